This is an optimization exercise on Yosys and OpenROAD, whose aim is small area, not a production implementation.
RTL that was checked went through simulation tests only; none was proved equivalent to the original.
Order is by start time. A run may have started before the one above it ended, and the first run may already hold edits.
Not every run is shown, and edits may drop behaviour that the tests do not exercise.
The RTL of runs 2 to 5 was laid out without a check of its function.
Power figures rest on the tool's default switching activity, not on a simulated workload.

### flow/run.sh
#!/bin/bash
# synth_recipe.tcl (not shown) runs the flow's synth.tcl, then flattens the netlist and writes it again
# the make line also repeats each setting of config.mk as NAME=value (left out here)
make -C /OpenROAD-flow-scripts/flow DESIGN_CONFIG=/design/flow/config.mk WORK_HOME=/design/flow/orfs CLKGATE_MAP_FILE= SYNTH_SCRIPT=/design/flow/synth_recipe.tcl finish
### flow/design.v
`default_nettype none
package sonar_pkg;
    localparam int BUS_W = 16;                  
    localparam logic [3:0] SOC_REGION = 4'd3;   
    typedef enum logic [8:0] {
        GLB_STATUS    = 9'd0,
        GLB_PRESCALER = 9'd1
    } glb_reg_e;
    typedef enum logic [3:0] {
        CH_THRESH = 4'd0,   
        CH_SAMPLE = 4'd1,   
        CH_LEVEL  = 4'd2    
    } chan_reg_e;
    typedef struct packed {
        logic             sel;       
        logic             we;
        chan_reg_e        reg_ofs;
        logic [BUS_W-1:0] wdat;
    } chan_req_t;
    typedef struct packed {
        logic [BUS_W-1:0] rdat;
    } chan_rsp_t;
    typedef struct packed {
        logic ce_pdm;
        logic ce_pcm;
    } clk_en_t;
endpackage
`default_nettype wire
`timescale 1ns/100ps
`default_nettype none
module sonar_clock_gen
#(
    parameter int PDM_DIV = 4
) (
    input  wire logic        wb_clk_i,
    input  wire logic        wb_rst_i,
    input  wire logic [31:0] prescaler_i,
    input  wire logic        prescaler_wr_i,
    output sonar_pkg::clk_en_t          clk_en_o,
    output logic             mclk_o
);
    localparam int CNT_W = (PDM_DIV > 2) ? $clog2(PDM_DIV) : 1;
    localparam logic [CNT_W-1:0] DIV_LAST = CNT_W'(PDM_DIV - 1);
    logic [CNT_W-1:0] div_cnt;
    logic [CNT_W-1:0] div_nxt;
    logic             ce_pdm;
    logic [31:0]      pcm_cnt;
    assign div_nxt = (div_cnt == DIV_LAST) ? '0 : div_cnt + 1'b1;
    always_ff @(posedge wb_clk_i) begin
        if (wb_rst_i) begin
            div_cnt <= DIV_LAST;
            mclk_o  <= 1'b0;
            ce_pdm  <= 1'b0;
        end else begin
            div_cnt <= div_nxt;
            mclk_o  <= (div_nxt < CNT_W'(PDM_DIV / 2));   
            ce_pdm  <= (div_nxt == '0);
        end
    end
    assign clk_en_o.ce_pdm = ce_pdm;
    assign clk_en_o.ce_pcm = ce_pdm && (pcm_cnt == prescaler_i);
    always_ff @(posedge wb_clk_i) begin
        if (wb_rst_i || prescaler_wr_i)
            pcm_cnt <= '0;
        else if (clk_en_o.ce_pcm)
            pcm_cnt <= '0;
        else if (ce_pdm)
            pcm_cnt <= pcm_cnt + 1'b1;
    end
endmodule
`default_nettype wire
`timescale 1ns/100ps
`default_nettype none
module pdm_decimator
(
    input  wire logic       wb_clk_i,
    input  wire logic       wb_rst_i,
    input  wire sonar_pkg::clk_en_t    clk_en_i,
    input  wire logic       pdm_i,
    output logic [sonar_pkg::BUS_W-1:0] sample_o,
    output logic            sample_stb_o
);
    logic [sonar_pkg::BUS_W-1:0] ones_cnt;
    logic [sonar_pkg::BUS_W-1:0] ones_nxt;
    assign ones_nxt = ones_cnt + sonar_pkg::BUS_W'(pdm_i);
    always_ff @(posedge wb_clk_i) begin
        if (wb_rst_i) begin
            ones_cnt     <= '0;
            sample_o     <= '0;
            sample_stb_o <= 1'b0;
        end else begin
            sample_stb_o <= 1'b0;
            if (clk_en_i.ce_pcm) begin   
                sample_o     <= ones_nxt;
                sample_stb_o <= 1'b1;
                ones_cnt     <= '0;
            end else if (clk_en_i.ce_pdm) begin
                ones_cnt <= ones_nxt;
            end
        end
    end
endmodule
`default_nettype wire
`timescale 1ns/100ps
`default_nettype none
module sample_window
#(
    parameter int WIN_LOG2 = 2
) (
    input  wire logic             wb_clk_i,
    input  wire logic             wb_rst_i,
    input  wire logic [sonar_pkg::BUS_W-1:0] sample_i,
    input  wire logic             sample_stb_i,
    output logic [sonar_pkg::BUS_W-1:0]      level_o,
    output logic                  level_stb_o
);
    localparam int WIN_LEN = 1 << WIN_LOG2;
    localparam int SUM_W   = sonar_pkg::BUS_W + WIN_LOG2;
    logic [sonar_pkg::BUS_W-1:0] win [WIN_LEN];
    logic [SUM_W-1:0] sum_q;
    logic [SUM_W-1:0] sum_nxt;
    assign sum_nxt = sum_q + SUM_W'(sample_i) - SUM_W'(win[WIN_LEN-1]);
    always_ff @(posedge wb_clk_i) begin
        if (wb_rst_i) begin
            for (int i = 0; i < WIN_LEN; i++)
                win[i] <= '0;
            sum_q       <= '0;
            level_o     <= '0;
            level_stb_o <= 1'b0;
        end else begin
            level_stb_o <= sample_stb_i;
            if (sample_stb_i) begin
                win[0] <= sample_i;
                for (int i = 1; i < WIN_LEN; i++)
                    win[i] <= win[i-1];
                sum_q   <= sum_nxt;
                level_o <= sonar_pkg::BUS_W'(sum_nxt >> WIN_LOG2);   
            end
        end
    end
endmodule
`default_nettype wire
`timescale 1ns/100ps
`default_nettype none
module sonar_channel
#(
    parameter int WIN_LOG2 = 2
) (
    input  wire logic      wb_clk_i,
    input  wire logic      wb_rst_i,
    input  wire sonar_pkg::chan_req_t req_i,
    output sonar_pkg::chan_rsp_t      rsp_o,
    input  wire sonar_pkg::clk_en_t   clk_en_i,
    input  wire logic      pdm_i,
    input  wire logic      mclear_i,
    output logic           echo_o
);
    logic [sonar_pkg::BUS_W-1:0] thresh_q;
    logic [sonar_pkg::BUS_W-1:0] sample;
    logic             sample_stb;
    logic [sonar_pkg::BUS_W-1:0] level;
    logic             level_stb;
    logic             thresh_wr;
    pdm_decimator u_dec (
        .wb_clk_i     (wb_clk_i),
        .wb_rst_i     (wb_rst_i),
        .clk_en_i     (clk_en_i),
        .pdm_i        (pdm_i),
        .sample_o     (sample),
        .sample_stb_o (sample_stb)
    );
    sample_window #(
        .WIN_LOG2 (WIN_LOG2)
    ) u_win (
        .wb_clk_i     (wb_clk_i),
        .wb_rst_i     (wb_rst_i),
        .sample_i     (sample),
        .sample_stb_i (sample_stb),
        .level_o      (level),
        .level_stb_o  (level_stb)
    );
    assign thresh_wr = req_i.sel && req_i.we && (req_i.reg_ofs == sonar_pkg::CH_THRESH);
    always_ff @(posedge wb_clk_i) begin
        if (wb_rst_i) begin
            thresh_q <= '1;   
            echo_o   <= 1'b0;
        end else begin
            if (thresh_wr)
                thresh_q <= req_i.wdat;
            if (mclear_i || thresh_wr)
                echo_o <= 1'b0;
            else if (level_stb && (level > thresh_q))
                echo_o <= 1'b1;
        end
    end
    always_comb begin
        case (req_i.reg_ofs)
            sonar_pkg::CH_THRESH: rsp_o.rdat = thresh_q;
            sonar_pkg::CH_SAMPLE: rsp_o.rdat = sample;
            sonar_pkg::CH_LEVEL:  rsp_o.rdat = level;
            default:   rsp_o.rdat = '0;
        endcase
    end
endmodule
`default_nettype wire
`timescale 1ns/100ps
`default_nettype none
module wb_sonar_regs
#(
    parameter int N_CHANNELS = 4
) (
    input  wire logic                        wb_clk_i,
    input  wire logic                        wb_rst_i,
    input  wire logic                        wbs_cyc_i,
    input  wire logic                        wbs_stb_i,
    input  wire logic                        wbs_we_i,
    input  wire logic [3:0]                  wbs_sel_i,
    input  wire logic [31:0]                 wbs_adr_i,
    input  wire logic [31:0]                 wbs_dat_i,
    output logic                             wbs_ack_o,
    output logic [31:0]                      wbs_dat_o,
    output logic [N_CHANNELS*(6+sonar_pkg::BUS_W)-1:0] chan_req_o,   
    input  wire logic [N_CHANNELS*sonar_pkg::BUS_W-1:0]  chan_rsp_i,
    input  wire logic [N_CHANNELS-1:0]       echo_i,
    output logic [31:0]                      prescaler_o,
    output logic                             prescaler_wr_o,
    output logic                             irq_o
);
    localparam int REQ_W = 2 + 4 + sonar_pkg::BUS_W;   
    logic                  acc;       
    logic                  wr_en;
    sonar_pkg::glb_reg_e              word;
    logic [8:0]            chan_ofs;
    logic [4:0]            chan_num;
    logic                  is_chan;
    logic [sonar_pkg::BUS_W-1:0]      ch_rdat;
    logic [31:0]           rd_nxt;
    logic [N_CHANNELS-1:0] status_q;
    assign acc = wbs_cyc_i && wbs_stb_i && (wbs_adr_i[31:28] == sonar_pkg::SOC_REGION) && !wbs_ack_o;
    assign wr_en = wbs_we_i && wbs_sel_i[0];
    assign word     = sonar_pkg::glb_reg_e'(wbs_adr_i[10:2]);
    assign chan_ofs = wbs_adr_i[10:2] - 9'd2;
    assign chan_num = chan_ofs[8:4];
    assign is_chan  = (wbs_adr_i[10:2] >= 9'd2);
    assign prescaler_wr_o = acc && wr_en && (word == sonar_pkg::GLB_PRESCALER);
    assign irq_o = |status_q;
    always_comb begin
        for (int c = 0; c < N_CHANNELS; c++) begin
            chan_req_o[c*REQ_W +: REQ_W] = {acc && is_chan && (chan_num == c),
                                            wr_en,
                                            chan_ofs[3:0],
                                            wbs_dat_i[sonar_pkg::BUS_W-1:0]};
        end
    end
    always_comb begin
        ch_rdat = '0;   
        for (int c = 0; c < N_CHANNELS; c++) begin
            if (is_chan && (chan_num == c))
                ch_rdat = chan_rsp_i[c*sonar_pkg::BUS_W +: sonar_pkg::BUS_W];
        end
        case (word)
            sonar_pkg::GLB_STATUS:    rd_nxt = 32'(status_q);
            sonar_pkg::GLB_PRESCALER: rd_nxt = prescaler_o;
            default:       rd_nxt = {{(32-sonar_pkg::BUS_W){ch_rdat[sonar_pkg::BUS_W-1]}}, ch_rdat};
        endcase
    end
    always_ff @(posedge wb_clk_i) begin
        if (wb_rst_i) begin
            wbs_ack_o   <= 1'b0;
            status_q    <= '0;
            prescaler_o <= 32'd49;
        end else begin
            wbs_ack_o <= acc;
            status_q  <= echo_i;
            if (prescaler_wr_o)
                prescaler_o <= wbs_dat_i;
        end
    end
    always_ff @(posedge wb_clk_i) begin
        if (acc)
            wbs_dat_o <= rd_nxt;   
    end
endmodule
`default_nettype wire
`timescale 1ns/100ps
`default_nettype none
module sonar_top
#(
    parameter int N_CHANNELS = 4,
    parameter int PDM_DIV    = 4,
    parameter int WIN_LOG2   = 2
) (
    input  wire logic                  wb_clk_i,
    input  wire logic                  wb_rst_i,
    input  wire logic                  wbs_cyc_i,
    input  wire logic                  wbs_stb_i,
    input  wire logic                  wbs_we_i,
    input  wire logic [3:0]            wbs_sel_i,
    input  wire logic [31:0]           wbs_adr_i,
    input  wire logic [31:0]           wbs_dat_i,
    output logic                       wbs_ack_o,
    output logic [31:0]                wbs_dat_o,
    input  wire logic [N_CHANNELS-1:0] pdm_i,
    input  wire logic                  mclear_i,
    output logic                       mclk_o,
    output logic                       irq_o
);
    sonar_pkg::clk_en_t                   clk_en;
    logic [31:0]               prescaler;
    logic                      prescaler_wr;
    localparam int REQ_W = 2 + 4 + sonar_pkg::BUS_W;   
    logic [N_CHANNELS*REQ_W-1:0]            chan_req;
    logic [N_CHANNELS*sonar_pkg::BUS_W-1:0] chan_rsp;
    logic [N_CHANNELS-1:0]     echo;
    sonar_clock_gen #(
        .PDM_DIV (PDM_DIV)
    ) u_clk (
        .wb_clk_i       (wb_clk_i),
        .wb_rst_i       (wb_rst_i),
        .prescaler_i    (prescaler),
        .prescaler_wr_i (prescaler_wr),
        .clk_en_o       (clk_en),
        .mclk_o         (mclk_o)
    );
    wb_sonar_regs #(
        .N_CHANNELS (N_CHANNELS)
    ) u_regs (
        .wb_clk_i       (wb_clk_i),
        .wb_rst_i       (wb_rst_i),
        .wbs_cyc_i      (wbs_cyc_i),
        .wbs_stb_i      (wbs_stb_i),
        .wbs_we_i       (wbs_we_i),
        .wbs_sel_i      (wbs_sel_i),
        .wbs_adr_i      (wbs_adr_i),
        .wbs_dat_i      (wbs_dat_i),
        .wbs_ack_o      (wbs_ack_o),
        .wbs_dat_o      (wbs_dat_o),
        .chan_req_o     (chan_req),
        .chan_rsp_i     (chan_rsp),
        .echo_i         (echo),
        .prescaler_o    (prescaler),
        .prescaler_wr_o (prescaler_wr),
        .irq_o          (irq_o)
    );
    for (genvar c = 0; c < N_CHANNELS; c++) begin : g_chan
        sonar_channel #(
            .WIN_LOG2 (WIN_LOG2)
        ) u_chan (
            .wb_clk_i (wb_clk_i),
            .wb_rst_i (wb_rst_i),
            .req_i    (chan_req[c*REQ_W +: REQ_W]),
            .rsp_o    (chan_rsp[c*sonar_pkg::BUS_W +: sonar_pkg::BUS_W]),
            .clk_en_i (clk_en),
            .pdm_i    (pdm_i[c]),
            .mclear_i (mclear_i),
            .echo_o   (echo[c])
        );
    end
endmodule
`default_nettype wire
### flow/constraint.sdc
create_clock -name core_clock -period 6.0 [get_ports {wb_clk_i}]
set_input_delay 1.2000 -clock core_clock [delete_from_list [all_inputs] [get_ports {wb_clk_i}]]
set_output_delay 1.2000 -clock core_clock [all_outputs]
set_load 0.01 [all_outputs]
### flow/config.mk
export PLATFORM = sky130hd
export DESIGN_NAME = sonar_top
export DESIGN_NICKNAME = sonar_top
export VERILOG_FILES = /design/flow/design.v
export SDC_FILE = /design/flow/constraint.sdc
export NUM_CORES = 4
export LEC_CHECK = 0
export CAP_MARGIN = 20
export CORE_MARGIN = 2
export CORE_UTILIZATION = 40
export SLEW_MARGIN = 20
==> summary.txt, run 1 <==
Setup path
  • Critical Path AT: 4760 ps
  • Worst path cell trace: clkdlybuf4s50_1 -> inv_1 -> ha_1 -> xor2_1 -> nand2b_1 -> nor3_2 -> inv_2 -> a2111oi_4 -> and3_1 -> buf_4 -> nor2b_1 -> a211o_1
  • Worst R2R Setup Slack: 2310 ps
  • Critical path's slowest cell: and3_1
  • Worst setup SP type: input port
  • Crit path capture type: flip-flop
  • Worst Path Max Fanout: 19
  • WS Path Type: in2reg
  • Critical Path Max Stage Delay: 580 ps
  • Critical Path RT: 6510 ps

Die
  • DIE AREA: 0.08437 mm²
  • Core box area: 0.08172 mm²
  • I/O pin total: 113
  • Initial Utilization: 0.4017
  • Die Height: 290.5 µm
  • Die width: 290.5 µm
  • Row cnt: 105

Finish
  • Final nets: 3,990
  • Commonest non-fill, non-tap cells in the layout: dfxtp_1 (597), nor2_1 (572), mux2i_1 (403)
  • Final instance area: 0.03697 mm²
  • Area of the multi-input gates: 0.01774 mm²
  • Fill cells: 8,051
  • Area delta synth->final: 12.63%
  • Sequential Area: 0.01296 mm²
  • ANT cells: 0
  • Layout cell share with drive strength beyond 1: 0.04738
  • Most common cell after layout, fill and taps aside: dfxtp_1

Pwr
  • Pleak: 0.01479 µW
  • Peak supply drop: 156.9 µV
  • PD cells: 246.1 mW/mm²
  • Total power: 9100 µW

Timing
  • Final min period: 4251 ps
  • Hold Violations, Final: 0
  • Worst slew margin: 0.2873
  • Worst-Margin Slew: 1069 ps
  • Final max-slew violation count: 0
  • RSZ-0062 raised after global routing: false
  • Fin Clk Skew: 27.76 ps
  • Part of the cycle the worst path needs: 0.7086
  • Setup violators final: 0
  • F_max: 0.2352 GHz
  • Fin Setup TNS: 0 ps
  • Hold_ws: 479.9 ps
  • Post-route worst setup slack: 1749 ps

CTS
  • H-tree depth: 3
  • Inserted Clock Buffers: 70
  • Clock Tree Root: clkbuf_16
  • CTS max path bufs: 3
  • Post-CTS Hold Buffers: 0
  • Buffer count from post-CTS setup fixing: 0
  • CTS tree: built
  • Clock Pin Slew Worst Setup and Hold Paths: 60 ps
  • Gates resized, CTS repair: 0
  • Worst-Skew Late Latency: 630 ps
  • CTS sink cnt: 631

Placement
  • PortBufs: 90
  • Place WS: 1168 ps
  • Placed inst area: 0.03451 mm²
  • Post-DP HPWL: 57,830 µm
  • Gpl congestion: 0.9226

Global routing
  • First-pass GRT wire length: 130,900 µm
  • Tot GR Track Use: 0.1929
  • Grt total ovfl: 0
  • Pin count of the biggest net entering global routing: 177
  • Initial antenna violation count: 1
  • Vias in the first global route: 23,490

Synth
  • Post-synth EDFFs: 32
  • Register area share after synthesis: 0.3946
  • Mapped Area: 0.03283 mm²
  • Most used DFF post-synth: dfxtp_1
  • Syn_nets: 3,991
  • Mapped Cells: 3,701
  • Asr flop ratio synth: 0
  • Distinct cells, synth: 80
  • Synthesis-stage register bit count: 631
  • Avg Cell Area, Syn: 8.870 µm²
  • YS warnings: 6

Drt
  • DR vias: 24,690
  • First-iteration detailed-routing DRC count: 1,680
  • Routed wire per std cell: 17.08 µm
  • Length of the first detailed-routing pass in iterations: 5
  • Final wirelength: 82,440 µm
  • Vias/cell: 5.115
  • DRC: 0
  • Post-DRT Antenna Nets: 0

Outcome
  • Status: timing/DRC/antenna clean

Run
  • Number of max-cap violations: 0

Hold path
  • Worst Hold Class: reg2reg
-- stage by stage --
stage / util / instances
final: 0.4524 / 4827
after global routing: 0.4524 / 4827
after CTS: 0.4524 / 4827
after detailed placement: 0.4224 / 4698
after global placement: 0.4223 / 4698
after floorplan: - / 3701
-- state kept, by name, indices dropped and copies added, names as in the netlist --
signal and cells:
u_regs.wbs_ack_o 1, u_clk.div_cnt 2, u_regs.prescaler_o 32, g_chan.u_chan.u_dec.sample_o 64, u_regs.status_q 4, g_chan.u_chan.u_win.level_o 64, u_regs.wbs_dat_o 32, g_chan.u_chan.echo_o 4
u_clk.ce_pdm 1, g_chan.u_chan.thresh_q 64, g_chan.u_chan.u_win.sum_q 8, g_chan.u_chan.u_win.win 256, g_chan.u_chan.u_win.level_stb_o 1, g_chan.u_chan.u_dec.ones_cnt 64, u_clk.pcm_cnt 32, g_chan.u_chan.u_dec.sample_stb_o 1
u_clk.mclk_o 1
-- where the power goes --
group          internal (µW)  total (µW)  switching [µW]
Combinational           99.4         322             223
Sequential              4230        4240            7.27
Clock                   2750        4540            1790
Total                   7080        9100            2020
-- final timing paths --
path	end	startpoint	cells past startpoint
worst max-delay path	g_chan[0].u_chan.thresh_q[0]$_SDFFE_PP1P_	wbs_adr_i[4]	12
worst min-delay path	g_chan[1].u_chan.u_win.win[1][15]$_SDFFE_PP0P_	g_chan[1].u_chan.u_win.win[0][15]$_SDFFE_PP0P_	2
worst max register to register	g_chan[3].u_chan.u_win.level_o[13]$_SDFFE_PP0P_	g_chan[3].u_chan.u_dec.sample_o[1]$_SDFFE_PP0P_	12
worst min register to register	g_chan[1].u_chan.u_win.win[1][15]$_SDFFE_PP0P_	g_chan[1].u_chan.u_win.win[0][15]$_SDFFE_PP0P_	2
-- cells by family (layout without fill, tap and decap cells) --
group | after synthesis | count (layout) | share of synthesized area
multiplexers | 405 | 405 | 0.1236
AO/OA/AOI/OAI | 524 | 524 | 0.1055
adder cells (fa/ha/maj) | 212 | 212 | 0.09544
flip-flops | 631 | 631 | 0.3946
AND/OR/NAND/NOR | 1171 | 1171 | 0.1583
buffers and inverters | 545 | 601 | 0.06575
XOR/XNOR | 213 | 213 | 0.05683
-- synth_stat cells, types with 5 or more instances --
library cell,count,area [µm²]
a211o_1,50,437.9
a211oi_1,27,202.7
a21o_1,44,330.3
a21oi_1,133,665.6
a221o_1,11,110.1
a221oi_1,17,148.9
a22oi_1,14,105.1
a31oi_1,5,31.28
and2_1,7,43.79
and3_1,35,219.0
and4_1,8,70.07
buf_1,41,153.9
buf_2,30,150.1
buf_4,12,90.09
clkbuf_1,109,409.1
dfxtp_1,599,11990
edfxtp_1,32,960.9
fa_1,64,1281
ha_1,148,1852
inv_1,348,1306
mux2i_1,403,4034
nand2_1,290,1089
nand2b_1,7,43.79
nand3_1,46,230.2
nand3b_1,27,202.7
nand4_1,47,294.0
nor2_1,573,2151
nor2b_1,32,200.2
nor3_1,48,240.2
nor4_1,10,62.56
o211ai_1,6,45.04
o21a_1,27,202.7
o21ai_0,117,585.6
o21ai_1,10,50.05
o21bai_1,7,52.55
o22ai_1,7,43.79
o311ai_0,6,52.55
o31ai_1,9,67.56
or2_2,6,37.54
or3_1,7,43.79
xnor2_1,73,639.4
xor2_1,140,1226
-- cell type report --
| type | count | area share |
|---|---|---|
| clock buffer | 105 | 0.05584 |
| clock inverter | 24 | 0.01063 |
| inverter | 349 | 0.03543 |
| multi-input combinational | 2525 | 0.4797 |
| sequential | 631 | 0.3505 |
| tap | 1070 | 0.03621 |
| timing repair buffer | 123 | 0.03168 |
-- metal layers --
metal  track usage  wire length [µm]
met5             0                 0
met1        0.2641             39250
met3       0.02677              3931
met4       0.05295              1724
met2        0.3182             37530
-- worst max-delay path: cells and delay by family --
| kind | cells | cell delay, ps |
|---|---|---|
| buf+inv | 4 | 1130 |
| xor+xnor | 1 | 170 |
| fa+ha+maj | 1 | 230 |
| compound gates | 2 | 720 |
| simple gates | 4 | 1320 |
==> inputs of run 2 (changes only) <==
==> flow/design.v (replaced) <==
`default_nettype none
package sonar_pkg;
    localparam int BUS_W = 16;                  
    localparam logic [3:0] SOC_REGION = 4'd3;   
endpackage
`default_nettype wire
`timescale 1ns/100ps
`default_nettype none
module sonar_clock_gen (
    input  wire logic        wb_clk_i,
    input  wire logic        wb_rst_i,
    input  wire logic [31:0] wdat_i,
    input  wire logic        presc_wr_i,
    output logic [31:0]      presc_o,
    output logic             ce_pdm_o,
    output logic             ce_pcm_o,
    output logic             sstb_o,      
    output logic             lstb_o,      
    output logic             mclk_o
);
    logic ph1, ph0;
    always_ff @(posedge wb_clk_i) begin
        if (wb_rst_i) begin
            ph1 <= 1'b1;
            ph0 <= 1'b0;
        end else begin
            ph1 <= ph0;
            ph0 <= ~ph1;
        end
    end
    assign mclk_o   = ~ph1;
    assign ce_pdm_o = ~ph1 & ~ph0;
    logic [31:0] presc_d;
    logic [31:0] pcnt;
    assign ce_pcm_o = ce_pdm_o && (pcnt == 32'd0);
    assign presc_d  = wb_rst_i ? 32'd49 : (presc_wr_i ? wdat_i : presc_o);
    always_ff @(posedge wb_clk_i) begin
        presc_o <= presc_d;
        if (wb_rst_i || presc_wr_i || ce_pcm_o)
            pcnt <= presc_d;
        else if (ce_pdm_o)
            pcnt <= pcnt - 32'd1;
    end
    always_ff @(posedge wb_clk_i) begin
        if (wb_rst_i) begin
            sstb_o <= 1'b0;
            lstb_o <= 1'b0;
        end else begin
            sstb_o <= ce_pcm_o;
            lstb_o <= sstb_o;
        end
    end
endmodule
`default_nettype wire
`timescale 1ns/100ps
`default_nettype none
module sonar_channel (
    input  wire logic                        wb_clk_i,
    input  wire logic                        wb_rst_i,
    input  wire logic                        ce_pdm_i,
    input  wire logic                        ce_pcm_i,
    input  wire logic                        sstb_i,
    input  wire logic                        lstb_i,
    input  wire logic                        pdm_i,
    input  wire logic                        mclear_i,
    input  wire logic                        thresh_wr_i,
    input  wire logic [sonar_pkg::BUS_W-1:0] wdat_i,
    output logic [sonar_pkg::BUS_W-1:0]      sample_o,
    output logic [sonar_pkg::BUS_W-1:0]      level_o,
    output logic [sonar_pkg::BUS_W-1:0]      thresh_o,
    output logic                             echo_o
);
    localparam int W = sonar_pkg::BUS_W;
    logic [W-1:0] cnt;
    logic [W:0]   a1, a2;      
    logic [W:0]   pair;        
    logic [W+1:0] sum;
    assign pair = (W+1)'(sample_o) + (W+1)'(cnt);
    assign sum  = (W+2)'(pair) + (W+2)'(a2);
    always_ff @(posedge wb_clk_i) begin
        if (wb_rst_i) begin
            cnt      <= '0;
            sample_o <= '0;
        end else if (ce_pcm_i) begin
            cnt      <= sample_o;
            sample_o <= cnt + W'(pdm_i);
        end else if (sstb_i) begin
            cnt      <= '0;
        end else if (ce_pdm_i) begin
            cnt      <= cnt + W'(pdm_i);
        end
    end
    always_ff @(posedge wb_clk_i) begin
        if (wb_rst_i) begin
            a1      <= '0;
            a2      <= '0;
            level_o <= '0;
        end else if (sstb_i) begin
            a1      <= pair;
            a2      <= a1;
            level_o <= sum[W+1:2];
        end
    end
    always_ff @(posedge wb_clk_i) begin
        if (wb_rst_i) begin
            thresh_o <= '1;
            echo_o   <= 1'b0;
        end else begin
            if (thresh_wr_i)
                thresh_o <= wdat_i;
            if (mclear_i || thresh_wr_i)
                echo_o <= 1'b0;
            else if (lstb_i && (level_o > thresh_o))
                echo_o <= 1'b1;
        end
    end
endmodule
`default_nettype wire
`timescale 1ns/100ps
`default_nettype none
module wb_sonar_regs
#(
    parameter int N_CHANNELS = 4
) (
    input  wire logic                                   wb_clk_i,
    input  wire logic                                   wb_rst_i,
    input  wire logic                                   wbs_cyc_i,
    input  wire logic                                   wbs_stb_i,
    input  wire logic                                   wbs_we_i,
    input  wire logic [3:0]                             wbs_sel_i,
    input  wire logic [31:0]                            wbs_adr_i,
    output logic                                        wbs_ack_o,
    output logic [31:0]                                 wbs_dat_o,
    input  wire logic [N_CHANNELS*sonar_pkg::BUS_W-1:0] sample_i,
    input  wire logic [N_CHANNELS*sonar_pkg::BUS_W-1:0] level_i,
    input  wire logic [N_CHANNELS*sonar_pkg::BUS_W-1:0] thresh_i,
    input  wire logic [N_CHANNELS-1:0]                  echo_i,
    input  wire logic [31:0]                            presc_i,
    output logic                                        presc_wr_o,
    output logic [N_CHANNELS-1:0]                       thresh_wr_o,
    output logic                                        irq_o
);
    localparam int W = sonar_pkg::BUS_W;
    logic            acc;
    logic            wr;
    logic [8:0]      word;
    logic [W-1:0]    ch_rdat;
    logic [31:0]     rd_nxt;
    logic [N_CHANNELS-1:0] status_q;
    assign acc  = wbs_cyc_i && wbs_stb_i && (wbs_adr_i[31:28] == sonar_pkg::SOC_REGION) && !wbs_ack_o;
    assign wr   = acc && wbs_we_i && wbs_sel_i[0];
    assign word = wbs_adr_i[10:2];
    assign presc_wr_o = wr && (word == 9'd1);
    for (genvar c = 0; c < N_CHANNELS; c++) begin : g_wr
        assign thresh_wr_o[c] = wr && (word == 9'(2 + 16 * c));
    end
    always_comb begin
        ch_rdat = '0;
        if (word[8:6] == 3'd0) begin
            case (word[3:0])
                4'd2: ch_rdat = thresh_i[word[5:4]*W +: W];
                4'd3: ch_rdat = sample_i[word[5:4]*W +: W];
                4'd4: ch_rdat = level_i[word[5:4]*W +: W];
                default: ch_rdat = '0;
            endcase
        end
        case (word)
            9'd0:    rd_nxt = 32'(status_q);
            9'd1:    rd_nxt = presc_i;
            default: rd_nxt = {{(32-W){ch_rdat[W-1]}}, ch_rdat};
        endcase
    end
    always_ff @(posedge wb_clk_i) begin
        if (wb_rst_i) begin
            wbs_ack_o <= 1'b0;
            status_q  <= '0;
        end else begin
            wbs_ack_o <= acc;
            status_q  <= echo_i;
        end
    end
    always_ff @(posedge wb_clk_i) begin
        if (acc)
            wbs_dat_o <= rd_nxt;
    end
    assign irq_o = |status_q;
endmodule
`default_nettype wire
`timescale 1ns/100ps
`default_nettype none
module sonar_top
#(
    parameter int N_CHANNELS = 4,
    parameter int PDM_DIV    = 4,
    parameter int WIN_LOG2   = 2
) (
    input  wire logic                  wb_clk_i,
    input  wire logic                  wb_rst_i,
    input  wire logic                  wbs_cyc_i,
    input  wire logic                  wbs_stb_i,
    input  wire logic                  wbs_we_i,
    input  wire logic [3:0]            wbs_sel_i,
    input  wire logic [31:0]           wbs_adr_i,
    input  wire logic [31:0]           wbs_dat_i,
    output logic                       wbs_ack_o,
    output logic [31:0]                wbs_dat_o,
    input  wire logic [N_CHANNELS-1:0] pdm_i,
    input  wire logic                  mclear_i,
    output logic                       mclk_o,
    output logic                       irq_o
);
    localparam int W = sonar_pkg::BUS_W;
    logic        ce_pdm, ce_pcm, sstb, lstb;
    logic [31:0] presc;
    logic        presc_wr;
    logic [N_CHANNELS-1:0]   thresh_wr;
    logic [N_CHANNELS*W-1:0] sample, level, thresh;
    logic [N_CHANNELS-1:0]   echo;
    sonar_clock_gen u_clk (
        .wb_clk_i   (wb_clk_i),
        .wb_rst_i   (wb_rst_i),
        .wdat_i     (wbs_dat_i),
        .presc_wr_i (presc_wr),
        .presc_o    (presc),
        .ce_pdm_o   (ce_pdm),
        .ce_pcm_o   (ce_pcm),
        .sstb_o     (sstb),
        .lstb_o     (lstb),
        .mclk_o     (mclk_o)
    );
    wb_sonar_regs #(
        .N_CHANNELS (N_CHANNELS)
    ) u_regs (
        .wb_clk_i    (wb_clk_i),
        .wb_rst_i    (wb_rst_i),
        .wbs_cyc_i   (wbs_cyc_i),
        .wbs_stb_i   (wbs_stb_i),
        .wbs_we_i    (wbs_we_i),
        .wbs_sel_i   (wbs_sel_i),
        .wbs_adr_i   (wbs_adr_i),
        .wbs_ack_o   (wbs_ack_o),
        .wbs_dat_o   (wbs_dat_o),
        .sample_i    (sample),
        .level_i     (level),
        .thresh_i    (thresh),
        .echo_i      (echo),
        .presc_i     (presc),
        .presc_wr_o  (presc_wr),
        .thresh_wr_o (thresh_wr),
        .irq_o       (irq_o)
    );
    for (genvar c = 0; c < N_CHANNELS; c++) begin : g_chan
        sonar_channel u_chan (
            .wb_clk_i    (wb_clk_i),
            .wb_rst_i    (wb_rst_i),
            .ce_pdm_i    (ce_pdm),
            .ce_pcm_i    (ce_pcm),
            .sstb_i      (sstb),
            .lstb_i      (lstb),
            .pdm_i       (pdm_i[c]),
            .mclear_i    (mclear_i),
            .thresh_wr_i (thresh_wr[c]),
            .wdat_i      (wbs_dat_i[W-1:0]),
            .sample_o    (sample[c*W +: W]),
            .level_o     (level[c*W +: W]),
            .thresh_o    (thresh[c*W +: W]),
            .echo_o      (echo[c])
        );
    end
endmodule
`default_nettype wire
==> run 2 against run 1 <==
Against the previous run: setup slack worse by 230 ps; die area decreased by 13%; critical path depth increased by 5; combinational power increased by 73%; critical path type is now reg2reg; sequential share of layout area fell by 1.8 points; flip-flop and latch count is 130 lower; non-clock buffer count is the same; worst hold slack lost 42 ps; still clean; power fell by 18%; sequential power shrank 17%.
==> summary.txt, run 2 <==
Outcome
  • Status: timing/DRC/antenna clean

Setup path
  • Worst r2r path cells: 17
  • Critical Path Source: g_chan[3].u_chan.sample_o[0]$_SDFFE_PP0P_
  • Worst setup SP type: flip-flop
  • Critical Path AT: 4950 ps
  • Worst Path Max Fanout: 6
  • Critical path's slowest cell: a2111oi_0
  • Critical Path Max Stage Delay: 470 ps
  • Crit path capture type: flip-flop
  • Reg2reg start: g_chan[3].u_chan.sample_o[0]$_SDFFE_PP0P_
  • CP endpoint: g_chan[3].u_chan.level_o[15]$_SDFFE_PP0P_
  • Worst path cell trace: ha_1 -> inv_1 -> fa_1 -> nor2b_1 -> o21ai_0 -> a21boi_0 -> o41a_1 -> o211ai_1 -> a31oi_1 -> nor2_1 -> ha_1 -> a21o_1 -> a21o_1 -> o311ai_0 -> o21ai_0 -> a2111oi_0 -> nor3_1
  • Worst R2R Setup Slack: 1520 ps
  • End of the worst register-to-register path: g_chan[3].u_chan.level_o[15]$_SDFFE_PP0P_
  • WS Path Type: reg2reg
  • Critical Path RT: 6460 ps

Global routing
  • Tot GR Track Use: 0.2220
  • Vias in the first global route: 22,600
  • Pin count of the biggest net entering global routing: 126
  • Initial antenna violation count: 1
  • First-pass GRT wire length: 131,500 µm
  • Grt total ovfl: 0

Die
  • Row cnt: 98
  • Core box area: 0.07112 mm²
  • Die width: 271.5 µm
  • Die Height: 271.5 µm
  • Initial Utilization: 0.4026
  • I/O pin total: 113
  • DIE AREA: 0.07373 mm²

Drt
  • DRC: 0
  • First-iteration detailed-routing DRC count: 2,109
  • DR vias: 24,020
  • Routed wire per std cell: 19.45 µm
  • Post-DRT Antenna Nets: 0
  • Length of the first detailed-routing pass in iterations: 6
  • Vias/cell: 5.653
  • Final wirelength: 82,660 µm

Synth
  • Mapped Cells: 3,267
  • Most used DFF post-synth: dfxtp_1
  • Asr flop ratio synth: 0
  • Avg Cell Area, Syn: 8.763 µm²
  • YS warnings: 3
  • Area leader, netlist: dfxtp_1
  • Synth top cells by count: dfxtp_1 (437), nor2_1 (395), nand2_1 (313)
  • Distinct cells, synth: 81
  • Post-synth top area share: 0.3056
  • Syn_nets: 3,554
  • Register area share after synthesis: 0.3727
  • Mapped Area: 0.02863 mm²
  • Post-synth EDFFs: 64
  • Synthesis-stage register bit count: 501
  • Synth area leaders: dfxtp_1 (31%), ha_1 (9.0%), edfxtp_1 (6.7%), nor2_1 (5.2%), nand2_1 (4.1%)
  • Most frequent cell after synthesis: dfxtp_1

Placement
  • Gpl congestion: 0.9356
  • Post-DP HPWL: 57,620 µm
  • Cell count after placement: 4,147
  • Placed inst area: 0.03026 mm²
  • PortBufs: 90

Timing
  • Setup violators final: 0
  • Fin Setup TNS: 0 ps
  • Hold Violations, Final: 0
  • F_max: 0.2230 GHz
  • Worst-Margin Slew: 1050 ps
  • Final min period: 4484 ps
  • Part of the cycle the worst path needs: 0.7474
  • Final max-slew violation count: 0
  • Worst slew margin: 0.3003
  • Fin Clk Skew: 29.58 ps
  • RSZ-0062 raised after global routing: false
  • Hold_ws: 437.4 ps

Hold path
  • WHS Path Cells: 2
  • Worst Hold Class: reg2reg

Finish
  • ANT cells: 0
  • Commonest non-fill, non-tap cells in the layout: dfxtp_1 (436), nor2_1 (388), nand2_1 (312)
  • Post-route insts no fill: 4,249
  • Layout cell share with drive strength beyond 1: 0.06547
  • Final nets: 3,542
  • Area delta synth->final: 12.12%
  • Top Registers: g_chan.u_chan.a1 x68, g_chan.u_chan.a2 x68
  • Final instance area: 0.03210 mm²
  • Most common cell after layout, fill and taps aside: dfxtp_1

CTS
  • Clock Tree Root: clkbuf_16
  • Post-CTS Hold Buffers: 0
  • CTS max path bufs: 3
  • Worst-Skew Late Latency: 630 ps
  • H-tree depth: 2
  • CTS sink cnt: 501
  • Clock Pin Slew Worst Setup and Hold Paths: 60 ps
  • CTS tree: built
  • Gates resized, CTS repair: 0
  • Inserted Clock Buffers: 56
  • Buffer count from post-CTS setup fixing: 0

Pwr
  • PD cells: 233.7 mW/mm²
  • Pleak: 0.01337 µW
  • Peak supply drop: 207.7 µV

Run
  • Number of max-cap violations: 0
[run 2: cell types whose count changed after synthesis, sizes merged, moves of 63 or more]
cell	change
inv	-225
mux2i	-290
o211ai	+72
nor2	-178
dfxtp	-162
nor3	+63
a211oi	+86
[run 2: through the flow]
stage                 util  power (µW)  setup slack [ps]
global placement    0.4255        4118              1206
finish              0.4514        7502              1516
CTS                 0.4514        7573              1498
floorplan                -        3923              1129
detailed placement  0.4255        4121              1053
global route        0.4514        7772             932.6
[run 2: cell type report]
| cell class | instances | area [µm²] |
|---|---|---|
| sequential | 501 | 10670 |
| tap | 950 | 1189 |
| clock inverter | 8 | 80.08 |
| multi-input combinational | 2448 | 16740 |
| timing repair buffer | 123 | 1191 |
| clock buffer | 94 | 1757 |
| fill | 6988 | 39020 |
| inverter | 125 | 469.2 |
[run 2: worst min-delay path by stage]
stage                                    startpoint                                  end  slack (ps)
2_1_floorplan  g_chan[0].u_chan.echo_o$_SDFFE_PP0P_        u_regs.status_q[0]$_SDFF_PP0_         410
6_report       g_chan[2].u_chan.echo_o$_SDFFE_PP0P_        u_regs.status_q[2]$_SDFF_PP0_         440
4_1_cts        g_chan[2].u_chan.echo_o$_SDFFE_PP0P_        u_regs.status_q[2]$_SDFF_PP0_         440
5_1_grt         g_chan[1].u_chan.a1[5]$_SDFFE_PP0P_  g_chan[1].u_chan.a1[5]$_SDFFE_PP0P_         480
3_5_place_dp   g_chan[2].u_chan.echo_o$_SDFFE_PP0P_        u_regs.status_q[2]$_SDFF_PP0_         430
3_3_place_gp   g_chan[2].u_chan.echo_o$_SDFFE_PP0P_        u_regs.status_q[2]$_SDFF_PP0_         430
[run 2: cells by family after synthesis]
group	Yosys count	synth area share
buf+inv	318	0.04510
fa+ha+maj	209	0.09239
mux	113	0.03951
xor+xnor	173	0.05292
compound gates	891	0.2287
simple gates	1062	0.1687
flops	501	0.3727
[run 2: worst max-delay path: cells and delay by family, from the launching register on]
kind,cells,cell delay [ps]
simple gates,3,280
compound gates,10,2620
fa+ha+maj,3,970
flops,1,410
buf+inv,1,50
[run 2: report_power, final]
part           leakage [µW]  switching (µW)  internal, µW
Combinational       0.00825             354           203
Clock              0.000894            1430          2020
Sequential          0.00423            56.0          3440
[run 2: layer usage]
metal,up-vias,GRT usage,routed length [µm]
met1,11330,0.3177,39010
met3,135,0.03202,5161
met5,-,0,0
met4,0,0.07128,2585
met2,646,0.3428,35910
li1,11910,-,-
==> inputs of run 3 (changes only) <==
--- a/flow/config.mk
+++ b/flow/config.mk
@@ -9,3 +9,5 @@
 export CORE_MARGIN = 2
 export CORE_UTILIZATION = 40
+export CTS_BUF_LIST = sky130_fd_sc_hd__clkbuf_4
+export CTS_CLUSTER_SIZE = 30
 export SLEW_MARGIN = 20
==> run 3 against run 2 <==
Against the previous run: largest power group unchanged; highest routed layer unchanged; synthesized cell count is the same; clock-buffer cell count grew 107; clock skew grew 61 ps; largest cell class unchanged; die area is the same.
==> summary.txt, run 3 <==
Finish
  • Commonest non-fill, non-tap cells in the layout: dfxtp_1 (436), nor2_1 (388), nand2_1 (312)
  • Top Registers: g_chan.u_chan.a1 x68, g_chan.u_chan.a2 x68
  • Layout cell share with drive strength beyond 1: 0.1006
  • Most common cell after layout, fill and taps aside: dfxtp_1
  • Final nets: 3,629
  • Area delta synth->final: 12.15%

Synth
  • Syn_nets: 3,554
  • Mapped Area: 0.02863 mm²
  • Area leader, netlist: dfxtp_1
  • Synth area leaders: dfxtp_1 (31%), ha_1 (9.0%), edfxtp_1 (6.7%), nor2_1 (5.2%), nand2_1 (4.1%)
  • Post-synth EDFFs: 64
  • Post-synth top area share: 0.3056
  • Synth top cells by count: dfxtp_1 (437), nor2_1 (395), nand2_1 (313)
  • Distinct cells, synth: 81
  • YS warnings: 3
  • Register area share after synthesis: 0.3727
  • Asr flop ratio synth: 0
  • Avg Cell Area, Syn: 8.763 µm²
  • Synthesis-stage register bit count: 501
  • Most used DFF post-synth: dfxtp_1
  • Mapped Cells: 3,267
  • Most frequent cell after synthesis: dfxtp_1

Pwr
  • Peak supply drop: 165.2 µV
  • Total power: 7340 µW
  • Pleak: 0.01355 µW
  • PD cells: 228.6 mW/mm²

Die
  • Initial Utilization: 0.4026
  • Row cnt: 98
  • Die width: 271.5 µm
  • I/O pin total: 113
  • Core box area: 0.07112 mm²
  • DIE AREA: 0.07373 mm²
  • Die Height: 271.5 µm

Timing
  • Hold Violations, Final: 0
  • Worst-Margin Slew: 1007 ps
  • RSZ-0062 raised after global routing: false
  • Part of the cycle the worst path needs: 0.7564
  • Final max-slew violation count: 0
  • Setup violators final: 0
  • Worst slew margin: 0.3285
  • Fin Setup TNS: 0 ps
  • Fin Clk Skew: 90.16 ps
  • Final min period: 4538 ps
  • Post-route worst setup slack: 1462 ps
  • F_max: 0.2204 GHz

CTS
  • Post-CTS Hold Buffers: 0
  • Gates resized, CTS repair: 0
  • Inserted Clock Buffers: 143
  • H-tree depth: 4
  • Worst-Skew Late Latency: 1010 ps
  • CTS sink cnt: 501
  • Clock Tree Root: clkbuf_4
  • CTS tree: built
  • Buffer count from post-CTS setup fixing: 0
  • CTS max path bufs: 3
  • Clock Pin Slew Worst Setup and Hold Paths: 70 ps

Drt
  • Length of the first detailed-routing pass in iterations: 8
  • Final wirelength: 83,600 µm
  • DRC: 0
  • Vias/cell: 5.641
  • Post-DRT Antenna Nets: 0
  • Routed wire per std cell: 19.00 µm
  • First-iteration detailed-routing DRC count: 2,250
  • DR vias: 24,820

Setup path
  • Crit path capture type: flip-flop
  • Worst path cell trace: ha_1 -> inv_1 -> fa_1 -> nor2b_1 -> o21ai_0 -> a21boi_0 -> o41a_1 -> o211ai_1 -> a31oi_1 -> nor2_1 -> ha_1 -> a21o_1 -> a21o_1 -> o311ai_0 -> o21ai_0 -> a2111oi_0 -> nor3_1
  • Worst Path Max Fanout: 6
  • WS Path Type: reg2reg
  • Critical Path AT: 5340 ps
  • Critical Path Max Stage Delay: 470 ps
  • Worst setup SP type: flip-flop
  • Critical Path RT: 6800 ps
  • Critical path's slowest cell: a2111oi_0

Global routing
  • First-pass GRT wire length: 132,400 µm
  • Grt total ovfl: 0
  • Tot GR Track Use: 0.2258
  • Pin count of the biggest net entering global routing: 126
  • Vias in the first global route: 23,320
  • Initial antenna violation count: 1

Hold path
  • Worst Hold Class: reg2reg

Placement
  • Gpl congestion: 0.9356
  • PortBufs: 90
  • Place WS: 1053 ps
  • Post-DP HPWL: 57,620 µm

Outcome
  • Status: timing/DRC/antenna clean

Run
  • Number of max-cap violations: 0
## run 3: cell families (layout without fill, tap and decap cells)
logic type,Yosys count,after routing,synth area share
compound gates,891,891,0.2287
xor+xnor,173,173,0.05292
fa+ha+maj,209,209,0.09239
buf+inv,318,500,0.04510
flops,501,501,0.3727
mux,113,113,0.03951
other cells,0,1,0
simple gates,1062,1062,0.1687
## run 3: power by group
part | total (µW) | leakage, µW | internal [µW] | switching, µW
registers | 3500 | 0.00423 | 3440 | 55.9
clock network | 3280 | 0.00108 | 1760 | 1530
logic | 557 | 0.00825 | 203 | 354
## run 3: final cells by class
cell class	instances	area, µm²
Tap cell	950	1189
Clock inverter	51	334.1
Clock buffer	201	1509
Fill cell	7051	39010
Antenna cell	1	2.502
Multi-Input combinational cell	2448	16740
Inverter	125	469.2
Timing Repair Buffer	123	1191
Sequential cell	501	10670
## run 3: metal layers
layer	part of all wire	GRT usage	vias to the layer above
li1	-	-	12200
met1	0.47	0.3132	11670
met2	0.44	0.3467	790
met3	0.065	0.04264	166
met4	0.030	0.08618	0
met5	0	0	-
## run 3: stage by stage
| step | cells | util | cell area (µm²) | hold slack [ps] |
|---|---|---|---|---|
| 2_1_floorplan | 3267 | - | 28630 | 411.5 |
| 3_3_place_gp | 4147 | 0.4255 | 30260 | 425.2 |
| 3_5_place_dp | 4147 | 0.4255 | 30260 | 429.4 |
| 4_1_cts | 4399 | 0.4515 | 32110 | 438.2 |
| 5_1_grt | 4400 | 0.4515 | 32110 | 475.6 |
| 6_report | 4400 | 0.4515 | 32110 | 437.7 |
## run 3: path summary, 6_finish.rpt
check | startpoint | slack, ps | cells after the start | endpoint
worst max-delay path | g_chan[3].u_chan.sample_o[0]$_SDFFE_PP0P_ | 1460 | 17 | g_chan[3].u_chan.level_o[15]$_SDFFE_PP0P_
worst min-delay path | g_chan[2].u_chan.echo_o$_SDFFE_PP0P_ | 440 | 2 | u_regs.status_q[2]$_SDFF_PP0_
worst max register to register | g_chan[3].u_chan.sample_o[0]$_SDFFE_PP0P_ | 1460 | 17 | g_chan[3].u_chan.level_o[15]$_SDFFE_PP0P_
worst min register to register | g_chan[2].u_chan.echo_o$_SDFFE_PP0P_ | 440 | 2 | u_regs.status_q[2]$_SDFF_PP0_
## run 3: critical path, delay by kind of cell, from the launching register on
kind                       cells  cell delay, ps
adders and majority gates      3             970
DFF                            1             430
buffers and inverters          1              60
AOI/OAI and AO/OA             10            2620
and+or+nand+nor                3             280
==> inputs of run 4 (changes only) <==
--- a/flow/design.v
+++ b/flow/design.v
@@ -17,4 +17,5 @@
     output logic             sstb_o,      
     output logic             lstb_o,      
+    output logic             wclr_o,      
     output logic             mclk_o
 );
@@ -31,15 +32,18 @@
     assign mclk_o   = ~ph1;
     assign ce_pdm_o = ~ph1 & ~ph0;
-    logic [31:0] presc_d;
     logic [31:0] pcnt;
-    assign ce_pcm_o = ce_pdm_o && (pcnt == 32'd0);
-    assign presc_d  = wb_rst_i ? 32'd49 : (presc_wr_i ? wdat_i : presc_o);
-    always_ff @(posedge wb_clk_i) begin
-        presc_o <= presc_d;
+    assign ce_pcm_o = ce_pdm_o && (pcnt == presc_o);
+    always_ff @(posedge wb_clk_i) begin
+        if (wb_rst_i) begin
+            presc_o <= 32'd49;
+        end else if (presc_wr_i) begin
+            presc_o <= wdat_i;
+        end
         if (wb_rst_i || presc_wr_i || ce_pcm_o)
-            pcnt <= presc_d;
-        else if (ce_pdm_o)
-            pcnt <= pcnt - 32'd1;
-    end
+            pcnt <= '0;
+        else
+            pcnt <= pcnt + 32'(ce_pdm_o);
+    end
+    logic rst_q1, rst_q2;
     always_ff @(posedge wb_clk_i) begin
         if (wb_rst_i) begin
@@ -50,5 +54,8 @@
             lstb_o <= sstb_o;
         end
-    end
+        rst_q1 <= wb_rst_i;
+        rst_q2 <= rst_q1;
+    end
+    assign wclr_o = rst_q1 | rst_q2;
 endmodule
 `default_nettype wire
@@ -62,4 +69,5 @@
     input  wire logic                        sstb_i,
     input  wire logic                        lstb_i,
+    input  wire logic                        wclr_i,      
     input  wire logic                        pdm_i,
     input  wire logic                        mclear_i,
@@ -78,27 +86,31 @@
     assign pair = (W+1)'(sample_o) + (W+1)'(cnt);
     assign sum  = (W+2)'(pair) + (W+2)'(a2);
-    always_ff @(posedge wb_clk_i) begin
-        if (wb_rst_i) begin
-            cnt      <= '0;
+    logic [W-1:0] inc;
+    assign inc = cnt + W'(ce_pdm_i & pdm_i);
+    always_ff @(posedge wb_clk_i) begin
+        if (wb_rst_i || sstb_i)
+            cnt <= '0;
+        else if (ce_pcm_i)
+            cnt <= sample_o;
+        else
+            cnt <= inc;
+    end
+    always_ff @(posedge wb_clk_i) begin
+        if (wb_rst_i)
             sample_o <= '0;
-        end else if (ce_pcm_i) begin
-            cnt      <= sample_o;
-            sample_o <= cnt + W'(pdm_i);
-        end else if (sstb_i) begin
-            cnt      <= '0;
-        end else if (ce_pdm_i) begin
-            cnt      <= cnt + W'(pdm_i);
-        end
-    end
-    always_ff @(posedge wb_clk_i) begin
-        if (wb_rst_i) begin
-            a1      <= '0;
-            a2      <= '0;
+        else if (ce_pcm_i)
+            sample_o <= inc;
+    end
+    always_ff @(posedge wb_clk_i) begin
+        if (sstb_i || wclr_i) begin
+            a1 <= pair;
+            a2 <= a1;
+        end
+    end
+    always_ff @(posedge wb_clk_i) begin
+        if (wb_rst_i)
             level_o <= '0;
-        end else if (sstb_i) begin
-            a1      <= pair;
-            a2      <= a1;
+        else if (sstb_i)
             level_o <= sum[W+1:2];
-        end
     end
     always_ff @(posedge wb_clk_i) begin
@@ -181,6 +193,5 @@
     end
     always_ff @(posedge wb_clk_i) begin
-        if (acc)
-            wbs_dat_o <= rd_nxt;
+        wbs_dat_o <= rd_nxt;
     end
     assign irq_o = |status_q;
@@ -211,5 +222,5 @@
 );
     localparam int W = sonar_pkg::BUS_W;
-    logic        ce_pdm, ce_pcm, sstb, lstb;
+    logic        ce_pdm, ce_pcm, sstb, lstb, wclr;
     logic [31:0] presc;
     logic        presc_wr;
@@ -227,4 +238,5 @@
         .sstb_o     (sstb),
         .lstb_o     (lstb),
+        .wclr_o     (wclr),
         .mclk_o     (mclk_o)
     );
@@ -258,4 +270,5 @@
             .sstb_i      (sstb),
             .lstb_i      (lstb),
+            .wclr_i      (wclr),
             .pdm_i       (pdm_i[c]),
             .mclear_i    (mclear_i),
--- a/flow/config.mk
+++ b/flow/config.mk
@@ -9,5 +9,6 @@
 export CORE_MARGIN = 2
 export CORE_UTILIZATION = 40
-export CTS_BUF_LIST = sky130_fd_sc_hd__clkbuf_4
-export CTS_CLUSTER_SIZE = 30
+export CTS_BUF_LIST = sky130_fd_sc_hd__clkbuf_16
+export CTS_CLUSTER_DIAMETER = 60
+export CTS_CLUSTER_SIZE = 20
 export SLEW_MARGIN = 20
==> run 4 against run 3 <==
Against the previous run: still clean; clock power is 8.2% lower; critical path depth grew 2; routed wire length shrank 17%; clock-buffer cell count is 155 lower; largest power group unchanged; final cell count fell by 17%; synthesized cell count shrank 16%; highest routed layer unchanged; sequential share of layout area grew 5.8 points; sequential power grew 2%.
==> summary.txt, run 4 <==
Outcome
  • Status: timing/DRC/antenna clean

Finish
  • Area delta synth->final: 12.70%
  • Top Registers: g_chan.u_chan.a1 x68, g_chan.u_chan.a2 x68
  • Most common cell after layout, fill and taps aside: dfxtp_1
  • ANT cells: 0
  • Commonest non-fill, non-tap cells in the layout: dfxtp_1 (366), nor2_1 (322), nand2_1 (267)
  • Layout cell share with drive strength beyond 1: 0.04735
  • Final nets: 3,063

Pwr
  • PD cells: 235.7 mW/mm²
  • Pleak: 0.01333 µW
  • Peak supply drop: 151.2 µV

Drt
  • Length of the first detailed-routing pass in iterations: 6
  • Highest routed metal layer: met4
  • M1 WL: 30,970 µm
  • Met3 WL post-DR: 3770 µm
  • Vias/cell: 5.439
  • First-iteration detailed-routing DRC count: 1,326
  • Met2 wire length: 32,590 µm
  • DRC: 0
  • DR vias: 19,930
  • Final wirelength: 69,460 µm
  • Post-DRT Antenna Nets: 0
  • Routed wire per std cell: 18.96 µm

CTS
  • Inserted Clock Buffers: 43
  • CTS tree: built
  • Worst-Skew Late Latency: 610 ps
  • Post-CTS Hold Buffers: 0
  • Clock Tree Root: clkbuf_16
  • H-tree depth: 2
  • Gates resized, CTS repair: 0
  • Buffer count from post-CTS setup fixing: 0
  • Clock Pin Slew Worst Setup and Hold Paths: 80 ps
  • CTS sink cnt: 503
  • CTS max path bufs: 3

Timing
  • Worst slew margin: 0.3256
  • Hold Violations, Final: 0
  • Fin Setup TNS: 0 ps
  • F_max: 0.2241 GHz
  • Final min period: 4462 ps
  • RSZ-0062 raised after global routing: false
  • Part of the cycle the worst path needs: 0.7436
  • Fin Clk Skew: 40.93 ps
  • Worst-Margin Slew: 1011 ps
  • Final max-slew violation count: 0
  • Hold_ws: 356.4 ps
  • Setup violators final: 0

Synth
  • Register area share after synthesis: 0.4403
  • Area leader, netlist: dfxtp_1
  • Synth top cells by count: dfxtp_1 (367), nor2_1 (324), nand2_1 (268)
  • Post-synth top area share: 0.2830
  • Synthesis-stage register bit count: 503
  • Distinct cells, synth: 65
  • Syn_nets: 3,017
  • Synth area leaders: dfxtp_1 (28%), edfxtp_1 (16%), ha_1 (9.9%), mux2i_1 (4.8%), xnor2_1 (4.8%)
  • Avg Cell Area, Syn: 9.513 µm²
  • Most used DFF post-synth: dfxtp_1
  • Mapped Area: 0.02596 mm²
  • Post-synth EDFFs: 136
  • YS warnings: 3
  • Asr flop ratio synth: 0
  • Mapped Cells: 2,729
  • Most frequent cell after synthesis: dfxtp_1

Placement
  • Post-DP HPWL: 50,680 µm
  • PortBufs: 90
  • Gpl congestion: 0.8931

Setup path
  • Worst Path Max Fanout: 4
  • Critical Path AT: 4920 ps
  • Worst R2R Setup Slack: 1540 ps
  • Top cell family by delay on the critical path: compound AO/OA/AOI/OAI gates
  • Worst path cell trace: ha_1 -> inv_1 -> fa_1 -> nor2b_1 -> o21a_1 -> o21ai_0 -> a21oi_1 -> o31ai_1 -> nand2b_1 -> xor2_1 -> ha_1 -> a21oi_1 -> o21ai_0 -> a21o_1 -> a221o_1 -> a31oi_1 -> o21ai_0 -> xnor2_1 -> o21ai_0
  • WS Path Type: reg2reg
  • Buf/Inv on CP: 1
  • Worst setup SP type: flip-flop
  • Critical Path Max Stage Delay: 360 ps
  • Most Frequent Cell on Critical Path: o21ai_0
  • Critical path's slowest cell: dfxtp_1
  • Critical Path RT: 6460 ps
  • Crit path capture type: flip-flop

Global routing
  • Vias in the first global route: 19,260
  • Pin count of the biggest net entering global routing: 125
  • First-pass GRT wire length: 107,900 µm
  • Grt total ovfl: 0
  • Tot GR Track Use: 0.2035
  • Initial antenna violation count: 0

Hold path
  • Worst Hold Class: reg2reg

Run
  • Number of max-cap violations: 0

Die
  • Core box area: 0.06435 mm²
  • DIE AREA: 0.06695 mm²
  • Die Height: 258.8 µm
  • Row cnt: 93
  • I/O pin total: 113
  • Initial Utilization: 0.4034
  • Die width: 258.8 µm
## run 4: changes by cell type in the layout (fill, tap and decap cells not counted), sizes merged, moves of 35 or more
| cell | before | now |
|---|---|---|
| clkbuf | 201 | 46 |
| a211oi | 114 | 31 |
| nor3 | 114 | 36 |
| edfxtp | 64 | 136 |
| dfxtp | 437 | 367 |
| nor2 | 396 | 327 |
| o211ai | 78 | 18 |
| xnor2 | 94 | 142 |
| nand2 | 315 | 268 |
| a221oi | 56 | 13 |
| o21ai | 109 | 66 |
| a21o | 87 | 52 |
## run 4: power breakdown
group	leakage, µW	internal [µW]	switching [µW]	total, µW
Sequential	0.00446	3550	23.6	3570
Clock	0.000746	1520	1480	3010
Combinational	0.00813	111	211	323
Total	0.0133	5180	1720	6900
## run 4: cells by family after synthesis
kind of cell	synth area share
adder cells (fa/ha/maj)	0.1024
multiplexers	0.04820
AND/OR/NAND/NOR	0.1500
AO/OA/AOI/OAI	0.1521
buffers and inverters	0.03345
flip-flops	0.4403
XOR/XNOR	0.07355
## run 4: cell type report
cell class / count / area [µm²]
tap: 855 / 1070
sequential: 503 / 11430
timing repair buffer: 114 / 1111
clock inverter: 33 / 365.4
multi-input combinational: 2006 / 13730
fill: 5993 / 35090
clock buffer: 46 / 1151
inverter: 107 / 401.6
## run 4: metal layers
metal  up-vias  global-route usage
li1       9826                   -
met1      9514              0.2675
met2       484              0.3438
met3       105             0.02836
met4         0             0.06792
met5         -                   0
## run 4: per-stage QoR
step	std cells	cell area (µm²)	setup WS [ps]	total power [µW]	utilization
floorplan	2729	25960	1620	3819	-
detailed placement	3584	27710	1407	3968	0.4307
global route	3664	29260	1301	7122	0.4547
CTS	3663	29230	1550	6980	0.4543
global placement	3584	27710	1490	3961	0.4306
finish	3664	29260	1538	6897	0.4547
## run 4: worst paths after layout
path                                                                 from                                   endpoint  cells past startpoint
worst min-delay path                                 u_clk.rst_q1$_DFF_P_                       u_clk.rst_q2$_DFF_P_                      0
worst max-delay path            g_chan[1].u_chan.sample_o[0]$_SDFFE_PP0P_  g_chan[1].u_chan.level_o[13]$_SDFFE_PP0P_                     19
worst min register to register                       u_clk.rst_q1$_DFF_P_                       u_clk.rst_q2$_DFF_P_                      0
worst max register to register  g_chan[1].u_chan.sample_o[0]$_SDFFE_PP0P_  g_chan[1].u_chan.level_o[13]$_SDFFE_PP0P_                     19
==> inputs of run 5 (changes only) <==
--- a/flow/config.mk
+++ b/flow/config.mk
@@ -9,6 +9,6 @@
 export CORE_MARGIN = 2
 export CORE_UTILIZATION = 40
-export CTS_BUF_LIST = sky130_fd_sc_hd__clkbuf_16
-export CTS_CLUSTER_DIAMETER = 60
-export CTS_CLUSTER_SIZE = 20
+export CTS_BUF_LIST = sky130_fd_sc_hd__clkbuf_8
+export CTS_CLUSTER_DIAMETER = 50
+export CTS_CLUSTER_SIZE = 18
 export SLEW_MARGIN = 20
==> run 5 against run 4 <==
Against the previous run: die area unchanged; largest cell class unchanged; sequential share of layout area increased by 0.46 points; critical endpoint is now g_chan[1].u_chan.level_o[15]$_SDFFE_PP0P_; power decreased by 7.7%; critical path type unchanged; highest routed layer unchanged; final cell count increased by 0.46%.
==> summary.txt, run 5 <==
Global routing
  • Vias in the first global route: 19,290
  • Tot GR Track Use: 0.2034
  • Grt total ovfl: 0
  • First-pass GRT wire length: 107,400 µm
  • Initial antenna violation count: 0
  • Pin count of the biggest net entering global routing: 125

Setup path
  • Critical Path AT: 4960 ps
  • WS Path Type: reg2reg
  • Crit path capture type: flip-flop
  • Critical Path RT: 6530 ps
  • Worst Path Max Fanout: 4
  • Worst setup SP type: flip-flop

Timing
  • Hold Violations, Final: 0
  • Post-route worst setup slack: 1565 ps
  • F_max: 0.2255 GHz
  • Fin Clk Skew: 44.95 ps
  • Final min period: 4436 ps
  • Setup violators final: 0
  • Worst slew margin: 0.3535
  • Final max-slew violation count: 0
  • RSZ-0062 raised after global routing: false
  • Fin Setup TNS: 0 ps
  • Part of the cycle the worst path needs: 0.7393
  • Worst-Margin Slew: 960.9 ps

Synth
  • Synth top cells by count: dfxtp_1 (367), nor2_1 (324), nand2_1 (268)
  • Mapped Area: 0.02596 mm²
  • Syn_nets: 3,017
  • Area leader, netlist: dfxtp_1
  • Post-synth top area share: 0.2830
  • YS warnings: 3
  • Avg Cell Area, Syn: 9.513 µm²
  • Synthesis-stage register bit count: 503
  • Distinct cells, synth: 65
  • Most frequent cell after synthesis: dfxtp_1
  • Asr flop ratio synth: 0
  • Synth area leaders: dfxtp_1 (28%), edfxtp_1 (16%), ha_1 (9.9%), mux2i_1 (4.8%), xnor2_1 (4.8%)
  • Most used DFF post-synth: dfxtp_1
  • Mapped Cells: 2,729
  • Post-synth EDFFs: 136
  • Register area share after synthesis: 0.4403

Pwr
  • Pleak: 0.01318 µW
  • Peak supply drop: 134.9 µV
  • PD cells: 220.1 mW/mm²

Run
  • Number of max-cap violations: 0

CTS
  • Worst-Skew Late Latency: 700 ps
  • CTS sink cnt: 503
  • Post-CTS Hold Buffers: 0
  • H-tree depth: 2
  • Inserted Clock Buffers: 51
  • Buffer count from post-CTS setup fixing: 0
  • CTS tree: built
  • Clock Tree Root: clkbuf_8
  • CTS max path bufs: 3
  • Gates resized, CTS repair: 0
  • Clock Pin Slew Worst Setup and Hold Paths: 100 ps

Placement
  • Place WS: 1407 ps
  • Post-DP HPWL: 50,680 µm
  • PortBufs: 90
  • Cell count after placement: 3,584
  • Placed inst area: 0.02771 mm²
  • Gpl congestion: 0.8931

Finish
  • Post-layout util: 0.4494
  • Most common cell after layout, fill and taps aside: dfxtp_1
  • Final nets: 3,071
  • Layout cell share with drive strength beyond 1: 0.05310
  • Area of the multi-input gates: 0.01373 mm²
  • Final instance area: 0.02892 mm²
  • Area delta synth->final: 11.39%
  • Fill cells: 6,024
  • Top Registers: g_chan.u_chan.a1 x68, g_chan.u_chan.a2 x68
  • Commonest non-fill, non-tap cells in the layout: dfxtp_1 (366), nor2_1 (322), nand2_1 (267)
  • Post-route insts no fill: 3,681
  • Sequential Area: 0.01143 mm²

Die
  • Core box area: 0.06435 mm²
  • Die Height: 258.8 µm
  • DIE AREA: 0.06695 mm²
  • Initial Utilization: 0.4034
  • Row cnt: 93
  • Die width: 258.8 µm
  • I/O pin total: 113

Drt
  • Length of the first detailed-routing pass in iterations: 5
  • Post-DRT Antenna Nets: 0
  • DRC: 0
  • DR vias: 19,990
  • First-iteration detailed-routing DRC count: 1,317
  • Routed wire per std cell: 18.82 µm
  • Final wirelength: 69,270 µm
  • Vias/cell: 5.431

Hold path
  • Worst Hold Class: reg2reg

Outcome
  • Status: timing/DRC/antenna clean
run 5: cell families (layout without fill, tap and decap cells):
logic type,Yosys count,count (layout),share of synthesized area
other,0,1,0
and+or+nand+nor,869,869,0.1500
buffers and inverters,220,316,0.03345
xor gates and xnor gates,218,218,0.07355
DFF,503,503,0.4403
muxes,125,125,0.04820
AOI/OAI and AO/OA,584,584,0.1521
adders and majority gates,210,210,0.1024
run 5: layout make-up:
cell class              instances  share of cell area
clock inverters                41             0.01484
well taps                     855             0.03700
inverters                     107             0.01389
flip-flops and latches        503              0.3954
diodes                          1          0.00008654
repair buffers                114             0.03842
clock buffers                  54             0.02570
multi-input cells            2006              0.4747
run 5: path summary, 6_finish.rpt:
path                                               end  slack [ps]                                       from  depth (start not counted)
min reg2reg                       u_clk.rst_q2$_DFF_P_         360                       u_clk.rst_q1$_DFF_P_                          0
max reg2reg  g_chan[1].u_chan.level_o[15]$_SDFFE_PP0P_        1560  g_chan[1].u_chan.sample_o[0]$_SDFFE_PP0P_                         19
min                               u_clk.rst_q2$_DFF_P_         360                       u_clk.rst_q1$_DFF_P_                          0
max          g_chan[1].u_chan.level_o[15]$_SDFFE_PP0P_        1560  g_chan[1].u_chan.sample_o[0]$_SDFFE_PP0P_                         19
run 5: worst max-delay path: stages, from the launching register on:
cell and delay [ps]:
dfxtp_1 370, ha_1 210, inv_1 70, fa_1 200, nor2b_1 60, o21a_1 180
o21ai_0 250, a21oi_1 130, o31ai_1 320, nand2b_1 120, xor2_1 300, ha_1 310
a21oi_1 170, o21ai_0 130, a21o_1 190, a221o_1 290, a31oi_1 340, o21ai_0 230
a21oi_1 310, o22ai_1 110
run 5: metal layers:
layer | global-route usage | part of all wire
met1 | 0.2669 | 0.45
met3 | 0.03032 | 0.057
met2 | 0.3395 | 0.46
met4 | 0.07402 | 0.036
met5 | 0 | 0
run 5: where the power goes:
group	leakage, µW	total [µW]	switching, µW	internal [µW]
logic	0.00813	323	212	111
clock network	0.000594	2470	1470	998
registers	0.00446	3570	23.5	3550
run 5: per-stage QoR:
step	total power, µW	hold slack, ps
after floorplan	3819	323.0
after global placement	3961	337.4
after detailed placement	3968	344.0
after CTS	6444	361.3
after global routing	6602	369.0
final	6364	360.1
==> inputs of run 6 (changes only) <==
--- a/flow/design.v
+++ b/flow/design.v
@@ -58,4 +58,32 @@
     end
     assign wclr_o = rst_q1 | rst_q2;
+endmodule
+`default_nettype wire
+`timescale 1ns/100ps
+`default_nettype none
+module sonar_add
+#(
+    parameter int N = 16,
+    parameter int K = 3,
+    parameter int R = 0      
+) (
+    input  wire logic [N-1:0] a_i,
+    input  wire logic [N-1:0] b_i,
+    input  wire logic         c_i,
+    output logic [N:0]        s_o
+);
+    localparam int NB = R + (N - R + K - 1) / K;
+    logic [NB:0] c;
+    assign c[0] = c_i;
+    for (genvar j = 0; j < NB; j++) begin : g_blk
+        localparam int LO = (j < R) ? j : R + (j - R) * K;
+        localparam int BK = (j < R) ? 1 : K;
+        localparam int BW = (LO + BK <= N) ? BK : N - LO;
+        logic [BW:0] t;
+        assign t = {1'b0, a_i[LO +: BW]} + {1'b0, b_i[LO +: BW]} + {{BW{1'b0}}, c[j]};
+        assign s_o[LO +: BW] = t[BW-1:0];
+        assign c[j+1] = t[BW];
+    end
+    assign s_o[N] = c[NB];
 endmodule
 `default_nettype wire
@@ -84,6 +112,6 @@
     logic [W:0]   pair;        
     logic [W+1:0] sum;
-    assign pair = (W+1)'(sample_o) + (W+1)'(cnt);
-    assign sum  = (W+2)'(pair) + (W+2)'(a2);
+    sonar_add #(.N(W))   u_pair (.a_i(sample_o), .b_i(cnt), .c_i(1'b0), .s_o(pair));
+    sonar_add #(.N(W+1)) u_sum  (.a_i(pair),     .b_i(a2),  .c_i(1'b0), .s_o(sum));
     logic [W-1:0] inc;
     assign inc = cnt + W'(ce_pdm_i & pdm_i);
==> run 6 against run 5 <==
Against the previous run: sequential power barely moved; worst hold slack got worse by 5.1 ps; clock power rose by 7%; routed wire length fell by 7.6%; flip-flop and latch count did not move; clock-buffer cell count rose by 5; die area fell by 3.5%; via count fell by 8.8%; combinational power fell by 6%; critical path depth rose by 10; core utilization rose by 0.20 points; critical path type unchanged; largest cell class unchanged.
==> summary.txt, run 6 <==
CTS
  • Clock Pin Slew Worst Setup and Hold Paths: 100 ps
  • CTS max path bufs: 3
  • Clock Tree Root: clkbuf_8
  • Post-CTS Hold Buffers: 0
  • CTS tree: built
  • H-tree depth: 2
  • Buffer count from post-CTS setup fixing: 0
  • Gates resized, CTS repair: 0
  • Inserted Clock Buffers: 54
  • CTS sink cnt: 503
  • Worst-Skew Late Latency: 710 ps

Setup path
  • Worst setup SP type: flip-flop
  • Critical Path AT: 6180 ps
  • End of the worst register-to-register path: g_chan[3].u_chan.level_o[14]$_SDFFE_PP0P_
  • WS Path Type: reg2reg
  • Critical Path Source: g_chan[3].u_chan.sample_o[0]$_SDFFE_PP0P_
  • Worst Path Max Fanout: 4
  • Critical path's slowest cell: fa_1
  • Critical Path RT: 6570 ps
  • Crit path capture type: flip-flop
  • Reg2reg start: g_chan[3].u_chan.sample_o[0]$_SDFFE_PP0P_
  • Worst r2r path cells: 29
  • Critical Path Max Stage Delay: 470 ps
  • Worst R2R Setup Slack: 390 ps
  • Most Frequent Cell on Critical Path: inv_1

Synth
  • Register area share after synthesis: 0.4566
  • Post-synth EDFFs: 136
  • YS warnings: 3
  • Asr flop ratio synth: 0
  • Syn_nets: 2,848
  • Post-synth top area share: 0.2935
  • Synth top cells by count: dfxtp_1 (367), nor2_1 (300), inv_1 (255)
  • Synthesis-stage register bit count: 503
  • Avg Cell Area, Syn: 9.888 µm²
  • Most used DFF post-synth: dfxtp_1
  • Mapped Area: 0.02504 mm²
  • Mapped Cells: 2,532
  • Area leader, netlist: dfxtp_1
  • Most frequent cell after synthesis: dfxtp_1
  • Distinct cells, synth: 54
  • Synth area leaders: dfxtp_1 (29%), edfxtp_1 (16%), ha_1 (7.9%), fa_1 (6.4%), xnor2_1 (4.5%)

Outcome
  • Status: timing/DRC/antenna clean

Placement
  • Post-DP HPWL: 45,380 µm
  • Gpl congestion: 0.8766
  • PortBufs: 90

Finish
  • Final nets: 2,880
  • Area delta synth->final: 11.46%
  • Most common cell after layout, fill and taps aside: dfxtp_1
  • ANT cells: 0
  • Post-layout util: 0.4514
  • Layout cell share with drive strength beyond 1: 0.05287
  • Fill cells: 5,717
  • Top Registers: g_chan.u_chan.a1 x68, g_chan.u_chan.a2 x68
  • Commonest non-fill, non-tap cells in the layout: dfxtp_1 (366), nor2_1 (300), inv_1 (255)

Timing
  • Final max-slew violation count: 0
  • RSZ-0062 raised after global routing: false
  • Worst slew margin: 0.3465
  • Hold_ws: 355.0 ps
  • Hold Violations, Final: 0
  • Fin Setup TNS: 0 ps
  • F_max: 0.1783 GHz
  • Setup violators final: 0
  • Final min period: 5608 ps
  • Fin Clk Skew: 50.81 ps
  • Worst-Margin Slew: 980.3 ps
  • Part of the cycle the worst path needs: 0.9346

Die
  • Die width: 254.2 µm
  • Die Height: 254.2 µm
  • Core box area: 0.06183 mm²
  • Row cnt: 91
  • DIE AREA: 0.06461 mm²
  • I/O pin total: 113
  • Initial Utilization: 0.4050

Pwr
  • PD cells: 234.0 mW/mm²
  • Sw Share: 0.2647
  • Clock power frac: 0.406
  • Int Pwr: 4801 µW
  • Reg power frac: 0.547
  • Switch Pwr: 1729 µW
  • Pleak: 0.01174 µW
  • Logic pwr share: 0.047
  • Peak supply drop: 132.9 µV

Drt
  • Post-DRT Antenna Nets: 0
  • Length of the first detailed-routing pass in iterations: 5
  • M1 WL: 30,280 µm
  • Highest routed metal layer: met5
  • Vias/cell: 5.289
  • Met3 WL post-DR: 3742 µm
  • Met2 wire length: 28,530 µm
  • First-iteration detailed-routing DRC count: 1,291
  • DRC: 0
  • Final wirelength: 64,020 µm
  • Routed wire per std cell: 18.57 µm
  • DR vias: 18,230

Hold path
  • Hold Path Sink: u_clk.rst_q2$_DFF_P_
  • WHS Path Cells: 0
  • Worst Hold Class: reg2reg
  • Worst hold start: u_clk.rst_q1$_DFF_P_

Global routing
  • Grt total ovfl: 0
  • Initial antenna violation count: 2
  • Tot GR Track Use: 0.1991
  • First-pass GRT wire length: 100,200 µm
  • Vias in the first global route: 17,600
  • Pin count of the biggest net entering global routing: 86

Run
  • Number of max-cap violations: 0
run 6: changes by cell type after synthesis, sizes merged, moves of 48 or more:
cell    change
ha         -48
fa         +76
mux2i      -97
a211oi    +116
nand2      -89
inv       +149
run 6: cell type report:
class                   count  area (µm²)  share of cell area
multi-input cells        1642       12140              0.4351
flip-flops and latches    503       11430              0.4097
repair buffers            108        1050             0.03762
well taps                 837        1047             0.03753
inverters                 255       957.2             0.03430
clock buffers              59       812.0             0.02910
clock inverters            43       464.2             0.01663
run 6: cell families after synthesis:
group / count (synthesis) / share of synthesized area
flip-flops: 503 / 0.4566
adder cells (fa/ha/maj): 238 / 0.1429
multiplexers: 28 / 0.01119
XOR/XNOR: 158 / 0.05527
buffers and inverters: 387 / 0.06032
AO/OA/AOI/OAI: 546 / 0.1531
AND/OR/NAND/NOR: 672 / 0.1206
run 6: worst max-delay path: cells and delay by family, from the launching register on:
family / cells / cell delay (ps)
simple gates: 1 / 50
flops: 1 / 430
buf+inv: 8 / 660
mux: 1 / 140
compound gates: 10 / 1000
fa+ha+maj: 9 / 3210
run 6: layer usage:
layer | up-vias | GRT usage
met4 | 2 | 0.05160
met1 | 8815 | 0.2870
met2 | 454 | 0.3135
li1 | 8868 | -
met5 | - | 0
met3 | 92 | 0.02848
run 6: power groups by stage:
stage / Sequential [µW] / Combinational [µW] / Clock, µW
2_1_floorplan: 3650 / 151 / 0
3_3_place_gp: 3650 / 300 / 0
3_5_place_dp: 3650 / 303 / 0
4_1_cts: 3570 / 305 / 2720
5_1_grt: 3580 / 326 / 2850
6_report: 3570 / 305 / 2650
run 6: worst max-delay path by stage:
| stage | end | cells after the start | slack, ps |
|---|---|---|---|
| 2_1_floorplan | g_chan[1].u_chan.level_o[14]$_SDFFE_PP0P_ | 26 | 890 |
| 3_3_place_gp | g_chan[3].u_chan.level_o[14]$_SDFFE_PP0P_ | 29 | 340 |
| 3_5_place_dp | g_chan[3].u_chan.level_o[14]$_SDFFE_PP0P_ | 29 | 380 |
| 4_1_cts | g_chan[3].u_chan.level_o[14]$_SDFFE_PP0P_ | 29 | 350 |
| 5_1_grt | g_chan[3].u_chan.level_o[14]$_SDFFE_PP0P_ | 29 | 10 |
| 6_report | g_chan[3].u_chan.level_o[14]$_SDFFE_PP0P_ | 29 | 390 |
run 6: through the flow:
step / worst slack (ps) / cell area [µm²] / cells / power (µW)
floorplan: 892.3 / 25040 / 2532 / 3799
global placement: 339.8 / 26630 / 3345 / 3946
detailed placement: 383.0 / 26630 / 3345 / 3953
CTS: 354.1 / 27910 / 3447 / 6596
global route: 11.32 / 27910 / 3447 / 6752
finish: 392.4 / 27910 / 3447 / 6530
==> inputs of run 7 (changes only) <==
==> flow/flow/run.sh (new file) <==
#!/bin/bash
# Standard layout, with clock tree synthesis told not to add dummy loads and to
# cluster sinks into groups a clkbuf_8 can drive within the clock-pin slew limit.
set -euo pipefail
CTS="-sink_clustering_enable -repair_clock_nets -dont_use_dummy_load"
CTS="$CTS -sink_clustering_size 18 -sink_clustering_max_diameter 50"
CTS="$CTS -buf_list sky130_fd_sc_hd__clkbuf_8"
bash standard.sh "CTS_ARGS=$CTS" finish > standard.log 2>&1
==> flow/standard.sh (new file) <==
#!/bin/bash
# synth_recipe.tcl (not shown) runs the flow's synth.tcl, then flattens the netlist and writes it again
# the make line also repeats each setting of config.mk as NAME=value (left out here)
make -C /OpenROAD-flow-scripts/flow DESIGN_CONFIG=/design/flow/config.mk WORK_HOME=/design/flow/orfs CLKGATE_MAP_FILE= SYNTH_SCRIPT=/design/flow/synth_recipe.tcl "${@:-finish}"
--- a/flow/config.mk
+++ b/flow/config.mk
@@ -9,6 +9,3 @@
 export CORE_MARGIN = 2
 export CORE_UTILIZATION = 40
-export CTS_BUF_LIST = sky130_fd_sc_hd__clkbuf_8
-export CTS_CLUSTER_DIAMETER = 50
-export CTS_CLUSTER_SIZE = 18
 export SLEW_MARGIN = 20
removed: flow/run.sh
==> run 7 against run 6 <==
Against the previous run: still clean on timing, DRC and antenna; via count is 0.64% lower; power decreased by 11%; final cell count decreased by 1.4%; non-clock buffer count unchanged; global-route usage decreased by 0.057 points; largest cell class unchanged.
==> summary.txt, run 7 <==
Outcome
  • Status: timing/DRC/antenna clean

CTS
  • Worst-Skew Late Latency: 690 ps
  • CTS tree: built
  • CTS sink cnt: 503
  • Post-CTS Hold Buffers: 0
  • Buffer count from post-CTS setup fixing: 0
  • Clock Tree Root: clkbuf_8
  • H-tree depth: 2
  • Inserted Clock Buffers: 54
  • Clock Pin Slew Worst Setup and Hold Paths: 100 ps
  • Gates resized, CTS repair: 0
  • CTS max path bufs: 3

Die
  • DIE AREA: 0.06461 mm²
  • Core box area: 0.06183 mm²
  • Die width: 254.2 µm
  • I/O pin total: 113
  • Die Height: 254.2 µm
  • Row cnt: 91
  • Initial Utilization: 0.4050

Global routing
  • Vias in the first global route: 17,600
  • First-pass GRT wire length: 100,000 µm
  • Met2 usage: 0.3123
  • Grt met1 use: 0.2836
  • GRT busiest layer: met2
  • Grt total ovfl: 0
  • Initial antenna violation count: 3
  • Pin count of the biggest net entering global routing: 86
  • M3 GR Usage: 0.03480
  • Tot GR Track Use: 0.1985

Synth
  • Avg Cell Area, Syn: 9.888 µm²
  • Post-synth EDFFs: 136
  • Synth top cells by count: dfxtp_1 (367), nor2_1 (300), inv_1 (255)
  • Synthesis-stage register bit count: 503
  • Most used DFF post-synth: dfxtp_1
  • Syn_nets: 2,848
  • Distinct cells, synth: 54
  • Synth area leaders: dfxtp_1 (29%), edfxtp_1 (16%), ha_1 (7.9%), fa_1 (6.4%), xnor2_1 (4.5%)
  • Asr flop ratio synth: 0
  • Post-synth top area share: 0.2935
  • Area leader, netlist: dfxtp_1
  • Mapped Area: 0.02504 mm²
  • Mapped Cells: 2,532
  • Register area share after synthesis: 0.4566
  • YS warnings: 3
  • Most frequent cell after synthesis: dfxtp_1

Finish
  • Commonest non-fill, non-tap cells in the layout: dfxtp_1 (366), nor2_1 (300), inv_1 (255)
  • Most common cell after layout, fill and taps aside: dfxtp_1
  • Fill cells: 5,741
  • Layout cell share with drive strength beyond 1: 0.03513
  • Post-layout util: 0.4428
  • ANT cells: 0
  • Post-route insts no fill: 3,399
  • Final nets: 2,880
  • Top Registers: g_chan.u_chan.a1 x68, g_chan.u_chan.a2 x68
  • Area delta synth->final: 9.336%
  • Final instance area: 0.02737 mm²

Timing
  • RSZ-0062 raised after global routing: false
  • Hold Violations, Final: 0
  • Final min period: 5605 ps
  • Fin Clk Skew: 74.96 ps
  • Worst-Margin Slew: 982.5 ps
  • Worst slew margin: 0.3450
  • Hold_ws: 350.6 ps
  • Setup violators final: 0
  • Fin Setup TNS: 0 ps
  • F_max: 0.1784 GHz
  • Part of the cycle the worst path needs: 0.9341
  • Final max-slew violation count: 0

Drt
  • First-iteration detailed-routing DRC count: 1,269
  • Post-DRT Antenna Nets: 0
  • Vias/cell: 5.329
  • Routed wire per std cell: 18.78 µm
  • DR vias: 18,110
  • Length of the first detailed-routing pass in iterations: 5
  • DRC: 0
  • Final wirelength: 63,840 µm

Run
  • Number of max-cap violations: 0

Placement
  • Cell count after placement: 3,345
  • Gpl congestion: 0.8766
  • Post-DP HPWL: 45,380 µm
  • PortBufs: 90
  • Placed inst area: 0.02663 mm²

Setup path
  • Worst r2r path cells: 26
  • WS Path Type: reg2reg
  • Critical Path AT: 6130 ps
  • Crit path capture type: flip-flop
  • Worst Path Max Fanout: 5
  • Worst setup SP type: flip-flop
  • Critical Path RT: 6520 ps

Hold path
  • WHS Path Cells: 0
  • Worst Hold Class: reg2reg

Pwr
  • Pleak: 0.01148 µW
  • Peak supply drop: 97.04 µV
  • PD cells: 213.1 mW/mm²
[run 7: routing by layer]
| layer | share of wire | up-vias |
|---|---|---|
| met4 | 0.021 | 4 |
| met1 | 0.47 | 8748 |
| met2 | 0.45 | 451 |
| met3 | 0.062 | 102 |
| li1 | - | 8809 |
| met5 | 0.00047 | - |
[run 7: cell type report]
type	instances	area, µm²	share of cell area
Tap cell	837	1047	0.03826
Sequential cell	503	11430	0.4177
Multi-Input combinational cell	1642	12140	0.4435
Timing Repair Buffer	108	1050	0.03835
Inverter	255	957.2	0.03497
Clock buffer	54	743.2	0.02715
[run 7: path summary, 6_finish.rpt]
kind | startpoint | to | slack [ps]
max | g_chan[0].u_chan.sample_o[1]$_SDFFE_PP0P_ | g_chan[0].u_chan.level_o[14]$_SDFFE_PP0P_ | 400
min | u_clk.rst_q1$_DFF_P_ | u_clk.rst_q2$_DFF_P_ | 350
max reg2reg | g_chan[0].u_chan.sample_o[1]$_SDFFE_PP0P_ | g_chan[0].u_chan.level_o[14]$_SDFFE_PP0P_ | 400
min reg2reg | u_clk.rst_q1$_DFF_P_ | u_clk.rst_q2$_DFF_P_ | 350
[run 7: cells by family after synthesis]
family / Yosys count / synth area share
and+or+nand+nor: 672 / 0.1206
adders and majority gates: 238 / 0.1429
AOI/OAI and AO/OA: 546 / 0.1531
xor gates and xnor gates: 158 / 0.05527
muxes: 28 / 0.01119
buffers and inverters: 387 / 0.06032
DFF: 503 / 0.4566
[run 7: report_power, final]
group	leakage [µW]	internal [µW]	switching [µW]
Combinational	0.00663	107	198
Clock	0.000388	796	1160
Sequential	0.00446	3550	25.8
[run 7: per-stage QoR]
step | total power [µW] | setup WS [ps]
detailed placement | 3953 | 383.0
global route | 6048 | 33.19
global placement | 3946 | 339.8
CTS | 5906 | 369.5
floorplan | 3799 | 892.3
finish | 5833 | 395.3
[run 7: worst max-delay path, stage by stage (launching register included)]
cell	delay, ps
dfxtp_1	380
ha_1	300
a21o_1	120
a21oi_1	80
fa_1	430
inv_1	80
a21o_1	100
a21oi_1	90
fa_1	440
inv_1	80
a21o_1	100
a21oi_1	80
fa_1	410
inv_1	70
a21o_1	100
a21oi_1	80
fa_1	410
fa_1	490
inv_1	80
ha_1	280
a21o_1	100
a21oi_1	80
fa_1	360
inv_1	80
fa_1	410
mux2i_1	140
nor2_1	50
==> inputs of run 8 (changes only) <==
==> flow/flow/run.sh (replaced) <==
#!/bin/bash
# Standard layout with two changes: ports get the smallest buffer (buf_1)
# instead of clkdlybuf4s50_1, and clock tree synthesis adds no dummy loads and
# clusters sinks into groups a clkbuf_8 can drive within the clock-pin slew limit.
set -euo pipefail
CTS="-sink_clustering_enable -repair_clock_nets -dont_use_dummy_load"
CTS="$CTS -sink_clustering_size 18 -sink_clustering_max_diameter 50"
CTS="$CTS -buf_list sky130_fd_sc_hd__clkbuf_8"
bash standard.sh "CTS_ARGS=$CTS" "BUFFER_PORTS_ARGS=-buffer_cell sky130_fd_sc_hd__buf_1" finish > standard.log 2>&1
==> run 8 against run 7 <==
Against the previous run: still clean; setup slack gained 9.5 ps; synthesized area unchanged; core utilization fell by 1.0 points; flip-flop and latch count is the same; global-route usage decreased by 0.34 points; combinational power shrank 11%; non-clock buffer count shrank 1; worst hold slack improved by 9.4 ps; cell area shrank 2.3%; sequential power about the same; via count about the same.
==> summary.txt, run 8 <==
Drt
  • Post-DRT Antenna Nets: 0
  • Vias/cell: 5.336
  • Routed wire per std cell: 18.57 µm
  • DR vias: 18,100
  • DRC: 0
  • Length of the first detailed-routing pass in iterations: 5
  • Final wirelength: 63,020 µm
  • First-iteration detailed-routing DRC count: 1,329

Synth
  • Avg Cell Area, Syn: 9.888 µm²
  • Post-synth EDFFs: 136
  • Complex-gate fraction of the synthesized area: 0.1531
  • Syn_nets: 2,848
  • YS warnings: 3
  • Fraction of the mapped netlist area in simple logic gates: 0.1206
  • Most used DFF post-synth: dfxtp_1
  • Largest family of logic cells by synthesized area: compound AO/OA/AOI/OAI gates
  • Mux cell area share after synthesis: 0.01119
  • Post-synth top area share: 0.2935
  • Most frequent cell after synthesis: dfxtp_1
  • Synthesis-stage register bit count: 503
  • Adder-Cell Fraction of Synth Area: 0.1429
  • Asr flop ratio synth: 0
  • Register area share after synthesis: 0.4566
  • Distinct cells, synth: 54
  • Synth area leaders: dfxtp_1 (29%), edfxtp_1 (16%), ha_1 (7.9%), fa_1 (6.4%), xnor2_1 (4.5%)
  • Synth top cells by count: dfxtp_1 (367), nor2_1 (300), inv_1 (255)
  • Mapped Area: 0.02504 mm²
  • Area leader, netlist: dfxtp_1
  • Xor/xnor share of the synthesized area: 0.05527
  • Mapped Cells: 2,532

Setup path
  • Critical Path Max Stage Delay: 490 ps
  • Critical Path AT: 6120 ps
  • WS Path Type: reg2reg
  • Worst r2r path cells: 29
  • Worst Path Max Fanout: 4
  • End of the worst register-to-register path: g_chan[3].u_chan.level_o[14]$_SDFFE_PP0P_
  • Buf/Inv on CP: 8
  • Worst setup SP type: flip-flop
  • Reg2reg start: g_chan[3].u_chan.sample_o[0]$_SDFFE_PP0P_
  • Worst R2R Setup Slack: 400 ps
  • Critical Path RT: 6530 ps
  • Top cell family by delay on the critical path: adder cells
  • Crit path capture type: flip-flop
  • CP endpoint: g_chan[3].u_chan.level_o[14]$_SDFFE_PP0P_
  • Critical Path Source: g_chan[3].u_chan.sample_o[0]$_SDFFE_PP0P_
  • Most Frequent Cell on Critical Path: inv_1
  • Levels on crit path: 29
  • Critical path's slowest cell: fa_1

Die
  • I/O pin total: 113
  • Initial Utilization: 0.4050
  • DIE AREA: 0.06461 mm²
  • Die Height: 254.2 µm
  • Die width: 254.2 µm
  • Core box area: 0.06183 mm²
  • Row cnt: 91

Finish
  • Commonest non-fill, non-tap cells in the layout: dfxtp_1 (365), nor2_1 (300), inv_1 (255)
  • Area delta synth->final: 6.822%
  • Final instance area: 0.02674 mm²
  • Area of the multi-input gates: 0.01215 mm²
  • Most common cell after layout, fill and taps aside: dfxtp_1
  • Top Registers: g_chan.u_chan.a1 x68, g_chan.u_chan.a2 x68
  • Fill cells: 5,866
  • Sequential Area: 0.01144 mm²
  • Post-route insts no fill: 3,393
  • Final nets: 2,874
  • Layout cell share with drive strength beyond 1: 0.03404
  • ANT cells: 0

Timing
  • Final max-slew violation count: 0
  • Hold Violations, Final: 0
  • F_max: 0.1787 GHz
  • RSZ-0062 raised after global routing: false
  • Part of the cycle the worst path needs: 0.9325
  • Final min period: 5595 ps
  • Fin Setup TNS: 0 ps
  • Fin Clk Skew: 77.18 ps
  • Worst slew margin: 0.2486
  • Worst-Margin Slew: 1127 ps
  • Setup violators final: 0

CTS
  • Clock Pin Slew Worst Setup and Hold Paths: 110 ps
  • Post-CTS Hold Buffers: 0
  • Worst-Skew Late Latency: 670 ps
  • CTS sink cnt: 503
  • CTS max path bufs: 3
  • Inserted Clock Buffers: 49
  • Clock Tree Root: clkbuf_8
  • H-tree depth: 2
  • CTS tree: built
  • Buffer count from post-CTS setup fixing: 0

Placement
  • PortBufs: 90
  • Cell count after placement: 3,344
  • Post-DP HPWL: 45,500 µm
  • Placed inst area: 0.02607 mm²
  • Gpl congestion: 0.8801

Run
  • Number of max-cap violations: 0

Global routing
  • First-pass GRT wire length: 98,950 µm
  • Pin count of the biggest net entering global routing: 96
  • GRT busiest layer: met2
  • M3 GR Usage: 0.03133
  • Grt total ovfl: 0
  • Initial antenna violation count: 5
  • Grt met1 use: 0.2770
  • Tot GR Track Use: 0.1951
  • Vias in the first global route: 17,570
  • Met2 usage: 0.3090

Outcome
  • Status: timing/DRC/antenna clean

Hold path
  • Worst Hold Class: reg2reg

Pwr
  • Pleak: 0.01121 µW
  • Peak supply drop: 113.3 µV
  • PD cells: 213.5 mW/mm²
-- run 8: cell types whose count changed in the layout (fill, tap and decap cells not counted) --
cell             before  now
buf_4                17   16
clkdlybuf4s50_1      89    0
dfxtp_1             366  365
or2_2                 3    2
clkbuf_4              0    1
dfxtp_2               0    1
clkbuf_8             54   49
buf_6                 1    0
buf_1                 0   89
nand2_1             179  178
nand2_2               0    1
or2_4                 0    1
or3_1                 4    3
or3_2                 0    1
-- run 8: how the worst min path moves through the flow --
| stage | startpoint | end | depth (start not counted) |
|---|---|---|---|
| 2_1_floorplan | u_clk.rst_q1$_DFF_P_ | u_clk.rst_q2$_DFF_P_ | 0 |
| 3_3_place_gp | u_clk.rst_q1$_DFF_P_ | u_clk.rst_q2$_DFF_P_ | 0 |
| 3_5_place_dp | u_clk.rst_q1$_DFF_P_ | u_clk.rst_q2$_DFF_P_ | 0 |
| 4_1_cts | u_clk.rst_q1$_DFF_P_ | u_clk.rst_q2$_DFF_P_ | 0 |
| 5_1_grt | u_clk.rst_q1$_DFF_P_ | u_clk.rst_q2$_DFF_P_ | 0 |
| 6_report | u_clk.rst_q1$_DFF_P_ | u_clk.rst_q2$_DFF_P_ | 0 |
-- run 8: cell type report --
class	count	share of cell area
Clock buffer	49	0.02522
Inverter	255	0.03579
Multi-Input combinational cell	1642	0.4542
Sequential cell	503	0.4276
Tap cell	837	0.03916
Timing Repair Buffer	107	0.01801
-- run 8: kinds of logic after synthesis --
| group | after synthesis |
|---|---|
| simple gates | 672 |
| compound gates | 546 |
| flops | 503 |
| buf+inv | 387 |
| fa+ha+maj | 238 |
| xor+xnor | 158 |
| mux | 28 |
-- run 8: repair_timing --
item / 4_1_cts / 5_1_grt
hold endpoints to repair: 0 / 0
resized for setup: 0 / 1
endpoints found under the setup margin: 0 / 1
-- run 8: routing by layer --
| layer | vias to the layer above | share of wire |
|---|---|---|
| met1 | 8734 | 0.47 |
| li1 | 8798 | - |
| met5 | - | 0.00070 |
| met3 | 97 | 0.062 |
| met4 | 6 | 0.024 |
| met2 | 469 | 0.45 |
-- run 8: worst reg2reg max path: cells and delay by family (launching register included) --
family                   cells  cell delay [ps]
adder cells (fa/ha/maj)      9             3160
AO/OA/AOI/OAI               10             1020
flip-flops                   1              410
multiplexers                 1              150
buffers and inverters        8              680
AND/OR/NAND/NOR              1               50
-- run 8: report_power, final --
group	switching (µW)	leakage [µW]	internal, µW
clock	1140	0.000352	726
combinational	193	0.00640	79.3
sequential	26.1	0.00446	3550
-- run 8: per-stage QoR --
stage | hold WS, ps | util | total power [µW] | worst slack (ps)
final | 360.0 | 0.4326 | 5711 | 404.7
after global routing | 377.8 | 0.4326 | 5932 | 31.31
after CTS | 362.9 | 0.4325 | 5773 | 312.1
after detailed placement | 346.4 | 0.4216 | 3922 | 351.4
after global placement | 337.5 | 0.4216 | 3916 | 367.3
after floorplan | 323.0 | - | 3799 | 892.3
==> inputs of run 9 (changes only) <==
--- a/flow/config.mk
+++ b/flow/config.mk
@@ -8,4 +8,4 @@
 export CAP_MARGIN = 20
 export CORE_MARGIN = 2
-export CORE_UTILIZATION = 40
+export CORE_UTILIZATION = 65
 export SLEW_MARGIN = 20
==> run 9 against run 8 <==
Against the previous run: critical path type unchanged; flip-flop and latch count stayed put; first-iteration DRC count is 2.9% higher; clock power decreased by 3%; largest cell class unchanged; sequential power is essentially flat; sequential share of layout area increased by 0.73 points; combinational power decreased by 2%; cell area shrank 1.7%; still clean; global-route usage is 10 points higher; routed wire length shrank 5.8%; synthesized area did not move; via count increased by 0.97%.
==> summary.txt, run 9 <==
Finish
  • Commonest non-fill, non-tap cells in the layout: dfxtp_1 (366), nor2_1 (300), inv_1 (255)
  • Sequential Area: 0.01143 mm²
  • Area of the multi-input gates: 0.01215 mm²
  • Layout cell share with drive strength beyond 1: 0.03251
  • Area delta synth->final: 5.023%
  • ANT cells: 0
  • Final nets: 2,871
  • Most common cell after layout, fill and taps aside: dfxtp_1
  • Top Registers: g_chan.u_chan.a1 x68, g_chan.u_chan.a2 x68
  • Fill cells: 2,981

Pwr
  • Reg power frac: 0.632
  • Int Pwr: 4336 µW
  • Logic pwr share: 0.047
  • Pleak: 0.01119 µW
  • PD cells: 214.9 mW/mm²
  • Total power: 5651 µW
  • Peak supply drop: 198.9 µV
  • Sw Share: 0.2327
  • Switch Pwr: 1315 µW
  • Clock power frac: 0.321

Setup path
  • Critical Path Max Stage Delay: 500 ps
  • WS Path Type: reg2reg
  • Worst Path Max Fanout: 6
  • Critical Path AT: 6120 ps
  • Top cell family by delay on the critical path: adder cells
  • Reg2reg start: g_chan[1].u_chan.cnt[1]$_SDFF_PP0_
  • Most Frequent Cell on Critical Path: fa_1
  • Critical Path RT: 6490 ps
  • Buf/Inv on CP: 5
  • Worst setup SP type: flip-flop
  • Crit path capture type: flip-flop
  • Critical Path Source: g_chan[1].u_chan.cnt[1]$_SDFF_PP0_
  • Critical path's slowest cell: fa_1

Drt
  • Vias/cell: 5.966
  • Final wirelength: 59,360 µm
  • Length of the first detailed-routing pass in iterations: 5
  • Routed wire per std cell: 19.37 µm
  • First-iteration detailed-routing DRC count: 1,368
  • DRC: 0
  • Post-DRT Antenna Nets: 0
  • DR vias: 18,280

Die
  • I/O pin total: 113
  • Die width: 200.3 µm
  • Row cnt: 71
  • DIE AREA: 0.04010 mm²
  • Core box area: 0.03784 mm²
  • Die Height: 200.3 µm
  • Initial Utilization: 0.6616

CTS
  • Inserted Clock Buffers: 48
  • CTS sink cnt: 503
  • Buffer count from post-CTS setup fixing: 0
  • Clock Pin Slew Worst Setup and Hold Paths: 100 ps
  • CTS max path bufs: 3
  • CTS tree: built
  • Post-CTS Hold Buffers: 0
  • Gates resized, CTS repair: 0
  • H-tree depth: 2
  • Worst-Skew Late Latency: 670 ps
  • Clock Tree Root: clkbuf_8

Placement
  • Gpl congestion: 0.9138
  • Place WS: 460.5 ps
  • PortBufs: 90
  • Post-DP HPWL: 42,410 µm

Outcome
  • Status: timing/DRC/antenna clean

Global routing
  • Vias in the first global route: 17,680
  • Initial antenna violation count: 1
  • Pin count of the biggest net entering global routing: 71
  • Tot GR Track Use: 0.2980
  • First-pass GRT wire length: 95,470 µm
  • Grt total ovfl: 0

Synth
  • Syn_nets: 2,848
  • Most frequent cell after synthesis: dfxtp_1
  • Mapped Cells: 2,532
  • Register area share after synthesis: 0.4566
  • Most used DFF post-synth: dfxtp_1
  • Mapped Area: 0.02504 mm²
  • Post-synth EDFFs: 136
  • Asr flop ratio synth: 0
  • Synth area leaders: dfxtp_1 (29%), edfxtp_1 (16%), ha_1 (7.9%), fa_1 (6.4%), xnor2_1 (4.5%)
  • Area leader, netlist: dfxtp_1
  • YS warnings: 3
  • Avg Cell Area, Syn: 9.888 µm²
  • Synth top cells by count: dfxtp_1 (367), nor2_1 (300), inv_1 (255)
  • Post-synth top area share: 0.2935
  • Distinct cells, synth: 54
  • Synthesis-stage register bit count: 503

Timing
  • Worst slew margin: 0.2901
  • Part of the cycle the worst path needs: 0.9393
  • Post-route worst setup slack: 364.4 ps
  • Setup violators final: 0
  • Hold Violations, Final: 0
  • Hold_ws: 368.5 ps
  • Final max-slew violation count: 0
  • RSZ-0062 raised after global routing: false
  • Fin Setup TNS: 0 ps
  • Fin Clk Skew: 58.14 ps
  • Final min period: 5636 ps
  • Worst-Margin Slew: 1065 ps
  • F_max: 0.1774 GHz

Run
  • Number of max-cap violations: 0

Hold path
  • Worst hold start: u_clk.rst_q1$_DFF_P_
  • Worst Hold Class: reg2reg
## run 9: cell counts after synthesis
No cell type changed its count.
## run 9: path summary, 6_finish.rpt
kind	end	slack (ps)	cells after the start
min	u_clk.rst_q2$_DFF_P_	370	0
max	g_chan[1].u_chan.level_o[14]$_SDFFE_PP0P_	360	26
max reg2reg	g_chan[1].u_chan.level_o[14]$_SDFFE_PP0P_	360	26
min reg2reg	u_clk.rst_q2$_DFF_P_	370	0
## run 9: worst reg2reg max path, delay by kind of cell (launching register included)
kind / cells / cell delay (ps)
muxes: 1 / 140
buffers and inverters: 5 / 340
AOI/OAI and AO/OA: 10 / 1320
and+or+nand+nor: 1 / 50
adders and majority gates: 9 / 3230
DFF: 1 / 390
## run 9: cell families after synthesis
kind of cell,count (synthesis),synth area share
AO/OA/AOI/OAI,546,0.1531
XOR/XNOR,158,0.05527
adder cells (fa/ha/maj),238,0.1429
buffers and inverters,387,0.06032
flip-flops,503,0.4566
multiplexers,28,0.01119
AND/OR/NAND/NOR,672,0.1206
## run 9: metal layers
metal  wire, µm  vias to the layer above  share of wire  global-route usage
met5          0                        -              0                   0
met4       1741                        0          0.029             0.08968
met3       4545                      126          0.077             0.05565
met2      27430                      554           0.46              0.4830
met1      25640                     8820           0.43              0.4090
li1           -                     8779              -                   -
## run 9: cell type report
type	instances	share of cell area
Multi-Input combinational cell	1642	0.4620
Inverter	255	0.03640
Timing Repair Buffer	105	0.01727
Tap cell	511	0.02432
Sequential cell	503	0.4349
Clock buffer	48	0.02512
## run 9: power groups by stage
| stage | Combinational [µW] | Clock, µW | Sequential [µW] |
|---|---|---|---|
| CTS | 264 | 1850 | 3570 |
| detailed placement | 263 | 0 | 3650 |
| global placement | 259 | 0 | 3650 |
| floorplan | 151 | 0 | 3650 |
| global route | 287 | 1980 | 3580 |
| finish | 267 | 1810 | 3570 |
## run 9: per-stage QoR
| stage | util | std cells | area [µm²] |
|---|---|---|---|
| global placement | 0.6772 | 3016 | 25630 |
| floorplan | - | 2532 | 25040 |
| CTS | 0.6947 | 3064 | 26290 |
| detailed placement | 0.6772 | 3016 | 25630 |
| finish | 0.6948 | 3064 | 26290 |
| global route | 0.6948 | 3064 | 26290 |
==> inputs of run 10 (changes only) <==
--- a/flow/design.v
+++ b/flow/design.v
@@ -62,4 +62,25 @@
 `timescale 1ns/100ps
 `default_nettype none
+module sonar_ripple
+#(
+    parameter int N = 8
+) (
+    input  wire logic [N-1:0] a_i,
+    input  wire logic [N-1:0] b_i,
+    input  wire logic         c_i,
+    output logic [N-1:0]      s_o,
+    output logic              c_o
+);
+    logic [N:0] c;
+    assign c[0] = c_i;
+    for (genvar i = 0; i < N; i++) begin : g_bit
+        assign s_o[i]  = a_i[i] ^ b_i[i] ^ c[i];
+        assign c[i+1]  = (a_i[i] & b_i[i]) | (a_i[i] & c[i]) | (b_i[i] & c[i]);
+    end
+    assign c_o = c[N];
+endmodule
+`default_nettype wire
+`timescale 1ns/100ps
+`default_nettype none
 module sonar_add
 #(
@@ -108,17 +129,34 @@
 );
     localparam int W = sonar_pkg::BUS_W;
+    localparam int L = 7;                  
+    localparam int H = W + 1 - L;          
     logic [W-1:0] cnt;
     logic [W:0]   a1, a2;      
-    logic [W:0]   pair;        
-    logic [W+1:0] sum;
-    sonar_add #(.N(W))   u_pair (.a_i(sample_o), .b_i(cnt), .c_i(1'b0), .s_o(pair));
-    sonar_add #(.N(W+1)) u_sum  (.a_i(pair),     .b_i(a2),  .c_i(1'b0), .s_o(sum));
-    logic [W-1:0] inc;
+    logic [W-1:0] inc;         
+    logic         tp;          
+    logic         ic;          
+    logic [L-1:0] pair_lo, sum_lo;
+    logic         pc_raw, pc, sc;
+    logic [W-1:0] tmp;         
     assign inc = cnt + W'(ce_pdm_i & pdm_i);
+    assign tp  = ce_pcm_i & pdm_i;
+    assign ic  = tp & (&cnt[L-1:0]);
+    sonar_ripple #(.N(L)) u_pair_lo (.a_i(cnt[L-1:0]), .b_i(sample_o[L-1:0]), .c_i(tp),
+                                     .s_o(pair_lo), .c_o(pc_raw));
+    sonar_ripple #(.N(L)) u_sum_lo  (.a_i(pair_lo), .b_i(a2[L-1:0]), .c_i(1'b0),
+                                     .s_o(sum_lo), .c_o(sc));
+    assign pc  = pc_raw & ~ic;
+    assign tmp = {sample_o[W-1:L], sum_lo[L-1:2], sc, pc};
+    logic [H-1:0] pair_hi;
+    logic [H:0]   sum_hi;
+    sonar_ripple #(.N(H-1)) u_pair_hi (.a_i(sample_o[W-1:L]), .b_i(cnt[W-1:L]), .c_i(cnt[0]),
+                                       .s_o(pair_hi[H-2:0]), .c_o(pair_hi[H-1]));
+    sonar_ripple #(.N(H)) u_sum_hi    (.a_i(pair_hi), .b_i(a2[W:L]), .c_i(cnt[1]),
+                                       .s_o(sum_hi[H-1:0]), .c_o(sum_hi[H]));
     always_ff @(posedge wb_clk_i) begin
         if (wb_rst_i || sstb_i)
             cnt <= '0;
         else if (ce_pcm_i)
-            cnt <= sample_o;
+            cnt <= tmp;
         else
             cnt <= inc;
@@ -131,7 +169,11 @@
     end
     always_ff @(posedge wb_clk_i) begin
+        if (ce_pcm_i || wclr_i) begin
+            a1[L-1:0] <= pair_lo;
+            a2[L-1:0] <= a1[L-1:0];
+        end
         if (sstb_i || wclr_i) begin
-            a1 <= pair;
-            a2 <= a1;
+            a1[W:L] <= pair_hi;
+            a2[W:L] <= a1[W:L];
         end
     end
@@ -140,5 +182,5 @@
             level_o <= '0;
         else if (sstb_i)
-            level_o <= sum[W+1:2];
+            level_o <= {sum_hi, cnt[L-1:2]};
     end
     always_ff @(posedge wb_clk_i) begin
@@ -197,9 +239,18 @@
     always_comb begin
         ch_rdat = '0;
-        if (word[8:6] == 3'd0) begin
-            case (word[3:0])
-                4'd2: ch_rdat = thresh_i[word[5:4]*W +: W];
-                4'd3: ch_rdat = sample_i[word[5:4]*W +: W];
-                4'd4: ch_rdat = level_i[word[5:4]*W +: W];
+        if (word[8:6] == 3'd0 && word[3:0] >= 4'd2 && word[3:0] <= 4'd4) begin
+            case ({word[5:4], word[1:0]})
+                4'b0010: ch_rdat = thresh_i[0*W +: W];
+                4'b0011: ch_rdat = sample_i[0*W +: W];
+                4'b0000: ch_rdat = level_i[0*W +: W];
+                4'b0110: ch_rdat = thresh_i[1*W +: W];
+                4'b0111: ch_rdat = sample_i[1*W +: W];
+                4'b0100: ch_rdat = level_i[1*W +: W];
+                4'b1010: ch_rdat = thresh_i[2*W +: W];
+                4'b1011: ch_rdat = sample_i[2*W +: W];
+                4'b1000: ch_rdat = level_i[2*W +: W];
+                4'b1110: ch_rdat = thresh_i[3*W +: W];
+                4'b1111: ch_rdat = sample_i[3*W +: W];
+                4'b1100: ch_rdat = level_i[3*W +: W];
                 default: ch_rdat = '0;
             endcase
==> run 10 against run 9 <==
Against the previous run: still clean on timing, DRC and antenna; first-iteration DRC count is 20% higher; die area decreased by 5.4%; non-clock buffer count grew 19; global-route usage up 4.4 points; core utilization rose by 0.76 points; synthesized cell count shrank 12%; clock-buffer cell count unchanged; critical endpoint is now g_chan[2].u_chan.level_o[14]$_SDFFE_PP0P_; largest cell class is now registers.
==> summary.txt, run 10 <==
Run
  • Number of max-cap violations: 0

Setup path
  • Worst Path Max Fanout: 4
  • Critical Path AT: 6100 ps
  • WS Path Type: reg2reg
  • Worst setup SP type: flip-flop
  • Crit path capture type: flip-flop
  • Critical Path RT: 6490 ps

Timing
  • Hold Violations, Final: 0
  • Hold_ws: 362.7 ps
  • Fin Setup TNS: 0 ps
  • RSZ-0062 raised after global routing: false
  • Final min period: 5614 ps
  • Worst slew margin: 0.2963
  • Setup violators final: 0
  • F_max: 0.1781 GHz
  • Fin Clk Skew: 52.71 ps
  • Worst-Margin Slew: 1056 ps
  • Part of the cycle the worst path needs: 0.9356
  • Final max-slew violation count: 0

Placement
  • Gpl congestion: 1.001
  • Cell count after placement: 2,684
  • PortBufs: 90
  • Post-DP HPWL: 45,780 µm

Finish
  • Top Registers: g_chan.u_chan.a1 x68, g_chan.u_chan.a2 x68
  • ANT cells: 0
  • Final nets: 2,552
  • Post-route insts no fill: 2,735
  • Area delta synth->final: 5.910%
  • Most common cell after layout, fill and taps aside: dfxtp_1
  • Commonest non-fill, non-tap cells in the layout: dfxtp_1 (366), nor2_1 (274), nand2_1 (203)
  • Layout cell share with drive strength beyond 1: 0.05761

Outcome
  • Status: timing/DRC/antenna clean

Synth
  • Avg Cell Area, Syn: 10.66 µm²
  • Synth area leaders: dfxtp_1 (31%), edfxtp_1 (17%), fa_1 (10%), nor2_1 (4.4%), ha_1 (4.1%)
  • Most frequent cell after synthesis: dfxtp_1
  • Area leader, netlist: dfxtp_1
  • Most used DFF post-synth: dfxtp_1
  • Mapped Cells: 2,218
  • Mapped Area: 0.02365 mm²
  • Distinct cells, synth: 56
  • Register area share after synthesis: 0.4834
  • Synthesis-stage register bit count: 503
  • Syn_nets: 2,494
  • Asr flop ratio synth: 0
  • Post-synth EDFFs: 136
  • YS warnings: 3
  • Post-synth top area share: 0.3107
  • Synth top cells by count: dfxtp_1 (367), nor2_1 (275), nand2_1 (204)

Drt
  • DRC: 0
  • Vias/cell: 6.315
  • Routed wire per std cell: 23.46 µm
  • First-iteration detailed-routing DRC count: 1,648
  • Final wirelength: 64,170 µm
  • Post-DRT Antenna Nets: 0
  • DR vias: 17,270
  • Length of the first detailed-routing pass in iterations: 6

CTS
  • Clock Tree Root: clkbuf_8
  • Clock Pin Slew Worst Setup and Hold Paths: 70 ps
  • CTS tree: built
  • CTS sink cnt: 503
  • Gates resized, CTS repair: 0
  • CTS max path bufs: 3
  • Inserted Clock Buffers: 48
  • Buffer count from post-CTS setup fixing: 0
  • H-tree depth: 2
  • Post-CTS Hold Buffers: 0
  • Worst-Skew Late Latency: 660 ps

Die
  • Die Height: 194.7 µm
  • Die width: 194.7 µm
  • DIE AREA: 0.03792 mm²
  • Initial Utilization: 0.6632
  • Core box area: 0.03566 mm²
  • I/O pin total: 113
  • Row cnt: 69

Global routing
  • Pin count of the biggest net entering global routing: 83
  • Grt total ovfl: 0
  • Initial antenna violation count: 0
  • First-pass GRT wire length: 98,950 µm
  • Vias in the first global route: 16,940
  • Tot GR Track Use: 0.3423

Pwr
  • PD cells: 224.4 mW/mm²
  • Peak supply drop: 216.8 µV
  • Pleak: 0.01038 µW

Hold path
  • Worst Hold Class: reg2reg
## run 10: changes by cell type after synthesis, sizes merged, moves of 40 or more
cell / before / now
fa: 80 / 120
o211ai: 5 / 63
a221o: 60 / 1
a211o: 64 / 0
a21oi: 176 / 67
a211oi: 147 / 87
ha: 158 / 78
inv: 255 / 93
xnor2: 129 / 74
## run 10: worst max-delay path, cell delays in order (launching register included)
cell and delay [ps]:
dfxtp_1 400, fa_1 510, fa_1 530, fa_1 500, fa_1 440, fa_1 420
fa_1 420, fa_1 420, fa_1 440, fa_1 400, fa_1 390, fa_1 430
mux2i_1 140, nor2_1 50
## run 10: report_power, final
part | internal (µW) | switching (µW) | leakage, µW
registers | 3550 | 34.8 | 0.00446
clock network | 713 | 1090 | 0.000345
logic | 64.0 | 163 | 0.00558
## run 10: layout make-up
class	count	area [µm²]
flip-flops and latches	503	11430
multi-input cells	1506	11390
fillers	2694	10610
clock buffers	48	660.6
repair buffers	124	629.4
well taps	461	576.8
inverters	93	349.1
## run 10: cell families (layout without fill, tap and decap cells)
| logic type | after synthesis | count (layout) | share of synthesized area |
|---|---|---|---|
| adder cells (fa/ha/maj) | 198 | 198 | 0.1429 |
| AND/OR/NAND/NOR | 708 | 708 | 0.1360 |
| buffers and inverters | 209 | 265 | 0.03762 |
| AO/OA/AOI/OAI | 412 | 412 | 0.1268 |
| XOR/XNOR | 121 | 121 | 0.04482 |
| flip-flops | 503 | 503 | 0.4834 |
| multiplexers | 67 | 67 | 0.02841 |
## run 10: per-stage QoR
step | total power (µW) | utilization | setup slack, ps | cell area, µm²
3_5_place_dp | 3881 | 0.6822 | 444.3 | 24320
6_report | 5619 | 0.7024 | 386.3 | 25040
2_1_floorplan | 3778 | - | 946.4 | 23650
4_1_cts | 5645 | 0.7007 | 427.1 | 24990
5_1_grt | 5783 | 0.7024 | 148.1 | 25040
3_3_place_gp | 3873 | 0.6822 | 509.9 | 24320
## run 10: path summary, 6_finish.rpt
path         depth (start not counted)  slack [ps]                                        end                          startpoint
min                                  0         360                       u_clk.rst_q2$_DFF_P_                u_clk.rst_q1$_DFF_P_
max                                 13         390  g_chan[2].u_chan.level_o[14]$_SDFFE_PP0P_  g_chan[2].u_chan.cnt[0]$_SDFF_PP0_
max reg2reg                         13         390  g_chan[2].u_chan.level_o[14]$_SDFFE_PP0P_  g_chan[2].u_chan.cnt[0]$_SDFF_PP0_
min reg2reg                          0         360                       u_clk.rst_q2$_DFF_P_                u_clk.rst_q1$_DFF_P_
## run 10: routing by layer
metal | wire [µm] | up-vias | global-route usage
met5 | 0 | - | 0
met3 | 5073 | 141 | 0.05674
met1 | 27420 | 8483 | 0.4823
met4 | 2316 | 0 | 0.1185
li1 | - | 7901 | -
met2 | 29350 | 747 | 0.5416
==> inputs of run 11 (changes only) <==
--- a/flow/flow/run.sh
+++ b/flow/flow/run.sh
@@ -6,4 +6,4 @@
 CTS="-sink_clustering_enable -repair_clock_nets -dont_use_dummy_load"
 CTS="$CTS -sink_clustering_size 18 -sink_clustering_max_diameter 50"
-CTS="$CTS -buf_list sky130_fd_sc_hd__clkbuf_8"
+CTS="$CTS -buf_list {sky130_fd_sc_hd__clkbuf_4 sky130_fd_sc_hd__clkbuf_8}"
 bash standard.sh "CTS_ARGS=$CTS" "BUFFER_PORTS_ARGS=-buffer_cell sky130_fd_sc_hd__buf_1" finish > standard.log 2>&1
==> run 11 against run 10 <==
Against the previous run: largest power group unchanged; clock-buffer cell count did not move; highest routed layer unchanged; maximum frequency unchanged; setup slack did not move; clock skew unchanged; core utilization unchanged; routed wire length unchanged; sequential power about the same.
==> summary.txt, run 11 <==
Outcome
  • Status: timing/DRC/antenna clean

Setup path
  • Worst setup SP type: flip-flop
  • Buf/Inv on CP: 0
  • Critical path's slowest cell: fa_1
  • Top cell family by delay on the critical path: adder cells
  • Most Frequent Cell on Critical Path: fa_1
  • Worst path cell trace: fa_1 -> fa_1 -> fa_1 -> fa_1 -> fa_1 -> fa_1 -> fa_1 -> fa_1 -> fa_1 -> fa_1 -> fa_1 -> mux2i_1 -> nor2_1
  • Crit path capture type: flip-flop
  • Critical Path AT: 6100 ps
  • WS Path Type: reg2reg
  • Worst Path Max Fanout: 4
  • Critical Path RT: 6490 ps
  • Critical Path Max Stage Delay: 530 ps

Pwr
  • Total power: 5619 µW
  • Switch Pwr: 1293 µW
  • Reg power frac: 0.638
  • Clock power frac: 0.322
  • Pleak: 0.01038 µW
  • Peak supply drop: 216.8 µV
  • Int Pwr: 4327 µW
  • PD cells: 224.4 mW/mm²
  • Sw Share: 0.2300
  • Logic pwr share: 0.040

Hold path
  • Worst Hold Class: reg2reg

Global routing
  • Vias in the first global route: 16,940
  • Grt total ovfl: 0
  • Pin count of the biggest net entering global routing: 83
  • Initial antenna violation count: 0
  • Tot GR Track Use: 0.3423
  • First-pass GRT wire length: 98,950 µm

Drt
  • Highest routed metal layer: met4
  • M1 WL: 27,420 µm
  • Met2 wire length: 29,350 µm
  • DRC: 0
  • Vias/cell: 6.315
  • Length of the first detailed-routing pass in iterations: 6
  • Routed wire per std cell: 23.46 µm
  • Post-DRT Antenna Nets: 0
  • Final wirelength: 64,170 µm
  • DR vias: 17,270
  • First-iteration detailed-routing DRC count: 1,648
  • Met3 WL post-DR: 5073 µm

Placement
  • Placed inst area: 0.02432 mm²
  • Gpl congestion: 1.001
  • Post-DP HPWL: 45,780 µm
  • PortBufs: 90
  • Cell count after placement: 2,684

Timing
  • Fin Setup TNS: 0 ps
  • Worst slew margin: 0.2963
  • Worst-Margin Slew: 1056 ps
  • Fin Clk Skew: 52.71 ps
  • Final min period: 5614 ps
  • Hold Violations, Final: 0
  • Final max-slew violation count: 0
  • Part of the cycle the worst path needs: 0.9356
  • Setup violators final: 0
  • RSZ-0062 raised after global routing: false
  • F_max: 0.1781 GHz

Finish
  • Final nets: 2,552
  • Most common cell after layout, fill and taps aside: dfxtp_1
  • Layout cell share with drive strength beyond 1: 0.05761
  • Post-route insts no fill: 2,735
  • Commonest non-fill, non-tap cells in the layout: dfxtp_1 (366), nor2_1 (274), nand2_1 (203)
  • Final instance area: 0.02504 mm²
  • ANT cells: 0
  • Area delta synth->final: 5.910%
  • Top Registers: g_chan.u_chan.a1 x68, g_chan.u_chan.a2 x68

Die
  • Row cnt: 69
  • Die Height: 194.7 µm
  • Core box area: 0.03566 mm²
  • Initial Utilization: 0.6632
  • Die width: 194.7 µm
  • I/O pin total: 113
  • DIE AREA: 0.03792 mm²

CTS
  • H-tree depth: 2
  • Clock Tree Root: clkbuf_8
  • Post-CTS Hold Buffers: 0
  • Worst-Skew Late Latency: 660 ps
  • Gates resized, CTS repair: 0
  • Buffer count from post-CTS setup fixing: 0
  • CTS sink cnt: 503
  • CTS tree: built
  • Clock Pin Slew Worst Setup and Hold Paths: 70 ps
  • Inserted Clock Buffers: 48
  • CTS max path bufs: 3

Synth
  • Post-synth EDFFs: 136
  • Mapped Area: 0.02365 mm²
  • Most frequent cell after synthesis: dfxtp_1
  • Register area share after synthesis: 0.4834
  • Synth area leaders: dfxtp_1 (31%), edfxtp_1 (17%), fa_1 (10%), nor2_1 (4.4%), ha_1 (4.1%)
  • Avg Cell Area, Syn: 10.66 µm²
  • YS warnings: 3
  • Most used DFF post-synth: dfxtp_1
  • Distinct cells, synth: 56
  • Synth top cells by count: dfxtp_1 (367), nor2_1 (275), nand2_1 (204)
  • Synthesis-stage register bit count: 503
  • Area leader, netlist: dfxtp_1
  • Post-synth top area share: 0.3107
  • Mapped Cells: 2,218
  • Syn_nets: 2,494
  • Asr flop ratio synth: 0

Run
  • Number of max-cap violations: 0
==> run 11: worst reg2reg max path, cell delays in order (launching register included) <==
cell and delay [ps]:
dfxtp_1 400, fa_1 510, fa_1 530, fa_1 510
fa_1 440, fa_1 420, fa_1 420, fa_1 420
fa_1 440, fa_1 400, fa_1 390, fa_1 430
mux2i_1 140, nor2_1 50
==> run 11: per-layer routing <==
layer | track usage | vias to the layer above
met4 | 0.1185 | 0
met5 | 0 | -
met2 | 0.5416 | 747
li1 | - | 7901
met3 | 0.05674 | 141
met1 | 0.4823 | 8483
==> run 11: worst paths after layout <==
check                                                                 end  depth (start not counted)                          startpoint  slack [ps]
worst max-delay path            g_chan[2].u_chan.level_o[14]$_SDFFE_PP0P_                         13  g_chan[2].u_chan.cnt[0]$_SDFF_PP0_         390
worst min-delay path                                 u_clk.rst_q2$_DFF_P_                          0                u_clk.rst_q1$_DFF_P_         360
worst max register to register  g_chan[2].u_chan.level_o[14]$_SDFFE_PP0P_                         13  g_chan[2].u_chan.cnt[0]$_SDFF_PP0_         390
worst min register to register                       u_clk.rst_q2$_DFF_P_                          0                u_clk.rst_q1$_DFF_P_         360
==> run 11: kinds of logic after synthesis <==
logic type,after synthesis,share of synthesized area
and+or+nand+nor,708,0.1360
DFF,503,0.4834
AOI/OAI and AO/OA,412,0.1268
buffers and inverters,209,0.03762
adders and majority gates,198,0.1429
muxes,67,0.02841
xor gates and xnor gates,121,0.04482
==> run 11: layout make-up <==
type                    instances  area [µm²]
clock buffers                  48       660.6
repair buffers                124       629.4
fillers                      2694       10610
flip-flops and latches        503       11430
multi-input cells            1506       11390
inverters                      93       349.1
well taps                     461       576.8
==> run 11: power by group through the flow <==
stage	Combinational, µW	Sequential (µW)	Clock (µW)
6_report	227	3580	1810
5_1_grt	244	3590	1950
4_1_cts	220	3590	1840
3_5_place_dp	219	3660	0
3_3_place_gp	214	3660	0
2_1_floorplan	124	3650	0
==> run 11: metrics by stage <==
stage	hold WS [ps]	setup WS [ps]	util
global route	381.4	148.1	0.7024
detailed placement	354.9	444.3	0.6822
finish	362.7	386.3	0.7024
floorplan	337.7	946.4	-
CTS	364.9	427.1	0.7007
global placement	349.8	509.9	0.6822
==> inputs of run 12 (changes only) <==
--- a/flow/design.v
+++ b/flow/design.v
@@ -239,18 +239,9 @@
     always_comb begin
         ch_rdat = '0;
-        if (word[8:6] == 3'd0 && word[3:0] >= 4'd2 && word[3:0] <= 4'd4) begin
-            case ({word[5:4], word[1:0]})
-                4'b0010: ch_rdat = thresh_i[0*W +: W];
-                4'b0011: ch_rdat = sample_i[0*W +: W];
-                4'b0000: ch_rdat = level_i[0*W +: W];
-                4'b0110: ch_rdat = thresh_i[1*W +: W];
-                4'b0111: ch_rdat = sample_i[1*W +: W];
-                4'b0100: ch_rdat = level_i[1*W +: W];
-                4'b1010: ch_rdat = thresh_i[2*W +: W];
-                4'b1011: ch_rdat = sample_i[2*W +: W];
-                4'b1000: ch_rdat = level_i[2*W +: W];
-                4'b1110: ch_rdat = thresh_i[3*W +: W];
-                4'b1111: ch_rdat = sample_i[3*W +: W];
-                4'b1100: ch_rdat = level_i[3*W +: W];
+        if (word[8:6] == 3'd0) begin
+            case (word[3:0])
+                4'd2: ch_rdat = thresh_i[word[5:4]*W +: W];
+                4'd3: ch_rdat = sample_i[word[5:4]*W +: W];
+                4'd4: ch_rdat = level_i[word[5:4]*W +: W];
                 default: ch_rdat = '0;
             endcase
--- a/flow/flow/run.sh
+++ b/flow/flow/run.sh
@@ -6,4 +6,4 @@
 CTS="-sink_clustering_enable -repair_clock_nets -dont_use_dummy_load"
 CTS="$CTS -sink_clustering_size 18 -sink_clustering_max_diameter 50"
-CTS="$CTS -buf_list {sky130_fd_sc_hd__clkbuf_4 sky130_fd_sc_hd__clkbuf_8}"
+CTS="$CTS -buf_list sky130_fd_sc_hd__clkbuf_8"
 bash standard.sh "CTS_ARGS=$CTS" "BUFFER_PORTS_ARGS=-buffer_cell sky130_fd_sc_hd__buf_1" finish > standard.log 2>&1
==> run 12 against run 11 <==
Against the previous run: still clean on timing, DRC and antenna; combinational power is 14% higher; non-clock buffer count is 13 lower; flip-flop and latch count stayed put; cell area is 0.36% lower; sequential power hardly changed.
==> summary.txt, run 12 <==
Timing
  • Part of the cycle the worst path needs: 0.9202
  • Post-route worst setup slack: 478.5 ps
  • Fin Setup TNS: 0 ps
  • Final min period: 5521 ps
  • Fin Clk Skew: 41.18 ps
  • F_max: 0.1811 GHz
  • Final max-slew violation count: 0
  • Hold Violations, Final: 0
  • Worst-Margin Slew: 868.9 ps
  • Setup violators final: 0
  • RSZ-0062 raised after global routing: false
  • Worst slew margin: 0.4207

Pwr
  • Reg power frac: 0.643
  • Logic pwr share: 0.046
  • Pleak: 0.01026 µW
  • Int Pwr: 4280 µW
  • Switch Pwr: 1293 µW
  • Peak supply drop: 228.1 µV
  • Sw Share: 0.2320
  • Clock power frac: 0.311
  • PD cells: 223.3 mW/mm²

Drt
  • DR vias: 16,750
  • DRC: 0
  • First-iteration detailed-routing DRC count: 1,274
  • Post-DRT Antenna Nets: 0
  • Length of the first detailed-routing pass in iterations: 9
  • Vias/cell: 6.133
  • Final wirelength: 57,780 µm
  • Routed wire per std cell: 21.15 µm

Outcome
  • Status: timing/DRC/antenna clean

CTS
  • Clock Pin Slew Worst Setup and Hold Paths: 90 ps
  • Gates resized, CTS repair: 0
  • Inserted Clock Buffers: 44
  • Clock Tree Root: clkbuf_8
  • CTS tree: built
  • Worst-Skew Late Latency: 650 ps
  • H-tree depth: 2
  • Buffer count from post-CTS setup fixing: 0
  • CTS sink cnt: 503
  • CTS max path bufs: 3
  • Post-CTS Hold Buffers: 0

Synth
  • Most frequent cell after synthesis: dfxtp_1
  • Synth top cells by count: dfxtp_1 (367), nor2_1 (313), nand2_1 (170)
  • Post-synth EDFFs: 136
  • Most used DFF post-synth: dfxtp_1
  • Post-synth top area share: 0.3086
  • Avg Cell Area, Syn: 10.62 µm²
  • Synth area leaders: dfxtp_1 (31%), edfxtp_1 (17%), fa_1 (10%), nor2_1 (4.9%), ha_1 (4.1%)
  • YS warnings: 3
  • Mapped Cells: 2,241
  • Mapped Area: 0.02380 mm²
  • Synthesis-stage register bit count: 503
  • Distinct cells, synth: 56
  • Syn_nets: 2,517
  • Area leader, netlist: dfxtp_1
  • Register area share after synthesis: 0.4802
  • Asr flop ratio synth: 0

Die
  • Initial Utilization: 0.6549
  • I/O pin total: 113
  • Row cnt: 70
  • Die Height: 195.4 µm
  • Die width: 195.4 µm
  • Core box area: 0.03635 mm²
  • DIE AREA: 0.03817 mm²

Hold path
  • Worst hold start: u_clk.rst_q1$_DFF_P_
  • Worst Hold Class: reg2reg
  • Hold Path Sink: u_clk.rst_q2$_DFF_P_
  • WHS Path Cells: 0

Global routing
  • First-pass GRT wire length: 91,340 µm
  • Initial antenna violation count: 6
  • Pin count of the biggest net entering global routing: 112
  • Grt met1 use: 0.4314
  • Met2 usage: 0.4878
  • Grt total ovfl: 0
  • Vias in the first global route: 16,300
  • Tot GR Track Use: 0.3100
  • GRT busiest layer: met2
  • M3 GR Usage: 0.06045

Setup path
  • Worst Path Max Fanout: 4
  • Critical Path RT: 6500 ps
  • End of the worst register-to-register path: g_chan[3].u_chan.level_o[14]$_SDFFE_PP0P_
  • Crit path capture type: flip-flop
  • Worst setup SP type: flip-flop
  • Worst r2r path cells: 13
  • Critical Path AT: 6020 ps
  • Reg2reg start: g_chan[3].u_chan.cnt[0]$_SDFF_PP0_
  • WS Path Type: reg2reg
  • Worst R2R Setup Slack: 480 ps

Placement
  • Place WS: 551.3 ps
  • Gpl congestion: 0.9117
  • Post-DP HPWL: 40,930 µm
  • PortBufs: 90

Finish
  • Area delta synth->final: 4.825%
  • Top Registers: g_chan.u_chan.a1 x68, g_chan.u_chan.a2 x68
  • Most common cell after layout, fill and taps aside: dfxtp_1
  • Layout cell share with drive strength beyond 1: 0.03977
  • Final nets: 2,541
  • Commonest non-fill, non-tap cells in the layout: dfxtp_1 (366), nor2_1 (313), nand2_1 (170)
  • Fill cells: 2,756

Run
  • Number of max-cap violations: 0
run 12: changes by cell type after synthesis, sizes merged, moves of 12 or more:
| cell | change |
|---|---|
| a21oi | +68 |
| a211o | +65 |
| a221o | +60 |
| o211ai | -59 |
| nand2 | -44 |
| nor2 | +41 |
| a21o | -37 |
| a221oi | -37 |
| a22o | -32 |
| a22oi | -14 |
| clkbuf | +13 |
| a31oi | -12 |
| or4 | +12 |
run 12: how the worst max path moves through the flow:
stage                                             startpoint  depth (start not counted)                                        end  slack (ps)
final                     g_chan[3].u_chan.cnt[0]$_SDFF_PP0_                         13  g_chan[3].u_chan.level_o[14]$_SDFFE_PP0P_         480
after floorplan           g_chan[2].u_chan.cnt[7]$_SDFF_PP0_                         13  g_chan[2].u_chan.level_o[14]$_SDFFE_PP0P_         950
after detailed placement  g_chan[3].u_chan.cnt[0]$_SDFF_PP0_                         13  g_chan[3].u_chan.level_o[14]$_SDFFE_PP0P_         550
after global placement    g_chan[3].u_chan.cnt[7]$_SDFF_PP0_                         13  g_chan[3].u_chan.level_o[14]$_SDFFE_PP0P_         680
after CTS                 g_chan[3].u_chan.cnt[0]$_SDFF_PP0_                         13  g_chan[3].u_chan.level_o[14]$_SDFFE_PP0P_         480
after global routing      g_chan[3].u_chan.cnt[7]$_SDFF_PP0_                         13  g_chan[3].u_chan.level_o[14]$_SDFFE_PP0P_         340
run 12: cell families (layout without fill, tap and decap cells):
kind of cell,count (synthesis),in the layout,share of synthesized area
AO/OA/AOI/OAI,420,420,0.1255
buffers and inverters,219,241,0.03984
adder cells (fa/ha/maj),198,198,0.1419
AND/OR/NAND/NOR,716,716,0.1411
other,0,1,0
XOR/XNOR,121,121,0.04452
multiplexers,64,64,0.02691
flip-flops,503,503,0.4802
run 12: layer usage:
metal / routed length (µm) / share of wire / vias up
li1: - / - / 7912
met1: 25560 / 0.44 / 8200
met2: 26170 / 0.45 / 512
met3: 4018 / 0.070 / 122
met4: 1925 / 0.033 / 8
met5: 108 / 0.0019 / -
run 12: critical path, cell delays in order, from the launching register on:
cell and delay (ps):
dfxtp_1 360, fa_1 470, fa_1 520, fa_1 470, fa_1 420, fa_1 430
fa_1 420, fa_1 420, fa_1 420, fa_1 390, fa_1 400, fa_1 440
mux2i_1 170, nor2_1 60
run 12: cell type report:
cell class,count,area [µm²],area share
diodes,1,2.502,0.0001003
clock buffers,44,605.6,0.02427
inverters,86,322.8,0.01294
multi-input cells,1519,11460,0.4595
flip-flops and latches,503,11430,0.4583
well taps,468,585.6,0.02347
repair buffers,111,536.8,0.02151
run 12: power by group through the flow:
stage	Combinational, µW	Clock [µW]	Sequential, µW
global placement	247	0	3660
detailed placement	249	0	3660
finish	259	1730	3580
floorplan	141	0	3660
global route	275	1870	3590
CTS	250	1770	3590
run 12: per-stage QoR:
stage | hold slack, ps | util | instances | total power [µW] | instance area [µm²]
after floorplan | 337.7 | - | 2241 | 3797 | 23800
after global placement | 349.6 | 0.6691 | 2686 | 3905 | 24320
after detailed placement | 360.1 | 0.6691 | 2686 | 3911 | 24320
after CTS | 344.9 | 0.6857 | 2730 | 5606 | 24930
after global routing | 357.1 | 0.6865 | 2732 | 5740 | 24950
final | 352.4 | 0.6865 | 2732 | 5573 | 24950
==> inputs of run 13 (changes only) <==
--- a/flow/flow/run.sh
+++ b/flow/flow/run.sh
@@ -5,5 +5,5 @@
 set -euo pipefail
 CTS="-sink_clustering_enable -repair_clock_nets -dont_use_dummy_load"
-CTS="$CTS -sink_clustering_size 18 -sink_clustering_max_diameter 50"
+CTS="$CTS -sink_clustering_size 20 -sink_clustering_max_diameter 55"
 CTS="$CTS -buf_list sky130_fd_sc_hd__clkbuf_8"
 bash standard.sh "CTS_ARGS=$CTS" "BUFFER_PORTS_ARGS=-buffer_cell sky130_fd_sc_hd__buf_1" finish > standard.log 2>&1
==> run 13 against run 12 <==
Against the previous run: still clean; sequential share of layout area is 0.055 points higher; clock power hardly changed; critical path depth unchanged; maximum frequency decreased by 0.29%; synthesized cell count unchanged; worst hold slack got worse by 11 ps; cell area down 0.12%; critical path type unchanged; critical endpoint unchanged; largest power group unchanged; highest routed layer unchanged.
==> summary.txt, run 13 <==
Timing
  • Worst-Margin Slew: 876.3 ps
  • Hold Violations, Final: 0
  • Setup violators final: 0
  • Final max-slew violation count: 0
  • Fin Setup TNS: 0 ps
  • RSZ-0062 raised after global routing: false
  • Worst slew margin: 0.4158
  • Part of the cycle the worst path needs: 0.9229
  • Final min period: 5537 ps
  • Fin Clk Skew: 41.26 ps
  • F_max: 0.1806 GHz

Synth
  • Most used DFF post-synth: dfxtp_1
  • Area leader, netlist: dfxtp_1
  • Synth top cells by count: dfxtp_1 (367), nor2_1 (313), nand2_1 (170)
  • Register area share after synthesis: 0.4802
  • Mapped Cells: 2,241
  • Synthesis-stage register bit count: 503
  • Avg Cell Area, Syn: 10.62 µm²
  • Mapped Area: 0.02380 mm²
  • Asr flop ratio synth: 0
  • Synth area leaders: dfxtp_1 (31%), edfxtp_1 (17%), fa_1 (10%), nor2_1 (4.9%), ha_1 (4.1%)
  • Post-synth top area share: 0.3086
  • Distinct cells, synth: 56
  • Most frequent cell after synthesis: dfxtp_1
  • Post-synth EDFFs: 136
  • YS warnings: 3
  • Syn_nets: 2,517

Die
  • Core box area: 0.03635 mm²
  • Die width: 195.4 µm
  • I/O pin total: 113
  • DIE AREA: 0.03817 mm²
  • Die Height: 195.4 µm
  • Initial Utilization: 0.6549
  • Row cnt: 70

Finish
  • ANT cells: 0
  • Final instance area: 0.02492 mm²
  • Layout cell share with drive strength beyond 1: 0.03892
  • Commonest non-fill, non-tap cells in the layout: dfxtp_1 (366), nor2_1 (313), nand2_1 (170)
  • Area of the multi-input gates: 0.01146 mm²
  • Most common cell after layout, fill and taps aside: dfxtp_1
  • Top Registers: g_chan.u_chan.a1 x68, g_chan.u_chan.a2 x68
  • Area delta synth->final: 4.699%
  • Fill cells: 2,780
  • Final nets: 2,539
  • Post-layout util: 0.6857
  • Sequential Area: 0.01143 mm²

Drt
  • Vias/cell: 6.121
  • Routed wire per std cell: 21.18 µm
  • Final wirelength: 57,790 µm
  • Length of the first detailed-routing pass in iterations: 5
  • DRC: 0
  • Post-DRT Antenna Nets: 0
  • First-iteration detailed-routing DRC count: 1,224
  • DR vias: 16,710

CTS
  • Inserted Clock Buffers: 42
  • CTS sink cnt: 503
  • Gates resized, CTS repair: 0
  • H-tree depth: 2
  • CTS max path bufs: 3
  • Post-CTS Hold Buffers: 0
  • Clock Pin Slew Worst Setup and Hold Paths: 100 ps
  • CTS tree: built
  • Buffer count from post-CTS setup fixing: 0
  • Clock Tree Root: clkbuf_8
  • Worst-Skew Late Latency: 640 ps

Run
  • Number of max-cap violations: 0

Global routing
  • Vias in the first global route: 16,290
  • Pin count of the biggest net entering global routing: 112
  • Initial antenna violation count: 1
  • Grt total ovfl: 0
  • First-pass GRT wire length: 91,700 µm
  • Tot GR Track Use: 0.3105

Pwr
  • Total power: 5540 µW
  • Peak supply drop: 192.5 µV
  • Pleak: 0.01025 µW
  • PD cells: 222.3 mW/mm²

Placement
  • Gpl congestion: 0.9117
  • Post-DP HPWL: 40,930 µm
  • PortBufs: 90
  • Placed inst area: 0.02432 mm²

Setup path
  • Worst R2R Setup Slack: 460 ps
  • Crit path capture type: flip-flop
  • Critical Path RT: 6500 ps
  • Worst setup SP type: flip-flop
  • Worst Path Max Fanout: 4
  • WS Path Type: reg2reg
  • Critical Path AT: 6040 ps

Outcome
  • Status: timing/DRC/antenna clean

Hold path
  • Worst Hold Class: reg2reg
[run 13: worst paths after layout]
kind	start	endpoint	cells after the start
max	g_chan[3].u_chan.cnt[0]$_SDFF_PP0_	g_chan[3].u_chan.level_o[14]$_SDFFE_PP0P_	13
min	u_clk.rst_q1$_DFF_P_	u_clk.rst_q2$_DFF_P_	0
max reg2reg	g_chan[3].u_chan.cnt[0]$_SDFF_PP0_	g_chan[3].u_chan.level_o[14]$_SDFFE_PP0P_	13
min reg2reg	u_clk.rst_q1$_DFF_P_	u_clk.rst_q2$_DFF_P_	0
[run 13: cells by family (layout without fill, tap and decap cells)]
| logic type | Yosys count | after routing | share of synthesized area |
|---|---|---|---|
| AO/OA/AOI/OAI | 420 | 420 | 0.1255 |
| XOR/XNOR | 121 | 121 | 0.04452 |
| adder cells (fa/ha/maj) | 198 | 198 | 0.1419 |
| buffers and inverters | 219 | 239 | 0.03984 |
| flip-flops | 503 | 503 | 0.4802 |
| multiplexers | 64 | 64 | 0.02691 |
| AND/OR/NAND/NOR | 716 | 716 | 0.1411 |
[run 13: cell type report]
cell class              count  area share
inverters                  86     0.01295
clock buffers              42     0.02319
flip-flops and latches    503      0.4588
multi-input cells        1519      0.4600
repair buffers            111     0.02154
well taps                 468     0.02350
[run 13: routing by layer]
| layer | wire length [µm] | track usage | vias to the layer above |
|---|---|---|---|
| met1 | 26040 | 0.4437 | 8212 |
| met3 | 3860 | 0.05389 | 85 |
| li1 | - | - | 7897 |
| met5 | 13 | 0 | - |
| met2 | 26280 | 0.4894 | 509 |
| met4 | 1601 | 0.09330 | 2 |
[run 13: worst max-delay path: stages, from the launching register on]
cell,delay (ps)
dfxtp_1,370
fa_1,470
fa_1,520
fa_1,470
fa_1,420
fa_1,430
fa_1,420
fa_1,420
fa_1,420
fa_1,390
fa_1,400
fa_1,440
mux2i_1,160
nor2_1,60
[run 13: metrics by stage]
step	std cells	hold slack, ps	worst slack (ps)
final	2729	341.3	462.6
after global routing	2729	341.5	314.7
after CTS	2728	337.6	460.2
after detailed placement	2686	360.1	551.3
after global placement	2686	349.6	684.0
after floorplan	2241	337.7	948.4
[run 13: report_power, final]
part / leakage [µW] / switching, µW / internal [µW]
logic: 0.00549 / 182 / 74.8
registers: 0.00446 / 33.8 / 3550
clock network: 0.000302 / 1070 / 628
==> inputs of run 14 (changes only) <==
--- a/flow/design.v
+++ b/flow/design.v
@@ -154,4 +154,12 @@
     sonar_ripple #(.N(H)) u_sum_hi    (.a_i(pair_hi), .b_i(a2[W:L]), .c_i(cnt[1]),
                                        .s_o(sum_hi[H-1:0]), .c_o(sum_hi[H]));
+    logic [W-1:0] thresh_n;
+    logic         gt_lo, gt_h0, gt_h1, gt;
+    logic [7:0]   cs_lo, cs_h0, cs_h1;
+    assign thresh_o = ~thresh_n;
+    sonar_ripple #(.N(8)) u_cmp_lo (.a_i(level_o[7:0]),  .b_i(thresh_n[7:0]),  .c_i(1'b0), .s_o(cs_lo), .c_o(gt_lo));
+    sonar_ripple #(.N(8)) u_cmp_h0 (.a_i(level_o[15:8]), .b_i(thresh_n[15:8]), .c_i(1'b0), .s_o(cs_h0), .c_o(gt_h0));
+    sonar_ripple #(.N(8)) u_cmp_h1 (.a_i(level_o[15:8]), .b_i(thresh_n[15:8]), .c_i(1'b1), .s_o(cs_h1), .c_o(gt_h1));
+    assign gt = gt_lo ? gt_h1 : gt_h0;
     always_ff @(posedge wb_clk_i) begin
         if (wb_rst_i || sstb_i)
@@ -186,12 +194,12 @@
     always_ff @(posedge wb_clk_i) begin
         if (wb_rst_i) begin
-            thresh_o <= '1;
+            thresh_n <= '0;
             echo_o   <= 1'b0;
         end else begin
             if (thresh_wr_i)
-                thresh_o <= wdat_i;
+                thresh_n <= ~wdat_i;
             if (mclear_i || thresh_wr_i)
                 echo_o <= 1'b0;
-            else if (lstb_i && (level_o > thresh_o))
+            else if (lstb_i && gt)
                 echo_o <= 1'b1;
         end
==> run 14 against run 13 <==
Against the previous run: first-iteration DRC count increased by 14%; register-to-register slack got worse by 190 ps; still clean; highest routed layer unchanged; final cell count decreased by 3.6%; sequential share of layout area increased by 1.5 points; clock skew increased by 56 ps; non-clock buffer count increased by 5; setup slack got worse by 190 ps; cell area decreased by 3.2%; global-route usage increased by 0.92 points; synthesized cell count decreased by 4.5%; combinational power decreased by 8.2%; largest cell class is now registers.
==> summary.txt, run 14 <==
Outcome
  • Status: timing/DRC/antenna clean

Global routing
  • Pin count of the biggest net entering global routing: 99
  • Vias in the first global route: 15,860
  • Tot GR Track Use: 0.3198
  • First-pass GRT wire length: 89,500 µm
  • Initial antenna violation count: 4
  • Grt total ovfl: 0

Synth
  • Synth area leaders: dfxtp_1 (32%), edfxtp_1 (18%), fa_1 (10%), nor2_1 (6.1%), mux2i_1 (4.8%)
  • Area leader, netlist: dfxtp_1
  • Mapped Cells: 2,140
  • YS warnings: 3
  • Mapped Area: 0.02295 mm²
  • Syn_nets: 2,352
  • Post-synth top area share: 0.3201
  • Avg Cell Area, Syn: 10.72 µm²
  • Distinct cells, synth: 56
  • Asr flop ratio synth: 0
  • Synth top cells by count: nor2_1 (373), dfxtp_1 (367), nand2_1 (176)
  • Post-synth EDFFs: 136
  • Most used DFF post-synth: dfxtp_1
  • Register area share after synthesis: 0.4981
  • Synthesis-stage register bit count: 503
  • Most frequent cell after synthesis: nor2_1

Drt
  • DRC: 0
  • Length of the first detailed-routing pass in iterations: 7
  • Final wirelength: 57,640 µm
  • Post-DRT Antenna Nets: 0
  • DR vias: 16,520
  • Vias/cell: 6.280
  • Routed wire per std cell: 21.92 µm
  • First-iteration detailed-routing DRC count: 1,394

Finish
  • Final instance area: 0.02413 mm²
  • Final nets: 2,388
  • Layout cell share with drive strength beyond 1: 0.05520
  • Commonest non-fill, non-tap cells in the layout: nor2_1 (369), dfxtp_1 (363), nand2_1 (176)
  • Top Registers: g_chan.u_chan.a1 x68, g_chan.u_chan.a2 x68
  • Area delta synth->final: 5.163%
  • Most common cell after layout, fill and taps aside: nor2_1

Die
  • Die Height: 191.9 µm
  • DIE AREA: 0.03683 mm²
  • Die width: 191.9 µm
  • Row cnt: 68
  • I/O pin total: 113
  • Core box area: 0.03463 mm²
  • Initial Utilization: 0.6627

Placement
  • Post-DP HPWL: 40,930 µm
  • Gpl congestion: 0.9059
  • PortBufs: 90
  • Placed inst area: 0.02350 mm²

Timing
  • RSZ-0062 raised after global routing: false
  • Setup violators final: 0
  • Fin Clk Skew: 97.29 ps
  • Worst-Margin Slew: 1055 ps
  • Final min period: 5727 ps
  • Part of the cycle the worst path needs: 0.9545
  • Final max-slew violation count: 0
  • F_max: 0.1746 GHz
  • Worst slew margin: 0.2968
  • Fin Setup TNS: 0 ps
  • Hold Violations, Final: 0

Setup path
  • Critical Path AT: 6210 ps
  • Worst setup SP type: flip-flop
  • Critical Path RT: 6490 ps
  • Crit path capture type: flip-flop
  • Worst Path Max Fanout: 7
  • WS Path Type: reg2reg

Run
  • Number of max-cap violations: 0

CTS
  • H-tree depth: 2
  • Post-CTS Hold Buffers: 0
  • Clock Tree Root: clkbuf_8
  • Inserted Clock Buffers: 39
  • Worst-Skew Late Latency: 670 ps
  • CTS tree: built
  • Clock Pin Slew Worst Setup and Hold Paths: 120 ps
  • CTS sink cnt: 503
  • CTS max path bufs: 3
  • Buffer count from post-CTS setup fixing: 0

Hold path
  • Worst Hold Class: reg2reg

Pwr
  • Peak supply drop: 194.2 µV
  • Pleak: 0.009131 µW
  • PD cells: 226.7 mW/mm²
==> run 14: changes by cell type in the layout (fill, tap and decap cells not counted), sizes merged, moves of 16 or more <==
cell and delta:
a221o -60, a211oi +35, ha -64, a221oi +74, nor2 +56, a211o -63, nor3 -27, mux2i +45
o21ai +19, or4 -16, inv -52, a21oi -47
==> run 14: power by group <==
| part | switching, µW | internal (µW) | total (µW) |
|---|---|---|---|
| Clock | 1070 | 586 | 1650 |
| Combinational | 170 | 65.5 | 236 |
| Sequential | 33.2 | 3550 | 3580 |
| Total | 1270 | 4200 | 5470 |
==> run 14: critical path: stages (launching register included) <==
cell	delay [ps]
dfxtp_1	380
xnor2_1	250
nand4_1	140
nor4_1	280
nand4_1	130
or4_4	600
inv_6	170
nand2_1	110
fa_1	430
inv_1	90
fa_1	440
a31oi_1	160
nor2_1	80
fa_1	450
fa_1	470
fa_1	460
fa_1	480
xnor2_1	180
nor2_1	50
a21oi_1	150
nor2_1	60
==> run 14: worst paths after layout <==
path	start	end	slack, ps	depth (start not counted)
max reg2reg	u_clk.presc_o[10]$_SDFFE_PP0P_	g_chan[3].u_chan.cnt[6]$_SDFF_PP0_	270	20
max	u_clk.presc_o[10]$_SDFFE_PP0P_	g_chan[3].u_chan.cnt[6]$_SDFF_PP0_	270	20
min reg2reg	u_clk.rst_q1$_DFF_P_	u_clk.rst_q2$_DFF_P_	360	0
min	u_clk.rst_q1$_DFF_P_	u_clk.rst_q2$_DFF_P_	360	0
==> run 14: per-layer routing <==
metal | part of all wire | global-route usage | routed length, µm
met5 | 0.00031 | 0 | 18
met4 | 0.036 | 0.1192 | 2099
met3 | 0.071 | 0.06011 | 4118
met2 | 0.46 | 0.5001 | 26480
met1 | 0.43 | 0.4457 | 24920
==> run 14: stage by stage <==
step           setup slack (ps)  cells    util  total power (µW)  hold slack (ps)
6_report                  273.2   2630  0.6970              5472            364.4
2_1_floorplan             316.9   2140       -              3790            337.7
4_1_cts                   23.85   2626  0.6942              5488            364.6
5_1_grt                   3.325   2630  0.6970              5643            382.4
3_5_place_dp              41.60   2587  0.6787              3890            352.7
3_3_place_gp              145.0   2586  0.6783              3882            350.2
==> run 14: kinds of logic (layout without fill, tap and decap cells) <==
| kind of cell | count (synthesis) | count (layout) | synth area share |
|---|---|---|---|
| buffers and inverters | 155 | 189 | 0.03091 |
| adders and majority gates | 139 | 139 | 0.1145 |
| DFF | 503 | 503 | 0.4981 |
| other | 0 | 1 | 0 |
| xor gates and xnor gates | 122 | 122 | 0.04656 |
| muxes | 109 | 109 | 0.04754 |
| and+or+nand+nor | 697 | 697 | 0.1292 |
| AOI/OAI and AO/OA | 415 | 415 | 0.1332 |
==> run 14: final cells by class <==
class                      count  area [µm²]
antenna                        1       2.502
clock buffer                  39       536.8
fill                        2672       10490
inverter                      34       132.6
multi-input combinational   1482       10860
sequential                   503       11440
tap                          455       569.3
timing repair buffer         116       593.1
==> run 14: what timing repair did <==
item	in CTS	in global routing
hold endpoints to repair	0	0
endpoints found under the setup margin	0	5
resized for setup	0	9
==> inputs of run 15 (changes only) <==
--- a/flow/flow/run.sh
+++ b/flow/flow/run.sh
@@ -5,5 +5,5 @@
 set -euo pipefail
 CTS="-sink_clustering_enable -repair_clock_nets -dont_use_dummy_load"
-CTS="$CTS -sink_clustering_size 20 -sink_clustering_max_diameter 55"
+CTS="$CTS -sink_clustering_size 18 -sink_clustering_max_diameter 50"
 CTS="$CTS -buf_list sky130_fd_sc_hd__clkbuf_8"
 bash standard.sh "CTS_ARGS=$CTS" "BUFFER_PORTS_ARGS=-buffer_cell sky130_fd_sc_hd__buf_1" finish > standard.log 2>&1
==> run 15 against run 14 <==
Against the previous run: first-iteration DRC count rose by 1.4%; global-route usage barely moved; synthesized cell count did not move; routed wire length fell by 0.30%; clock power rose by 5%; critical path type unchanged; die area did not move; clock skew fell by 6.4 ps; clock-buffer cell count rose by 5; combinational power barely moved.
==> summary.txt, run 15 <==
Outcome
  • Status: timing/DRC/antenna clean

Drt
  • DR vias: 16,500
  • DRC: 0
  • Post-DRT Antenna Nets: 0
  • Routed wire per std cell: 21.81 µm
  • Vias/cell: 6.263
  • First-iteration detailed-routing DRC count: 1,414
  • Final wirelength: 57,470 µm
  • Length of the first detailed-routing pass in iterations: 5

Pwr
  • Peak supply drop: 235.3 µV
  • Pleak: 0.009164 µW
  • PD cells: 229.4 mW/mm²

Setup path
  • Most Frequent Cell on Critical Path: fa_1
  • Worst path cell trace: fa_1 -> fa_1 -> fa_1 -> fa_2 -> fa_2 -> fa_2 -> fa_1 -> fa_1 -> fa_1 -> fa_1 -> fa_1 -> mux2i_1 -> nor2_1
  • Critical Path Max Stage Delay: 530 ps
  • Worst setup SP type: flip-flop
  • Worst Path Max Fanout: 2
  • Critical path's slowest cell: fa_1
  • Top cell family by delay on the critical path: adder cells
  • Buf/Inv on CP: 0
  • Crit path capture type: flip-flop
  • WS Path Type: reg2reg
  • Critical Path RT: 6460 ps
  • Critical Path AT: 6200 ps

Timing
  • Final min period: 5738 ps
  • Fin Clk Skew: 90.93 ps
  • Worst slew margin: 0.3060
  • Setup violators final: 0
  • Final max-slew violation count: 0
  • Part of the cycle the worst path needs: 0.9563
  • Hold Violations, Final: 0
  • Fin Setup TNS: 0 ps
  • Hold_ws: 366.0 ps
  • F_max: 0.1743 GHz
  • RSZ-0062 raised after global routing: false
  • Worst-Margin Slew: 1041 ps

Synth
  • Area leader, netlist: dfxtp_1
  • Register area share after synthesis: 0.4981
  • Mapped Cells: 2,140
  • YS warnings: 3
  • Post-synth EDFFs: 136
  • Synth area leaders: dfxtp_1 (32%), edfxtp_1 (18%), fa_1 (10%), nor2_1 (6.1%), mux2i_1 (4.8%)
  • Most used DFF post-synth: dfxtp_1
  • Syn_nets: 2,352
  • Synthesis-stage register bit count: 503
  • Synth top cells by count: nor2_1 (373), dfxtp_1 (367), nand2_1 (176)
  • Avg Cell Area, Syn: 10.72 µm²
  • Most frequent cell after synthesis: nor2_1
  • Distinct cells, synth: 56
  • Post-synth top area share: 0.3201
  • Mapped Area: 0.02295 mm²
  • Asr flop ratio synth: 0

Finish
  • Top Registers: g_chan.u_chan.a1 x68, g_chan.u_chan.a2 x68
  • Fill cells: 2,664
  • Layout cell share with drive strength beyond 1: 0.05737
  • Area delta synth->final: 5.430%
  • Most common cell after layout, fill and taps aside: nor2_1
  • Commonest non-fill, non-tap cells in the layout: nor2_1 (369), dfxtp_1 (363), nand2_1 (176)
  • Final nets: 2,393

Die
  • Die Height: 191.9 µm
  • Die width: 191.9 µm
  • Initial Utilization: 0.6627
  • Row cnt: 68
  • DIE AREA: 0.03683 mm²
  • Core box area: 0.03463 mm²
  • I/O pin total: 113

CTS
  • Worst-Skew Late Latency: 670 ps
  • Buffer count from post-CTS setup fixing: 0
  • Clock Tree Root: clkbuf_8
  • CTS max path bufs: 3
  • Clock Pin Slew Worst Setup and Hold Paths: 110 ps
  • CTS sink cnt: 503
  • H-tree depth: 2
  • CTS tree: built
  • Inserted Clock Buffers: 44

Placement
  • Gpl congestion: 0.9059
  • PortBufs: 90
  • Post-DP HPWL: 40,930 µm

Global routing
  • Grt total ovfl: 0
  • Pin count of the biggest net entering global routing: 99
  • Tot GR Track Use: 0.3201
  • Initial antenna violation count: 4
  • Vias in the first global route: 15,860
  • First-pass GRT wire length: 89,600 µm

Run
  • Number of max-cap violations: 0

Hold path
  • Worst Hold Class: reg2reg
run 15: cell types whose count changed in the layout (fill, tap and decap cells not counted), sizes merged:
| cell | before | now |
|---|---|---|
| clkbuf | 40 | 45 |
run 15: area by class of cell:
class	count	area [µm²]	area share
Antenna cell	1	2.502	0.0001034
Inverter	34	132.6	0.005481
Clock buffer	44	605.6	0.02503
Sequential cell	503	11440	0.4727
Timing Repair Buffer	116	585.6	0.02420
Multi-Input combinational cell	1482	10860	0.4489
Tap cell	455	569.3	0.02353
run 15: final timing paths:
| path | endpoint | from | slack, ps | depth (start not counted) |
|---|---|---|---|---|
| setup / recovery | g_chan[3].u_chan.level_o[14]$_SDFFE_PP0P_ | g_chan[3].u_chan.cnt[7]$_SDFF_PP0_ | 260 | 13 |
| hold / removal | u_clk.rst_q2$_DFF_P_ | u_clk.rst_q1$_DFF_P_ | 370 | 0 |
| setup reg to reg | g_chan[3].u_chan.level_o[14]$_SDFFE_PP0P_ | g_chan[3].u_chan.cnt[7]$_SDFF_PP0_ | 260 | 13 |
| hold reg to reg | u_clk.rst_q2$_DFF_P_ | u_clk.rst_q1$_DFF_P_ | 370 | 0 |
run 15: logic make-up after synthesis:
kind of cell               Yosys count  share of synthesized area
AOI/OAI and AO/OA                  415                     0.1332
muxes                              109                    0.04754
xor gates and xnor gates           122                    0.04656
buffers and inverters              155                    0.03091
DFF                                503                     0.4981
adders and majority gates          139                     0.1145
and+or+nand+nor                    697                     0.1292
run 15: stage by stage:
stage,area (µm²),std cells,setup slack [ps],util,total power (µW)
after global routing,24200,2635,5.607,0.6987,5728
after CTS,24110,2631,5.755,0.6962,5583
final,24200,2635,262.3,0.6987,5550
after global placement,23490,2586,145.0,0.6783,3882
after floorplan,22950,2140,316.9,-,3790
after detailed placement,23500,2587,41.60,0.6787,3890
run 15: repair_timing:
action,4_1_cts,5_1_grt
hold buffers,0,0
setup endpoints to repair,1,5
gates resized for setup,1,8
gates cloned,0,0
pin swaps,0,3
run 15: where the power goes:
part / internal [µW] / total, µW / switching [µW]
registers: 3550 / 3580 / 33.3
clock network: 656 / 1730 / 1080
logic: 65.1 / 235 / 170
total: 4270 / 5550 / 1280
run 15: routing by layer:
layer	routed length [µm]	track usage	vias up
met5	32	0	-
met4	1934	0.1121	4
met3	4178	0.05865	113
met2	26520	0.5050	630
met1	24800	0.4462	8088
li1	-	-	7667
==> inputs of run 16 (changes only) <==
--- a/flow/flow/run.sh
+++ b/flow/flow/run.sh
@@ -5,5 +5,5 @@
 set -euo pipefail
 CTS="-sink_clustering_enable -repair_clock_nets -dont_use_dummy_load"
-CTS="$CTS -sink_clustering_size 18 -sink_clustering_max_diameter 50"
+CTS="$CTS -sink_clustering_size 16 -sink_clustering_max_diameter 45"
 CTS="$CTS -buf_list sky130_fd_sc_hd__clkbuf_8"
 bash standard.sh "CTS_ARGS=$CTS" "BUFFER_PORTS_ARGS=-buffer_cell sky130_fd_sc_hd__buf_1" finish > standard.log 2>&1
--- a/flow/config.mk
+++ b/flow/config.mk
@@ -8,4 +8,4 @@
 export CAP_MARGIN = 20
 export CORE_MARGIN = 2
-export CORE_UTILIZATION = 65
+export CORE_UTILIZATION = 75
 export SLEW_MARGIN = 20
==> run 16 against run 15 <==
Against the previous run: still clean; power up 0.75%; routed wire length up 1.4%; clock-buffer cell count up 4; clock skew down 40 ps; synthesized area unchanged; first-iteration DRC count up 28%; cell area down 0.13%; largest cell class unchanged; core utilization up 9.7 points; die area down 13%; non-clock buffer count up 1; largest power group unchanged; worst hold slack better by 11 ps.
==> summary.txt, run 16 <==
Outcome
  • Status: timing/DRC/antenna clean

Finish
  • Post-route insts no fill: 2,581
  • Layout cell share with drive strength beyond 1: 0.06044
  • Final nets: 2,398
  • Area delta synth->final: 5.289%
  • Post-layout util: 0.7962
  • Commonest non-fill, non-tap cells in the layout: nor2_1 (369), dfxtp_1 (365), nand2_1 (176)
  • Top Registers: g_chan.u_chan.a1 x68, g_chan.u_chan.a2 x68
  • Most common cell after layout, fill and taps aside: nor2_1
  • Final instance area: 0.02416 mm²

Drt
  • Post-DRT Antenna Nets: 0
  • Vias/cell: 6.606
  • Length of the first detailed-routing pass in iterations: 6
  • Final wirelength: 58,240 µm
  • Routed wire per std cell: 22.57 µm
  • DR vias: 17,050
  • First-iteration detailed-routing DRC count: 1,810
  • DRC: 0

Placement
  • Cell count after placement: 2,531
  • Gpl congestion: 0.9287
  • Post-DP HPWL: 40,860 µm
  • PortBufs: 90
  • Place WS: 130.0 ps
  • Placed inst area: 0.02345 mm²

Global routing
  • First-pass GRT wire length: 90,210 µm
  • Initial antenna violation count: 2
  • Grt total ovfl: 0
  • Pin count of the biggest net entering global routing: 85
  • Vias in the first global route: 16,350
  • Tot GR Track Use: 0.3678

Run
  • Number of max-cap violations: 0

Setup path
  • Most Frequent Cell on Critical Path: fa_1
  • Worst setup SP type: flip-flop
  • Critical Path Max Stage Delay: 550 ps
  • Worst path cell trace: fa_1 -> fa_1 -> fa_1 -> fa_1 -> fa_1 -> fa_1 -> fa_1 -> fa_1 -> fa_1 -> fa_1 -> fa_1 -> mux2i_1 -> nor2_1
  • Crit path capture type: flip-flop
  • Top cell family by delay on the critical path: adder cells
  • Worst Path Max Fanout: 4
  • WS Path Type: reg2reg
  • Critical Path RT: 6430 ps
  • Critical path's slowest cell: fa_1
  • Buf/Inv on CP: 0
  • Critical Path AT: 6210 ps

Synth
  • Post-synth EDFFs: 136
  • Synthesis-stage register bit count: 503
  • Most used DFF post-synth: dfxtp_1
  • Register area share after synthesis: 0.4981
  • Mapped Cells: 2,140
  • Asr flop ratio synth: 0
  • Synth area leaders: dfxtp_1 (32%), edfxtp_1 (18%), fa_1 (10%), nor2_1 (6.1%), mux2i_1 (4.8%)
  • Syn_nets: 2,352
  • Area leader, netlist: dfxtp_1
  • Post-synth top area share: 0.3201
  • Most frequent cell after synthesis: nor2_1
  • Mapped Area: 0.02295 mm²
  • Synth top cells by count: nor2_1 (373), dfxtp_1 (367), nand2_1 (176)
  • YS warnings: 3
  • Distinct cells, synth: 56
  • Avg Cell Area, Syn: 10.72 µm²

Pwr
  • Pleak: 0.009180 µW
  • PD cells: 231.4 mW/mm²
  • Peak supply drop: 211.5 µV

Die
  • I/O pin total: 113
  • Core box area: 0.03035 mm²
  • Row cnt: 64
  • Die width: 178.9 µm
  • Initial Utilization: 0.7562
  • DIE AREA: 0.03201 mm²
  • Die Height: 178.9 µm

Timing
  • Fin Clk Skew: 50.97 ps
  • Hold_ws: 376.8 ps
  • F_max: 0.1731 GHz
  • Worst slew margin: 0.2678
  • Final max-slew violation count: 0
  • Post-route worst setup slack: 222.7 ps
  • Setup violators final: 0
  • Final min period: 5777 ps
  • Part of the cycle the worst path needs: 0.9629
  • Worst-Margin Slew: 1098 ps
  • Hold Violations, Final: 0

CTS
  • CTS sink cnt: 503
  • CTS max path bufs: 3
  • Clock Tree Root: clkbuf_8
  • Inserted Clock Buffers: 48
  • Clock Pin Slew Worst Setup and Hold Paths: 80 ps
  • H-tree depth: 2
  • CTS tree: built
  • Worst-Skew Late Latency: 610 ps

Hold path
  • Worst Hold Class: reg2reg
[run 16: cell count changes in the layout (fill, tap and decap cells not counted), sizes merged]
cell    change
clkbuf      +4
buf         +1
[run 16: layout make-up]
cell class	instances	area [µm²]
antenna	1	2.502
clock buffer	48	660.6
fill	1936	6186
inverter	34	132.6
multi-input combinational	1482	10890
sequential	503	11440
tap	396	495.5
timing repair buffer	117	544.3
[run 16: through the flow]
step                total power, µW  TNS [ps]
global placement               3877         0
global route                   5754    -17.32
finish                         5591         0
CTS                            5601         0
detailed placement             3889         0
floorplan                      3790         0
[run 16: worst paths after layout]
check | startpoint | to | slack (ps) | depth (start not counted)
worst max-delay path | g_chan[3].u_chan.cnt[0]$_SDFF_PP0_ | g_chan[3].u_chan.level_o[14]$_SDFFE_PP0P_ | 220 | 13
worst min-delay path | u_clk.rst_q1$_DFF_P_ | u_clk.rst_q2$_DFF_P_ | 380 | 0
worst max register to register | g_chan[3].u_chan.cnt[0]$_SDFF_PP0_ | g_chan[3].u_chan.level_o[14]$_SDFFE_PP0P_ | 220 | 13
worst min register to register | u_clk.rst_q1$_DFF_P_ | u_clk.rst_q2$_DFF_P_ | 380 | 0
[run 16: per-layer routing]
layer  GRT usage  routed length (µm)  vias up
met5           0                   0        -
met3     0.05280                4873      142
li1            -                   -     7674
met4      0.1392                2091        0
met2      0.5877               27400      803
met1      0.5140               23880     8431
[run 16: cell families (layout without fill, tap and decap cells)]
kind of cell               Yosys count  in the layout  share of synthesized area
other                                0              1                          0
buffers and inverters              155            199                    0.03091
DFF                                503            503                     0.4981
xor gates and xnor gates           122            122                    0.04656
adders and majority gates          139            139                     0.1145
and+or+nand+nor                    697            697                     0.1292
muxes                              109            109                    0.04754
AOI/OAI and AO/OA                  415            415                     0.1332
[run 16: power by group]
| group | switching, µW | leakage, µW | internal [µW] |
|---|---|---|---|
| Sequential | 35.3 | 0.00445 | 3550 |
| Combinational | 171 | 0.00438 | 64.1 |
| Clock | 1060 | 0.000345 | 713 |
| Total | 1260 | 0.00918 | 4330 |
[run 16: repair_timing]
item | CTS | global route
setup endpoints to repair | 0 | 7
hold buffers | 0 | 0
resized for setup | 0 | 12
setup buffers | 0 | 1
==> inputs of run 17 (changes only) <==
--- a/flow/flow/run.sh
+++ b/flow/flow/run.sh
@@ -5,5 +5,5 @@
 set -euo pipefail
 CTS="-sink_clustering_enable -repair_clock_nets -dont_use_dummy_load"
-CTS="$CTS -sink_clustering_size 16 -sink_clustering_max_diameter 45"
+CTS="$CTS -sink_clustering_size 18 -sink_clustering_max_diameter 50"
 CTS="$CTS -buf_list sky130_fd_sc_hd__clkbuf_8"
 bash standard.sh "CTS_ARGS=$CTS" "BUFFER_PORTS_ARGS=-buffer_cell sky130_fd_sc_hd__buf_1" finish > standard.log 2>&1
==> run 17 against run 16 <==
Against the previous run: still clean on timing, DRC and antenna; global-route usage hardly changed; sequential share of layout area is 0.21 points higher; synthesized cell count stayed put; clock power is 6% lower; register-to-register slack hardly changed; final cell count is 0.31% lower; critical path depth stayed put; clock-buffer cell count is 6 lower; synthesized area stayed put; cell area is 0.44% lower; maximum frequency hardly changed; sequential power hardly changed; critical endpoint unchanged.
==> summary.txt, run 17 <==
Outcome
  • Status: timing/DRC/antenna clean

Pwr
  • Peak supply drop: 233.1 µV
  • Pleak: 0.009133 µW
  • PD cells: 227.7 mW/mm²

CTS
  • CTS sink cnt: 503
  • Buffer count from post-CTS setup fixing: 0
  • Inserted Clock Buffers: 42
  • CTS tree: built
  • H-tree depth: 2
  • Clock Pin Slew Worst Setup and Hold Paths: 90 ps
  • Worst-Skew Late Latency: 600 ps
  • CTS max path bufs: 3
  • Clock Tree Root: clkbuf_8

Drt
  • Routed wire per std cell: 22.54 µm
  • Final wirelength: 58,000 µm
  • Post-DRT Antenna Nets: 0
  • DRC: 0
  • DR vias: 17,030
  • First-iteration detailed-routing DRC count: 1,783
  • Length of the first detailed-routing pass in iterations: 6
  • Vias/cell: 6.620

Global routing
  • Grt total ovfl: 0
  • Vias in the first global route: 16,260
  • Tot GR Track Use: 0.3676
  • Pin count of the biggest net entering global routing: 85
  • Initial antenna violation count: 1
  • First-pass GRT wire length: 90,110 µm

Timing
  • Final min period: 5782 ps
  • Hold Violations, Final: 0
  • Post-route worst setup slack: 218.4 ps
  • Part of the cycle the worst path needs: 0.9636
  • Hold_ws: 379.2 ps
  • Setup violators final: 0
  • Worst-Margin Slew: 1106 ps
  • Fin Clk Skew: 67.03 ps
  • F_max: 0.1730 GHz
  • Final max-slew violation count: 0
  • Fin Setup TNS: 0 ps
  • Worst slew margin: 0.2630

Placement
  • Gpl congestion: 0.9287
  • Cell count after placement: 2,531
  • Post-DP HPWL: 40,860 µm
  • Place WS: 130.0 ps
  • PortBufs: 90

Finish
  • Post-route insts no fill: 2,573
  • Top Registers: g_chan.u_chan.a1 x68, g_chan.u_chan.a2 x68
  • ANT cells: 0
  • Final nets: 2,391
  • Most common cell after layout, fill and taps aside: nor2_1
  • Fill cells: 1,957
  • Commonest non-fill, non-tap cells in the layout: nor2_1 (369), dfxtp_1 (365), nand2_1 (176)
  • Layout cell share with drive strength beyond 1: 0.05650
  • Area delta synth->final: 4.825%
  • Sequential Area: 0.01144 mm²
  • Area of the multi-input gates: 0.01088 mm²

Setup path
  • Critical Path Source: g_chan[3].u_chan.cnt[0]$_SDFF_PP0_
  • End of the worst register-to-register path: g_chan[3].u_chan.level_o[14]$_SDFFE_PP0P_
  • Levels on crit path: 13
  • Worst path cell trace: fa_1 -> fa_1 -> fa_1 -> fa_1 -> fa_1 -> fa_1 -> fa_1 -> fa_1 -> fa_1 -> fa_1 -> fa_1 -> mux2i_1 -> nor2_1
  • Critical Path AT: 6190 ps
  • Critical Path Max Stage Delay: 550 ps
  • Most Frequent Cell on Critical Path: fa_1
  • Buf/Inv on CP: 0
  • Worst setup SP type: flip-flop
  • Critical path's slowest cell: fa_1
  • Reg2reg start: g_chan[3].u_chan.cnt[0]$_SDFF_PP0_
  • Critical Path RT: 6410 ps
  • Worst Path Max Fanout: 4
  • Crit path capture type: flip-flop
  • WS Path Type: reg2reg
  • Top cell family by delay on the critical path: adder cells
  • CP endpoint: g_chan[3].u_chan.level_o[14]$_SDFFE_PP0P_
  • Worst R2R Setup Slack: 220 ps
  • Worst r2r path cells: 13

Synth
  • Avg Cell Area, Syn: 10.72 µm²
  • Synth area leaders: dfxtp_1 (32%), edfxtp_1 (18%), fa_1 (10%), nor2_1 (6.1%), mux2i_1 (4.8%)
  • Asr flop ratio synth: 0
  • Mapped Cells: 2,140
  • Distinct cells, synth: 56
  • Syn_nets: 2,352
  • Most frequent cell after synthesis: nor2_1
  • Synth top cells by count: nor2_1 (373), dfxtp_1 (367), nand2_1 (176)
  • Register area share after synthesis: 0.4981
  • Synthesis-stage register bit count: 503
  • Mapped Area: 0.02295 mm²
  • Most used DFF post-synth: dfxtp_1
  • Post-synth top area share: 0.3201
  • YS warnings: 3
  • Post-synth EDFFs: 136
  • Area leader, netlist: dfxtp_1

Die
  • I/O pin total: 113
  • DIE AREA: 0.03201 mm²
  • Die Height: 178.9 µm
  • Die width: 178.9 µm
  • Initial Utilization: 0.7562
  • Core box area: 0.03035 mm²
  • Row cnt: 64

Run
  • Number of max-cap violations: 0

Hold path
  • Worst Hold Class: reg2reg
-- run 17: worst register-to-register path, delay by kind of cell (launching register included) --
kind,cells,cell delay [ps]
flops,1,360
simple gates,1,50
fa+ha+maj,11,5050
mux,1,140
-- run 17: cells by family (layout without fill, tap and decap cells) --
group | after synthesis | after routing | synth area share
adder cells (fa/ha/maj) | 139 | 139 | 0.1145
XOR/XNOR | 122 | 122 | 0.04656
multiplexers | 109 | 109 | 0.04754
buffers and inverters | 155 | 192 | 0.03091
flip-flops | 503 | 503 | 0.4981
AO/OA/AOI/OAI | 415 | 415 | 0.1332
AND/OR/NAND/NOR | 697 | 697 | 0.1292
-- run 17: cell type report --
type,instances,share of cell area
multi-input cells,1482,0.4522
flip-flops and latches,503,0.4754
inverters,34,0.005513
repair buffers,116,0.02231
well taps,396,0.02060
clock buffers,42,0.02403
-- run 17: where the power goes --
part | total (µW) | leakage [µW] | internal (µW) | switching (µW)
logic | 235 | 0.00438 | 64.3 | 170
clock network | 1660 | 0.000302 | 628 | 1030
registers | 3590 | 0.00445 | 3550 | 35.4
-- run 17: how the worst min path moves through the flow --
stage / from / end / slack, ps / cells after the start
floorplan: u_clk.rst_q1$_DFF_P_ / u_clk.rst_q2$_DFF_P_ / 340 / 0
global placement: u_clk.rst_q1$_DFF_P_ / u_clk.rst_q2$_DFF_P_ / 350 / 0
detailed placement: u_clk.rst_q1$_DFF_P_ / u_clk.rst_q2$_DFF_P_ / 370 / 0
CTS: u_clk.rst_q1$_DFF_P_ / u_clk.rst_q2$_DFF_P_ / 380 / 0
global route: g_chan[2].u_chan.a1[3]$_DFFE_PP_ / g_chan[2].u_chan.a2[3]$_DFFE_PP_ / 390 / 0
finish: u_clk.rst_q1$_DFF_P_ / u_clk.rst_q2$_DFF_P_ / 380 / 0
-- run 17: metrics by stage --
stage / util / instance area, µm² / total power, µW
after CTS: 0.7916 / 24020 / 5492
final: 0.7927 / 24060 / 5479
after global routing: 0.7927 / 24060 / 5644
after floorplan: - / 22950 / 3790
after detailed placement: 0.7726 / 23450 / 3889
after global placement: 0.7726 / 23450 / 3877
-- run 17: per-layer routing --
layer	vias up	GRT usage	routed length [µm]
met5	-	0	0
met3	176	0.05195	5062
met1	8352	0.5136	23600
li1	7657	-	-
met2	849	0.5869	26900
met4	0	0.1416	2439
-- run 17: what timing repair did --
action                                  4_1_cts  5_1_grt
gates resized for setup                       0       10
endpoints found under the setup margin        0        8
hold buffers                                  0        0
==> inputs of run 18 (changes only) <==
--- a/flow/flow/run.sh
+++ b/flow/flow/run.sh
@@ -5,5 +5,5 @@
 set -euo pipefail
 CTS="-sink_clustering_enable -repair_clock_nets -dont_use_dummy_load"
-CTS="$CTS -sink_clustering_size 18 -sink_clustering_max_diameter 50"
-CTS="$CTS -buf_list sky130_fd_sc_hd__clkbuf_8"
+CTS="$CTS -sink_clustering_size 10 -sink_clustering_max_diameter 35"
+CTS="$CTS -buf_list sky130_fd_sc_hd__clkbuf_4"
 bash standard.sh "CTS_ARGS=$CTS" "BUFFER_PORTS_ARGS=-buffer_cell sky130_fd_sc_hd__buf_1" finish > standard.log 2>&1
--- a/flow/config.mk
+++ b/flow/config.mk
@@ -8,4 +8,4 @@
 export CAP_MARGIN = 20
 export CORE_MARGIN = 2
-export CORE_UTILIZATION = 75
+export CORE_UTILIZATION = 65
 export SLEW_MARGIN = 20
==> run 18 against run 17 <==
Against the previous run: still clean; setup slack gained 41 ps; non-clock buffer count is the same; core utilization down 9.3 points; largest power group unchanged.
==> summary.txt, run 18 <==
Setup path
  • WS Path Type: reg2reg
  • Crit path capture type: flip-flop
  • Worst Path Max Fanout: 2
  • Critical Path RT: 6610 ps
  • Critical Path AT: 6350 ps
  • Worst setup SP type: flip-flop

Synth
  • YS warnings: 3
  • Syn_nets: 2,352
  • Most frequent cell after synthesis: nor2_1
  • Distinct cells, synth: 56
  • Mapped Area: 0.02295 mm²
  • Mapped Cells: 2,140
  • Avg Cell Area, Syn: 10.72 µm²
  • Register area share after synthesis: 0.4981
  • Most used DFF post-synth: dfxtp_1
  • Asr flop ratio synth: 0
  • Synth top cells by count: nor2_1 (373), dfxtp_1 (367), nand2_1 (176)
  • Post-synth EDFFs: 136
  • Synth area leaders: dfxtp_1 (32%), edfxtp_1 (18%), fa_1 (10%), nor2_1 (6.1%), mux2i_1 (4.8%)
  • Area leader, netlist: dfxtp_1
  • Synthesis-stage register bit count: 503
  • Post-synth top area share: 0.3201

Die
  • I/O pin total: 113
  • Row cnt: 68
  • Die width: 191.9 µm
  • DIE AREA: 0.03683 mm²
  • Die Height: 191.9 µm
  • Initial Utilization: 0.6627
  • Core box area: 0.03463 mm²

Timing
  • Part of the cycle the worst path needs: 0.9568
  • Hold Violations, Final: 0
  • Fin Clk Skew: 102.6 ps
  • Hold_ws: 358.8 ps
  • Final max-slew violation count: 0
  • Worst slew margin: 0.3067
  • Final min period: 5741 ps
  • RSZ-0062 raised after global routing: false
  • F_max: 0.1742 GHz
  • Fin Setup TNS: 0 ps
  • Worst-Margin Slew: 1040 ps
  • Setup violators final: 0

Finish
  • Fill cells: 2,677
  • Post-route insts no fill: 2,676
  • Final instance area: 0.02422 mm²
  • Top Registers: g_chan.u_chan.a1 x68, g_chan.u_chan.a2 x68
  • Layout cell share with drive strength beyond 1: 0.07262
  • Area delta synth->final: 5.556%
  • Commonest non-fill, non-tap cells in the layout: nor2_1 (369), dfxtp_1 (365), nand2_1 (176)
  • Most common cell after layout, fill and taps aside: nor2_1
  • Final nets: 2,431

Global routing
  • Tot GR Track Use: 0.3234
  • Initial antenna violation count: 5
  • Pin count of the biggest net entering global routing: 99
  • Vias in the first global route: 16,140
  • First-pass GRT wire length: 90,740 µm
  • Grt total ovfl: 0

CTS
  • Buffer count from post-CTS setup fixing: 0
  • Clock Pin Slew Worst Setup and Hold Paths: 90 ps
  • H-tree depth: 3
  • CTS tree: built
  • Post-CTS Hold Buffers: 0
  • CTS sink cnt: 503
  • Clock Tree Root: clkbuf_4
  • Worst-Skew Late Latency: 820 ps
  • Gates resized, CTS repair: 0
  • CTS max path bufs: 3
  • Inserted Clock Buffers: 82

Run
  • Number of max-cap violations: 0

Drt
  • Length of the first detailed-routing pass in iterations: 5
  • Post-DRT Antenna Nets: 0
  • First-iteration detailed-routing DRC count: 1,497
  • DRC: 0
  • Routed wire per std cell: 21.69 µm
  • Final wirelength: 58,050 µm
  • Vias/cell: 6.211
  • DR vias: 16,620

Pwr
  • Pleak: 0.009231 µW
  • Peak supply drop: 170.2 µV
  • PD cells: 229.8 mW/mm²
  • Total power: 5566 µW

Placement
  • Gpl congestion: 0.9059
  • Post-DP HPWL: 40,930 µm
  • PortBufs: 90
  • Placed inst area: 0.02350 mm²
  • Cell count after placement: 2,587

Outcome
  • Status: timing/DRC/antenna clean

Hold path
  • Worst Hold Class: reg2reg
## run 18: cells by family after synthesis
group           Yosys count  share of synthesized area
compound gates          415                     0.1332
xor+xnor                122                    0.04656
fa+ha+maj               139                     0.1145
buf+inv                 155                    0.03091
flops                   503                     0.4981
mux                     109                    0.04754
simple gates            697                     0.1292
## run 18: final cells by class
class	count	area (µm²)	share of cell area
sequential	503	11440	0.4722
multi-input combinational	1482	10870	0.4485
clock buffer	82	615.6	0.02541
timing repair buffer	116	593.1	0.02448
tap	455	569.3	0.02350
inverter	34	132.6	0.005475
antenna	4	10.01	0.0004132
## run 18: final timing paths
| check | startpoint | end | slack [ps] | depth (start not counted) |
|---|---|---|---|---|
| setup / recovery | g_chan[3].u_chan.cnt[7]$_SDFF_PP0_ | g_chan[3].u_chan.level_o[14]$_SDFFE_PP0P_ | 260 | 13 |
| hold / removal | u_clk.rst_q1$_DFF_P_ | u_clk.rst_q2$_DFF_P_ | 360 | 0 |
| setup reg to reg | g_chan[3].u_chan.cnt[7]$_SDFF_PP0_ | g_chan[3].u_chan.level_o[14]$_SDFFE_PP0P_ | 260 | 13 |
| hold reg to reg | u_clk.rst_q1$_DFF_P_ | u_clk.rst_q2$_DFF_P_ | 360 | 0 |
## run 18: metrics by stage
step / utilization / setup WS, ps
after detailed placement: 0.6787 / 41.60
after global placement: 0.6783 / 145.0
after CTS: 0.6965 / 19.69
final: 0.6996 / 259.0
after floorplan: - / 316.9
after global routing: 0.6996 / 1.379
## run 18: power by group
| part | internal (µW) | switching, µW | leakage (µW) |
|---|---|---|---|
| clock network | 625 | 1120 | 0.000377 |
| logic | 65.8 | 170 | 0.00440 |
| registers | 3550 | 33.4 | 0.00445 |
| total | 4240 | 1320 | 0.00923 |
## run 18: per-layer routing
metal  routed length [µm]  share of wire  GRT usage
met5                    0              0          0
met4                 1987          0.034     0.1180
met3                 3800          0.065    0.05664
met2                26840           0.46     0.5069
met1                25420           0.44     0.4535
## run 18: critical path, stage by stage (launching register included)
cell and delay (ps):
dfxtp_1 370, fa_2 480, fa_1 460, fa_1 470, fa_2 420, fa_1 470
fa_2 410, fa_1 460, fa_1 460, fa_1 460, fa_1 450, fa_1 460
mux2i_1 150, nor2_1 50
==> inputs of run 19 (changes only) <==
--- a/flow/flow/run.sh
+++ b/flow/flow/run.sh
@@ -5,5 +5,5 @@
 set -euo pipefail
 CTS="-sink_clustering_enable -repair_clock_nets -dont_use_dummy_load"
-CTS="$CTS -sink_clustering_size 10 -sink_clustering_max_diameter 35"
+CTS="$CTS -sink_clustering_size 10 -sink_clustering_max_diameter 35 -sink_buffer_max_cap_derate 1.0"
 CTS="$CTS -buf_list sky130_fd_sc_hd__clkbuf_4"
 bash standard.sh "CTS_ARGS=$CTS" "BUFFER_PORTS_ARGS=-buffer_cell sky130_fd_sc_hd__buf_1" finish > standard.log 2>&1
==> run 19 against run 18 <==
Against the previous run: cell area stayed put; clock skew stayed put; sequential share of layout area stayed put; clock-buffer cell count stayed put; core utilization stayed put; die area stayed put; maximum frequency stayed put; synthesized cell count stayed put; power stayed put; critical path depth stayed put; combinational power hardly changed; via count stayed put; critical endpoint unchanged.
==> summary.txt, run 19 <==
Pwr
  • PD cells: 229.8 mW/mm²
  • Int Pwr: 4241 µW
  • Peak supply drop: 170.2 µV
  • Clock power frac: 0.314
  • Pleak: 0.009231 µW
  • Reg power frac: 0.644
  • Logic pwr share: 0.042
  • Sw Share: 0.2379
  • Switch Pwr: 1324 µW

Setup path
  • Critical path's slowest cell: fa_2
  • Worst setup SP type: flip-flop
  • Worst Path Max Fanout: 2
  • Crit path capture type: flip-flop
  • Buf/Inv on CP: 0
  • Top cell family by delay on the critical path: adder cells
  • Most Frequent Cell on Critical Path: fa_1
  • Critical Path Max Stage Delay: 480 ps
  • Critical Path AT: 6350 ps
  • WS Path Type: reg2reg
  • Worst path cell trace: fa_2 -> fa_1 -> fa_1 -> fa_2 -> fa_1 -> fa_2 -> fa_1 -> fa_1 -> fa_1 -> fa_1 -> fa_1 -> mux2i_1 -> nor2_1
  • Critical Path RT: 6610 ps

Timing
  • Hold Violations, Final: 0
  • Worst slew margin: 0.3067
  • Fin Setup TNS: 0 ps
  • Final min period: 5741 ps
  • Setup violators final: 0
  • Fin Clk Skew: 102.6 ps
  • Worst-Margin Slew: 1040 ps
  • F_max: 0.1742 GHz
  • Post-route worst setup slack: 259.0 ps
  • Part of the cycle the worst path needs: 0.9568
  • Final max-slew violation count: 0
  • RSZ-0062 raised after global routing: false
  • Hold_ws: 358.8 ps

Drt
  • Routed wire per std cell: 21.69 µm
  • Final wirelength: 58,050 µm
  • Met3 WL post-DR: 3800 µm
  • Vias/cell: 6.211
  • Length of the first detailed-routing pass in iterations: 5
  • M1 WL: 25,420 µm
  • DR vias: 16,620
  • First-iteration detailed-routing DRC count: 1,497
  • Highest routed metal layer: met4
  • DRC: 0
  • Met2 wire length: 26,840 µm
  • Post-DRT Antenna Nets: 0

Global routing
  • Tot GR Track Use: 0.3234
  • Grt total ovfl: 0
  • Initial antenna violation count: 5
  • Pin count of the biggest net entering global routing: 99
  • First-pass GRT wire length: 90,740 µm
  • Vias in the first global route: 16,140

Synth
  • Synth top cells by count: nor2_1 (373), dfxtp_1 (367), nand2_1 (176)
  • Mapped Area: 0.02295 mm²
  • Distinct cells, synth: 56
  • YS warnings: 3
  • Mapped Cells: 2,140
  • Post-synth top area share: 0.3201
  • Most used DFF post-synth: dfxtp_1
  • Area leader, netlist: dfxtp_1
  • Register area share after synthesis: 0.4981
  • Syn_nets: 2,352
  • Post-synth EDFFs: 136
  • Asr flop ratio synth: 0
  • Avg Cell Area, Syn: 10.72 µm²
  • Most frequent cell after synthesis: nor2_1
  • Synthesis-stage register bit count: 503
  • Synth area leaders: dfxtp_1 (32%), edfxtp_1 (18%), fa_1 (10%), nor2_1 (6.1%), mux2i_1 (4.8%)

Die
  • Core box area: 0.03463 mm²
  • Die Height: 191.9 µm
  • DIE AREA: 0.03683 mm²
  • Row cnt: 68
  • Initial Utilization: 0.6627
  • Die width: 191.9 µm
  • I/O pin total: 113

CTS
  • Worst-Skew Late Latency: 820 ps
  • Clock Pin Slew Worst Setup and Hold Paths: 90 ps
  • Post-CTS Hold Buffers: 0
  • CTS sink cnt: 503
  • Clock Tree Root: clkbuf_4
  • CTS tree: built
  • Buffer count from post-CTS setup fixing: 0
  • Gates resized, CTS repair: 0
  • CTS max path bufs: 3
  • Inserted Clock Buffers: 82
  • H-tree depth: 3

Placement
  • Gpl congestion: 0.9059
  • Post-DP HPWL: 40,930 µm
  • Placed inst area: 0.02350 mm²
  • PortBufs: 90
  • Place WS: 41.60 ps

Hold path
  • Worst Hold Class: reg2reg

Finish
  • Final nets: 2,431
  • Post-layout util: 0.6996
  • Commonest non-fill, non-tap cells in the layout: nor2_1 (369), dfxtp_1 (365), nand2_1 (176)
  • Area delta synth->final: 5.556%
  • Top Registers: g_chan.u_chan.a1 x68, g_chan.u_chan.a2 x68
  • Final instance area: 0.02422 mm²
  • Layout cell share with drive strength beyond 1: 0.07262
  • Most common cell after layout, fill and taps aside: nor2_1
  • Fill cells: 2,677

Outcome
  • Status: timing/DRC/antenna clean

Run
  • Number of max-cap violations: 0
run 19: cell counts in the layout (fill, tap and decap cells not counted):
No cell type changed its count.
run 19: kinds of logic (layout without fill, tap and decap cells):
| logic type | after synthesis | in the layout | share of synthesized area |
|---|---|---|---|
| simple gates | 697 | 697 | 0.1292 |
| flops | 503 | 503 | 0.4981 |
| compound gates | 415 | 415 | 0.1332 |
| buf+inv | 155 | 232 | 0.03091 |
| fa+ha+maj | 139 | 139 | 0.1145 |
| xor+xnor | 122 | 122 | 0.04656 |
| mux | 109 | 109 | 0.04754 |
| other cells | 0 | 4 | 0 |
run 19: worst register-to-register path: stages, from the launching register on:
cell	delay [ps]
dfxtp_1	370
fa_2	480
fa_1	460
fa_1	470
fa_2	420
fa_1	470
fa_2	410
fa_1	460
fa_1	460
fa_1	460
fa_1	450
fa_1	460
mux2i_1	150
nor2_1	50
run 19: final cells by class:
type / instances / area, µm² / share of cell area
Sequential cell: 503 / 11440 / 0.4722
Clock buffer: 82 / 615.6 / 0.02541
Inverter: 34 / 132.6 / 0.005475
Multi-Input combinational cell: 1482 / 10870 / 0.4485
Timing Repair Buffer: 116 / 593.1 / 0.02448
Tap cell: 455 / 569.3 / 0.02350
Antenna cell: 4 / 10.01 / 0.0004132
run 19: stage by stage:
stage | cells | total power [µW]
4_1_cts | 2669 | 5600
6_report | 2676 | 5566
2_1_floorplan | 2140 | 3790
3_3_place_gp | 2586 | 3882
5_1_grt | 2676 | 5768
3_5_place_dp | 2587 | 3890
run 19: final timing paths:
| kind | slack (ps) | start | end | cells past startpoint |
|---|---|---|---|---|
| worst max-delay path | 260 | g_chan[3].u_chan.cnt[7]$_SDFF_PP0_ | g_chan[3].u_chan.level_o[14]$_SDFFE_PP0P_ | 13 |
| worst min-delay path | 360 | u_clk.rst_q1$_DFF_P_ | u_clk.rst_q2$_DFF_P_ | 0 |
| worst max register to register | 260 | g_chan[3].u_chan.cnt[7]$_SDFF_PP0_ | g_chan[3].u_chan.level_o[14]$_SDFFE_PP0P_ | 13 |
| worst min register to register | 360 | u_clk.rst_q1$_DFF_P_ | u_clk.rst_q2$_DFF_P_ | 0 |
run 19: power by group through the flow:
stage	clock (µW)	sequential [µW]	combinational [µW]
after floorplan	0	3660	135
after global placement	0	3660	223
after detailed placement	0	3660	227
after CTS	1790	3590	228
after global routing	1920	3590	256
final	1750	3580	236
run 19: per-layer routing:
metal	global-route usage	vias up
met5	0	-
met4	0.1180	0
met2	0.5069	556
met1	0.4535	8172
li1	-	7769
met3	0.05664	124
==> inputs of run 20 (changes only) <==
--- a/flow/flow/run.sh
+++ b/flow/flow/run.sh
@@ -5,5 +5,5 @@
 set -euo pipefail
 CTS="-sink_clustering_enable -repair_clock_nets -dont_use_dummy_load"
-CTS="$CTS -sink_clustering_size 10 -sink_clustering_max_diameter 35 -sink_buffer_max_cap_derate 1.0"
-CTS="$CTS -buf_list sky130_fd_sc_hd__clkbuf_4"
+CTS="$CTS -sink_clustering_size 20 -sink_clustering_max_diameter 55"
+CTS="$CTS -buf_list sky130_fd_sc_hd__clkbuf_8"
 bash standard.sh "CTS_ARGS=$CTS" "BUFFER_PORTS_ARGS=-buffer_cell sky130_fd_sc_hd__buf_1" finish > standard.log 2>&1
--- a/flow/config.mk
+++ b/flow/config.mk
@@ -6,6 +6,6 @@
 export NUM_CORES = 4
 export LEC_CHECK = 0
-export CAP_MARGIN = 20
+export CAP_MARGIN = 0
 export CORE_MARGIN = 2
 export CORE_UTILIZATION = 65
-export SLEW_MARGIN = 20
+export SLEW_MARGIN = 0
==> run 20 against run 19 <==
Against the previous run: register-to-register slack is essentially flat; still clean on timing, DRC and antenna; first-iteration DRC count shrank 11%; critical endpoint unchanged; critical path type unchanged; global-route usage shrank 0.35 points; worst hold slack gained 5.9 ps; clock skew shrank 37 ps; synthesized cell count is the same; sequential power is essentially flat; routed wire length shrank 0.89%.
==> summary.txt, run 20 <==
Synth
  • Synth area leaders: dfxtp_1 (32%), edfxtp_1 (18%), fa_1 (10%), nor2_1 (6.1%), mux2i_1 (4.8%)
  • Asr flop ratio synth: 0
  • YS warnings: 3
  • Syn_nets: 2,352
  • Most used DFF post-synth: dfxtp_1
  • Area leader, netlist: dfxtp_1
  • Synth top cells by count: nor2_1 (373), dfxtp_1 (367), nand2_1 (176)
  • Mapped Area: 0.02295 mm²
  • Mapped Cells: 2,140
  • Register area share after synthesis: 0.4981
  • Distinct cells, synth: 56
  • Most frequent cell after synthesis: nor2_1
  • Avg Cell Area, Syn: 10.72 µm²
  • Post-synth EDFFs: 136
  • Post-synth top area share: 0.3201
  • Synthesis-stage register bit count: 503

Setup path
  • Most Frequent Cell on Critical Path: fa_1
  • WS Path Type: reg2reg
  • Top cell family by delay on the critical path: adder cells
  • Critical path's slowest cell: fa_1
  • Worst setup SP type: flip-flop
  • Crit path capture type: flip-flop
  • Worst path cell trace: fa_1 -> fa_1 -> fa_1 -> fa_1 -> fa_1 -> fa_1 -> fa_1 -> fa_1 -> fa_1 -> fa_1 -> fa_1 -> mux2i_1 -> nor2_1
  • Worst Path Max Fanout: 2
  • Critical Path Max Stage Delay: 530 ps
  • Critical Path AT: 6260 ps
  • Buf/Inv on CP: 0
  • Critical Path RT: 6520 ps

Die
  • I/O pin total: 113
  • Initial Utilization: 0.6627
  • DIE AREA: 0.03683 mm²
  • Die width: 191.9 µm
  • Die Height: 191.9 µm
  • Row cnt: 68
  • Core box area: 0.03463 mm²

Pwr
  • Sw Share: 0.2315
  • Pleak: 0.009092 µW
  • Peak supply drop: 182.2 µV
  • Logic pwr share: 0.043
  • PD cells: 227.1 mW/mm²
  • Clock power frac: 0.302
  • Reg power frac: 0.656
  • Int Pwr: 4200 µW
  • Switch Pwr: 1265 µW

CTS
  • Clock Tree Root: clkbuf_8
  • Inserted Clock Buffers: 39
  • H-tree depth: 2
  • CTS tree: built
  • Post-CTS Hold Buffers: 0
  • CTS max path bufs: 3
  • Worst-Skew Late Latency: 650 ps
  • CTS sink cnt: 503
  • Clock Pin Slew Worst Setup and Hold Paths: 120 ps

Global routing
  • Tot GR Track Use: 0.3198
  • Pin count of the biggest net entering global routing: 99
  • Initial antenna violation count: 5
  • Vias in the first global route: 15,770
  • Grt total ovfl: 0
  • First-pass GRT wire length: 89,480 µm

Timing
  • Setup violators final: 0
  • Fin Clk Skew: 65.28 ps
  • Worst-Margin Slew: 1287 ps
  • Final max-slew violation count: 0
  • Hold Violations, Final: 0
  • Worst slew margin: 0.1414
  • Fin Setup TNS: 0 ps
  • Final min period: 5736 ps
  • Part of the cycle the worst path needs: 0.9561
  • RSZ-0062 raised after global routing: false
  • F_max: 0.1743 GHz

Placement
  • PortBufs: 90
  • Post-DP HPWL: 40,930 µm
  • Gpl congestion: 0.9059

Drt
  • Routed wire per std cell: 21.91 µm
  • First-iteration detailed-routing DRC count: 1,339
  • Post-DRT Antenna Nets: 0
  • Length of the first detailed-routing pass in iterations: 6
  • DRC: 0
  • Final wirelength: 57,530 µm
  • Vias/cell: 6.236
  • DR vias: 16,380

Finish
  • Commonest non-fill, non-tap cells in the layout: nor2_1 (369), dfxtp_1 (362), nand2_1 (176)
  • Layout cell share with drive strength beyond 1: 0.05438
  • Final nets: 2,384
  • Most common cell after layout, fill and taps aside: nor2_1
  • Top Registers: g_chan.u_chan.a1 x68, g_chan.u_chan.a2 x68
  • Post-layout util: 0.6949
  • Area delta synth->final: 4.847%

Outcome
  • Status: timing/DRC/antenna clean

Hold path
  • Worst Hold Class: reg2reg

Run
  • Number of max-cap violations: 0
run 20: cell counts after synthesis:
Identical to the previous run, type by type.
run 20: logic make-up after synthesis:
logic type	after synthesis	share of synthesized area
muxes	109	0.04754
buffers and inverters	155	0.03091
and+or+nand+nor	697	0.1292
xor gates and xnor gates	122	0.04656
AOI/OAI and AO/OA	415	0.1332
adders and majority gates	139	0.1145
DFF	503	0.4981
run 20: final cells by class:
| class | instances | area (µm²) |
|---|---|---|
| Fill cell | 2688 | 10570 |
| Inverter | 34 | 132.6 |
| Clock buffer | 39 | 536.8 |
| Sequential cell | 503 | 11440 |
| Antenna cell | 1 | 2.502 |
| Tap cell | 455 | 569.3 |
| Multi-Input combinational cell | 1482 | 10870 |
| Timing Repair Buffer | 112 | 506.7 |
run 20: repair_timing:
item                                   CTS  global route
resized for setup                        0            12
setup buffers                            0             0
setup endpoints to repair                0             8
endpoints found under the hold margin    0             0
run 20: power groups by stage:
stage	logic, µW	clock network (µW)	registers [µW]
2_1_floorplan	135	0	3660
3_3_place_gp	223	0	3660
3_5_place_dp	227	0	3660
4_1_cts	228	1680	3590
5_1_grt	253	1790	3590
6_report	233	1650	3580
run 20: metrics by stage:
step	power, µW	hold WS, ps	area (µm²)	setup WS [ps]	cells
finish	5465	364.8	24060	263.6	2626
global route	5636	390.9	24060	6.188	2625
CTS	5490	367.2	24030	68.75	2625
detailed placement	3890	353.5	23490	45.32	2586
global placement	3882	350.2	23490	145.0	2586
floorplan	3790	337.7	22950	316.9	2140
run 20: worst paths after layout:
| path | cells after the start | to | from | slack (ps) |
|---|---|---|---|---|
| worst max-delay path | 13 | g_chan[3].u_chan.level_o[14]$_SDFFE_PP0P_ | g_chan[3].u_chan.cnt[7]$_SDFF_PP0_ | 260 |
| worst min-delay path | 0 | u_clk.rst_q2$_DFF_P_ | u_clk.rst_q1$_DFF_P_ | 360 |
| worst max register to register | 13 | g_chan[3].u_chan.level_o[14]$_SDFFE_PP0P_ | g_chan[3].u_chan.cnt[7]$_SDFF_PP0_ | 260 |
| worst min register to register | 0 | u_clk.rst_q2$_DFF_P_ | u_clk.rst_q1$_DFF_P_ | 360 |
run 20: routing by layer:
metal | vias up | share of wire | track usage
met5 | - | 0.00024 | 0
li1 | 7653 | - | -
met2 | 541 | 0.46 | 0.5043
met1 | 8061 | 0.43 | 0.4416
met3 | 120 | 0.070 | 0.05609
met4 | 2 | 0.037 | 0.1275
==> inputs of run 21 (changes only) <==
--- a/flow/flow/run.sh
+++ b/flow/flow/run.sh
@@ -5,5 +5,5 @@
 set -euo pipefail
 CTS="-sink_clustering_enable -repair_clock_nets -dont_use_dummy_load"
-CTS="$CTS -sink_clustering_size 20 -sink_clustering_max_diameter 55"
+CTS="$CTS -sink_clustering_size 18 -sink_clustering_max_diameter 50"
 CTS="$CTS -buf_list sky130_fd_sc_hd__clkbuf_8"
 bash standard.sh "CTS_ARGS=$CTS" "BUFFER_PORTS_ARGS=-buffer_cell sky130_fd_sc_hd__buf_1" finish > standard.log 2>&1
--- a/flow/config.mk
+++ b/flow/config.mk
@@ -8,4 +8,4 @@
 export CAP_MARGIN = 0
 export CORE_MARGIN = 2
-export CORE_UTILIZATION = 65
+export CORE_UTILIZATION = 75
 export SLEW_MARGIN = 0
==> run 21 against run 20 <==
Against the previous run: setup slack worse by 45 ps; clock-buffer cell count up 3; largest cell class unchanged; final cell count down 2.0%; routed wire length up 0.82%.
==> summary.txt, run 21 <==
Timing
  • Hold Violations, Final: 0
  • Part of the cycle the worst path needs: 0.9636
  • F_max: 0.1730 GHz
  • Setup violators final: 0
  • Final min period: 5782 ps
  • Worst-Margin Slew: 1106 ps
  • Fin Setup TNS: 0 ps
  • Worst slew margin: 0.2630
  • Fin Clk Skew: 67.03 ps
  • Final max-slew violation count: 0

CTS
  • Inserted Clock Buffers: 42
  • Buffer count from post-CTS setup fixing: 0
  • Clock Pin Slew Worst Setup and Hold Paths: 90 ps
  • CTS max path bufs: 3
  • H-tree depth: 2
  • Clock Tree Root: clkbuf_8
  • CTS tree: built
  • CTS sink cnt: 503
  • Worst-Skew Late Latency: 600 ps

Hold path
  • Worst Hold Class: reg2reg

Finish
  • ANT cells: 0
  • Most common cell after layout, fill and taps aside: nor2_1
  • Top Registers: g_chan.u_chan.a1 x68, g_chan.u_chan.a2 x68
  • Layout cell share with drive strength beyond 1: 0.05650
  • Commonest non-fill, non-tap cells in the layout: nor2_1 (369), dfxtp_1 (365), nand2_1 (176)
  • Final nets: 2,391
  • Area delta synth->final: 4.825%
  • Post-layout util: 0.7927

Setup path
  • Most Frequent Cell on Critical Path: fa_1
  • WS Path Type: reg2reg
  • Worst Path Max Fanout: 4
  • Critical Path RT: 6410 ps
  • Worst setup SP type: flip-flop
  • Critical Path Max Stage Delay: 550 ps
  • Worst path cell trace: fa_1 -> fa_1 -> fa_1 -> fa_1 -> fa_1 -> fa_1 -> fa_1 -> fa_1 -> fa_1 -> fa_1 -> fa_1 -> mux2i_1 -> nor2_1
  • Buf/Inv on CP: 0
  • Top cell family by delay on the critical path: adder cells
  • Crit path capture type: flip-flop
  • Critical Path AT: 6190 ps
  • Critical path's slowest cell: fa_1

Synth
  • Distinct cells, synth: 56
  • Syn_nets: 2,352
  • Most used DFF post-synth: dfxtp_1
  • Area leader, netlist: dfxtp_1
  • Mux cell area share after synthesis: 0.04754
  • Mapped Cells: 2,140
  • Asr flop ratio synth: 0
  • Avg Cell Area, Syn: 10.72 µm²
  • Most frequent cell after synthesis: nor2_1
  • YS warnings: 3
  • Post-synth top area share: 0.3201
  • Synth area leaders: dfxtp_1 (32%), edfxtp_1 (18%), fa_1 (10%), nor2_1 (6.1%), mux2i_1 (4.8%)
  • Fraction of the mapped netlist area in simple logic gates: 0.1292
  • Xor/xnor share of the synthesized area: 0.04656
  • Mapped Area: 0.02295 mm²
  • Register area share after synthesis: 0.4981
  • Largest family of logic cells by synthesized area: compound AO/OA/AOI/OAI gates
  • Synthesis-stage register bit count: 503
  • Synth top cells by count: nor2_1 (373), dfxtp_1 (367), nand2_1 (176)
  • Post-synth EDFFs: 136
  • Complex-gate fraction of the synthesized area: 0.1332
  • Adder-Cell Fraction of Synth Area: 0.1145

Pwr
  • Pleak: 0.009133 µW
  • Peak supply drop: 233.1 µV
  • PD cells: 227.7 mW/mm²

Drt
  • DR vias: 17,030
  • Post-DRT Antenna Nets: 0
  • Length of the first detailed-routing pass in iterations: 6
  • DRC: 0
  • First-iteration detailed-routing DRC count: 1,783
  • Routed wire per std cell: 22.54 µm
  • Vias/cell: 6.620
  • Final wirelength: 58,000 µm

Die
  • Core box area: 0.03035 mm²
  • Row cnt: 64
  • I/O pin total: 113
  • Initial Utilization: 0.7562
  • Die width: 178.9 µm
  • Die Height: 178.9 µm
  • DIE AREA: 0.03201 mm²

Global routing
  • Initial antenna violation count: 1
  • Vias in the first global route: 16,260
  • Pin count of the biggest net entering global routing: 85
  • Tot GR Track Use: 0.3676
  • First-pass GRT wire length: 90,110 µm
  • Grt total ovfl: 0

Placement
  • PortBufs: 90
  • Gpl congestion: 0.9287
  • Post-DP HPWL: 40,860 µm

Run
  • Number of max-cap violations: 0

Outcome
  • Status: timing/DRC/antenna clean
-- run 21: cell count changes in the layout (fill, tap and decap cells not counted), sizes merged --
cell / previous run / this run
buf: 111 / 115
diode: 1 / 0
clkbuf: 40 / 43
-- run 21: routing by layer --
metal	wire [µm]	global-route usage	part of all wire
met1	23600	0.5136	0.41
met2	26900	0.5869	0.46
met5	0	0	0
met3	5062	0.05195	0.087
met4	2439	0.1416	0.042
-- run 21: power breakdown --
part	internal (µW)	switching, µW
clock network	628	1030
registers	3550	35.4
logic	64.3	170
total	4240	1240
-- run 21: cell families (layout without fill, tap and decap cells) --
logic type	Yosys count	count (layout)
DFF	503	503
muxes	109	109
buffers and inverters	155	192
adders and majority gates	139	139
AOI/OAI and AO/OA	415	415
xor gates and xnor gates	122	122
and+or+nand+nor	697	697
-- run 21: path summary, 6_finish.rpt --
| path | startpoint | to | slack, ps | cells past startpoint |
|---|---|---|---|---|
| max | g_chan[3].u_chan.cnt[0]$_SDFF_PP0_ | g_chan[3].u_chan.level_o[14]$_SDFFE_PP0P_ | 220 | 13 |
| min | u_clk.rst_q1$_DFF_P_ | u_clk.rst_q2$_DFF_P_ | 380 | 0 |
| max reg2reg | g_chan[3].u_chan.cnt[0]$_SDFF_PP0_ | g_chan[3].u_chan.level_o[14]$_SDFFE_PP0P_ | 220 | 13 |
| min reg2reg | u_clk.rst_q1$_DFF_P_ | u_clk.rst_q2$_DFF_P_ | 380 | 0 |
-- run 21: layout make-up --
| cell class | instances | area [µm²] |
|---|---|---|
| Sequential cell | 503 | 11440 |
| Multi-Input combinational cell | 1482 | 10880 |
| Fill cell | 1957 | 6292 |
| Clock buffer | 42 | 578.1 |
| Timing Repair Buffer | 116 | 536.8 |
| Tap cell | 396 | 495.5 |
| Inverter | 34 | 132.6 |
-- run 21: through the flow --
step	std cells	hold slack [ps]	instance area (µm²)	setup WS, ps	power, µW
global placement	2531	352.3	23450	158.8	3877
detailed placement	2531	365.6	23450	130.0	3889
CTS	2573	378.4	24020	90.85	5492
global route	2573	389.5	24060	-6.667	5644
floorplan	2140	337.7	22950	316.9	3790
finish	2573	379.2	24060	218.4	5479
-- run 21: timing repair --
action	in CTS	in global routing
hold endpoints to repair	0	0
resized for setup	0	10
hold buffers	0	0
endpoints found under the setup margin	0	8
==> inputs of run 22 (changes only) <==
--- a/flow/design.v
+++ b/flow/design.v
@@ -156,9 +156,10 @@
     logic [W-1:0] thresh_n;
     logic         gt_lo, gt_h0, gt_h1, gt;
-    logic [7:0]   cs_lo, cs_h0, cs_h1;
+    logic [9:0]   cs_lo;
+    logic [5:0]   cs_h0, cs_h1;
     assign thresh_o = ~thresh_n;
-    sonar_ripple #(.N(8)) u_cmp_lo (.a_i(level_o[7:0]),  .b_i(thresh_n[7:0]),  .c_i(1'b0), .s_o(cs_lo), .c_o(gt_lo));
-    sonar_ripple #(.N(8)) u_cmp_h0 (.a_i(level_o[15:8]), .b_i(thresh_n[15:8]), .c_i(1'b0), .s_o(cs_h0), .c_o(gt_h0));
-    sonar_ripple #(.N(8)) u_cmp_h1 (.a_i(level_o[15:8]), .b_i(thresh_n[15:8]), .c_i(1'b1), .s_o(cs_h1), .c_o(gt_h1));
+    sonar_ripple #(.N(10)) u_cmp_lo (.a_i(level_o[9:0]),  .b_i(thresh_n[9:0]),  .c_i(1'b0), .s_o(cs_lo), .c_o(gt_lo));
+    sonar_ripple #(.N(6)) u_cmp_h0 (.a_i(level_o[15:10]), .b_i(thresh_n[15:10]), .c_i(1'b0), .s_o(cs_h0), .c_o(gt_h0));
+    sonar_ripple #(.N(6)) u_cmp_h1 (.a_i(level_o[15:10]), .b_i(thresh_n[15:10]), .c_i(1'b1), .s_o(cs_h1), .c_o(gt_h1));
     assign gt = gt_lo ? gt_h1 : gt_h0;
     always_ff @(posedge wb_clk_i) begin
--- a/flow/flow/run.sh
+++ b/flow/flow/run.sh
@@ -5,5 +5,5 @@
 set -euo pipefail
 CTS="-sink_clustering_enable -repair_clock_nets -dont_use_dummy_load"
-CTS="$CTS -sink_clustering_size 18 -sink_clustering_max_diameter 50"
+CTS="$CTS -sink_clustering_size 20 -sink_clustering_max_diameter 55"
 CTS="$CTS -buf_list sky130_fd_sc_hd__clkbuf_8"
 bash standard.sh "CTS_ARGS=$CTS" "BUFFER_PORTS_ARGS=-buffer_cell sky130_fd_sc_hd__buf_1" finish > standard.log 2>&1
--- a/flow/config.mk
+++ b/flow/config.mk
@@ -8,4 +8,4 @@
 export CAP_MARGIN = 0
 export CORE_MARGIN = 2
-export CORE_UTILIZATION = 75
+export CORE_UTILIZATION = 65
 export SLEW_MARGIN = 0
==> run 22 against run 21 <==
Against the previous run: combinational power about the same; routed wire length decreased by 2.2%; maximum frequency is 0.82% higher; worst hold slack got worse by 37 ps; power down 1.4%; global-route usage decreased by 5.3 points; synthesized area fell by 0.79%; clock power down 5%; clock skew rose by 1.4 ps.
==> summary.txt, run 22 <==
Outcome
  • Status: timing/DRC/antenna clean

Placement
  • PortBufs: 90
  • Post-DP HPWL: 39,610 µm
  • Place WS: 70.50 ps
  • Gpl congestion: 0.8827
  • Cell count after placement: 2,657

Setup path
  • Worst path cell trace: fa_1 -> fa_1 -> fa_1 -> fa_1 -> fa_2 -> fa_1 -> fa_1 -> fa_1 -> fa_1 -> fa_1 -> fa_1 -> mux2i_1 -> nor2_1
  • Crit path capture type: flip-flop
  • Buf/Inv on CP: 0
  • Worst Path Max Fanout: 4
  • Critical Path Max Stage Delay: 540 ps
  • Critical Path RT: 6450 ps
  • Top cell family by delay on the critical path: adder cells
  • Most Frequent Cell on Critical Path: fa_1
  • WS Path Type: reg2reg
  • Critical path's slowest cell: fa_1
  • Worst R2R Setup Slack: 270 ps
  • Worst setup SP type: flip-flop
  • Critical Path AT: 6190 ps

Synth
  • Avg Cell Area, Syn: 10.27 µm²
  • Distinct cells, synth: 58
  • YS warnings: 3
  • Most used DFF post-synth: dfxtp_1
  • Syn_nets: 2,429
  • Synth area leaders: dfxtp_1 (32%), edfxtp_1 (18%), fa_1 (11%), nor2_1 (5.8%), nand2_1 (3.7%)
  • Register area share after synthesis: 0.5021
  • Post-synth EDFFs: 136
  • Area leader, netlist: dfxtp_1
  • Asr flop ratio synth: 0
  • Mapped Cells: 2,217
  • Synthesis-stage register bit count: 503
  • Mapped Area: 0.02277 mm²
  • Post-synth top area share: 0.3227
  • Synth top cells by count: dfxtp_1 (367), nor2_1 (351), nand2_1 (225)
  • Most frequent cell after synthesis: dfxtp_1

Timing
  • Part of the cycle the worst path needs: 0.9557
  • Final max-slew violation count: 0
  • Setup violators final: 0
  • Final min period: 5734 ps
  • Worst-Margin Slew: 1249 ps
  • Worst slew margin: 0.1665
  • RSZ-0062 raised after global routing: false
  • Post-route worst setup slack: 265.5 ps
  • F_max: 0.1744 GHz
  • Fin Clk Skew: 68.48 ps
  • Fin Setup TNS: 0 ps
  • Hold Violations, Final: 0

Pwr
  • Total power: 5400 µW
  • Switch Pwr: 1228 µW
  • Reg power frac: 0.663
  • Int Pwr: 4172 µW
  • Sw Share: 0.2274
  • Clock power frac: 0.293
  • Peak supply drop: 266.8 µV
  • Pleak: 0.008679 µW
  • PD cells: 225.8 mW/mm²
  • Logic pwr share: 0.044

Global routing
  • First-pass GRT wire length: 89,360 µm
  • Tot GR Track Use: 0.3150
  • Pin count of the biggest net entering global routing: 162
  • Grt total ovfl: 0
  • Initial antenna violation count: 1
  • Vias in the first global route: 16,060

Drt
  • DR vias: 16,710
  • Routed wire per std cell: 21.05 µm
  • Length of the first detailed-routing pass in iterations: 5
  • Final wirelength: 56,700 µm
  • Vias/cell: 6.204
  • DRC: 0
  • Post-DRT Antenna Nets: 0
  • First-iteration detailed-routing DRC count: 1,400

CTS
  • Clock Pin Slew Worst Setup and Hold Paths: 110 ps
  • Buffer count from post-CTS setup fixing: 0
  • Gates resized, CTS repair: 0
  • Clock Tree Root: clkbuf_8
  • Worst-Skew Late Latency: 580 ps
  • CTS sink cnt: 503
  • Inserted Clock Buffers: 37
  • Post-CTS Hold Buffers: 0
  • CTS tree: built
  • H-tree depth: 2
  • CTS max path bufs: 3

Finish
  • Fill cells: 2,717
  • Area delta synth->final: 5.045%
  • Post-route insts no fill: 2,694
  • Final nets: 2,453
  • Commonest non-fill, non-tap cells in the layout: dfxtp_1 (364), nor2_1 (346), nand2_1 (225)
  • Most common cell after layout, fill and taps aside: dfxtp_1
  • Sequential Area: 0.01144 mm²
  • Layout cell share with drive strength beyond 1: 0.03841
  • Area of the multi-input gates: 0.01075 mm²
  • Top Registers: g_chan.u_chan.a1 x68, g_chan.u_chan.a2 x68
  • ANT cells: 0

Die
  • DIE AREA: 0.03654 mm²
  • Die Height: 191.2 µm
  • Row cnt: 68
  • Core box area: 0.03454 mm²
  • I/O pin total: 113
  • Die width: 191.2 µm
  • Initial Utilization: 0.6591

Hold path
  • Worst Hold Class: reg2reg

Run
  • Number of max-cap violations: 0
## run 22: cell count changes in the layout (fill, tap and decap cells not counted), moves of 15 or more
cell and delta:
a221oi_1 -15, a21oi_1 +15, nand4_1 +17, nor2_1 -23
a211oi_2 -31, a21o_1 +17, o21ai_0 +45, xor2_1 -16
xnor2_1 +17, nand2_1 +49, nor3_1 +44, mux2i_1 -39
## run 22: metrics by stage
step / utilization / instance area (µm²) / hold slack, ps
floorplan: - / 22770 / 337.7
finish: 0.6924 / 23920 / 342.3
global placement: 0.6773 / 23400 / 349.9
CTS: 0.6921 / 23910 / 340.7
detailed placement: 0.6773 / 23400 / 364.0
global route: 0.6924 / 23920 / 335.5
## run 22: layout make-up
cell class	count	share of cell area
Sequential cell	503	0.4782
Multi-Input combinational cell	1553	0.4494
Tap cell	455	0.02380
Timing Repair Buffer	113	0.02202
Clock buffer	37	0.02129
Inverter	33	0.005284
## run 22: kinds of logic after synthesis
| group | share of synthesized area |
|---|---|
| muxes | 0.03176 |
| AOI/OAI and AO/OA | 0.1261 |
| and+or+nand+nor | 0.1483 |
| adders and majority gates | 0.1167 |
| DFF | 0.5021 |
| xor gates and xnor gates | 0.04693 |
| buffers and inverters | 0.02808 |
## run 22: final timing paths
kind / start / cells after the start / endpoint
worst max-delay path: g_chan[3].u_chan.cnt[0]$_SDFF_PP0_ / 13 / g_chan[3].u_chan.level_o[14]$_SDFFE_PP0P_
worst min-delay path: u_clk.rst_q1$_DFF_P_ / 0 / u_clk.rst_q2$_DFF_P_
worst max register to register: g_chan[3].u_chan.cnt[0]$_SDFF_PP0_ / 13 / g_chan[3].u_chan.level_o[14]$_SDFFE_PP0P_
worst min register to register: u_clk.rst_q1$_DFF_P_ / 0 / u_clk.rst_q2$_DFF_P_
## run 22: per-layer routing
| layer | GRT usage | part of all wire |
|---|---|---|
| met2 | 0.5042 | 0.47 |
| met1 | 0.4633 | 0.45 |
| met4 | 0.07692 | 0.024 |
| met3 | 0.03415 | 0.064 |
| met5 | 0 | 0.00023 |
## run 22: power groups by stage
stage          logic, µW  registers (µW)  clock network (µW)
2_1_floorplan        132            3650                   0
3_3_place_gp         231            3660                   0
3_5_place_dp         233            3660                   0
4_1_cts              235            3580                1620
5_1_grt              257            3590                1730
6_report             237            3580                1580
## run 22: worst register-to-register path, stage by stage, from the launching register on
cell	delay [ps]
dfxtp_2	350
fa_1	420
fa_1	480
fa_1	460
fa_1	470
fa_2	430
fa_1	460
fa_1	470
fa_1	460
fa_1	540
fa_1	450
fa_1	460
mux2i_1	140
nor2_1	50

==> port drivers added, routing unchanged <==
The flow's constraints put no driver on any port. The routed layouts listed below were extracted and timed again, unchanged, in two steps. Step 1 (the two cells are an assumption about what drives the block):
set clk [get_ports {wb_clk_i}]
set_driving_cell -lib_cell sky130_fd_sc_hd__clkbuf_16 $clk
set_driving_cell -lib_cell sky130_fd_sc_hd__buf_2 [delete_from_list [all_inputs] $clk]
Step 2, shift: input delay + t, output delay - t, t = (earliest + latest rising clock arrival at the registers) / 2. This alone moves slack from input paths to output paths. a / b / c = no drivers / after step 1 / after step 2; a / b = the first two.
run	t, ns	setup slack, ns	slew at the worst register clock pin (ns)	pins driven straight from the clock port
run 1	0.682	1.749 / 1.733 / 1.051	0.06 / 0.06	1
run 2	0.674	1.516 / 1.516 / 0.950	0.06 / 0.06	1
run 3	1.027	1.462 / 1.462 / 1.001	0.07 / 0.07	1
run 4	0.650	1.538 / 1.538 / 1.414	0.08 / 0.08	1
run 5	0.735	1.565 / 1.564 / 1.395	0.11 / 0.11	1
run 6	0.739	0.392 / 0.392 / 0.392	0.11 / 0.11	1
run 7	0.716	0.395 / 0.395 / 0.395	0.10 / 0.10	1
run 8	0.691	0.405 / 0.405 / 0.405	0.11 / 0.11	1
run 9	0.688	0.364 / 0.364 / 0.364	0.10 / 0.10	1
run 10	0.679	0.386 / 0.386 / 0.386	0.11 / 0.11	1
run 11	0.679	0.386 / 0.386 / 0.386	0.11 / 0.11	1
run 12	0.680	0.479 / 0.479 / 0.479	0.11 / 0.11	1
run 13	0.676	0.463 / 0.463 / 0.463	0.11 / 0.11	1
run 14	0.669	0.273 / 0.273 / 0.273	0.12 / 0.12	1
run 15	0.669	0.262 / 0.262 / 0.262	0.12 / 0.12	1
run 16	0.634	0.223 / 0.223 / 0.223	0.10 / 0.10	1
run 17	0.613	0.218 / 0.218 / 0.218	0.11 / 0.11	1
run 18	0.827	0.259 / 0.259 / 0.259	0.11 / 0.11	1
run 19	0.827	0.259 / 0.259 / 0.259	0.11 / 0.11	1
run 20	0.668	0.264 / 0.264 / 0.264	0.12 / 0.12	1
run 21	0.613	0.218 / 0.218 / 0.218	0.11 / 0.11	1
run 22	0.603	0.266 / 0.266 / 0.266	0.12 / 0.12	1
After both steps setup and hold are still met in every run listed. For run 1, which loses most, drivers alone change the setup slack by -0.016 ns; drivers and shift together by -0.698 ns.
